This is an optimization exercise on Yosys and OpenROAD, whose aim is small area, not a production implementation.
In this exercise RTL edits were held to simulation tests only and were not proved equivalent to the original.
Runs are listed by start time; runs that overlapped did not see each other's results, and the first one shown may already differ from the original design.
Not every run is shown, and edits may drop behaviour that the tests do not exercise.
Power and IR drop assume default switching activity.

[flow/design.v]
package rv_pkg;
    localparam int XLEN = 32;
endpackage
`timescale 1ns/1ps
module rv_slice_top (
    input  logic        clk,
    input  logic        rst_n,
    input  logic [11:0] paddr,
    input  logic        psel,
    input  logic        penable,
    input  logic        pwrite,
    input  logic [31:0] pwdata,
    output logic [31:0] prdata,
    output logic        pready,
    output logic        pslverr
);
    logic [6:0] opc;
    logic [2:0] f3;
    logic [6:0] f7;
    logic       is_lui, is_auipc, is_jal, is_jalr, is_br, is_opi, is_op;
    logic       op_imm_ok, op_ok, legal;
    logic       is_alu, is_shift, is_slt, is_logic, is_sub, is_sra, cmp_signed;
    assign opc = pwdata[6:0];
    assign f3  = pwdata[14:12];
    assign f7  = pwdata[31:25];
    assign op_imm_ok = (f3 == 3'b001) ? (f7 == 7'h00) :
                       (f3 == 3'b101) ? (f7 == 7'h00 || f7 == 7'h20) : 1'b1;
    assign op_ok     = (f7 == 7'h00) || (f7 == 7'h20 && (f3 == 3'b000 || f3 == 3'b101));
    assign is_lui   = (opc == 7'b0110111);
    assign is_auipc = (opc == 7'b0010111);
    assign is_jal   = (opc == 7'b1101111);
    assign is_jalr  = (opc == 7'b1100111) && (f3 == 3'b000);
    assign is_br    = (opc == 7'b1100011) && (f3[2:1] != 2'b01);
    assign is_opi   = (opc == 7'b0010011) && op_imm_ok;
    assign is_op    = (opc == 7'b0110011) && op_ok;
    assign legal    = is_lui | is_auipc | is_jal | is_jalr | is_br | is_opi | is_op;
    assign is_alu     = is_opi | is_op;
    assign is_shift   = is_alu && (f3[1:0] == 2'b01);
    assign is_slt     = is_alu && (f3[2:1] == 2'b01);
    assign is_logic   = is_alu && f3[2] && (f3[1:0] != 2'b01);
    assign is_sub     = is_op && (f3 == 3'b000) && f7[5];
    assign is_sra     = f7[5];
    assign cmp_signed = is_br ? ~f3[1] : ~f3[0];
    logic a_instr, a_pc, a_reg, ex, rd_ok, err;
    assign a_instr = (paddr == 12'h084);
    assign a_pc    = (paddr == 12'h080);
    assign a_reg   = (paddr[11:7] == 5'd0) && (paddr[1:0] == 2'b00);
    assign ex      = pwrite & a_instr & legal;
    assign rd_ok   = ~pwrite & (a_reg | a_pc);
    assign err     = ~(ex | rd_ok);
    logic [4:0] phase;
    logic       clr;         
    logic       ph0, ph31;
    logic [5:0] cnt;         
    logic       a_seen;      
    logic       a_done;      
    logic       aw;          
    logic       first;       
    logic       fin;         
    logic       pc_in_t;
    assign ph0   = (phase == 5'd0);
    assign ph31  = (phase == 5'd31);
    assign aw    = psel & ~a_done & (a_seen | ph0);
    assign first = ~cnt[5];
    always_comb begin
        if (err)           pready = 1'b1;
        else if (rd_ok)    pready = aw & ph31;
        else if (is_shift) pready = (cnt == 6'd63);
        else if (is_slt)   pready = a_done;
        else               pready = aw & ph31;
    end
    assign fin     = psel & penable & pready;
    assign pslverr = err;
    always_ff @(posedge clk or negedge rst_n) begin
        if (!rst_n) begin
            phase  <= '0;
            clr    <= 1'b1;
            cnt    <= '0;
            a_seen <= 1'b0;
            a_done <= 1'b0;
        end else begin
            phase <= phase + 5'd1;
            if (ph31) clr <= 1'b0;
            if (!psel || fin) begin
                cnt    <= '0;
                a_seen <= 1'b0;
                a_done <= 1'b0;
            end else begin
                cnt <= cnt + 6'd1;
                if (ph0) a_seen <= 1'b1;
                if (aw && ph31) a_done <= 1'b1;
            end
        end
    end
    logic [31:0] head;       
    logic [31:1] wen;
    logic        wd;
    logic [31:0] p_q, t_q;
    logic        p_in, t_in;
    assign head[0] = 1'b0;
    for (genvar n = 1; n < 32; n++) begin : g_x
        logic [31:0] q;
        always_ff @(posedge clk) begin
            q <= {wen[n] ? wd : q[0], q[31:1]};
        end
        assign head[n] = q[0];
    end
    always_ff @(posedge clk) begin
        p_q <= {p_in, p_q[31:1]};
        t_q <= {t_in, t_q[31:1]};
    end
    logic [4:0] ra_idx;
    logic       rs1, rs2, pc_b, rstream;
    assign ra_idx  = pwrite ? pwdata[19:15] : paddr[6:2];
    assign rs1     = head[ra_idx] & ~clr;
    assign rs2     = head[pwdata[24:20]] & ~clr;
    assign pc_b    = ((pc_in_t & first) ? t_q[0] : p_q[0]) & ~clr;
    assign rstream = a_pc ? pc_b : rs1;
    logic imm;
    always_comb begin
        if (is_lui | is_auipc) begin
            imm = (phase < 5'd12) ? 1'b0 : pwdata[phase];
        end else if (is_jal) begin
            if (phase == 5'd0)       imm = 1'b0;
            else if (phase < 5'd11)  imm = pwdata[5'd20 + phase];
            else if (phase == 5'd11) imm = pwdata[20];
            else if (phase < 5'd20)  imm = pwdata[phase];
            else                     imm = pwdata[31];
        end else if (is_br) begin
            if (phase == 5'd0)       imm = 1'b0;
            else if (phase < 5'd5)   imm = pwdata[5'd7 + phase];
            else if (phase < 5'd11)  imm = pwdata[5'd20 + phase];
            else if (phase == 5'd11) imm = pwdata[7];
            else                     imm = pwdata[31];
        end else begin
            imm = (phase < 5'd11) ? pwdata[5'd20 + phase] : pwdata[31];
        end
    end
    logic a_add, b_add, b_cmp, sum, c_add, c_in;
    logic inc, c_inc, ci_inc;
    logic lt, eq, lt_nx, eq_nx, diff, taken;
    logic logic_b;
    assign a_add = (is_auipc | is_jal | is_br) ? pc_b : (is_lui ? 1'b0 : rs1);
    assign b_add = (is_op ? rs2 : imm) ^ is_sub;
    assign b_cmp = (is_op | is_br) ? rs2 : imm;
    assign c_in  = ph0 ? is_sub : c_add;
    assign sum   = a_add ^ b_add ^ c_in;
    assign ci_inc = (phase == 5'd2) | c_inc;
    assign inc    = pc_b ^ ci_inc;
    assign diff  = rs1 ^ b_cmp;
    assign eq_nx = (ph0 | eq) & ~diff;
    assign lt_nx = diff ? ((ph31 & cmp_signed) ? rs1 : b_cmp) : (~ph0 & lt);
    assign taken = (f3[2] ? lt_nx : eq_nx) ^ f3[0];
    always_comb begin
        case (f3[1:0])
            2'b00:   logic_b = rs1 ^ b_cmp;
            2'b10:   logic_b = rs1 | b_cmp;
            default: logic_b = rs1 & b_cmp;
        endcase
    end
    always_ff @(posedge clk) begin
        c_add <= (a_add & b_add) | (c_in & (a_add ^ b_add));
        c_inc <= ~ph31 & pc_b & ci_inc;
        eq    <= eq_nx;
        lt    <= lt_nx;
    end
    logic [4:0] shamt;
    logic       sgn;
    logic [4:0] tap;
    logic       fill, sh_b;
    logic [5:0] lim;
    always_ff @(posedge clk) begin
        if (first && phase < 5'd5) shamt[phase[2:0]] <= b_cmp;
        if (first && ph31) sgn <= rs1;
    end
    assign tap  = f3[2] ? shamt : (5'd0 - shamt);
    assign lim  = {1'b0, phase} + {1'b0, shamt};
    assign fill = f3[2] ? lim[5] : (phase < shamt);
    assign sh_b = fill ? (f3[2] & is_sra & sgn) : t_q[tap];
    logic go, rd_we;
    assign go = psel & ex;
    always_comb begin
        if (is_shift)          rd_we = ~first;
        else if (is_slt)       rd_we = (aw & ~ph0) | a_done;
        else                   rd_we = aw & ~is_br;
    end
    always_comb begin
        if (clr)                   wd = 1'b0;
        else if (is_shift)         wd = sh_b;
        else if (is_slt)           wd = a_done & lt;
        else if (is_jal | is_jalr) wd = inc;
        else if (is_logic)         wd = logic_b;
        else                       wd = sum;
    end
    for (genvar n = 1; n < 32; n++) begin : g_we
        assign wen[n] = clr | (go & rd_we & (pwdata[11:7] == n));
    end
    always_comb begin
        if (clr)                p_in = 1'b0;
        else if (go && aw) begin
            if (is_jal)         p_in = sum;
            else if (is_jalr)   p_in = sum & ~ph0;
            else                p_in = inc;
        end else                p_in = pc_b;
    end
    always_comb begin
        if (psel && rd_ok && aw)            t_in = rstream;
        else if (go && is_br && aw)         t_in = sum;
        else if (go && is_shift && first)   t_in = rs1;
        else                                t_in = t_q[0];
    end
    always_ff @(posedge clk or negedge rst_n) begin
        if (!rst_n) begin
            pc_in_t <= 1'b0;
        end else if (fin && !err) begin
            pc_in_t <= ex & is_br & taken;
        end
    end
    assign prdata = {rstream, t_q[31:1]};
endmodule
[flow/run.sh]
#!/bin/bash
# synth_recipe.tcl (not shown) runs the flow's synth.tcl, then flattens the netlist and writes it again
# the make line also repeats each setting of config.mk as NAME=value (left out here)
make -C /OpenROAD-flow-scripts/flow DESIGN_CONFIG=/design/flow/config.mk WORK_HOME=/design/flow/orfs CLKGATE_MAP_FILE= SYNTH_SCRIPT=/design/flow/synth_recipe.tcl finish
[flow/constraint.sdc]
create_clock -name core_clock -period 12.0 [get_ports {clk}]
set_input_delay 2.4000 -clock core_clock [delete_from_list [all_inputs] [get_ports {clk}]]
set_output_delay 2.4000 -clock core_clock [all_outputs]
set_load 0.01 [all_outputs]
[flow/config.mk]
export PLATFORM = sky130hd
export DESIGN_NAME = rv_slice_top
export DESIGN_NICKNAME = rv_slice_top
export VERILOG_FILES = /design/flow/design.v
export SDC_FILE = /design/flow/constraint.sdc
export NUM_CORES = 4
export LEC_CHECK = 0
export CAP_MARGIN = 20
export CORE_MARGIN = 2
export CORE_UTILIZATION = 25
export PLACE_DENSITY = 0.32
export SLEW_MARGIN = 20
==> impl_metrics.toml, run 1 <==
[run_status]
status = "no timing/DRC/antenna violations"

[timing]
timing.fmax_mhz = 120.2
setup_ws_ps = 3682
min_period_ps = 8318
maxSlewHeadroom_pct = 33.29
rsz0062_at_grt = "false"
hold_viol = 0
fin_setup_tns_ps = 0
slew_viol_final = 0
fin_crit_sh_pct = 69.32
clock_skew_ps = 29.49
setup-violations-final = 0
worst_pin_slew_ps = 993.5

[yosys]
yosysWarnings = 1
synthFlopType = "dfxtp_1"
synth_edf_count = 6
synth_top_area_share_pct = 80.97
syn_inst = 1666
yosys.cell_types.count = 69
syn_area_per_cell_um2 = 15.73
synth.area.top_cells = "dfxtp_1 (81%), mux4_2 (3.2%), mux2i_1 (1.5%)"
yosysTopAreaCell = "dfxtp_1"
syn-num-nets = 1739
yosys_register_bits = 1081
async_flop_share_pct = 1.388
seq_area_frac_synth_pct = 83.10
syn_area_um2 = 26210

[drt]
dr_wl_met3_mm = 2.715
post_drt_wl_per_cell_um = 14.50
drc = 0
drtPass1Iterations = 5
top_layer_used = "met5"
drt-total-wl_mm = 47.31
vias = 11883
drt_iter0_drc = 459
wl_met1_mm = 23.31
ant_nets = 0
wl_met2_mm = 19.95
viasPerCell = 3.641

[clock_tree]
cts.sinks = 1081
cts.repair.resized = 0
clk_pin_slew_worst_paths_ps = 60
post-cts-setup-buffers = 0
tritoncts = "built"
cts_htree_levels = 3
cts_buffers = 108
cts_buffer_depth = 3
hold_buffers = 0
root_buffer = "clkbuf_16"
worstSkewPairLatency_ps = 680

[worst_setup_path]
crit_type = "in -> out"
cpPeakStageDelay_ps = 790
startpoint_type = "input pin"
crit_path_top_delay_cell = "clkdlybuf4s50_1"
crit_arrival_ps = 5920
crit_chain = "clkdlybuf4s50_1 > nor2b_1 > nor3_1 > a211oi_1 > o21ai_0 > and2_1 > a21o_1 > o21ai_0 > clkdlybuf4s50_1"
end_kind = "output port"
crit_fanout = 12
cp_data_required_time_ps = 9600

[floorplan]
initial_core_util_pct = 25.25
ios = 83
core_region_area_um2 = 103800
die_y_um = 327.8
die_w_um = 327.8
die_area_um2 = 107400
row_count = 118

[job]
drv_cap = 0

[final_layout]
nFillCells = 10243
post-route-util_pct = 30.99
layout-drive-gt1-share_pct = 13.02
fin_cells = 3264
area_growth_pct = 22.73
fin_nets = 1864

[power_and_ir_drop]
power_w = 0.007097
powerDensity_nw_per_um2 = 220.7
worst_ir_drop_vdd_mv = 0.1281
power.leakage_nw = 12.51

[worst_hold_path]
min_path_type = "reg -> reg"

[grt]
grt_usage_pct = 8.976
grt_pass1_vias = 12210
antenna_found_initial = 4
grt_max_degree = 41
grt_overflow_total = 0
grt_pass1_wl_mm = 73.90

[placed_design]
port-buffer-count = 82
pre_cts_ws_ps = 3215
place.gp.congestion = 0.7630
dp_hpwl_mm = 30.07
dp_cells = 3061
## power by group
| group | switching [W] | internal (W) |
|---|---|---|
| sequential | 0.000000801 | 0.00359 |
| combinational | 0.0000548 | 0.0000369 |
| clock | 0.00137 | 0.00204 |
| total | 0.00142 | 0.00567 |
## layout by cell type (no fill, tap or decap), types with 8 or more instances in the layout
cell | netlist | routed
clkbuf_1 | 28 | 17
mux4_2 | 37 | 37
nand2_1 | 38 | 38
nor2b_1 | 25 | 25
nor4_1 | 8 | 8
a21oi_1 | 17 | 17
mux2_2 | 10 | 10
clkdlybuf4s50_1 | 0 | 82
clkinv_2 | 0 | 23
ha_1 | 23 | 23
inv_1 | 20 | 20
nand3_1 | 16 | 16
xnor2_1 | 12 | 12
nand4_1 | 8 | 8
nor3_1 | 23 | 23
mux2i_1 | 40 | 39
dfxtp_1 | 1060 | 1060
bufinv_16 | 0 | 9
dfrtp_1 | 14 | 13
o21ai_0 | 30 | 30
nor2_1 | 50 | 50
clkbuf_16 | 0 | 109
o31ai_1 | 20 | 20
clkbuf_8 | 0 | 27
a31oi_1 | 8 | 8
nand2b_1 | 30 | 30
## Yosys cell counts, drive strengths merged, types with 14 or more instances
cell type,count
a21oi,17
buf,45
clkbuf,28
dfrtp,14
dfxtp,1060
ha,23
inv,20
mux2i,40
mux4,37
nand2,38
nand2b,30
nand3,16
nor2,50
nor2b,25
nor3,23
o21ai,35
o31ai,20
## path summary, 6_finish.rpt
kind	from	endpoint	slack [ps]	cells after the start
min	g_x[26].q[14]	g_x[26].q[13]	300	0
min in group asynchronous	rst_n	phase[4]	2260	1
max	pwdata[13]	pready	3680	9
min reg2reg	g_x[26].q[14]	g_x[26].q[13]	300	0
max in group asynchronous	rst_n	phase[0]	9070	1
max reg2reg	phase[0]	g_x[20].q[31]	6480	17
## routing by layer
layer,up-vias,GRT usage [%]
met5,-,0
met2,262,13.25
li1,5813,-
met4,2,3.750
met1,5693,12.15
met3,113,2.723
## metrics by stage
stage	cell area (um^2)	hold WS, ps
5_1_grt	32160	297.7
4_1_cts	32150	284.5
6_report	32160	299.3
2_1_floorplan	26210	309.6
3_3_place_gp	28380	309.5
3_5_place_dp	28380	312.1
## worst max-delay path: cells and delay by family
family / cells / cell delay (ps)
AOI/OAI and AO/OA: 4 / 1060
buffers and inverters: 2 / 1390
and+or+nand+nor: 3 / 1070
## final cells by class
cell class              instances  area (um^2)  share of cell area, %
flip-flops and latches       1081        21780                  67.71
inverters                      20        75.07                 0.2334
well taps                    1380         1727                  5.369
clock buffers                 153         3163                  9.835
repair buffers                 88        865.8                  2.692
multi-input cells             492         3936                  12.24
clock inverters                48        611.8                  1.902
diodes                          2        5.005                0.01556
## state kept, by name (all words and copies together), names as in the netlist, 5 cells and up
signal,count
g_x.q,992
p_q,32
t_q,32
cnt,6
phase,5
shamt,5
## cell families (layout without fill, tap and decap cells)
family | count (synthesis) | in the layout | share of synthesized area (%)
adder cells (fa/ha/maj) | 24 | 24 | 1.175
other | 0 | 2 | 0
flip-flops | 1081 | 1081 | 83.10
buffers and inverters | 93 | 309 | 1.895
AND/OR/NAND/NOR | 229 | 229 | 4.574
XOR/XNOR | 17 | 17 | 0.5681
multiplexers | 89 | 89 | 5.252
AO/OA/AOI/OAI | 133 | 133 | 3.438
==> inputs of run 2 (changes only) <==
--- a/flow/config.mk
+++ b/flow/config.mk
@@ -9,4 +9,7 @@
 export CORE_MARGIN = 2
-export CORE_UTILIZATION = 25
-export PLACE_DENSITY = 0.32
+export CORE_UTILIZATION = 60
+export CTS_BUF_LIST = sky130_fd_sc_hd__clkbuf_8
+export CTS_CLUSTER_DIAMETER = 50
+export CTS_CLUSTER_SIZE = 20
+export PLACE_DENSITY = 0.7
 export SLEW_MARGIN = 20
==> run 2 against run 1 <==
  * Still clean on timing, DRC and antenna
  * Sequential power barely moved
  * Via count fell by 3.2%
  * Area after synthesis did not move
  * Clock power fell by 53%
  * Utilization rose by 35 points
  * Synthesized cell count did not move
==> impl_metrics.toml, run 2 <==
[run_status]
status = "no timing/DRC/antenna violations"

[floorplan]
core_region_area_um2 = 43080
die_area_um2 = 45360
initial_core_util_pct = 60.84
die_w_um = 213.0
row_count = 76
die_y_um = 213.0
ios = 83

[clock_tree]
cts.sinks = 1081
clk_pin_slew_worst_paths_ps = 110
worstSkewPairLatency_ps = 660
root_buffer = "clkbuf_8"
cts_htree_levels = 3
cts_buffer_depth = 3
cts_buffers = 70
post-cts-setup-buffers = 0
cts.repair.resized = 0
hold_buffers = 0
tritoncts = "built"

[timing]
maxSlewHeadroom_pct = 36.92
slew_viol_final = 0
setup_ws_ps = 3880
min_period_ps = 8120
clock_skew_ps = 48.80
timing.fmax_mhz = 123.2
fin_crit_sh_pct = 67.66
whs_ps = 289.1
setup-violations-final = 0
rsz0062_at_grt = "false"
hold_viol = 0
worst_pin_slew_ps = 943.3
fin_setup_tns_ps = 0

[job]
drv_cap = 0

[worst_setup_path]
cp_top_family = "buffers and inverters"
reg2reg_depth = 17
startpoint_type = "input pin"
cp_data_required_time_ps = 9600
crit_fanout = 9
end_kind = "output port"
crit_path_top_delay_cell = "clkdlybuf4s50_1"
reg2reg_slack_ps = 6600
crit_type = "in -> out"
reg2reg_to = "g_x[21].q[31]"
crit_chain = "clkdlybuf4s50_1 > mux2i_1 > mux4_2 > nand3_1 > a31oi_1 > a31oi_1 > o31ai_1 > clkdlybuf4s50_1"
crit_arrival_ps = 5720
timing.rr.start = "phase[3]"
worst-path-buf-inv = 2
cpPeakStageDelay_ps = 770

[yosys]
syn-num-nets = 1739
synth_top_area_share_pct = 80.97
synth.area.top_cells = "dfxtp_1 (81%), mux4_2 (3.2%), mux2i_1 (1.5%)"
yosysTopAreaCell = "dfxtp_1"
synthFlopType = "dfxtp_1"
syn_inst = 1666
seq_area_frac_synth_pct = 83.10
async_flop_share_pct = 1.388
synth_edf_count = 6
yosysWarnings = 1
syn_area_um2 = 26210
yosys.cell_types.count = 69
yosys_register_bits = 1081
synth_most_common_cell = "dfxtp_1"
synth_common_cells = "dfxtp_1 (1,060), nor2_1 (50), mux2i_1 (40)"
syn_area_per_cell_um2 = 15.73

[final_layout]
fin_nets = 1824
reg_top3 = "g_x.q x992, p_q x32, t_q x32"
multi_input_area_um2 = 3938
nFillCells = 3031
layout_commonest_cell = "dfxtp_1"
design_area_um2 = 28540
area_growth_pct = 8.914
largest_reg_flops = 992
final_cell_mix = "dfxtp_1 (1,060), clkdlybuf4s50_1 (82), clkbuf_8 (73), nor2_1 (50), mux2i_1 (40)"
seq_area_um2 = 21780
largest_register = "g_x.q"
layout-drive-gt1-share_pct = 8.197

[placed_design]
dp_hpwl_mm = 26.01
pre_cts_ws_ps = 3861
place.gp.congestion = 0.8370
port-buffer-count = 82
dpl_cell_area_um2 = 27370

[drt]
vias = 11504
drtPass1Iterations = 6
viasPerCell = 4.883
drt-total-wl_mm = 39.87
ant_nets = 0
post_drt_wl_per_cell_um = 16.92
drc = 0
drt_iter0_drc = 670

[power_and_ir_drop]
worst_ir_drop_vdd_mv = 0.1476
powerDensity_nw_per_um2 = 185.0
power.leakage_nw = 11.25
power_w = 0.005282

[worst_hold_path]
hold_depth = 0
min_from = "p_q[24]"
min_path_type = "reg -> reg"
worstHoldEndpoint = "p_q[23]"

[grt]
grt_max_degree = 41
antenna_found_initial = 1
grt_pass1_vias = 11440
grt_usage_pct = 18.08
grt_overflow_total = 0
grt_pass1_wl_mm = 62.24
-- run 2: cells by family after synthesis --
logic type                 share of synthesized area (%)
xor gates and xnor gates                          0.5681
buffers and inverters                              1.895
DFF                                                83.10
AOI/OAI and AO/OA                                  3.438
and+or+nand+nor                                    4.574
muxes                                              5.252
adders and majority gates                          1.175
-- run 2: metal layers --
metal	GRT usage [%]	vias to the layer above	part of all wire [%]
met5	0	-	0
met4	7.331	0	3.2
met3	4.236	82	5.6
met2	26.81	295	42
met1	25.78	5497	49
li1	-	5630	-
-- run 2: layout make-up --
| type | instances | share of cell area (%) |
|---|---|---|
| diodes | 2 | 0.01753 |
| clock buffers | 73 | 3.520 |
| clock inverters | 17 | 0.5611 |
| inverters | 20 | 0.2630 |
| multi-input cells | 492 | 13.80 |
| flip-flops and latches | 1081 | 76.30 |
| well taps | 585 | 2.564 |
| repair buffers | 86 | 2.981 |
-- run 2: how the worst max path moves through the flow --
stage                      end  cells past startpoint    from  slack (ps)
floorplan           prdata[31]                      8  pwrite        5460
global placement    prdata[31]                      8  pwrite        3860
detailed placement  prdata[31]                      8  pwrite        3860
CTS                 prdata[31]                      8  pwrite        3870
global route        prdata[31]                      8  pwrite        3710
finish              prdata[31]                      8  pwrite        3880
-- run 2: stage by stage --
stage	cells	utilization, %
floorplan	1666	-
global placement	2264	63.53
detailed placement	2264	63.54
CTS	2354	66.25
global route	2354	66.25
finish	2356	66.26
-- run 2: power by group --
part           switching [W]  internal, W  leakage [nW]
Sequential       0.000000960      0.00359          8.80
Combinational      0.0000500    0.0000358          1.83
Clock                0.00103     0.000579         0.613
Total                0.00108      0.00421          11.2
-- run 2: worst reg2reg max path: stages, from the launching register on --
cell	delay, ps
dfrtp_1	730
inv_1	210
ha_1	590
mux4_2	280
o22ai_1	80
a311o_1	340
o211ai_1	130
nand4_1	190
nand4b_1	190
and2_1	380
inv_1	90
ha_1	360
nor2_1	60
a211oi_1	210
a2111oi_0	100
o311ai_1	320
nand3_2	580
o31ai_1	480
==> inputs of run 3 (changes only) <==
--- a/flow/config.mk
+++ b/flow/config.mk
@@ -10,5 +10,5 @@
 export CORE_UTILIZATION = 60
-export CTS_BUF_LIST = sky130_fd_sc_hd__clkbuf_8
-export CTS_CLUSTER_DIAMETER = 50
-export CTS_CLUSTER_SIZE = 20
+export CTS_BUF_LIST = sky130_fd_sc_hd__clkbuf_16
+export CTS_CLUSTER_DIAMETER = 60
+export CTS_CLUSTER_SIZE = 40
 export PLACE_DENSITY = 0.7
==> run 3 against run 2 <==
  * Design area rose by 0.81%
  * Power rose by 3.6%
  * Sequential power barely moved
  * Register-to-register slack improved by 30 ps
  * First-iteration DRC count rose by 15%
  * Sequential share of layout area fell by 0.61 points
  * Clock power rose by 12%
  * Synthesized cell count did not move
  * Area after synthesis did not move
  * Utilization rose by 0.54 points
  * Maximum frequency rose by 0.19%
  * Critical path depth did not move
  * Critical path type unchanged
==> impl_metrics.toml, run 3 <==
[clock_tree]
clk_pin_slew_worst_paths_ps = 120
worstSkewPairLatency_ps = 610
cts_htree_levels = 2
tritoncts = "built"
cts.repair.resized = 0
cts_buffers = 42
root_buffer = "clkbuf_16"
cts.sinks = 1081
hold_buffers = 0
cts_buffer_depth = 3
post-cts-setup-buffers = 0

[worst_setup_path]
reg2reg_to = "g_x[19].q[31]"
crit_arrival_ps = 5700
critPathLaunch = "pwrite"
timing.rr.start = "phase[3]"
crit_fanout = 9
startpoint_type = "input pin"
cp_data_required_time_ps = 9600
end_kind = "output port"
endpoint = "prdata[31]"
crit_type = "in -> out"
reg2reg_slack_ps = 6630
reg2reg_depth = 17

[worst_hold_path]
min_path_type = "reg -> reg"

[final_layout]
reg_top3 = "g_x.q x992, p_q x32, t_q x32"
final_cell_mix = "dfxtp_1 (1,060), clkdlybuf4s50_1 (82), nor2_1 (50), clkbuf_16 (43), mux2i_1 (40)"
area_growth_pct = 9.797
largest_register = "g_x.q"
layout-drive-gt1-share_pct = 7.151
layout_commonest_cell = "dfxtp_1"
largest_reg_flops = 992
fin_nets = 1796

[yosys]
async_flop_share_pct = 1.388
syn_area_per_cell_um2 = 15.73
synth.area.top_cells = "dfxtp_1 (81%), mux4_2 (3.2%), mux2i_1 (1.5%)"
seq_area_frac_synth_pct = 83.10
syn_area_um2 = 26210
yosys_register_bits = 1081
yosys.cell_types.count = 69
yosysWarnings = 1
synth_edf_count = 6
synth_top_area_share_pct = 80.97
yosysTopAreaCell = "dfxtp_1"
syn_inst = 1666
synthFlopType = "dfxtp_1"
synth_common_cells = "dfxtp_1 (1,060), nor2_1 (50), mux2i_1 (40)"
synth_most_common_cell = "dfxtp_1"
syn-num-nets = 1739

[timing]
maxSlewHeadroom_pct = 36.42
fin_setup_tns_ps = 0
worst_pin_slew_ps = 950.7
setup-violations-final = 0
clock_skew_ps = 44.44
rsz0062_at_grt = "false"
timing.fmax_mhz = 123.4
slew_viol_final = 0
hold_viol = 0
min_period_ps = 8104
fin_crit_sh_pct = 67.54
setup_ws_ps = 3896

[floorplan]
row_count = 76
ios = 83
core_region_area_um2 = 43080
die_y_um = 213.0
die_area_um2 = 45360
die_w_um = 213.0
initial_core_util_pct = 60.84

[drt]
drt_iter0_drc = 772
ant_nets = 0
top_layer_used = "met4"
viasPerCell = 4.872
dr_wl_met3_mm = 2.068
wl_met2_mm = 17.66
drtPass1Iterations = 5
drt-total-wl_mm = 40.49
post_drt_wl_per_cell_um = 17.34
drc = 0
wl_met1_mm = 19.67
vias = 11375

[grt]
antenna_found_initial = 1
grt_pass1_wl_mm = 62.64
grt_max_degree = 41
grt_pass1_vias = 11268
grt_overflow_total = 0
grt_usage_pct = 18.26

[power_and_ir_drop]
powerDensity_nw_per_um2 = 190.1
power.leakage_nw = 11.30
p_int_w = 0.004338
p_comb_share_pct = 1.6
pwr-share-clk_pct = 32.7
p_sw_w = 0.001132
worst_ir_drop_vdd_mv = 0.1846
switching_share_pct = 20.69
p_seq_share_pct = 65.7

[placed_design]
pre_cts_ws_ps = 3861
port-buffer-count = 82
dp_hpwl_mm = 26.01
place.gp.congestion = 0.8370

[run_status]
status = "no timing/DRC/antenna violations"

[job]
drv_cap = 0
==> run 3: cell count changes in the layout (fill, tap and decap cells not counted), sizes merged <==
cell      before  now
clkinvlp       1    3
inv           31   32
clkinv         5   11
clkbuf        73   43
==> run 3: cell type report <==
type	instances	area, um^2
Fill cell	2974	14300
Timing Repair Buffer	86	850.8
Inverter	20	75.07
Sequential cell	1081	21780
Clock inverter	26	320.3
Tap cell	585	732.0
Multi-Input combinational cell	492	3938
Antenna cell	2	5.005
Clock buffer	43	1076
==> run 3: how the worst min path moves through the flow <==
stage	start	cells past startpoint	slack, ps	endpoint
floorplan	g_x[10].q[1]	0	310	g_x[10].q[0]
detailed placement	g_x[14].q[19]	0	310	g_x[14].q[18]
global route	g_x[21].q[4]	0	280	g_x[21].q[3]
global placement	g_x[12].q[1]	0	310	g_x[12].q[0]
finish	g_x[16].q[19]	0	290	g_x[16].q[18]
CTS	g_x[16].q[19]	0	280	g_x[16].q[18]
==> run 3: metal layers <==
| layer | vias to the layer above | GRT usage, % |
|---|---|---|
| li1 | 5599 | - |
| met1 | 5459 | 25.93 |
| met2 | 256 | 28.13 |
| met3 | 61 | 3.603 |
| met4 | 0 | 6.535 |
| met5 | - | 0 |
==> run 3: logic make-up (layout without fill, tap and decap cells) <==
group / count (synthesis) / count (layout) / share of synthesized area [%]
xor gates and xnor gates: 17 / 17 / 0.5681
and+or+nand+nor: 229 / 229 / 4.574
DFF: 1081 / 1081 / 83.10
AOI/OAI and AO/OA: 133 / 133 / 3.438
adders and majority gates: 24 / 24 / 1.175
other: 0 / 2 / 0
buffers and inverters: 93 / 175 / 1.895
muxes: 89 / 89 / 5.252
==> run 3: worst max-delay path: stages <==
cell             delay, ps
clkdlybuf4s50_1        780
mux2i_1                730
mux4_2                 340
nand3_1                 80
a31oi_1                180
a31oi_1                100
o31ai_1                450
clkdlybuf4s50_1        630
==> run 3: power by group through the flow <==
stage                     Combinational (W)  Clock (W)  Sequential [W]
after floorplan                   0.0000486          0         0.00367
after global placement            0.0000846          0         0.00367
after detailed placement          0.0000845          0         0.00367
after CTS                         0.0000852    0.00185         0.00359
after global routing              0.0000922    0.00196         0.00359
final                             0.0000859    0.00179         0.00359
==> run 3: per-stage QoR <==
step / std cells / util (%) / area, um^2 / hold slack (ps) / total power [W]
2_1_floorplan: 1666 / - / 26210 / 309.6 / 0.003722
3_5_place_dp: 2264 / 63.54 / 27370 / 312.1 / 0.003758
5_1_grt: 2333 / 66.79 / 28770 / 282.0 / 0.005645
6_report: 2335 / 66.80 / 28770 / 287.6 / 0.005470
3_3_place_gp: 2264 / 63.53 / 27370 / 309.9 / 0.003758
4_1_cts: 2333 / 66.79 / 28770 / 283.5 / 0.005524
==> inputs of run 4 (changes only) <==
--- a/flow/config.mk
+++ b/flow/config.mk
@@ -9,7 +9,7 @@
 export CORE_MARGIN = 2
-export CORE_UTILIZATION = 60
-export CTS_BUF_LIST = sky130_fd_sc_hd__clkbuf_16
-export CTS_CLUSTER_DIAMETER = 60
-export CTS_CLUSTER_SIZE = 40
-export PLACE_DENSITY = 0.7
+export CORE_UTILIZATION = 70
+export CTS_BUF_LIST = sky130_fd_sc_hd__clkbuf_4
+export CTS_CLUSTER_DIAMETER = 40
+export CTS_CLUSTER_SIZE = 12
+export PLACE_DENSITY = 0.8
 export SLEW_MARGIN = 20
==> run 4 against run 3 <==
  * Worst hold slack gained 13 ps
  * Largest power group unchanged
  * Design area is 1.8% lower
  * Non-clock buffer count shrank 2
  * Register-to-register slack got worse by 590 ps
  * Combinational power grew 2%
  * Sequential power about the same
==> impl_metrics.toml, run 4 <==
[yosys]
syn_area_per_cell_um2 = 15.73
async_flop_share_pct = 1.388
synth_compound_area_share_pct = 3.438
synth_edf_count = 6
yosysTopAreaCell = "dfxtp_1"
syn_area_um2 = 26210
synthFlopType = "dfxtp_1"
syn_inst = 1666
seq_area_frac_synth_pct = 83.10
syn-num-nets = 1739
synth_common_cells = "dfxtp_1 (1,060), nor2_1 (50), mux2i_1 (40)"
yosys.cell_types.count = 69
synth_top_area_share_pct = 80.97
yosysWarnings = 1
synth_mux_area_share_pct = 5.252
synth_comb_area_leader = "multiplexers"
yosys_register_bits = 1081
synth-simple-area-share_pct = 4.574
synth.area.top_cells = "dfxtp_1 (81%), mux4_2 (3.2%), mux2i_1 (1.5%)"
synthAdderAreaFrac_pct = 1.175
synthXorXnorAreaFrac_pct = 0.5682
synth_most_common_cell = "dfxtp_1"

[timing]
clock_skew_ps = 40.99
setup-violations-final = 0
worst_pin_slew_ps = 898.7
rsz0062_at_grt = "false"
timing.fmax_mhz = 122.1
maxSlewHeadroom_pct = 38.37
setup_ws_ps = 3813
slew_viol_final = 0
fin_crit_sh_pct = 68.22
fin_setup_tns_ps = 0
whs_ps = 301.0
hold_viol = 0
min_period_ps = 8187

[final_layout]
seq_area_um2 = 21780
reg_top3 = "g_x.q x992, p_q x32, t_q x32"
fin_nets = 1856
final_cell_mix = "dfxtp_1 (1,060), clkbuf_4 (109), clkdlybuf4s50_1 (82), nor2_1 (50), mux2i_1 (40)"
layout-drive-gt1-share_pct = 10.08
layout_commonest_cell = "dfxtp_1"
largest_reg_flops = 992
largest_register = "g_x.q"
post-route-util_pct = 76.97
area_growth_pct = 7.778
nFillCells = 1957
multi_input_area_um2 = 3938

[drt]
viasPerCell = 5.234
vias = 11912
post_drt_wl_per_cell_um = 19.21
ant_nets = 0
wl_met2_mm = 20.05
drt-total-wl_mm = 43.73
dr_wl_met3_mm = 2.630
top_layer_used = "met5"
drc = 0
wl_met1_mm = 19.48
drtPass1Iterations = 5
drt_iter0_drc = 704

[floorplan]
ios = 83
core_region_area_um2 = 36700
die_y_um = 197.5
die_area_um2 = 39000
initial_core_util_pct = 71.41
die_w_um = 197.5
row_count = 70

[worst_setup_path]
crit_chain = "clkdlybuf4s50_1 > mux2i_1 > mux4_2 > nand3_1 > a31oi_1 > a31oi_1 > o31ai_1 > clkdlybuf4s50_1"
worst-path-buf-inv = 2
startpoint_type = "input pin"
crit_fanout = 9
cp_top_family = "buffers and inverters"
crit_arrival_ps = 5790
crit_path_top_delay_cell = "mux2i_1"
end_kind = "output port"
cpPeakStageDelay_ps = 820
crit_type = "in -> out"
cp_data_required_time_ps = 9600

[clock_tree]
tritoncts = "built"
hold_buffers = 0
post-cts-setup-buffers = 0
clk_pin_slew_worst_paths_ps = 120
cts_buffer_depth = 3
root_buffer = "clkbuf_4"
worstSkewPairLatency_ps = 860
cts.repair.resized = 0
cts.sinks = 1081
cts_buffers = 104
cts_htree_levels = 3

[grt]
antenna_found_initial = 3
grt_pass1_wl_mm = 67.59
grt_max_degree = 41
grt_overflow_total = 0
grt_pass1_vias = 12457
grt_usage_pct = 23.17

[run_status]
status = "no timing/DRC/antenna violations"

[power_and_ir_drop]
p_int_w = 0.004129
p_seq_share_pct = 69.2
pwr-share-clk_pct = 29.1
switching_share_pct = 20.47
powerDensity_nw_per_um2 = 183.8
p_sw_w = 0.001063
power.leakage_nw = 11.23
worst_ir_drop_vdd_mv = 0.1430
p_comb_share_pct = 1.7

[job]
drv_cap = 0

[worst_hold_path]
min_path_type = "reg -> reg"

[placed_design]
port-buffer-count = 82
dp_hpwl_mm = 28.66
place.gp.congestion = 0.8571
pre_cts_ws_ps = 3599
==> run 4: cell counts after synthesis <==
No cell type changed its count.
==> run 4: final cells by class <==
cell class | count | area share (%)
timing repair buffer | 84 | 2.959
multi-input combinational | 492 | 13.94
tap | 468 | 2.073
clock inverter | 19 | 0.7354
clock buffer | 109 | 2.897
antenna | 3 | 0.02658
inverter | 20 | 0.2658
sequential | 1081 | 77.10
==> run 4: worst paths after layout <==
path / startpoint / end / slack, ps / cells after the start
max: pwrite / prdata[31] / 3810 / 8
min: g_x[13].q[12] / g_x[13].q[11] / 300 / 0
max reg2reg: phase[2] / g_x[24].q[31] / 6040 / 17
min reg2reg: g_x[13].q[12] / g_x[13].q[11] / 300 / 0
max in group asynchronous: rst_n / phase[0] / 9370 / 1
min in group asynchronous: rst_n / phase[1] / 2050 / 1
==> run 4: cell families (layout without fill, tap and decap cells) <==
group | count (synthesis) | after routing
AO/OA/AOI/OAI | 133 | 133
XOR/XNOR | 17 | 17
adder cells (fa/ha/maj) | 24 | 24
buffers and inverters | 93 | 232
flip-flops | 1081 | 1081
multiplexers | 89 | 89
other | 0 | 3
AND/OR/NAND/NOR | 229 | 229
==> run 4: per-layer routing <==
metal,vias to the layer above,track usage (%)
met3,112,5.651
met2,378,36.61
met5,-,0
li1,5735,-
met4,2,11.00
met1,5685,30.46
==> run 4: per-stage QoR <==
step           total power, W  cells  cell area (um^2)
4_1_cts              0.005233   2273             28230
2_1_floorplan        0.003722   1666             26210
3_5_place_dp         0.003759   2145             27210
3_3_place_gp         0.003757   2145             27210
5_1_grt              0.005361   2274             28240
6_report             0.005192   2276             28240
==> run 4: power by group through the flow <==
stage / sequential (W) / clock (W) / combinational (W)
6_report: 0.00359 / 0.00151 / 0.0000875
5_1_grt: 0.00359 / 0.00167 / 0.0000933
4_1_cts: 0.00359 / 0.00155 / 0.0000855
3_5_place_dp: 0.00367 / 0 / 0.0000849
3_3_place_gp: 0.00367 / 0 / 0.0000835
2_1_floorplan: 0.00367 / 0 / 0.0000486
==> run 4: worst reg2reg max path, delay by kind of cell, from the launching register on <==
kind | cells | cell delay [ps]
simple gates | 5 | 1420
flops | 1 | 930
compound gates | 7 | 1840
fa+ha+maj | 2 | 1000
buf+inv | 2 | 390
mux | 1 | 280
==> inputs of run 5 (changes only) <==
==> flow/flow/run.sh (new file) <==
#!/bin/bash
# The standard layout (standard.sh), with two changes:
#  - port buffers use the smallest buffer (buf_1) instead of clkdlybuf4s50_1
#  - the clock tree uses clkbuf_8 leaf clusters of at most 20 sinks, without dummy loads
export BUFFER_PORTS_ARGS="-buffer_cell sky130_fd_sc_hd__buf_1"
export CTS_ARGS="-sink_clustering_enable -repair_clock_nets -sink_clustering_size 20 -sink_clustering_max_diameter 50 -buf_list sky130_fd_sc_hd__clkbuf_8 -dont_use_dummy_load"
bash standard.sh > standard.log 2>&1
==> flow/standard.sh (new file) <==
#!/bin/bash
# synth_recipe.tcl (not shown) runs the flow's synth.tcl, then flattens the netlist and writes it again
# the make line also repeats each setting of config.mk as NAME=value (left out here)
make -C /OpenROAD-flow-scripts/flow DESIGN_CONFIG=/design/flow/config.mk WORK_HOME=/design/flow/orfs CLKGATE_MAP_FILE= SYNTH_SCRIPT=/design/flow/synth_recipe.tcl "${@:-finish}"
--- a/flow/config.mk
+++ b/flow/config.mk
@@ -9,7 +9,4 @@
 export CORE_MARGIN = 2
-export CORE_UTILIZATION = 70
-export CTS_BUF_LIST = sky130_fd_sc_hd__clkbuf_4
-export CTS_CLUSTER_DIAMETER = 40
-export CTS_CLUSTER_SIZE = 12
-export PLACE_DENSITY = 0.8
+export CORE_UTILIZATION = 60
+export PLACE_DENSITY = 0.7
 export SLEW_MARGIN = 20
removed: flow/run.sh
==> run 5 against run 4 <==
  * Still clean on timing, DRC and antenna
  * Maximum frequency increased by 9.4%
  * Via count shrank 3.3%
  * Global-route usage decreased by 5.3 points
  * Worst hold slack worse by 25 ps
  * Worst setup slack gained 710 ps
  * Largest cell class unchanged
  * Largest power group unchanged
==> impl_metrics.toml, run 5 <==
[floorplan]
ios = 83
die_area_um2 = 45360
initial_core_util_pct = 60.84
die_y_um = 213.0
die_w_um = 213.0
row_count = 76
core_region_area_um2 = 43080

[worst_setup_path]
timing.rr.start = "phase[1]"
crit_type = "in -> out"
worst-path-buf-inv = 2
end_kind = "output port"
crit_chain = "buf_1 > mux2i_1 > mux4_2 > a22oi_1 > a31oi_1 > a31oi_1 > o31ai_1 > buf_1"
critPathLaunch = "pwrite"
cp_data_required_time_ps = 9600
reg2reg_to = "g_x[23].q[31]"
cp_top_family = "multiplexers"
startpoint_type = "input pin"
crit_fanout = 9
endpoint = "prdata[31]"
crit_arrival_ps = 5080
cp_num_cells = 8
reg2reg_depth = 15
cpPeakStageDelay_ps = 770
reg2reg_slack_ps = 5890
crit_path_top_delay_cell = "mux2i_1"

[yosys]
synthFlopType = "dfxtp_1"
yosysWarnings = 1
yosysTopAreaCell = "dfxtp_1"
yosys.cell_types.count = 69
syn_area_per_cell_um2 = 15.73
syn_inst = 1666
synth_most_common_cell = "dfxtp_1"
synth_common_cells = "dfxtp_1 (1,060), nor2_1 (50), mux2i_1 (40)"
seq_area_frac_synth_pct = 83.10
yosys_register_bits = 1081
synth.area.top_cells = "dfxtp_1 (81%), mux4_2 (3.2%), mux2i_1 (1.5%)"
syn-num-nets = 1739
syn_area_um2 = 26210
async_flop_share_pct = 1.388
synth_top_area_share_pct = 80.97
synth_edf_count = 6

[timing]
fin_setup_tns_ps = 0
timing.fmax_mhz = 133.7
rsz0062_at_grt = "false"
setup-violations-final = 0
min_period_ps = 7480
hold_viol = 0
maxSlewHeadroom_pct = 37.53
slew_viol_final = 0
clock_skew_ps = 103.9
fin_crit_sh_pct = 62.34
worst_pin_slew_ps = 937.1

[run_status]
status = "no timing/DRC/antenna violations"

[grt]
antenna_found_initial = 2
grt_usage_pct = 17.90
grt_pass1_vias = 11390
grt_pass1_wl_mm = 61.62
grt_max_degree = 41
grt_overflow_total = 0

[drt]
viasPerCell = 4.938
vias = 11520
drt_iter0_drc = 674
post_drt_wl_per_cell_um = 16.98
ant_nets = 0
drc = 0
drtPass1Iterations = 5
drt-total-wl_mm = 39.61

[job]
drv_cap = 0

[final_layout]
reg_top3 = "g_x.q x992, p_q x32, t_q x32"
largest_register = "g_x.q"
fin_nets = 1822
nFillCells = 3059
post-route-util_pct = 64.55
final_cell_mix = "dfxtp_1 (1,060), buf_1 (82), clkbuf_8 (69), nor2_1 (50), mux2i_1 (40)"
area_growth_pct = 6.097
layout-drive-gt1-share_pct = 7.212
largest_reg_flops = 992
multi_input_area_um2 = 3938
layout_commonest_cell = "dfxtp_1"
seq_area_um2 = 21780

[clock_tree]
clk_pin_slew_worst_paths_ps = 90
hold_buffers = 0
cts_buffer_depth = 3
post-cts-setup-buffers = 0
root_buffer = "clkbuf_8"
worstSkewPairLatency_ps = 670
tritoncts = "built"
cts_htree_levels = 3
cts_buffers = 69
cts.repair.resized = 0
cts.sinks = 1081

[worst_hold_path]
min_path_type = "reg -> reg"

[placed_design]
port-buffer-count = 82
place.gp.congestion = 0.8232
dp_hpwl_mm = 25.83

[power_and_ir_drop]
worst_ir_drop_vdd_mv = 0.1780
power.leakage_nw = 10.92
powerDensity_nw_per_um2 = 185.0
power_w = 0.005143
run 5: layout make-up:
cell class	instances	share of cell area, %
well taps	585	2.633
inverters	20	0.2700
flip-flops and latches	1081	78.32
repair buffers	85	1.188
clock buffers	69	3.416
multi-input cells	492	14.16
diodes	1	0.009000
run 5: how the worst min path moves through the flow:
stage                     to           from  slack [ps]  cells after the start
6_report             p_q[25]        p_q[26]         280                      0
5_1_grt              p_q[25]        p_q[26]         280                      0
4_1_cts              p_q[25]        p_q[26]         280                      0
3_5_place_dp   g_x[18].q[18]  g_x[18].q[19]         310                      0
3_3_place_gp         p_q[24]        p_q[25]         310                      0
2_1_floorplan   g_x[10].q[0]   g_x[10].q[1]         310                      0
run 5: report_power, final:
part           total [W]  switching, W  internal, W
combinational  0.0000753     0.0000501    0.0000253
clock            0.00148      0.000956     0.000520
sequential       0.00359   0.000000849      0.00359
run 5: metrics by stage:
step                      cell area [um^2]  std cells  setup slack, ps  hold slack (ps)
after floorplan                      26210       1666             5459            309.6
after global placement               26850       2263             4467            309.8
after detailed placement             26850       2263             4215            312.1
after CTS                            27800       2332             4499            281.0
after global routing                 27800       2332             4364            278.0
final                                27800       2333             4520            275.6
run 5: routing by layer:
metal | track usage (%) | part of all wire (%) | vias to the layer above
met1 | 24.63 | 48 | 5524
met5 | 0 | 0.033 | -
li1 | - | - | 5604
met4 | 7.596 | 3.5 | 2
met3 | 4.618 | 5.9 | 92
met2 | 27.07 | 43 | 298
run 5: logic make-up (layout without fill, tap and decap cells):
family	Yosys count	in the layout	share of synthesized area, %
flops	1081	1081	83.10
compound gates	133	133	3.438
simple gates	229	229	4.574
fa+ha+maj	24	24	1.175
xor+xnor	17	17	0.5681
buf+inv	93	174	1.895
mux	89	89	5.252
other cells	0	1	0
==> inputs of run 6 (changes only) <==
==> flow/flow/run.sh (replaced) <==
#!/bin/bash
export BUFFER_PORTS_ARGS="-buffer_cell sky130_fd_sc_hd__buf_1"
export CTS_ARGS="-sink_clustering_enable -repair_clock_nets -sink_clustering_size 45 -sink_clustering_max_diameter 45 -buf_list sky130_fd_sc_hd__clkbuf_16 -dont_use_dummy_load"
bash standard.sh > standard.log 2>&1
--- a/flow/config.mk
+++ b/flow/config.mk
@@ -9,4 +9,4 @@
 export CORE_MARGIN = 2
-export CORE_UTILIZATION = 60
-export PLACE_DENSITY = 0.7
+export CORE_UTILIZATION = 70
+export PLACE_DENSITY = 0.8
 export SLEW_MARGIN = 20
==> run 6 against run 5 <==
  * Power increased by 7.2%
  * Wire length grew 20%
  * Maximum frequency down 0.16%
  * Utilization increased by 12 points
  * Final cell count fell by 5.5%
  * First-iteration DRC count is 43% higher
  * Sequential cell count is the same
  * Global-route usage up 7.1 points
  * Via count is 3.9% higher
  * Critical endpoint unchanged
  * Clock-buffer cell count fell by 14
  * Clock power rose by 24%
  * Area after synthesis did not move
==> impl_metrics.toml, run 6 <==
[timing]
setup-violations-final = 0
whs_ps = 224.2
worst_pin_slew_ps = 971.7
min_period_ps = 7493
slew_viol_final = 0
setup_ws_ps = 4507
rsz0062_at_grt = "false"
timing.fmax_mhz = 133.5
hold_viol = 0
fin_setup_tns_ps = 0
clock_skew_ps = 113.5
maxSlewHeadroom_pct = 35.22
fin_crit_sh_pct = 62.44

[yosys]
synth_common_cells = "dfxtp_1 (1,060), nor2_1 (50), mux2i_1 (40)"
syn_area_per_cell_um2 = 15.73
synth_edf_count = 6
synth_most_common_cell = "dfxtp_1"
async_flop_share_pct = 1.388
yosys_register_bits = 1081
yosys.cell_types.count = 69
syn-num-nets = 1739
seq_area_frac_synth_pct = 83.10
synth.area.top_cells = "dfxtp_1 (81%), mux4_2 (3.2%), mux2i_1 (1.5%)"
syn_area_um2 = 26210
yosysWarnings = 1
synth_top_area_share_pct = 80.97
syn_inst = 1666
synthFlopType = "dfxtp_1"
yosysTopAreaCell = "dfxtp_1"

[floorplan]
core_region_area_um2 = 36700
die_w_um = 197.5
initial_core_util_pct = 71.41
die_area_um2 = 39000
row_count = 70
die_y_um = 197.5
ios = 83

[worst_setup_path]
reg2reg_slack_ps = 6090
startpoint_type = "input pin"
crit_type = "in -> out"
cp_data_required_time_ps = 9600
reg2reg_to = "g_x[9].q[31]"
crit_fanout = 9
reg2reg_depth = 16
crit_arrival_ps = 5090
timing.rr.start = "phase[0]"
end_kind = "output port"

[clock_tree]
worstSkewPairLatency_ps = 640
cts_buffers = 55
cts.sinks = 1081
hold_buffers = 0
clk_pin_slew_worst_paths_ps = 100
tritoncts = "built"
root_buffer = "clkbuf_16"
cts_htree_levels = 2
cts_buffer_depth = 3
cts.repair.resized = 0
post-cts-setup-buffers = 0

[final_layout]
largest_reg_flops = 992
fin_nets = 1809
layout_commonest_cell = "dfxtp_1"
nFillCells = 1920
largest_register = "g_x.q"
layout-drive-gt1-share_pct = 6.517
area_growth_pct = 7.204
final_cell_mix = "dfxtp_1 (1,060), buf_1 (82), clkbuf_16 (55), nor2_1 (50), mux2i_1 (40)"
reg_top3 = "g_x.q x992, p_q x32, t_q x32"
seq_area_um2 = 21780
multi_input_area_um2 = 3938
design_area_um2 = 28090

[grt]
grt_usage_pct = 25.02
antenna_found_initial = 3
grt_pass1_wl_mm = 72.94
gr-usage-met2_pct = 41.16
met1_usage_pct = 33.12
grt_overflow_total = 0
grt_busiest_layer = "met2"
grt_pass1_vias = 12448
grt_max_degree = 41
use_met3_pct = 5.856

[power_and_ir_drop]
power_w = 0.005512
powerDensity_nw_per_um2 = 196.2
worst_ir_drop_vdd_mv = 0.1947
power.leakage_nw = 11.10

[job]
drv_cap = 0

[drt]
drt-total-wl_mm = 47.55
drt_iter0_drc = 966
ant_nets = 0
drc = 0
drtPass1Iterations = 5
vias = 11968
viasPerCell = 5.430
post_drt_wl_per_cell_um = 21.57

[worst_hold_path]
hold_depth = 0
worstHoldEndpoint = "g_x[23].q[1]"
min_path_type = "reg -> reg"
min_from = "g_x[23].q[2]"

[placed_design]
dp_hpwl_mm = 27.58
place.gp.congestion = 0.8438
pre_cts_ws_ps = 4204
dpl_cell_area_um2 = 26710
port-buffer-count = 82

[run_status]
status = "no timing/DRC/antenna violations"
run 6: how the worst max path moves through the flow:
stage,from,cells after the start,end
after detailed placement,pwrite,13,g_x[18].q[31]
final,pwrite,8,prdata[31]
after CTS,pwrite,8,prdata[31]
after global routing,pwrite,8,prdata[31]
after global placement,pwrite,13,g_x[17].q[31]
after floorplan,pwrite,8,prdata[31]
run 6: stage by stage:
| stage | utilization, % | instances |
|---|---|---|
| 4_1_cts | 76.53 | 2202 |
| 5_1_grt | 76.54 | 2202 |
| 6_report | 76.56 | 2204 |
| 3_3_place_gp | 72.78 | 2147 |
| 3_5_place_dp | 72.78 | 2147 |
| 2_1_floorplan | - | 1666 |
run 6: cell type report:
class / count / area share, %
sequential: 1081 / 77.51
antenna: 2 / 0.01781
timing repair buffer: 86 / 1.202
inverter: 20 / 0.2672
clock buffer: 55 / 4.899
multi-input combinational: 492 / 14.02
tap: 468 / 2.084
run 6: worst max-delay path, cell delays in order:
cell and delay [ps]:
buf_1 450, mux2i_1 830, mux4_2 440, a22oi_1 180
a31oi_1 100, a31oi_1 330, o31ai_1 160, buf_1 180
run 6: metal layers:
metal / share of wire [%] / wire length (um) / vias to the layer above
li1: - / - / 5591
met1: 43 / 20310 / 5838
met2: 48 / 22700 / 423
met3: 6.5 / 3105 / 116
met4: 3.0 / 1426 / 0
met5: 0 / 0 / -
run 6: cells by family after synthesis:
logic type	Yosys count	share of synthesized area (%)
compound gates	133	3.438
xor+xnor	17	0.5681
simple gates	229	4.574
flops	1081	83.10
buf+inv	93	1.895
fa+ha+maj	24	1.175
mux	89	5.252
run 6: where the power goes:
group	switching [W]	internal [W]	total, W	leakage, nW
clock	0.00103	0.000815	0.00184	0.678
sequential	0.000000993	0.00359	0.00359	8.80
combinational	0.0000523	0.0000253	0.0000776	1.62
total	0.00108	0.00443	0.00551	11.1
==> inputs of run 7 (changes only) <==
--- a/flow/design.v
+++ b/flow/design.v
@@ -75,4 +75,11 @@
         if (!rst_n) begin
-            phase  <= '0;
-            clr    <= 1'b1;
+            phase <= '0;
+            clr   <= 1'b1;
+        end else begin
+            phase <= phase + 5'd1;
+            if (ph31) clr <= 1'b0;
+        end
+    end
+    always_ff @(posedge clk) begin
+        if (!psel || fin) begin
             cnt    <= '0;
@@ -81,13 +88,5 @@
         end else begin
-            phase <= phase + 5'd1;
-            if (ph31) clr <= 1'b0;
-            if (!psel || fin) begin
-                cnt    <= '0;
-                a_seen <= 1'b0;
-                a_done <= 1'b0;
-            end else begin
-                cnt <= cnt + 6'd1;
-                if (ph0) a_seen <= 1'b1;
-                if (aw && ph31) a_done <= 1'b1;
-            end
+            cnt <= cnt + 6'd1;
+            if (ph0) a_seen <= 1'b1;
+            if (aw && ph31) a_done <= 1'b1;
         end
@@ -118,20 +117,23 @@
     assign rstream = a_pc ? pc_b : rs1;
-    logic imm;
-    always_comb begin
-        if (is_lui | is_auipc) begin
-            imm = (phase < 5'd12) ? 1'b0 : pwdata[phase];
-        end else if (is_jal) begin
-            if (phase == 5'd0)       imm = 1'b0;
-            else if (phase < 5'd11)  imm = pwdata[5'd20 + phase];
-            else if (phase == 5'd11) imm = pwdata[20];
-            else if (phase < 5'd20)  imm = pwdata[phase];
-            else                     imm = pwdata[31];
-        end else if (is_br) begin
-            if (phase == 5'd0)       imm = 1'b0;
-            else if (phase < 5'd5)   imm = pwdata[5'd7 + phase];
-            else if (phase < 5'd11)  imm = pwdata[5'd20 + phase];
-            else if (phase == 5'd11) imm = pwdata[7];
-            else                     imm = pwdata[31];
+    logic imm, fmt_u, fmt_b, fmt_j;
+    logic m_lo, m_hi, m_mid, m_b;
+    assign fmt_u = is_lui | is_auipc;
+    assign fmt_b = is_br;
+    assign fmt_j = is_jal;
+    assign m_lo  = pwdata[5'd20 + {1'b0, phase[3:0]}];    
+    assign m_hi  = pwdata[{1'b1, phase[3:0]}];            
+    assign m_mid = pwdata[{3'b011, phase[1:0]}];          
+    assign m_b   = pwdata[5'd7 + {2'b0, phase[2:0]}];     
+    always_comb begin
+        if (phase < 5'd11) begin
+            if (fmt_u)                        imm = 1'b0;
+            else if (phase == 5'd0)           imm = ~(fmt_b | fmt_j) & pwdata[20];
+            else if (fmt_b && phase < 5'd5)   imm = m_b;
+            else                              imm = m_lo;
+        end else if (phase == 5'd11) begin
+            imm = fmt_u ? 1'b0 : fmt_b ? pwdata[7] : fmt_j ? pwdata[20] : pwdata[31];
+        end else if (fmt_u || (fmt_j && phase < 5'd20)) begin
+            imm = phase[4] ? m_hi : m_mid;
         end else begin
-            imm = (phase < 5'd11) ? pwdata[5'd20 + phase] : pwdata[31];
+            imm = pwdata[31];
         end
@@ -170,3 +172,2 @@
     logic       fill, sh_b;
-    logic [5:0] lim;
     always_ff @(posedge clk) begin
@@ -176,4 +177,3 @@
     assign tap  = f3[2] ? shamt : (5'd0 - shamt);
-    assign lim  = {1'b0, phase} + {1'b0, shamt};
-    assign fill = f3[2] ? lim[5] : (phase < shamt);
+    assign fill = f3[2] ? (~shamt < phase) : (phase < shamt);
     assign sh_b = fill ? (f3[2] & is_sra & sgn) : t_q[tap];
@@ -194,4 +194,12 @@
     end
+    logic [7:0] we_hi;
+    logic [3:0] we_lo;
+    for (genvar i = 0; i < 8; i++) begin : g_wh
+        assign we_hi[i] = clr | (go & rd_we & (pwdata[11:9] == i));
+    end
+    for (genvar i = 0; i < 4; i++) begin : g_wl
+        assign we_lo[i] = clr | (pwdata[8:7] == i);
+    end
     for (genvar n = 1; n < 32; n++) begin : g_we
-        assign wen[n] = clr | (go & rd_we & (pwdata[11:7] == n));
+        assign wen[n] = we_hi[n / 4] & we_lo[n % 4];
     end
@@ -211,4 +219,4 @@
     end
-    always_ff @(posedge clk or negedge rst_n) begin
-        if (!rst_n) begin
+    always_ff @(posedge clk) begin
+        if (clr) begin
             pc_in_t <= 1'b0;
==> flow/flow/run.sh (replaced) <==
#!/bin/bash
# The standard layout (standard.sh), with two changes:
#  - port buffers use the smallest buffer (buf_1) instead of clkdlybuf4s50_1
#  - the clock tree uses clkbuf_8 leaf clusters of at most 20 sinks, without dummy loads
export BUFFER_PORTS_ARGS="-buffer_cell sky130_fd_sc_hd__buf_1"
export CTS_ARGS="-sink_clustering_enable -repair_clock_nets -sink_clustering_size 20 -sink_clustering_max_diameter 50 -buf_list sky130_fd_sc_hd__clkbuf_8 -dont_use_dummy_load"
bash standard.sh > standard.log 2>&1
--- a/flow/config.mk
+++ b/flow/config.mk
@@ -9,4 +9,4 @@
 export CORE_MARGIN = 2
-export CORE_UTILIZATION = 70
-export PLACE_DENSITY = 0.8
+export CORE_UTILIZATION = 60
+export PLACE_DENSITY = 0.7
 export SLEW_MARGIN = 20
==> run 7 against run 6 <==
  * Via count fell by 8.2%
  * First-iteration DRC count is 39% lower
  * Clock-buffer cell count increased by 12
==> impl_metrics.toml, run 7 <==
[final_layout]
layout-drive-gt1-share_pct = 7.720
fin_nets = 1770
largest_reg_flops = 992
post-route-util_pct = 64.94
largest_register = "g_x.q"
area_growth_pct = 6.155
final_cell_mix = "dfxtp_1 (1,069), buf_1 (82), clkbuf_8 (67), nand2_1 (58), mux2i_1 (52)"
nFillCells = 2953
layout_commonest_cell = "dfxtp_1"
reg_top3 = "g_x.q x992, p_q x32, t_q x32"

[yosys]
syn_area_um2 = 25780
yosysWarnings = 1
synth_most_common_cell = "dfxtp_1"
syn-num-nets = 1674
synth_top_area_share_pct = 83.02
yosys_register_bits = 1081
synth_common_cells = "dfxtp_1 (1,069), nand2_1 (58), mux2i_1 (52)"
syn_inst = 1603
synthFlopType = "dfxtp_1"
yosys.cell_types.count = 81
seq_area_frac_synth_pct = 84.31
yosysTopAreaCell = "dfxtp_1"
async_flop_share_pct = 0.5550
syn_area_per_cell_um2 = 16.08
synth.area.top_cells = "dfxtp_1 (83%), mux4_2 (2.6%), mux2i_1 (2.0%)"
synth_edf_count = 6

[worst_setup_path]
timing.rr.start = "phase[0]"
critPathLaunch = "pwrite"
cp_data_required_time_ps = 9600
startpoint_type = "input pin"
reg2reg_depth = 17
crit_fanout = 16
worst-path-buf-inv = 3
cpPeakStageDelay_ps = 580
crit_chain = "buf_1 > mux2i_1 > mux2_2 > a221oi_1 > nor2_1 > a32o_1 > inv_1 > o21ai_0 > buf_1"
end_kind = "output port"
cp_top_family = "multiplexers"
crit_path_top_delay_cell = "buf_1"
crit_arrival_ps = 5050
reg2reg_slack_ps = 6900
reg2reg_to = "g_x[29].q[31]"
timing.critical_path.mode_cell = "buf_1"
crit_type = "in -> out"

[drt]
drt-total-wl_mm = 38.36
vias = 10982
drc = 0
wl_met2_mm = 16.50
viasPerCell = 4.909
top_layer_used = "met4"
ant_nets = 0
drtPass1Iterations = 5
wl_met1_mm = 18.90
dr_wl_met3_mm = 1.699
drt_iter0_drc = 590
post_drt_wl_per_cell_um = 17.15

[timing]
setup-violations-final = 0
maxSlewHeadroom_pct = 29.17
fin_crit_sh_pct = 62.10
clock_skew_ps = 109.8
slew_viol_final = 0
fin_setup_tns_ps = 0
min_period_ps = 7451
timing.fmax_mhz = 134.2
rsz0062_at_grt = "false"
hold_viol = 0
worst_pin_slew_ps = 1062

[placed_design]
dp_hpwl_mm = 25.27
place.gp.congestion = 0.8586
port-buffer-count = 82

[clock_tree]
cts_htree_levels = 3
cts.repair.resized = 0
worstSkewPairLatency_ps = 660
clk_pin_slew_worst_paths_ps = 90
cts.sinks = 1081
cts_buffer_depth = 3
root_buffer = "clkbuf_8"
tritoncts = "built"
post-cts-setup-buffers = 0
cts_buffers = 67
hold_buffers = 0

[floorplan]
initial_core_util_pct = 61.18
die_area_um2 = 44640
row_count = 75
die_y_um = 211.3
die_w_um = 211.3
ios = 83
core_region_area_um2 = 42130

[run_status]
status = "no timing/DRC/antenna violations"

[power_and_ir_drop]
worst_ir_drop_vdd_mv = 0.1529
power.leakage_nw = 10.76
powerDensity_nw_per_um2 = 187.2

[worst_hold_path]
hold_depth = 0
min_from = "g_x[4].q[21]"
worstHoldEndpoint = "g_x[4].q[20]"
min_path_type = "reg -> reg"

[job]
drv_cap = 0

[grt]
grt_overflow_total = 0
grt_usage_pct = 17.65
grt_pass1_vias = 10810
antenna_found_initial = 0
grt_pass1_wl_mm = 59.33
grt_max_degree = 36
==> run 7: cell count changes after synthesis, moves of 7 or more <==
| cell | delta |
|---|---|
| clkbuf_1 | -16 |
| dfrtp_1 | -9 |
| dfxtp_1 | +9 |
| mux2i_1 | +12 |
| mux4_2 | -7 |
| nand2_1 | +20 |
| nand2b_1 | -20 |
| nor2_1 | -9 |
| nor2b_1 | -16 |
| nor3_1 | -11 |
| o211ai_1 | +11 |
| o21ai_0 | -13 |
==> run 7: power by group <==
part / leakage (nW) / internal [W] / total (W) / switching, W
clock: 0.482 / 0.000506 / 0.00145 / 0.000945
sequential: 8.76 / 0.00359 / 0.00359 / 0.000000664
combinational: 1.52 / 0.0000291 / 0.0000816 / 0.0000525
total: 10.8 / 0.00412 / 0.00512 / 0.000998
==> run 7: cells by family (layout without fill, tap and decap cells) <==
group	count (synthesis)	after routing	share of synthesized area, %
DFF	1081	1081	84.31
and+or+nand+nor	195	195	4.005
AOI/OAI and AO/OA	118	118	3.359
muxes	88	88	4.902
buffers and inverters	84	178	1.791
adders and majority gates	22	22	1.097
xor gates and xnor gates	15	15	0.5388
other	0	1	0
==> run 7: stage by stage <==
step	setup WS, ps	instance area, um^2	std cells	hold slack [ps]	power, W
2_1_floorplan	5342	25780	1603	309.6	0.003726
3_3_place_gp	4599	26440	2169	309.6	0.003755
3_5_place_dp	4529	26440	2169	312.1	0.003754
4_1_cts	4526	27360	2236	261.5	0.005183
5_1_grt	4270	27360	2236	247.4	0.005305
6_report	4549	27360	2237	258.8	0.005123
==> run 7: final cells by class <==
class	instances	area [um^2]	area share [%]
Inverter	22	82.58	0.3018
Tap cell	539	674.4	2.465
Sequential cell	1081	21730	79.42
Multi-Input combinational cell	438	3590	13.12
Clock buffer	67	922.1	3.370
Antenna cell	1	2.502	0.009145
Timing Repair Buffer	89	360.3	1.317
==> run 7: worst max-delay path by stage <==
stage            endpoint  slack [ps]  cells after the start
3_5_place_dp   prdata[31]        4530                      9
4_1_cts        prdata[31]        4530                      9
6_report       prdata[31]        4550                      9
5_1_grt        prdata[31]        4270                      9
3_3_place_gp   prdata[31]        4600                      9
2_1_floorplan  prdata[31]        5340                      9
==> run 7: metal layers <==
metal,GRT usage (%),vias up
met2,26.62,230
met4,7.115,0
li1,-,5410
met1,24.93,5253
met3,3.985,89
met5,0,-
==> inputs of run 8 (changes only) <==
==> flow/flow/run.sh (replaced) <==
#!/bin/bash
export BUFFER_PORTS_ARGS="-buffer_cell sky130_fd_sc_hd__buf_1"
export CTS_ARGS="-sink_clustering_enable -repair_clock_nets -sink_clustering_size 12 -sink_clustering_max_diameter 35 -buf_list sky130_fd_sc_hd__clkbuf_4 -dont_use_dummy_load"
bash standard.sh > standard.log 2>&1
==> run 8 against run 7 <==
  * Synthesized cell count unchanged
  * Maximum frequency about the same
  * Non-clock buffer count unchanged
  * Power decreased by 1.5%
  * Clock power decreased by 6%
  * Combinational power about the same
  * Critical path type unchanged
  * Clock-buffer cell count increased by 43
  * Design area decreased by 0.32%
  * Worst setup slack got worse by 2.7 ps
  * Worst hold slack improved by 10 ps
==> impl_metrics.toml, run 8 <==
[yosys]
async_flop_share_pct = 0.5550
syn_inst = 1603
syn_area_um2 = 25780
yosysTopAreaCell = "dfxtp_1"
synthFlopType = "dfxtp_1"
synth_common_cells = "dfxtp_1 (1,069), nand2_1 (58), mux2i_1 (52)"
yosysWarnings = 1
synth_most_common_cell = "dfxtp_1"
seq_area_frac_synth_pct = 84.31
yosys_register_bits = 1081
syn-num-nets = 1674
syn_area_per_cell_um2 = 16.08
synth.area.top_cells = "dfxtp_1 (83%), mux4_2 (2.6%), mux2i_1 (2.0%)"
synth_top_area_share_pct = 83.02
yosys.cell_types.count = 81
synth_edf_count = 6

[worst_setup_path]
crit_path_top_delay_cell = "buf_1"
cp_data_required_time_ps = 9600
crit_arrival_ps = 5050
startpoint_type = "input pin"
end_kind = "output port"
crit_chain = "buf_1 > mux2i_1 > mux2_2 > a221oi_1 > nor2_1 > a32o_1 > inv_1 > o21ai_0 > buf_1"
cpPeakStageDelay_ps = 580
timing.critical_path.mode_cell = "buf_1"
crit_type = "in -> out"
crit_fanout = 16

[final_layout]
largest_register = "g_x.q"
largest_reg_flops = 992
post-route-util_pct = 64.74
multi_input_area_um2 = 3590
design_area_um2 = 27280
fin_nets = 1813
layout_commonest_cell = "dfxtp_1"
seq_area_um2 = 21730
nFillCells = 3024
reg_top3 = "g_x.q x992, p_q x32, t_q x32"
area_growth_pct = 5.820
final_cell_mix = "dfxtp_1 (1,069), clkbuf_4 (110), buf_1 (82), nand2_1 (58), mux2i_1 (52)"
layout-drive-gt1-share_pct = 10.00

[clock_tree]
tritoncts = "built"
cts.sinks = 1081
clk_pin_slew_worst_paths_ps = 100
hold_buffers = 0
cts_htree_levels = 3
cts.repair.resized = 0
post-cts-setup-buffers = 0
root_buffer = "clkbuf_4"
cts_buffers = 110
cts_buffer_depth = 3
worstSkewPairLatency_ps = 850

[power_and_ir_drop]
powerDensity_nw_per_um2 = 185.0
power.leakage_nw = 10.79
worst_ir_drop_vdd_mv = 0.1357

[placed_design]
dpl_cell_area_um2 = 26440
dp_hpwl_mm = 25.27
pre_cts_ws_ps = 4529
port-buffer-count = 82
place.gp.congestion = 0.8586

[timing]
timing.fmax_mhz = 134.2
clock_skew_ps = 101.5
worst_pin_slew_ps = 1057
setup-violations-final = 0
min_period_ps = 7454
setup_ws_ps = 4546
fin_setup_tns_ps = 0
maxSlewHeadroom_pct = 29.54
rsz0062_at_grt = "false"
hold_viol = 0
slew_viol_final = 0
fin_crit_sh_pct = 62.12

[drt]
drc = 0
drt-total-wl_mm = 38.62
viasPerCell = 4.919
vias = 11235
ant_nets = 0
drt_iter0_drc = 577
drtPass1Iterations = 5
post_drt_wl_per_cell_um = 16.91

[grt]
grt_pass1_vias = 11260
antenna_found_initial = 2
grt_overflow_total = 0
grt_usage_pct = 17.92
grt_max_degree = 36
grt_pass1_wl_mm = 60.44

[floorplan]
die_y_um = 211.3
core_region_area_um2 = 42130
row_count = 75
die_area_um2 = 44640
initial_core_util_pct = 61.18
die_w_um = 211.3
ios = 83

[worst_hold_path]
min_path_type = "reg -> reg"

[run_status]
status = "no timing/DRC/antenna violations"

[job]
drv_cap = 0
run 8: cell count changes in the layout (fill, tap and decap cells not counted):
cell      delta
clkbuf_4   +110
clkbuf_8    -67
diode_2      +4
run 8: cell families after synthesis:
logic type | synth area share, %
AOI/OAI and AO/OA | 3.359
xor gates and xnor gates | 0.5388
adders and majority gates | 1.097
buffers and inverters | 1.791
DFF | 84.31
muxes | 4.902
and+or+nand+nor | 4.005
run 8: layout make-up:
class                   count  area share (%)
flip-flops and latches   1081           79.67
multi-input cells         438           13.16
clock buffers             110           3.027
well taps                 539           2.472
repair buffers             89           1.321
inverters                  22          0.3027
diodes                      5         0.04587
run 8: final timing paths:
| check | slack (ps) | start | to | depth (start not counted) |
|---|---|---|---|---|
| worst max register to register | 6880 | phase[0] | g_x[3].q[31] | 17 |
| worst min-delay path | 270 | g_x[21].q[21] | g_x[21].q[20] | 0 |
| min in group asynchronous | 1460 | rst_n | phase[3] | 1 |
| worst max-delay path | 4550 | pwrite | prdata[31] | 9 |
| worst min register to register | 270 | g_x[21].q[21] | g_x[21].q[20] | 0 |
| max in group asynchronous | 10190 | rst_n | clr | 1 |
run 8: worst max-delay path: cells and delay by family:
kind	cells	cell delay (ps)
AO/OA/AOI/OAI	3	790
buffers and inverters	3	860
multiplexers	2	900
AND/OR/NAND/NOR	1	80
run 8: layer usage:
layer  vias to the layer above  share of wire [%]  wire, um  track usage (%)
met5                         -                  0         0                0
met4                         0                3.1      1182            7.479
met3                        83                5.2      2024            4.713
met2                       263                 43     16590            26.85
met1                      5346                 49     18830            24.90
li1                       5543                  -         -                -
run 8: power by group:
group / leakage (nW) / switching, W / internal [W]
Sequential: 8.76 / 0.000000664 / 0.00359
Clock: 0.506 / 0.000953 / 0.000421
Combinational: 1.52 / 0.0000524 / 0.0000290
Total: 10.8 / 0.00101 / 0.00404
run 8: per-stage QoR:
stage	hold slack (ps)	std cells	total power, W
final	268.8	2284	0.005046
after global routing	267.2	2284	0.005257
after CTS	268.3	2279	0.005113
after detailed placement	312.1	2169	0.003754
after global placement	309.6	2169	0.003755
after floorplan	309.6	1603	0.003726
==> inputs of run 9 (changes only) <==
==> flow/flow/run.sh (replaced) <==
#!/bin/bash
export BUFFER_PORTS_ARGS="-buffer_cell sky130_fd_sc_hd__buf_1"
export CTS_ARGS="-sink_clustering_enable -repair_clock_nets -sink_clustering_size 36 -sink_clustering_max_diameter 50 -buf_list sky130_fd_sc_hd__clkbuf_16 -dont_use_dummy_load"
bash standard.sh > standard.log 2>&1
==> run 9 against run 8 <==
  * Design area is 1.3% higher
  * Combinational power hardly changed
  * Worst hold slack worse by 31 ps
  * Die area stayed put
  * Clock-buffer cell count is 62 lower
  * Global-route usage is 0.20 points lower
  * Worst setup slack better by 18 ps
  * Final cell count is 2.9% lower
  * Sequential share of layout area is 1.0 points lower
  * First-iteration DRC count is 2.3% lower
  * Non-clock buffer count stayed put
  * Largest cell class unchanged
  * Largest power group unchanged
==> impl_metrics.toml, run 9 <==
[run_status]
status = "no timing/DRC/antenna violations"

[timing]
timing.fmax_mhz = 134.5
whs_ps = 237.8
fin_crit_sh_pct = 61.97
setup-violations-final = 0
min_period_ps = 7436
worst_pin_slew_ps = 1070
slew_viol_final = 0
maxSlewHeadroom_pct = 28.70
clock_skew_ps = 114.2
setup_ws_ps = 4564
rsz0062_at_grt = "false"
fin_setup_tns_ps = 0
hold_viol = 0

[yosys]
yosysTopAreaCell = "dfxtp_1"
syn_area_per_cell_um2 = 16.08
syn_area_um2 = 25780
syn_inst = 1603
synth.area.top_cells = "dfxtp_1 (83%), mux4_2 (2.6%), mux2i_1 (2.0%)"
synth_top_area_share_pct = 83.02
yosys_register_bits = 1081
synth_most_common_cell = "dfxtp_1"
yosys.cell_types.count = 81
synth_common_cells = "dfxtp_1 (1,069), nand2_1 (58), mux2i_1 (52)"
seq_area_frac_synth_pct = 84.31
syn-num-nets = 1674
synthFlopType = "dfxtp_1"
synth_edf_count = 6
async_flop_share_pct = 0.5550
yosysWarnings = 1

[floorplan]
ios = 83
core_region_area_um2 = 42130
die_area_um2 = 44640
row_count = 75
die_y_um = 211.3
die_w_um = 211.3
initial_core_util_pct = 61.18

[clock_tree]
cts_buffers = 48
hold_buffers = 0
post-cts-setup-buffers = 0
clk_pin_slew_worst_paths_ps = 110
cts_buffer_depth = 3
cts.repair.resized = 0
tritoncts = "built"
worstSkewPairLatency_ps = 630
cts_htree_levels = 2
cts.sinks = 1081
root_buffer = "clkbuf_16"

[drt]
post_drt_wl_per_cell_um = 17.50
wl_met2_mm = 16.98
drt-total-wl_mm = 38.81
drt_iter0_drc = 564
vias = 10827
drtPass1Iterations = 5
dr_wl_met3_mm = 1.714
top_layer_used = "met4"
drc = 0
viasPerCell = 4.884
wl_met1_mm = 19.24
ant_nets = 0

[final_layout]
largest_register = "g_x.q"
design_area_um2 = 27640
layout_commonest_cell = "dfxtp_1"
seq_area_um2 = 21730
final_cell_mix = "dfxtp_1 (1,069), buf_1 (82), nand2_1 (58), mux2i_1 (52), clkbuf_16 (48)"
fin_cells = 2217
reg_top3 = "g_x.q x992, p_q x32, t_q x32"
nFillCells = 2926
fin_nets = 1751
largest_reg_flops = 992
area_growth_pct = 7.228
num_antenna_cells = 0
multi_input_area_um2 = 3590
layout-drive-gt1-share_pct = 6.675

[worst_setup_path]
crit_arrival_ps = 5040
cpPeakStageDelay_ps = 560
cp_data_required_time_ps = 9600
timing.rr.start = "phase[0]"
end_kind = "output port"
reg2reg_to = "g_x[12].q[31]"
timing.critical_path.mode_cell = "buf_1"
crit_chain = "buf_1 > mux2i_1 > mux2_2 > a221oi_1 > nor2_1 > a32o_1 > inv_1 > o21ai_0 > buf_1"
crit_fanout = 16
startpoint_type = "input pin"
crit_path_top_delay_cell = "buf_1"
reg2reg_slack_ps = 6900
reg2reg_depth = 17
crit_type = "in -> out"

[grt]
grt_max_degree = 37
grt_pass1_vias = 10731
grt_usage_pct = 17.72
grt_pass1_wl_mm = 59.85
antenna_found_initial = 0
grt_overflow_total = 0

[power_and_ir_drop]
p_int_w = 0.004335
p_sw_w = 0.001016
switching_share_pct = 18.99
pwr-share-clk_pct = 31.4
power.leakage_nw = 10.87
p_comb_share_pct = 1.5
worst_ir_drop_vdd_mv = 0.1649
p_seq_share_pct = 67.1
powerDensity_nw_per_um2 = 193.6

[placed_design]
dp_cells = 2169
dpl_cell_area_um2 = 26440
port-buffer-count = 82
dp_hpwl_mm = 25.27
pre_cts_ws_ps = 4529
place.gp.congestion = 0.8586

[job]
drv_cap = 0

[worst_hold_path]
min_from = "g_x[1].q[10]"
hold_depth = 0
min_path_type = "reg -> reg"
worstHoldEndpoint = "g_x[1].q[9]"
-- run 9: how the worst max path moves through the flow --
stage	start	endpoint	slack [ps]	cells past startpoint
6_report	pwrite	prdata[31]	4560	9
5_1_grt	pwrite	prdata[31]	4270	9
4_1_cts	pwrite	prdata[31]	4530	9
3_5_place_dp	pwrite	prdata[31]	4530	9
3_3_place_gp	pwrite	prdata[31]	4600	9
2_1_floorplan	pwrite	prdata[31]	5340	9
-- run 9: stage by stage --
stage / utilization, % / power, W
after floorplan: - / 0.003726
after global placement: 62.75 / 0.003755
after detailed placement: 62.75 / 0.003754
after CTS: 65.60 / 0.005400
after global routing: 65.60 / 0.005522
final: 65.60 / 0.005351
-- run 9: critical path: cells and delay by family --
family	cells	cell delay (ps)
compound gates	3	800
buf+inv	3	840
mux	2	900
simple gates	1	80
-- run 9: final cells by class --
cell class	instances	area share, %
clock buffer	48	4.346
sequential	1081	78.62
inverter	22	0.2988
multi-input combinational	438	12.99
timing repair buffer	89	1.304
tap	539	2.440
-- run 9: metal layers --
| metal | track usage [%] | vias to the layer above |
|---|---|---|
| met5 | 0 | - |
| met1 | 25.29 | 5177 |
| met4 | 5.488 | 0 |
| met2 | 27.45 | 206 |
| li1 | - | 5384 |
| met3 | 3.657 | 60 |
-- run 9: cell families (layout without fill, tap and decap cells) --
| logic type | count (synthesis) | in the layout | share of synthesized area, % |
|---|---|---|---|
| buffers and inverters | 84 | 159 | 1.791 |
| AND/OR/NAND/NOR | 195 | 195 | 4.005 |
| adder cells (fa/ha/maj) | 22 | 22 | 1.097 |
| flip-flops | 1081 | 1081 | 84.31 |
| multiplexers | 88 | 88 | 4.902 |
| AO/OA/AOI/OAI | 118 | 118 | 3.359 |
| XOR/XNOR | 15 | 15 | 0.5388 |
-- run 9: power groups by stage --
stage           logic, W  registers, W  clock network (W)
2_1_floorplan  0.0000525       0.00367                  0
3_3_place_gp   0.0000811       0.00367                  0
3_5_place_dp   0.0000807       0.00367                  0
4_1_cts        0.0000810       0.00359            0.00173
5_1_grt        0.0000883       0.00359            0.00184
6_report       0.0000812       0.00359            0.00168
==> inputs of run 10 (changes only) <==
==> flow/flow/run.sh (replaced) <==
#!/bin/bash
export BUFFER_PORTS_ARGS="-buffer_cell sky130_fd_sc_hd__buf_1"
export CTS_ARGS="-sink_clustering_enable -repair_clock_nets -sink_clustering_size 12 -sink_clustering_max_diameter 35 -buf_list sky130_fd_sc_hd__clkbuf_4 -dont_use_dummy_load"
bash standard.sh > standard.log 2>&1
--- a/flow/config.mk
+++ b/flow/config.mk
@@ -7,2 +7,3 @@
 export LEC_CHECK = 0
+export ABC_AREA = 1
 export CAP_MARGIN = 20
==> run 10 against run 9 <==
  * Still clean on timing, DRC and antenna
  * Maximum frequency increased by 4.9%
  * Wire length increased by 4.2%
  * Die area increased by 1.2%
  * Via count increased by 15%
  * Register-to-register slack improved by 620 ps
  * Power decreased by 5.3%
  * Utilization decreased by 1.4 points
  * Worst hold slack got worse by 24 ps
  * Final cell count increased by 20%
  * Synthesized cell count increased by 21%
  * Sequential cell count unchanged
  * Critical path type unchanged
  * Largest cell class unchanged
==> impl_metrics.toml, run 10 <==
[final_layout]
fin_cells = 2663
seq_area_um2 = 21730
multi_input_area_um2 = 3525
area_growth_pct = 5.771
nFillCells = 3222
largest_reg_flops = 992
final_cell_mix = "dfxtp_1 (1,069), nand2_1 (219), clkbuf_4 (110), inv_1 (104), nor2_1 (96)"
fin_nets = 2146
largest_register = "g_x.q"
layout-drive-gt1-share_pct = 10.13
layout_commonest_cell = "dfxtp_1"
reg_top3 = "g_x.q x992, p_q x32, t_q x32"

[worst_setup_path]
crit_type = "in -> out"
cp_data_required_time_ps = 9600
crit_arrival_ps = 4690
cpPeakStageDelay_ps = 380
crit_path_top_delay_cell = "buf_1"
crit_chain = "buf_1 > inv_1 > nand2_1 > nand2_2 > inv_2 > nand2_1 > nand3_1 > nand3_1 > nand3_1 > nand3_1 > nand2_1 > nand2_2 > a21oi_1 > buf_1"
crit_fanout = 17
startpoint_type = "input pin"
end_kind = "output port"
timing.critical_path.mode_cell = "nand3_1"
reg2reg_slack_ps = 7520

[yosys]
yosys_register_bits = 1081
yosys.cell_types.count = 52
synth_top_area_share_pct = 81.99
yosysWarnings = 1
async_flop_share_pct = 0.5550
syn_area_um2 = 26100
synth_common_cells = "dfxtp_1 (1,069), nand2_1 (219), inv_1 (104)"
syn_area_per_cell_um2 = 13.50
syn_inst = 1934
seq_area_frac_synth_pct = 83.26
synth_edf_count = 6
syn-num-nets = 2005
synth.area.top_cells = "dfxtp_1 (82%), nand2_1 (3.1%), nand3_1 (1.8%)"
synthFlopType = "dfxtp_1"
synth_most_common_cell = "dfxtp_1"
yosysTopAreaCell = "dfxtp_1"

[drt]
drc = 0
vias = 12413
ant_nets = 0
post_drt_wl_per_cell_um = 15.18
drt_iter0_drc = 565
drt-total-wl_mm = 40.42
viasPerCell = 4.661
drtPass1Iterations = 5

[power_and_ir_drop]
powerDensity_nw_per_um2 = 183.5
worst_ir_drop_vdd_mv = 0.1294
power_w = 0.005065
power.leakage_nw = 11.57

[grt]
grt_overflow_total = 0
grt_max_degree = 33
grt_pass1_wl_mm = 63.22
antenna_found_initial = 5
grt_usage_pct = 18.49
grt_pass1_vias = 12293

[floorplan]
core_region_area_um2 = 42980
ios = 83
initial_core_util_pct = 60.73
die_area_um2 = 45190
row_count = 76
die_y_um = 212.6
die_w_um = 212.6

[timing]
fin_setup_tns_ps = 0
maxSlewHeadroom_pct = 47.27
worst_pin_slew_ps = 782.6
min_period_ps = 7088
fin_crit_sh_pct = 59.07
slew_viol_final = 0
clock_skew_ps = 143.4
rsz0062_at_grt = "false"
hold_viol = 0
timing.fmax_mhz = 141.1
whs_ps = 213.4
setup-violations-final = 0

[clock_tree]
cts_buffer_depth = 3
worstSkewPairLatency_ps = 890
tritoncts = "built"
cts.sinks = 1081
cts.repair.resized = 0
cts_htree_levels = 3
root_buffer = "clkbuf_4"
clk_pin_slew_worst_paths_ps = 110
hold_buffers = 0
post-cts-setup-buffers = 0
cts_buffers = 110

[placed_design]
dp_cells = 2548
place.gp.congestion = 0.8341
dp_hpwl_mm = 27.49
port-buffer-count = 82

[job]
drv_cap = 0

[run_status]
status = "no timing/DRC/antenna violations"

[worst_hold_path]
min_path_type = "reg -> reg"
-- run 10: changes by cell type after synthesis, sizes merged, moves of 11 or more --
cell / previous run / this run
a21oi: 16 / 34
inv: 21 / 115
mux2i: 52 / 5
mux4: 30 / 0
nand2: 58 / 285
nand2b: 11 / 0
nand3: 19 / 96
nor2: 42 / 100
nor3: 12 / 24
o21ai: 19 / 56
o31ai: 18 / 1
-- run 10: cell type report --
class | instances | share of cell area, %
Sequential cell | 1081 | 78.72
Multi-Input combinational cell | 677 | 12.77
Clock buffer | 110 | 2.991
Tap cell | 585 | 2.651
Inverter | 120 | 1.632
Timing Repair Buffer | 85 | 1.196
Antenna cell | 5 | 0.04532
-- run 10: per-stage QoR --
step,setup slack [ps],util [%],area (um^2)
CTS,4855,64.20,27600
detailed placement,4870,62.28,26770
global placement,4882,62.28,26770
global route,4643,64.21,27600
finish,4912,64.23,27610
floorplan,5887,-,26100
-- run 10: worst max-delay path: cells and delay by family --
family	cells	cell delay, ps
AND/OR/NAND/NOR	9	1020
AO/OA/AOI/OAI	1	250
buffers and inverters	4	1000
-- run 10: final timing paths --
check,startpoint,end,depth (start not counted)
hold / removal,g_x[2].q[1],g_x[2].q[0],0
max in group asynchronous,rst_n,clr,1
min in group asynchronous,rst_n,phase[4],1
setup reg to reg,phase[1],g_x[31].q[31],22
hold reg to reg,g_x[2].q[1],g_x[2].q[0],0
setup / recovery,pwrite,prdata[31],14
-- run 10: per-layer routing --
metal	wire, um	up-vias	GRT usage [%]
li1	-	6306	-
met1	19970	5762	25.63
met2	17240	254	27.51
met3	1836	91	4.417
met4	1373	0	8.850
met5	0	-	0
-- run 10: kinds of logic after synthesis --
| kind of cell | Yosys count | synth area share, % |
|---|---|---|
| xor+xnor | 8 | 0.2685 |
| compound gates | 118 | 2.728 |
| buf+inv | 176 | 3.236 |
| fa+ha+maj | 22 | 1.083 |
| simple gates | 524 | 9.233 |
| flops | 1081 | 83.26 |
| mux | 5 | 0.1918 |
-- run 10: power breakdown --
group / total (W) / internal [W] / switching (W)
Combinational: 0.000104 / 0.0000305 / 0.0000737
Sequential: 0.00359 / 0.00359 / 0.00000163
Clock: 0.00137 / 0.000420 / 0.000946
Total: 0.00507 / 0.00404 / 0.00102
==> inputs of run 11 (changes only) <==
--- a/flow/flow/run.sh
+++ b/flow/flow/run.sh
@@ -1,2 +1,12 @@
 #!/bin/bash
+# The standard layout (standard.sh), with three changes:
+#  - synthesis maps the logic with an area-oriented ABC script (flow/abc_area_map.script)
+#    instead of ORFS's delay-oriented one; everything else in synthesis is unchanged
+#  - port buffers use the smallest buffer (buf_1) instead of clkdlybuf4s50_1
+#  - the clock tree uses clkbuf_4 leaf clusters of at most 12 sinks, without dummy loads
+set -e
+rm -rf scripts_area
+cp -r "$FLOW_HOME/scripts" scripts_area
+cp flow/abc_area_map.script scripts_area/abc_speed.script
+export SCRIPTS_DIR="$PWD/scripts_area"
 export BUFFER_PORTS_ARGS="-buffer_cell sky130_fd_sc_hd__buf_1"
==> flow/flow/abc_area_map.script (new file) <==
strash
dch
amap -m
topo
strash
dch
amap -m
topo
--- a/flow/config.mk
+++ b/flow/config.mk
@@ -7,3 +7,2 @@
 export LEC_CHECK = 0
-export ABC_AREA = 1
 export CAP_MARGIN = 20
==> run 11 against run 10 <==
  * Via count is 5.2% lower
  * Non-clock buffer count is 8 higher
  * Critical endpoint unchanged
  * Maximum frequency is 16% lower
  * Clock-buffer cell count is 3 higher
  * Largest cell class unchanged
  * Utilization is 1.0 points higher
==> impl_metrics.toml, run 11 <==
[drt]
viasPerCell = 4.982
post_drt_wl_per_cell_um = 16.79
drtPass1Iterations = 5
drc = 0
ant_nets = 0
drt_iter0_drc = 581
vias = 11768
drt-total-wl_mm = 39.65

[timing]
setup-violations-final = 0
min_period_ps = 8397
hold_viol = 0
clock_skew_ps = 111.8
worst_pin_slew_ps = 959.1
fin_setup_tns_ps = 0
slew_viol_final = 0
fin_crit_sh_pct = 69.97
whs_ps = 279.8
maxSlewHeadroom_pct = 36.06
rsz0062_at_grt = "false"
timing.fmax_mhz = 119.1

[floorplan]
row_count = 74
die_w_um = 208.5
initial_core_util_pct = 61.18
die_y_um = 208.5
core_region_area_um2 = 41020
ios = 83
die_area_um2 = 43470

[yosys]
yosysTopAreaCell = "dfxtp_1"
yosys_register_bits = 1081
synth_edf_count = 6
synth_top_area_share_pct = 85.29
synth_most_common_cell = "dfxtp_1"
yosys.cell_types.count = 41
syn_area_um2 = 25090
synthFlopType = "dfxtp_1"
async_flop_share_pct = 0.5550
seq_area_frac_synth_pct = 86.61
syn_inst = 1654
synth_common_cells = "dfxtp_1 (1,069), nor2_1 (101), clkinv_1 (97)"
syn_area_per_cell_um2 = 15.17
syn-num-nets = 1725
yosysWarnings = 1
synth.area.top_cells = "dfxtp_1 (85%), nor2_1 (1.5%), clkinv_1 (1.5%)"

[worst_setup_path]
crit_chain = "buf_1 > clkinv_1 > o22ai_1 > buf_4 > clkinv_1 > a221oi_1 > nor3_1 > o311a_1 > o21ai_0 > clkinv_1 > nand2_1 > o21ai_0 > buf_1"
cpPeakStageDelay_ps = 570
cp_data_required_time_ps = 9600
end_kind = "output port"
crit_path_top_delay_cell = "o22ai_1"
crit_fanout = 16
crit_type = "in -> out"
crit_arrival_ps = 6000
timing.critical_path.mode_cell = "clkinv_1"
startpoint_type = "input pin"

[clock_tree]
cts_buffers = 113
root_buffer = "clkbuf_4"
hold_buffers = 0
tritoncts = "built"
cts.sinks = 1081
worstSkewPairLatency_ps = 870
clk_pin_slew_worst_paths_ps = 120
post-cts-setup-buffers = 0
cts_htree_levels = 3
cts_buffer_depth = 3
cts.repair.resized = 0

[grt]
grt_overflow_total = 0
grt_pass1_vias = 11765
grt_pass1_wl_mm = 62.84
antenna_found_initial = 2
grt_max_degree = 32
grt_usage_pct = 18.85

[final_layout]
largest_reg_flops = 992
reg_top3 = "g_x.q x992, p_q x32, t_q x32"
area_growth_pct = 6.652
nFillCells = 2921
largest_register = "g_x.q"
layout_commonest_cell = "dfxtp_1"
fin_nets = 1901
final_cell_mix = "dfxtp_1 (1,069), clkbuf_4 (113), nor2_1 (101), clkinv_1 (97), buf_1 (82)"
layout-drive-gt1-share_pct = 6.838

[run_status]
status = "no timing/DRC/antenna violations"

[worst_hold_path]
min_path_type = "reg -> reg"

[power_and_ir_drop]
worst_ir_drop_vdd_mv = 0.1269
power.leakage_nw = 10.34
powerDensity_nw_per_um2 = 189.1

[placed_design]
dp_hpwl_mm = 26.21
place.gp.congestion = 0.8369
port-buffer-count = 82

[job]
drv_cap = 0
run 11: worst max-delay path: cells and delay by family:
family / cells / cell delay (ps)
AOI/OAI and AO/OA: 5 / 1850
buffers and inverters: 6 / 1540
and+or+nand+nor: 2 / 200
run 11: routing by layer:
layer	share of wire, %	up-vias	GRT usage [%]
met1	47	5502	25.29
met3	4.8	101	4.815
met5	0.023	-	0
li1	-	5869	-
met2	44	294	28.95
met4	3.5	2	8.782
run 11: path summary, 6_finish.rpt:
kind	to	cells past startpoint	startpoint	slack, ps
hold reg to reg	g_x[10].q[29]	0	g_x[10].q[30]	280
hold / removal	g_x[10].q[29]	0	g_x[10].q[30]	280
setup reg to reg	g_x[9].q[31]	20	phase[2]	6650
setup / recovery	prdata[31]	13	pwrite	3600
min in group asynchronous	phase[4]	1	rst_n	1500
max in group asynchronous	clr	1	rst_n	10120
run 11: layout make-up:
cell class / count / area (um^2) / share of cell area [%]
clock buffer: 113 / 848.3 / 3.170
tap: 532 / 665.6 / 2.487
multi-input combinational: 444 / 2756 / 10.30
inverter: 97 / 364.1 / 1.361
antenna: 2 / 5.005 / 0.01870
sequential: 1081 / 21730 / 81.21
timing repair buffer: 93 / 390.4 / 1.459
run 11: cells by family after synthesis:
logic type / Yosys count / share of synthesized area, %
buf+inv: 129 / 2.408
simple gates: 193 / 3.465
fa+ha+maj: 22 / 1.127
flops: 1081 / 86.61
compound gates: 229 / 6.393
run 11: metrics by stage:
| step | util, % | power, W | worst slack, ps | instance area [um^2] | instances |
|---|---|---|---|---|---|
| after global routing | 65.25 | 0.005269 | 3143 | 26760 | 2362 |
| final | 65.25 | 0.005060 | 3603 | 26760 | 2362 |
| after CTS | 65.23 | 0.005132 | 3669 | 26760 | 2360 |
| after detailed placement | 63.17 | 0.003764 | 3671 | 25910 | 2247 |
| after global placement | 63.15 | 0.003764 | 3145 | 25900 | 2246 |
| after floorplan | - | 0.003725 | 4347 | 25090 | 1654 |
run 11: report_power, final:
| part | leakage (nW) | internal (W) | switching [W] | total [W] |
|---|---|---|---|---|
| clock network | 0.520 | 0.000431 | 0.000946 | 0.00138 |
| logic | 1.05 | 0.0000250 | 0.0000655 | 0.0000905 |
| registers | 8.77 | 0.00359 | 0.000000891 | 0.00359 |
| total | 10.3 | 0.00405 | 0.00101 | 0.00506 |
==> inputs of run 12 (changes only) <==
--- a/flow/flow/run.sh
+++ b/flow/flow/run.sh
@@ -12,3 +12,3 @@
 export BUFFER_PORTS_ARGS="-buffer_cell sky130_fd_sc_hd__buf_1"
-export CTS_ARGS="-sink_clustering_enable -repair_clock_nets -sink_clustering_size 12 -sink_clustering_max_diameter 35 -buf_list sky130_fd_sc_hd__clkbuf_4 -dont_use_dummy_load"
+export CTS_ARGS="-sink_clustering_enable -repair_clock_nets -sink_clustering_size 12 -sink_clustering_max_diameter 50 -buf_list sky130_fd_sc_hd__clkbuf_4 -dont_use_dummy_load"
 bash standard.sh > standard.log 2>&1
==> run 12 against run 11 <==
  * Still clean on timing, DRC and antenna
  * Clock-buffer cell count is 9 lower
  * Worst hold slack better by 2.9 ps
  * Design area is 0.22% lower
  * Sequential cell count stayed put
  * Final cell count is 0.25% lower
  * Register-to-register slack worse by 30 ps
  * Via count is 0.64% lower
  * Synthesized cell count stayed put
  * Maximum frequency hardly changed
  * Critical path type unchanged
  * Largest cell class unchanged
==> impl_metrics.toml, run 12 <==
[run_status]
status = "no timing/DRC/antenna violations"

[worst_setup_path]
critPathLaunch = "pwrite"
cp_data_required_time_ps = 9600
end_kind = "output port"
crit_fanout = 16
crit_arrival_ps = 5990
crit_type = "in -> out"
reg2reg_depth = 20
timing.rr.start = "phase[2]"
startpoint_type = "input pin"

[power_and_ir_drop]
worst_ir_drop_vdd_mv = 0.1386
powerDensity_nw_per_um2 = 188.3
power.leakage_nw = 10.30

[final_layout]
multi_input_area_um2 = 2756
post-route-util_pct = 65.10
layout-drive-gt1-share_pct = 6.377
design_area_um2 = 26700
final_cell_mix = "dfxtp_1 (1,069), clkbuf_4 (104), nor2_1 (101), clkinv_1 (97), buf_1 (82)"
layout_commonest_cell = "dfxtp_1"
largest_register = "g_x.q"
fin_nets = 1892
largest_reg_flops = 992
area_growth_pct = 6.413
nFillCells = 2912
seq_area_um2 = 21730
reg_top3 = "g_x.q x992, p_q x32, t_q x32"

[yosys]
syn-num-nets = 1725
synth.area.top_cells = "dfxtp_1 (85%), nor2_1 (1.5%), clkinv_1 (1.5%)"
syn_inst = 1654
async_flop_share_pct = 0.5550
synth_comb_area_leader = "compound AO/OA/AOI/OAI gates"
seq_area_frac_synth_pct = 86.61
yosysWarnings = 1
synth_top_area_share_pct = 85.29
synth_mux_area_share_pct = 0
synthAdderAreaFrac_pct = 1.127
synthXorXnorAreaFrac_pct = 0
syn_area_um2 = 25090
synth-simple-area-share_pct = 3.465
synth_compound_area_share_pct = 6.392
synthFlopType = "dfxtp_1"
synth_edf_count = 6
synth_most_common_cell = "dfxtp_1"
yosys_register_bits = 1081
yosys.cell_types.count = 41
yosysTopAreaCell = "dfxtp_1"
syn_area_per_cell_um2 = 15.17
synth_common_cells = "dfxtp_1 (1,069), nor2_1 (101), clkinv_1 (97)"

[worst_hold_path]
min_path_type = "reg -> reg"
hold_depth = 0
min_from = "g_x[9].q[30]"

[drt]
drt-total-wl_mm = 39.85
drt_iter0_drc = 626
drc = 0
drtPass1Iterations = 4
viasPerCell = 4.963
ant_nets = 0
vias = 11693
post_drt_wl_per_cell_um = 16.92

[clock_tree]
tritoncts = "built"
cts_htree_levels = 3
post-cts-setup-buffers = 0
clk_pin_slew_worst_paths_ps = 120
cts_buffers = 104
cts.repair.resized = 0
root_buffer = "clkbuf_4"
worstSkewPairLatency_ps = 840
cts.sinks = 1081
cts_buffer_depth = 3
hold_buffers = 0

[job]
drv_cap = 0

[grt]
use_met3_pct = 4.438
grt_max_degree = 32
antenna_found_initial = 3
grt_busiest_layer = "met2"
grt_overflow_total = 0
gr-usage-met2_pct = 29.14
grt_usage_pct = 18.91
grt_pass1_vias = 11701
grt_pass1_wl_mm = 63.18
met1_usage_pct = 25.69

[placed_design]
dpl_cell_area_um2 = 25910
pre_cts_ws_ps = 3671
port-buffer-count = 82
place.gp.congestion = 0.8369
dp_hpwl_mm = 26.21

[floorplan]
die_y_um = 208.5
ios = 83
die_w_um = 208.5
row_count = 74
initial_core_util_pct = 61.18
die_area_um2 = 43470
core_region_area_um2 = 41020

[timing]
slew_viol_final = 0
timing.fmax_mhz = 119.1
fin_crit_sh_pct = 69.95
maxSlewHeadroom_pct = 34.37
whs_ps = 282.7
worst_pin_slew_ps = 984.5
clock_skew_ps = 104.5
min_period_ps = 8394
hold_viol = 0
fin_setup_tns_ps = 0
rsz0062_at_grt = "false"
setup_ws_ps = 3606
setup-violations-final = 0
## run 12: cell counts after synthesis
No cell type changed its count.
## run 12: kinds of logic (layout without fill, tap and decap cells)
kind of cell / after synthesis / after routing
AO/OA/AOI/OAI: 229 / 229
adder cells (fa/ha/maj): 22 / 22
buffers and inverters: 129 / 294
flip-flops: 1081 / 1081
other: 0 / 5
AND/OR/NAND/NOR: 193 / 193
## run 12: worst paths after layout
kind / end / slack (ps)
hold reg to reg: g_x[9].q[29] / 280
min in group asynchronous: phase[0] / 1480
hold / removal: g_x[9].q[29] / 280
setup reg to reg: g_x[9].q[31] / 6620
setup / recovery: prdata[31] / 3610
max in group asynchronous: clr / 10100
## run 12: worst max-delay path, stage by stage
cell	delay, ps
buf_1	230
clkinv_1	220
o22ai_1	560
buf_4	280
clkinv_1	360
a221oi_1	420
nor3_1	100
o311a_1	340
o21ai_0	410
clkinv_1	270
nand2_1	100
o21ai_0	110
buf_1	170
## run 12: per-stage QoR
stage / cells / power (W)
after floorplan: 1654 / 0.003725
after detailed placement: 2247 / 0.003764
after global routing: 2355 / 0.005236
after global placement: 2246 / 0.003764
final: 2356 / 0.005028
after CTS: 2351 / 0.005089
## run 12: area by class of cell
| class | count | share of cell area (%) |
|---|---|---|
| Timing Repair Buffer | 93 | 1.462 |
| Clock buffer | 104 | 2.924 |
| Inverter | 97 | 1.364 |
| Antenna cell | 5 | 0.04686 |
| Sequential cell | 1081 | 81.39 |
| Tap cell | 532 | 2.493 |
| Multi-Input combinational cell | 444 | 10.32 |
## run 12: power breakdown
part           switching, W  internal [W]  total [W]
registers       0.000000890       0.00359    0.00359
logic             0.0000654     0.0000250  0.0000904
clock network      0.000946      0.000399    0.00134
total               0.00101       0.00402    0.00503
## run 12: metal layers
| metal | routed length (um) | vias up |
|---|---|---|
| met5 | 9 | - |
| met1 | 19150 | 5483 |
| met2 | 17780 | 270 |
| met3 | 1729 | 84 |
| met4 | 1189 | 2 |
| li1 | - | 5854 |
==> inputs of run 13 (changes only) <==
--- a/flow/design.v
+++ b/flow/design.v
@@ -113,29 +113,8 @@
     assign ra_idx  = pwrite ? pwdata[19:15] : paddr[6:2];
-    assign rs1     = head[ra_idx] & ~clr;
-    assign rs2     = head[pwdata[24:20]] & ~clr;
+    rmux u_r1(.head(head), .idx(ra_idx), .clr(clr), .o(rs1));
+    rmux u_r2(.head(head), .idx(pwdata[24:20]), .clr(clr), .o(rs2));
     assign pc_b    = ((pc_in_t & first) ? t_q[0] : p_q[0]) & ~clr;
     assign rstream = a_pc ? pc_b : rs1;
-    logic imm, fmt_u, fmt_b, fmt_j;
-    logic m_lo, m_hi, m_mid, m_b;
-    assign fmt_u = is_lui | is_auipc;
-    assign fmt_b = is_br;
-    assign fmt_j = is_jal;
-    assign m_lo  = pwdata[5'd20 + {1'b0, phase[3:0]}];    
-    assign m_hi  = pwdata[{1'b1, phase[3:0]}];            
-    assign m_mid = pwdata[{3'b011, phase[1:0]}];          
-    assign m_b   = pwdata[5'd7 + {2'b0, phase[2:0]}];     
-    always_comb begin
-        if (phase < 5'd11) begin
-            if (fmt_u)                        imm = 1'b0;
-            else if (phase == 5'd0)           imm = ~(fmt_b | fmt_j) & pwdata[20];
-            else if (fmt_b && phase < 5'd5)   imm = m_b;
-            else                              imm = m_lo;
-        end else if (phase == 5'd11) begin
-            imm = fmt_u ? 1'b0 : fmt_b ? pwdata[7] : fmt_j ? pwdata[20] : pwdata[31];
-        end else if (fmt_u || (fmt_j && phase < 5'd20)) begin
-            imm = phase[4] ? m_hi : m_mid;
-        end else begin
-            imm = pwdata[31];
-        end
-    end
+    logic imm;
+    imm_gen u_imm(.pwdata(pwdata), .phase(phase), .fmt_u(is_lui | is_auipc), .fmt_b(is_br), .fmt_j(is_jal), .imm(imm));
     logic a_add, b_add, b_cmp, sum, c_add, c_in;
@@ -170,4 +149,3 @@
     logic       sgn;
-    logic [4:0] tap;
-    logic       fill, sh_b;
+    logic       sh_b;
     always_ff @(posedge clk) begin
@@ -176,5 +154,3 @@
     end
-    assign tap  = f3[2] ? shamt : (5'd0 - shamt);
-    assign fill = f3[2] ? (~shamt < phase) : (phase < shamt);
-    assign sh_b = fill ? (f3[2] & is_sra & sgn) : t_q[tap];
+    sh_gen u_sh(.t_q(t_q), .shamt(shamt), .phase(phase), .right(f3[2]), .sra(is_sra), .sgn(sgn), .sh_b(sh_b));
     logic go, rd_we;
@@ -228 +204,42 @@
 endmodule
+module rmux(input logic [31:0] head, input logic [4:0] idx, input logic clr, output logic o);
+    assign o = head[idx] & ~clr;
+endmodule
+module sh_gen(input logic [31:0] t_q, input logic [4:0] shamt, input logic [4:0] phase, input logic right, sra, sgn, output logic sh_b);
+    logic [4:0] tap;
+    logic       gt_r, lt_l, fill;
+    always_comb begin
+        gt_r = 1'b0;     
+        lt_l = 1'b0;     
+        for (int i = 0; i < 5; i++) begin
+            if (phase[i] != ~shamt[i]) gt_r = phase[i];
+            if (phase[i] != shamt[i])  lt_l = shamt[i];
+        end
+    end
+    assign tap  = right ? shamt : (5'd0 - shamt);
+    assign fill = right ? gt_r : lt_l;
+    assign sh_b = fill ? (right & sra & sgn) : t_q[tap];
+endmodule
+module imm_gen(input logic [31:0] pwdata, input logic [4:0] phase, input logic fmt_u, fmt_b, fmt_j, output logic imm);
+    logic [31:0] v;
+    logic        m, m_b;
+    logic [3:0]  vb;
+    assign v  = {pwdata[31:12], 1'b0, pwdata[30:20]};
+    assign m  = v[phase];
+    assign vb = {pwdata[10:8], pwdata[11]};    
+    assign m_b = vb[phase[1:0]];
+    always_comb begin
+        if (phase < 5'd11) begin
+            if (fmt_u)                              imm = 1'b0;
+            else if (phase == 5'd0)                 imm = ~(fmt_b | fmt_j) & m;
+            else if (fmt_b && phase < 5'd5)         imm = m_b;
+            else                                    imm = m;
+        end else if (phase == 5'd11) begin
+            imm = fmt_u ? 1'b0 : fmt_b ? pwdata[7] : fmt_j ? pwdata[20] : pwdata[31];
+        end else if (fmt_u || (fmt_j && phase < 5'd20)) begin
+            imm = m;
+        end else begin
+            imm = pwdata[31];
+        end
+    end
+endmodule
--- a/flow/flow/run.sh
+++ b/flow/flow/run.sh
@@ -12,3 +12,3 @@
 export BUFFER_PORTS_ARGS="-buffer_cell sky130_fd_sc_hd__buf_1"
-export CTS_ARGS="-sink_clustering_enable -repair_clock_nets -sink_clustering_size 12 -sink_clustering_max_diameter 50 -buf_list sky130_fd_sc_hd__clkbuf_4 -dont_use_dummy_load"
+export CTS_ARGS="-sink_clustering_enable -repair_clock_nets -sink_clustering_size 12 -sink_clustering_max_diameter 35 -buf_list sky130_fd_sc_hd__clkbuf_4 -dont_use_dummy_load"
 bash standard.sh > standard.log 2>&1
==> run 13 against run 12 <==
  * Largest power group unchanged
  * Utilization is 0.47 points lower
  * Die area is 1.2% lower
  * Final cell count is 0.98% lower
  * Sequential share of layout area is 0.96 points higher
  * Worst setup slack better by 490 ps
  * Power is 0.46% higher
  * Combinational power is 3.5% higher
  * Sequential power hardly changed
  * Clock skew is 8.1 ps higher
  * Critical endpoint is now pready
==> impl_metrics.toml, run 13 <==
[run_status]
status = "no timing/DRC/antenna violations"

[worst_setup_path]
cpPeakStageDelay_ps = 590
end_kind = "output port"
crit_chain = "buf_1 > or4_1 > nor4_1 > a211oi_1 > nor3b_1 > clkinv_1 > o31ai_1 > nor3_1 > nor4_1 > nor2_1 > nor2_1 > o21ai_0 > buf_1"
cp_data_required_time_ps = 9600
startpoint_type = "input pin"
crit_path_top_delay_cell = "or4_1"
crit_arrival_ps = 5510
crit_fanout = 4
crit_type = "in -> out"

[floorplan]
initial_core_util_pct = 60.69
row_count = 74
core_region_area_um2 = 40830
die_area_um2 = 42940
ios = 83
die_y_um = 207.2
die_w_um = 207.2

[yosys]
yosys_register_bits = 1081
synth_most_common_cell = "dfxtp_1"
synth.area.top_cells = "dfxtp_1 (86%), nor2_1 (1.9%), o22ai_1 (1.3%)"
seq_area_frac_synth_pct = 87.70
synth_edf_count = 6
syn_inst = 1631
syn_area_per_cell_um2 = 15.19
yosysWarnings = 3
synth_common_cells = "dfxtp_1 (1,069), nor2_1 (125), clkinv_1 (60)"
yosys.cell_types.count = 49
async_flop_share_pct = 0.5550
synthFlopType = "dfxtp_1"
syn_area_um2 = 24780
yosysTopAreaCell = "dfxtp_1"
syn-num-nets = 1692
synth_top_area_share_pct = 86.37

[clock_tree]
worstSkewPairLatency_ps = 870
cts_buffer_depth = 3
cts_htree_levels = 3
root_buffer = "clkbuf_4"
hold_buffers = 0
cts.sinks = 1081
clk_pin_slew_worst_paths_ps = 110
post-cts-setup-buffers = 0
cts.repair.resized = 0
cts_buffers = 110
tritoncts = "built"

[timing]
maxSlewHeadroom_pct = 30.93
timing.fmax_mhz = 126.5
slew_viol_final = 0
fin_setup_tns_ps = 0
hold_viol = 0
fin_crit_sh_pct = 65.89
min_period_ps = 7907
worst_pin_slew_ps = 1036
setup-violations-final = 0
clock_skew_ps = 112.7
rsz0062_at_grt = "false"

[final_layout]
reg_top3 = "g_x.q x992, p_q x32, t_q x32"
largest_reg_flops = 992
layout-drive-gt1-share_pct = 6.514
nFillCells = 2945
layout_commonest_cell = "dfxtp_1"
area_growth_pct = 6.504
final_cell_mix = "dfxtp_1 (1,069), nor2_1 (125), clkbuf_4 (111), buf_1 (82), clkinv_1 (60)"
fin_nets = 1859
post-route-util_pct = 64.63
largest_register = "g_x.q"

[placed_design]
port-buffer-count = 82
place.gp.congestion = 0.8815
dp_hpwl_mm = 25.07

[power_and_ir_drop]
power_w = 0.005051
power.leakage_nw = 10.19
powerDensity_nw_per_um2 = 191.4
worst_ir_drop_vdd_mv = 0.1487

[drt]
post_drt_wl_per_cell_um = 16.23
ant_nets = 0
drt_iter0_drc = 673
drc = 0
vias = 11385
drt-total-wl_mm = 37.87
viasPerCell = 4.880
drtPass1Iterations = 5

[grt]
grt_max_degree = 32
grt_overflow_total = 0
antenna_found_initial = 2
grt_pass1_wl_mm = 60.80
grt_pass1_vias = 11298
grt_usage_pct = 18.20

[job]
drv_cap = 0

[worst_hold_path]
min_path_type = "reg -> reg"
run 13: cell count changes in the layout (fill, tap and decap cells not counted), sizes merged, moves of 7 or more:
cell	delta
a221oi	-11
clkinv	-37
clkbuf	+7
ha	-10
a21oi	+28
o32ai	-27
nor2	+24
buf	-7
nand2	+12
a22oi	+7
run 13: routing by layer:
metal	global-route usage, %	vias up	wire [um]
met2	26.23	288	16140
met5	0	-	0
met3	4.433	83	1904
li1	-	5705	-
met4	7.611	0	1114
met1	26.51	5309	18710
run 13: logic make-up (layout without fill, tap and decap cells):
family                   after synthesis  after routing  synth area share [%]
flip-flops                          1081           1081                 87.70
AO/OA/AOI/OAI                        223            223                 5.873
AND/OR/NAND/NOR                      223            223                 3.908
buffers and inverters                 92            257                 1.878
adder cells (fa/ha/maj)               12             12                0.6362
other                                  0              5                     0
run 13: report_power, final:
part / switching, W / internal [W] / leakage (nW)
Combinational: 0.0000667 / 0.0000269 / 0.950
Sequential: 0.00000119 / 0.00359 / 8.73
Clock: 0.000944 / 0.000420 / 0.506
run 13: cell type report:
type,instances,area (um^2),share of cell area (%)
clock buffers,110,825.8,3.129
inverters,60,225.2,0.8534
multi-input cells,458,2584,9.790
well taps,532,665.6,2.522
flip-flops and latches,1081,21730,82.35
diodes,5,12.51,0.04741
repair buffers,87,345.3,1.309
run 13: final timing paths:
kind | from | end | slack, ps | cells past startpoint
min in group asynchronous | rst_n | phase[1] | 1480 | 1
worst max-delay path | pwdata[27] | pready | 4090 | 13
worst max register to register | phase[0] | g_x[2].q[31] | 5630 | 25
worst min register to register | g_x[19].q[31] | g_x[19].q[30] | 270 | 0
max in group asynchronous | rst_n | clr | 10150 | 1
worst min-delay path | g_x[19].q[31] | g_x[19].q[30] | 270 | 0
run 13: worst max-delay path, delay by kind of cell:
family / cells / cell delay [ps]
simple gates: 7 / 2270
compound gates: 3 / 430
buf+inv: 3 / 400
run 13: metrics by stage:
step                      setup slack (ps)  std cells  area (um^2)  hold slack [ps]
after floorplan                       4474       1631        24780            309.6
after global routing                  3618       2331        26390            251.5
after CTS                             4098       2327        26370            277.6
final                                 4093       2333        26390            268.4
after global placement                4152       2217        25540            309.6
after detailed placement              3985       2217        25540            312.1
==> inputs of run 14 (changes only) <==
--- a/flow/config.mk
+++ b/flow/config.mk
@@ -9,4 +9,4 @@
 export CORE_MARGIN = 2
-export CORE_UTILIZATION = 60
-export PLACE_DENSITY = 0.7
+export CORE_UTILIZATION = 70
+export PLACE_DENSITY = 0.8
 export SLEW_MARGIN = 20
==> run 14 against run 13 <==
  * Worst setup slack gained 77 ps
  * Critical endpoint unchanged
  * Power hardly changed
  * Synthesized cell count is the same
  * First-iteration DRC count rose by 11%
  * Highest routed layer unchanged
  * Sequential cell count did not move
  * Utilization increased by 11 points
  * Maximum frequency grew 0.98%
  * Area after synthesis unchanged
  * Still clean
  * Design area is 0.37% lower
  * Clock skew up 52 ps
  * Combinational power is 0.5% higher
  * Register-to-register slack worse by 20 ps
==> impl_metrics.toml, run 14 <==
[worst_setup_path]
cp_top_family = "simple AND/OR/NAND/NOR gates"
cp_data_required_time_ps = 9600
crit_path_top_delay_cell = "or4_1"
cpPeakStageDelay_ps = 590
worst-path-buf-inv = 3
crit_fanout = 4
crit_type = "in -> out"
startpoint_type = "input pin"
crit_arrival_ps = 5430
end_kind = "output port"
crit_chain = "buf_1 > or4_1 > nor4_1 > a211oi_1 > nor3b_1 > clkinv_1 > o31ai_1 > nor3_1 > nor4_1 > nor2_1 > nor2_1 > o21ai_0 > buf_1"

[drt]
drtPass1Iterations = 5
ant_nets = 0
drt_iter0_drc = 747
drc = 0
viasPerCell = 5.171
post_drt_wl_per_cell_um = 18.18
drt-total-wl_mm = 41.00
vias = 11661

[timing]
setup_ws_ps = 4170
hold_viol = 0
min_period_ps = 7830
whs_ps = 254.4
rsz0062_at_grt = "false"
slew_viol_final = 0
worst_pin_slew_ps = 1037
fin_setup_tns_ps = 0
setup-violations-final = 0
maxSlewHeadroom_pct = 30.84
fin_crit_sh_pct = 65.25
clock_skew_ps = 164.9
timing.fmax_mhz = 127.7

[placed_design]
dp_cells = 2140
place.gp.congestion = 0.9305
dp_hpwl_mm = 28.10
port-buffer-count = 82
pre_cts_ws_ps = 3972

[grt]
grt_max_degree = 32
grt_pass1_wl_mm = 62.91
grt_pass1_vias = 11948
grt_usage_pct = 22.78
antenna_found_initial = 3
grt_overflow_total = 0

[yosys]
synth_compound_area_share_pct = 5.873
syn-num-nets = 1692
syn_area_um2 = 24780
synth_comb_area_leader = "compound AO/OA/AOI/OAI gates"
yosysWarnings = 3
syn_area_per_cell_um2 = 15.19
synthXorXnorAreaFrac_pct = 0
seq_area_frac_synth_pct = 87.70
syn_inst = 1631
synth_mux_area_share_pct = 0
async_flop_share_pct = 0.5550
synth-simple-area-share_pct = 3.908
synth_edf_count = 6
synth_most_common_cell = "dfxtp_1"
synthFlopType = "dfxtp_1"
synth.area.top_cells = "dfxtp_1 (86%), nor2_1 (1.9%), o22ai_1 (1.3%)"
yosys_register_bits = 1081
yosys.cell_types.count = 49
yosysTopAreaCell = "dfxtp_1"
synthAdderAreaFrac_pct = 0.6362
synth_common_cells = "dfxtp_1 (1,069), nor2_1 (125), clkinv_1 (60)"
synth_top_area_share_pct = 86.37

[floorplan]
die_y_um = 192.1
ios = 83
row_count = 68
core_region_area_um2 = 34710
die_area_um2 = 36920
initial_core_util_pct = 71.38
die_w_um = 192.1

[final_layout]
layout_commonest_cell = "dfxtp_1"
largest_reg_flops = 992
largest_register = "g_x.q"
fin_cells = 2255
reg_top3 = "g_x.q x992, p_q x32, t_q x32"
nFillCells = 2030
layout-drive-gt1-share_pct = 6.514
fin_nets = 1859
area_growth_pct = 6.105
final_cell_mix = "dfxtp_1 (1,069), nor2_1 (125), clkbuf_4 (111), buf_1 (82), clkinv_1 (60)"

[power_and_ir_drop]
power.leakage_nw = 10.19
worst_ir_drop_vdd_mv = 0.1336
powerDensity_nw_per_um2 = 192.2

[run_status]
status = "no timing/DRC/antenna violations"

[clock_tree]
tritoncts = "built"
clk_pin_slew_worst_paths_ps = 110
worstSkewPairLatency_ps = 850
cts_buffer_depth = 3
cts_buffers = 110
cts.sinks = 1081
root_buffer = "clkbuf_4"
hold_buffers = 0
cts_htree_levels = 3
post-cts-setup-buffers = 0
cts.repair.resized = 0

[worst_hold_path]
min_path_type = "reg -> reg"

[job]
drv_cap = 0
## run 14: logic make-up after synthesis
group | after synthesis
simple gates | 223
fa+ha+maj | 12
flops | 1081
compound gates | 223
buf+inv | 92
## run 14: through the flow
stage	util (%)	cell area (um^2)	power (W)
2_1_floorplan	-	24780	0.003729
3_3_place_gp	73.30	25450	0.003764
3_5_place_dp	73.30	25450	0.003765
4_1_cts	75.68	26270	0.005093
5_1_grt	75.72	26290	0.005226
6_report	75.74	26290	0.005054
## run 14: worst register-to-register path, stage by stage, from the launching register on
cell and delay, ps:
dfrtp_1 830, clkinv_1 630, nor2_1 580, clkinv_1 230, o22ai_1 160, a31oi_1 80, o22a_1 220, o22a_1 150
o221ai_1 230, nor2_1 90, a211oi_1 150, o21ai_0 120, nand2b_1 80, and2_0 120, a21o_1 100, a21boi_0 230
o21ai_0 150, fa_1 520, clkinv_1 100, o21ai_0 180, a31oi_1 60, nor2_1 130, a22oi_1 70, a21oi_1 270
nand2_2 440, o32ai_1 400
## run 14: report_power, final
group | internal (W) | switching (W)
sequential | 0.00359 | 0.00000113
clock | 0.000421 | 0.000946
combinational | 0.0000268 | 0.0000673
## run 14: worst paths after layout
check / startpoint / to / slack, ps / cells after the start
worst max-delay path: pwdata[27] / pready / 4170 / 13
worst min-delay path: g_x[2].q[27] / g_x[2].q[26] / 250 / 0
worst max register to register: phase[0] / g_x[2].q[31] / 5610 / 25
worst min register to register: g_x[2].q[27] / g_x[2].q[26] / 250 / 0
max in group asynchronous: rst_n / clr / 10070 / 1
min in group asynchronous: rst_n / phase[0] / 1540 / 1
## run 14: routing by layer
layer  vias up  GRT usage (%)  routed length [um]
met5         -              0                   0
met4         0          9.836                1230
met3        93          5.555                2479
met2       370          36.21               18860
met1      5497          30.05               18430
li1       5701              -                   -
## run 14: layout make-up
type	instances	area, um^2	share of cell area (%)
antenna	4	10.01	0.03807
clock buffer	110	825.8	3.141
inverter	60	225.2	0.8566
multi-input combinational	458	2584	9.827
sequential	1081	21730	82.66
tap	455	569.3	2.165
timing repair buffer	87	345.3	1.313
==> inputs of run 15 (changes only) <==
--- a/flow/flow/run.sh
+++ b/flow/flow/run.sh
@@ -12,3 +12,3 @@
 export BUFFER_PORTS_ARGS="-buffer_cell sky130_fd_sc_hd__buf_1"
-export CTS_ARGS="-sink_clustering_enable -repair_clock_nets -sink_clustering_size 12 -sink_clustering_max_diameter 35 -buf_list sky130_fd_sc_hd__clkbuf_4 -dont_use_dummy_load"
+export CTS_ARGS="-sink_clustering_enable -repair_clock_nets -sink_clustering_size 12 -sink_clustering_max_diameter 42 -buf_list sky130_fd_sc_hd__clkbuf_4 -dont_use_dummy_load"
 bash standard.sh > standard.log 2>&1
--- a/flow/config.mk
+++ b/flow/config.mk
@@ -9,4 +9,4 @@
 export CORE_MARGIN = 2
-export CORE_UTILIZATION = 70
-export PLACE_DENSITY = 0.8
+export CORE_UTILIZATION = 60
+export PLACE_DENSITY = 0.7
 export SLEW_MARGIN = 20
==> run 15 against run 14 <==
  * Still clean on timing, DRC and antenna
  * Sequential cell count did not move
  * Worst hold slack better by 9.3 ps
  * Via count is 2.3% lower
  * Clock-buffer cell count is 6 lower
  * Global-route usage is 4.5 points lower
  * Worst setup slack worse by 79 ps
  * Sequential power barely moved
  * Utilization shrank 11 points
  * Power down 0.38%
  * Die area grew 16%
  * Sequential share of layout area fell by 0.24 points
  * Combinational power grew 4.8%
  * Largest power group unchanged
==> impl_metrics.toml, run 15 <==
[run_status]
status = "no timing/DRC/antenna violations"

[drt]
drtPass1Iterations = 7
drc = 0
viasPerCell = 4.885
vias = 11392
drt-total-wl_mm = 38.14
ant_nets = 0
drt_iter0_drc = 672
post_drt_wl_per_cell_um = 16.35

[clock_tree]
cts_buffer_depth = 3
tritoncts = "built"
hold_buffers = 0
clk_pin_slew_worst_paths_ps = 110
root_buffer = "clkbuf_4"
cts_buffers = 104
post-cts-setup-buffers = 0
cts_htree_levels = 3
cts.repair.resized = 0
worstSkewPairLatency_ps = 850
cts.sinks = 1081

[worst_setup_path]
crit_arrival_ps = 5510
crit_chain = "buf_1 > or4_1 > nor4_1 > a211oi_1 > nor3b_1 > clkinv_1 > o31ai_1 > nor3_1 > nor4_1 > nor2_1 > nor2_1 > o21ai_0 > buf_1"
worst-path-buf-inv = 3
crit_path_top_delay_cell = "or4_1"
cp_top_family = "simple AND/OR/NAND/NOR gates"
cpPeakStageDelay_ps = 600
startpoint_type = "input pin"
end_kind = "output port"
crit_fanout = 4
cp_data_required_time_ps = 9600
crit_type = "in -> out"

[final_layout]
largest_reg_flops = 992
layout-drive-gt1-share_pct = 6.198
fin_nets = 1854
reg_top3 = "g_x.q x992, p_q x32, t_q x32"
final_cell_mix = "dfxtp_1 (1,069), nor2_1 (125), clkbuf_4 (105), buf_1 (82), clkinv_1 (60)"
largest_register = "g_x.q"
layout_commonest_cell = "dfxtp_1"
area_growth_pct = 6.413

[grt]
grt_pass1_wl_mm = 61.00
grt_max_degree = 32
grt_busiest_layer = "met1"
gr-usage-met2_pct = 26.29
use_met3_pct = 4.629
grt_pass1_vias = 11284
grt_overflow_total = 0
met1_usage_pct = 26.47
grt_usage_pct = 18.24
antenna_found_initial = 6

[yosys]
seq_area_frac_synth_pct = 87.70
synth_most_common_cell = "dfxtp_1"
syn-num-nets = 1692
synthFlopType = "dfxtp_1"
synth_common_cells = "dfxtp_1 (1,069), nor2_1 (125), clkinv_1 (60)"
synth.area.top_cells = "dfxtp_1 (86%), nor2_1 (1.9%), o22ai_1 (1.3%)"
yosysTopAreaCell = "dfxtp_1"
syn_inst = 1631
synth_edf_count = 6
async_flop_share_pct = 0.5550
syn_area_um2 = 24780
syn_area_per_cell_um2 = 15.19
yosys_register_bits = 1081
yosys.cell_types.count = 49
yosysWarnings = 3
synth_top_area_share_pct = 86.37

[floorplan]
die_y_um = 207.2
core_region_area_um2 = 40830
ios = 83
row_count = 74
die_w_um = 207.2
die_area_um2 = 42940
initial_core_util_pct = 60.69

[job]
drv_cap = 0

[timing]
fin_setup_tns_ps = 0
clock_skew_ps = 124.6
fin_crit_sh_pct = 65.91
maxSlewHeadroom_pct = 29.55
timing.fmax_mhz = 126.4
hold_viol = 0
slew_viol_final = 0
worst_pin_slew_ps = 1057
setup_ws_ps = 4091
rsz0062_at_grt = "false"
setup-violations-final = 0
min_period_ps = 7909

[placed_design]
dp_hpwl_mm = 25.07
port-buffer-count = 82
pre_cts_ws_ps = 3985
place.gp.congestion = 0.8815

[power_and_ir_drop]
powerDensity_nw_per_um2 = 191.0
power.leakage_nw = 10.17
worst_ir_drop_vdd_mv = 0.1414

[worst_hold_path]
min_path_type = "reg -> reg"
run 15: cell counts after synthesis:
Identical to the previous run, type by type.
run 15: cell families (layout without fill, tap and decap cells):
logic type      after synthesis  in the layout  share of synthesized area (%)
compound gates              223            223                          5.873
simple gates                223            223                          3.908
buf+inv                      92            252                          1.878
fa+ha+maj                    12             12                         0.6362
flops                      1081           1081                          87.70
other cells                   0              9                              0
run 15: report_power, final:
part | internal (W) | switching, W
clock network | 0.000399 | 0.000945
registers | 0.00359 | 0.00000119
logic | 0.0000307 | 0.0000679
run 15: through the flow:
stage / util (%) / area (um^2) / power, W / hold slack, ps / cells
3_3_place_gp: 62.55 / 25540 / 0.003768 / 309.6 / 2217
2_1_floorplan: - / 24780 / 0.003729 / 309.6 / 1631
5_1_grt: 64.56 / 26360 / 0.005250 / 257.5 / 2330
6_report: 64.58 / 26370 / 0.005035 / 263.6 / 2332
3_5_place_dp: 62.55 / 25540 / 0.003768 / 312.1 / 2217
4_1_cts: 64.47 / 26320 / 0.005099 / 262.9 / 2321
run 15: cell type report:
type / count / area, um^2
timing repair buffer: 88 / 360.3
sequential: 1081 / 21730
clock buffer: 104 / 780.7
multi-input combinational: 458 / 2581
tap: 532 / 665.6
antenna: 9 / 22.52
inverter: 60 / 225.2
fill: 2941 / 14460
run 15: routing by layer:
layer,up-vias,wire length [um]
li1,5700,-
met1,5323,18710
met2,292,16290
met3,77,2088
met4,0,1045
met5,-,0
run 15: path summary, 6_finish.rpt:
check / startpoint / endpoint / slack [ps] / depth (start not counted)
max: pwdata[27] / pready / 4090 / 13
min: g_x[12].q[9] / g_x[12].q[8] / 260 / 0
max reg2reg: phase[0] / g_x[2].q[31] / 5680 / 23
min reg2reg: g_x[12].q[9] / g_x[12].q[8] / 260 / 0
max in group asynchronous: rst_n / phase[4] / 10160 / 1
min in group asynchronous: rst_n / phase[0] / 1470 / 1
==> inputs of run 16 (changes only) <==
--- a/flow/flow/run.sh
+++ b/flow/flow/run.sh
@@ -12,3 +12,3 @@
 export BUFFER_PORTS_ARGS="-buffer_cell sky130_fd_sc_hd__buf_1"
-export CTS_ARGS="-sink_clustering_enable -repair_clock_nets -sink_clustering_size 12 -sink_clustering_max_diameter 42 -buf_list sky130_fd_sc_hd__clkbuf_4 -dont_use_dummy_load"
+export CTS_ARGS="-sink_clustering_enable -repair_clock_nets -sink_clustering_size 13 -sink_clustering_max_diameter 30 -buf_list sky130_fd_sc_hd__clkbuf_4 -dont_use_dummy_load"
 bash standard.sh > standard.log 2>&1
==> run 16 against run 15 <==
  * Critical path type unchanged
  * Worst hold slack worse by 15 ps
  * Sequential share of layout area shrank 0.23 points
  * Non-clock buffer count stayed put
  * Sequential cell count stayed put
  * Power grew 0.84%
  * Area after synthesis is the same
  * Worst setup slack better by 14 ps
  * Critical endpoint unchanged
  * Still clean
  * Sequential power barely moved
  * Design area grew 0.28%
  * Clock-buffer cell count is 11 higher
  * Die area unchanged
  * Combinational power barely moved
==> impl_metrics.toml, run 16 <==
[timing]
clock_skew_ps = 163.7
worst_pin_slew_ps = 1048
min_period_ps = 7895
timing.fmax_mhz = 126.7
whs_ps = 249.0
rsz0062_at_grt = "false"
fin_setup_tns_ps = 0
setup-violations-final = 0
slew_viol_final = 0
maxSlewHeadroom_pct = 30.16
hold_viol = 0
fin_crit_sh_pct = 65.79

[drt]
viasPerCell = 4.884
drc = 0
top_layer_used = "met4"
wl_met1_mm = 18.64
ant_nets = 0
vias = 11429
wl_met2_mm = 16.13
post_drt_wl_per_cell_um = 16.19
drt-total-wl_mm = 37.88
drt_iter0_drc = 693
drtPass1Iterations = 5
dr_wl_met3_mm = 2.040

[run_status]
status = "no timing/DRC/antenna violations"

[worst_setup_path]
reg2reg_slack_ps = 5730
crit_path_top_delay_cell = "or4_1"
worst-path-buf-inv = 3
crit_fanout = 4
cpPeakStageDelay_ps = 590
reg2reg_depth = 23
critPathLaunch = "pwdata[27]"
crit_arrival_ps = 5500
crit_type = "in -> out"
end_kind = "output port"
crit_chain = "buf_1 > or4_1 > nor4_1 > a211oi_1 > nor3b_1 > clkinv_1 > o31ai_1 > nor3_1 > nor4_1 > nor2_1 > nor2_1 > o21ai_0 > buf_1"
cp_top_family = "simple AND/OR/NAND/NOR gates"
timing.rr.start = "phase[0]"
startpoint_type = "input pin"
reg2reg_to = "g_x[2].q[31]"
cp_data_required_time_ps = 9600

[placed_design]
place.gp.congestion = 0.8815
dp_hpwl_mm = 25.07
port-buffer-count = 82

[power_and_ir_drop]
switching_share_pct = 20.02
worst_ir_drop_vdd_mv = 0.1421
p_sw_w = 0.001017
power.leakage_nw = 10.22
p_int_w = 0.004061
powerDensity_nw_per_um2 = 192.0
p_comb_share_pct = 1.9
pwr-share-clk_pct = 27.3
p_seq_share_pct = 70.8

[yosys]
synth_most_common_cell = "dfxtp_1"
syn_inst = 1631
yosys_register_bits = 1081
async_flop_share_pct = 0.5550
synthFlopType = "dfxtp_1"
syn-num-nets = 1692
syn_area_per_cell_um2 = 15.19
yosysWarnings = 3
syn_area_um2 = 24780
yosys.cell_types.count = 49
seq_area_frac_synth_pct = 87.70
synth_common_cells = "dfxtp_1 (1,069), nor2_1 (125), clkinv_1 (60)"
synth_top_area_share_pct = 86.37
synth.area.top_cells = "dfxtp_1 (86%), nor2_1 (1.9%), o22ai_1 (1.3%)"
synth_edf_count = 6
yosysTopAreaCell = "dfxtp_1"

[floorplan]
core_region_area_um2 = 40830
die_y_um = 207.2
row_count = 74
ios = 83
die_w_um = 207.2
die_area_um2 = 42940
initial_core_util_pct = 60.69

[grt]
grt_pass1_wl_mm = 60.96
grt_usage_pct = 18.21
grt_max_degree = 32
grt_overflow_total = 0
antenna_found_initial = 4
grt_pass1_vias = 11306

[final_layout]
fin_nets = 1865
largest_register = "g_x.q"
final_cell_mix = "dfxtp_1 (1,069), nor2_1 (125), clkbuf_4 (116), buf_1 (82), clkinv_1 (60)"
reg_top3 = "g_x.q x992, p_q x32, t_q x32"
seq_area_um2 = 21730
nFillCells = 2942
layout-drive-gt1-share_pct = 6.770
multi_input_area_um2 = 2581
largest_reg_flops = 992
area_growth_pct = 6.716
layout_commonest_cell = "dfxtp_1"

[worst_hold_path]
worstHoldEndpoint = "g_x[12].q[8]"
min_from = "g_x[12].q[9]"
hold_depth = 0
min_path_type = "reg -> reg"

[clock_tree]
post-cts-setup-buffers = 0
cts_buffers = 115
cts.repair.resized = 0
cts.sinks = 1081
clk_pin_slew_worst_paths_ps = 100
tritoncts = "built"
hold_buffers = 0
cts_buffer_depth = 3
cts_htree_levels = 3
root_buffer = "clkbuf_4"
worstSkewPairLatency_ps = 890

[job]
drv_cap = 0
run 16: cell count changes in the layout (fill, tap and decap cells not counted):
cell,change
clkbuf_4,+11
diode_2,-3
run 16: worst max path at each step:
stage | cells after the start | endpoint | slack (ps)
2_1_floorplan | 11 | prdata[31] | 4470
3_3_place_gp | 24 | g_x[2].q[31] | 4150
3_5_place_dp | 24 | g_x[2].q[31] | 3980
4_1_cts | 13 | pready | 4100
5_1_grt | 13 | pready | 3620
6_report | 13 | pready | 4100
run 16: layout make-up:
cell class,count,area share (%)
multi-input cells,458,9.762
diodes,6,0.05678
flip-flops and latches,1081,82.19
well taps,532,2.517
repair buffers,88,1.363
inverters,60,0.8517
clock buffers,115,3.265
run 16: logic make-up (layout without fill, tap and decap cells):
group           after synthesis  count (layout)  synth area share [%]
flops                      1081            1081                 87.70
compound gates              223             223                 5.873
simple gates                223             223                 3.908
buf+inv                      92             263                 1.878
fa+ha+maj                    12              12                0.6362
other cells                   0               6                     0
run 16: per-layer routing:
layer | vias to the layer above | track usage, %
met5 | - | 0
met4 | 0 | 7.463
met3 | 83 | 4.781
met1 | 5299 | 26.46
li1 | 5736 | -
met2 | 311 | 26.11
run 16: power by group through the flow:
stage / Sequential [W] / Clock [W] / Combinational (W)
floorplan: 0.00367 / 0 / 0.0000546
detailed placement: 0.00368 / 0 / 0.0000926
global placement: 0.00368 / 0 / 0.0000930
global route: 0.00360 / 0.00159 / 0.000108
finish: 0.00359 / 0.00139 / 0.0000984
CTS: 0.00359 / 0.00146 / 0.0000930
run 16: stage by stage:
| stage | util, % | area [um^2] | total power, W | setup WS [ps] | cells |
|---|---|---|---|---|---|
| after CTS | 64.67 | 26410 | 0.005146 | 4098 | 2332 |
| after global routing | 64.74 | 26440 | 0.005297 | 3618 | 2337 |
| after global placement | 62.55 | 25540 | 0.003768 | 4152 | 2217 |
| after detailed placement | 62.55 | 25540 | 0.003768 | 3985 | 2217 |
| final | 64.76 | 26440 | 0.005077 | 4105 | 2340 |
| after floorplan | - | 24780 | 0.003729 | 4474 | 1631 |
==> inputs of run 17 (changes only) <==
--- a/flow/flow/run.sh
+++ b/flow/flow/run.sh
@@ -12,3 +12,3 @@
 export BUFFER_PORTS_ARGS="-buffer_cell sky130_fd_sc_hd__buf_1"
-export CTS_ARGS="-sink_clustering_enable -repair_clock_nets -sink_clustering_size 13 -sink_clustering_max_diameter 30 -buf_list sky130_fd_sc_hd__clkbuf_4 -dont_use_dummy_load"
+export CTS_ARGS="-sink_clustering_enable -repair_clock_nets -sink_clustering_size 13 -sink_clustering_max_diameter 38 -buf_list sky130_fd_sc_hd__clkbuf_4 -dont_use_dummy_load"
 bash standard.sh > standard.log 2>&1
==> run 17 against run 16 <==
  * Register-to-register slack got worse by 40 ps
  * Global-route usage barely moved
  * Clock skew fell by 15 ps
  * Die area did not move
  * Utilization fell by 0.24 points
  * Largest cell class unchanged
==> impl_metrics.toml, run 17 <==
[clock_tree]
cts_buffer_depth = 3
tritoncts = "built"
cts_buffers = 105
hold_buffers = 0
clk_pin_slew_worst_paths_ps = 110
cts.repair.resized = 0
cts_htree_levels = 3
root_buffer = "clkbuf_4"
worstSkewPairLatency_ps = 840
cts.sinks = 1081
post-cts-setup-buffers = 0

[final_layout]
layout_commonest_cell = "dfxtp_1"
largest_reg_flops = 992
fin_nets = 1854
nFillCells = 2944
reg_top3 = "g_x.q x992, p_q x32, t_q x32"
layout-drive-gt1-share_pct = 6.253
post-route-util_pct = 64.52
largest_register = "g_x.q"
final_cell_mix = "dfxtp_1 (1,069), nor2_1 (125), clkbuf_4 (106), buf_1 (82), clkinv_1 (60)"
area_growth_pct = 6.322

[power_and_ir_drop]
powerDensity_nw_per_um2 = 190.7
p_seq_share_pct = 71.5
p_sw_w = 0.001001
power_w = 0.005023
worst_ir_drop_vdd_mv = 0.1388
switching_share_pct = 19.93
pwr-share-clk_pct = 26.6
p_int_w = 0.004022
p_comb_share_pct = 1.9
power.leakage_nw = 10.17

[timing]
fin_crit_sh_pct = 66.04
min_period_ps = 7925
timing.fmax_mhz = 126.2
worst_pin_slew_ps = 1057
setup_ws_ps = 4075
setup-violations-final = 0
maxSlewHeadroom_pct = 29.52
clock_skew_ps = 148.3
hold_viol = 0
whs_ps = 222.9
slew_viol_final = 0
fin_setup_tns_ps = 0
rsz0062_at_grt = "false"

[yosys]
syn_area_per_cell_um2 = 15.19
seq_area_frac_synth_pct = 87.70
synth_mux_area_share_pct = 0
synthFlopType = "dfxtp_1"
synth.area.top_cells = "dfxtp_1 (86%), nor2_1 (1.9%), o22ai_1 (1.3%)"
synth_most_common_cell = "dfxtp_1"
yosys.cell_types.count = 49
synthXorXnorAreaFrac_pct = 0
syn_inst = 1631
async_flop_share_pct = 0.5550
synth-simple-area-share_pct = 3.908
syn_area_um2 = 24780
synth_common_cells = "dfxtp_1 (1,069), nor2_1 (125), clkinv_1 (60)"
yosysWarnings = 3
synthAdderAreaFrac_pct = 0.6362
yosys_register_bits = 1081
yosysTopAreaCell = "dfxtp_1"
synth_edf_count = 6
synth_comb_area_leader = "compound AO/OA/AOI/OAI gates"
syn-num-nets = 1692
synth_top_area_share_pct = 86.37
synth_compound_area_share_pct = 5.873

[worst_setup_path]
end_kind = "output port"
cpPeakStageDelay_ps = 600
reg2reg_to = "g_x[29].q[31]"
reg2reg_depth = 22
cp_data_required_time_ps = 9600
startpoint_type = "input pin"
crit_path_top_delay_cell = "or4_1"
timing.rr.start = "phase[0]"
crit_fanout = 4
crit_chain = "buf_1 > or4_1 > nor4_1 > a211oi_1 > nor3b_1 > clkinv_1 > o31ai_1 > nor3_1 > nor4_1 > nor2_1 > nor2_1 > o21ai_0 > buf_1"
reg2reg_slack_ps = 5690
crit_arrival_ps = 5520
crit_type = "in -> out"

[floorplan]
ios = 83
die_area_um2 = 42940
row_count = 74
initial_core_util_pct = 60.69
die_y_um = 207.2
core_region_area_um2 = 40830
die_w_um = 207.2

[grt]
grt_pass1_wl_mm = 60.82
grt_pass1_vias = 11242
grt_max_degree = 32
grt_overflow_total = 0
antenna_found_initial = 2
grt_usage_pct = 18.17

[worst_hold_path]
min_from = "g_x[12].q[9]"
min_path_type = "reg -> reg"
worstHoldEndpoint = "g_x[12].q[8]"
hold_depth = 0

[run_status]
status = "no timing/DRC/antenna violations"

[drt]
drc = 0
post_drt_wl_per_cell_um = 16.26
ant_nets = 0
drt_iter0_drc = 687
drtPass1Iterations = 5
viasPerCell = 4.891
drt-total-wl_mm = 37.80
vias = 11372

[placed_design]
place.gp.congestion = 0.8815
dp_hpwl_mm = 25.07
port-buffer-count = 82
pre_cts_ws_ps = 3985

[job]
drv_cap = 0
## run 17: cell counts after synthesis
No cell type changed its count.
## run 17: worst max-delay path: cells and delay by family
kind / cells / cell delay [ps]
AO/OA/AOI/OAI: 3 / 430
buffers and inverters: 3 / 400
AND/OR/NAND/NOR: 7 / 2290
## run 17: worst max-delay path by stage
stage              endpoint  slack, ps       start
2_1_floorplan    prdata[31]       4470      pwrite
3_3_place_gp   g_x[2].q[31]       4150  pwdata[20]
3_5_place_dp   g_x[2].q[31]       3980  pwdata[20]
4_1_cts              pready       4100  pwdata[27]
5_1_grt              pready       3620  pwdata[27]
6_report             pready       4080  pwdata[27]
## run 17: metrics by stage
stage	instance area (um^2)	cells
detailed placement	25540	2217
global placement	25540	2217
CTS	26330	2322
global route	26340	2324
floorplan	24780	1631
finish	26350	2325
## run 17: logic make-up after synthesis
| group | count (synthesis) |
|---|---|
| buffers and inverters | 92 |
| and+or+nand+nor | 223 |
| DFF | 1081 |
| adders and majority gates | 12 |
| AOI/OAI and AO/OA | 223 |
## run 17: cell type report
cell class	instances	area (um^2)	area share, %
Tap cell	532	665.6	2.527
Multi-Input combinational cell	458	2584	9.807
Sequential cell	1081	21730	82.49
Timing Repair Buffer	87	345.3	1.311
Clock buffer	105	788.3	2.992
Inverter	60	225.2	0.8549
Antenna cell	2	5.005	0.01900
## run 17: power groups by stage
stage	Sequential, W	Clock (W)	Combinational, W
2_1_floorplan	0.00367	0	0.0000546
3_3_place_gp	0.00368	0	0.0000930
3_5_place_dp	0.00368	0	0.0000926
4_1_cts	0.00359	0.00141	0.0000931
5_1_grt	0.00360	0.00154	0.000104
6_report	0.00359	0.00134	0.0000938
## run 17: routing by layer
metal | GRT usage (%) | up-vias | wire length, um
li1 | - | 5698 | -
met1 | 26.59 | 5290 | 18660
met2 | 26.28 | 306 | 16130
met3 | 4.387 | 78 | 1987
met4 | 7.143 | 0 | 1018
met5 | 0 | - | 0
==> inputs of run 18 (changes only) <==
--- a/flow/flow/run.sh
+++ b/flow/flow/run.sh
@@ -5,3 +5,3 @@
 #  - port buffers use the smallest buffer (buf_1) instead of clkdlybuf4s50_1
-#  - the clock tree uses clkbuf_4 leaf clusters of at most 12 sinks, without dummy loads
+#  - the clock tree uses clkbuf_4 leaf clusters of at most 12 sinks (42 um across), without dummy loads
 set -e
@@ -12,3 +12,3 @@
 export BUFFER_PORTS_ARGS="-buffer_cell sky130_fd_sc_hd__buf_1"
-export CTS_ARGS="-sink_clustering_enable -repair_clock_nets -sink_clustering_size 13 -sink_clustering_max_diameter 38 -buf_list sky130_fd_sc_hd__clkbuf_4 -dont_use_dummy_load"
+export CTS_ARGS="-sink_clustering_enable -repair_clock_nets -sink_clustering_size 12 -sink_clustering_max_diameter 42 -buf_list sky130_fd_sc_hd__clkbuf_4 -dont_use_dummy_load"
 bash standard.sh > standard.log 2>&1
==> run 18 against run 17 <==
  * Highest routed layer unchanged
  * Still clean on timing, DRC and antenna
  * Sequential cell count stayed put
  * Sequential share of layout area decreased by 0.070 points
  * Via count up 0.18%
  * Power is 0.24% higher
  * Final cell count up 0.30%
  * Synthesized cell count unchanged
  * Clock power hardly changed
  * Largest cell class unchanged
  * Worst setup slack improved by 16 ps
  * Maximum frequency rose by 0.20%
  * Sequential power barely moved
  * Critical path type unchanged
==> impl_metrics.toml, run 18 <==
[run_status]
status = "no timing/DRC/antenna violations"

[worst_setup_path]
cp_top_family = "simple AND/OR/NAND/NOR gates"
startpoint_type = "input pin"
reg2reg_depth = 23
cp_num_cells = 13
crit_type = "in -> out"
timing.rr.start = "phase[0]"
crit_fanout = 4
reg2reg_slack_ps = 5680
critPathLaunch = "pwdata[27]"
reg2reg_to = "g_x[2].q[31]"
end_kind = "output port"
cp_data_required_time_ps = 9600
endpoint = "pready"
crit_path_top_delay_cell = "or4_1"
crit_chain = "buf_1 > or4_1 > nor4_1 > a211oi_1 > nor3b_1 > clkinv_1 > o31ai_1 > nor3_1 > nor4_1 > nor2_1 > nor2_1 > o21ai_0 > buf_1"
crit_arrival_ps = 5510
worst-path-buf-inv = 3
cpPeakStageDelay_ps = 600

[placed_design]
dp_hpwl_mm = 25.07
pre_cts_ws_ps = 3985
dpl_cell_area_um2 = 25540
place.gp.congestion = 0.8815
port-buffer-count = 82

[yosys]
synth_edf_count = 6
syn_inst = 1631
async_flop_share_pct = 0.5550
synth_common_cells = "dfxtp_1 (1,069), nor2_1 (125), clkinv_1 (60)"
synth.area.top_cells = "dfxtp_1 (86%), nor2_1 (1.9%), o22ai_1 (1.3%)"
yosys.cell_types.count = 49
yosysTopAreaCell = "dfxtp_1"
synthFlopType = "dfxtp_1"
yosysWarnings = 3
seq_area_frac_synth_pct = 87.70
synth_most_common_cell = "dfxtp_1"
synth_top_area_share_pct = 86.37
syn-num-nets = 1692
syn_area_um2 = 24780
yosys_register_bits = 1081
syn_area_per_cell_um2 = 15.19

[timing]
worst_pin_slew_ps = 1057
setup-violations-final = 0
setup_ws_ps = 4091
fin_crit_sh_pct = 65.91
maxSlewHeadroom_pct = 29.55
fin_setup_tns_ps = 0
min_period_ps = 7909
hold_viol = 0
clock_skew_ps = 124.6
rsz0062_at_grt = "false"
slew_viol_final = 0
timing.fmax_mhz = 126.4

[power_and_ir_drop]
worst_ir_drop_vdd_mv = 0.1414
power_w = 0.005035
powerDensity_nw_per_um2 = 191.0
power.leakage_nw = 10.17

[grt]
antenna_found_initial = 6
use_met3_pct = 4.629
grt_overflow_total = 0
met1_usage_pct = 26.47
gr-usage-met2_pct = 26.29
grt_pass1_wl_mm = 61.00
grt_pass1_vias = 11284
grt_max_degree = 32
grt_usage_pct = 18.24
grt_busiest_layer = "met1"

[clock_tree]
cts_buffer_depth = 3
worstSkewPairLatency_ps = 850
root_buffer = "clkbuf_4"
post-cts-setup-buffers = 0
hold_buffers = 0
cts.repair.resized = 0
tritoncts = "built"
cts_htree_levels = 3
clk_pin_slew_worst_paths_ps = 110
cts.sinks = 1081
cts_buffers = 104

[drt]
drtPass1Iterations = 7
drc = 0
viasPerCell = 4.885
drt_iter0_drc = 672
drt-total-wl_mm = 38.14
vias = 11392
ant_nets = 0
post_drt_wl_per_cell_um = 16.35

[final_layout]
multi_input_area_um2 = 2581
nFillCells = 2941
largest_register = "g_x.q"
largest_reg_flops = 992
layout_commonest_cell = "dfxtp_1"
post-route-util_pct = 64.58
seq_area_um2 = 21730
design_area_um2 = 26370
fin_nets = 1854
reg_top3 = "g_x.q x992, p_q x32, t_q x32"
area_growth_pct = 6.413
layout-drive-gt1-share_pct = 6.198
final_cell_mix = "dfxtp_1 (1,069), nor2_1 (125), clkbuf_4 (105), buf_1 (82), clkinv_1 (60)"

[floorplan]
row_count = 74
core_region_area_um2 = 40830
die_w_um = 207.2
die_area_um2 = 42940
initial_core_util_pct = 60.69
die_y_um = 207.2
ios = 83

[worst_hold_path]
min_path_type = "reg -> reg"
hold_depth = 0

[job]
drv_cap = 0
-- run 18: worst reg2reg max path: cells and delay by family (launching register included) --
| kind | cells | cell delay [ps] |
|---|---|---|
| buf+inv | 3 | 1260 |
| compound gates | 13 | 2770 |
| fa+ha+maj | 1 | 300 |
| flops | 1 | 770 |
| simple gates | 6 | 1030 |
-- run 18: worst min path at each step --
stage | start | end | slack (ps)
after global routing | g_x[12].q[5] | g_x[12].q[4] | 260
after global placement | g_x[8].q[26] | g_x[8].q[25] | 310
after detailed placement | g_x[11].q[26] | g_x[11].q[25] | 310
after floorplan | g_x[10].q[1] | g_x[10].q[0] | 310
after CTS | g_x[12].q[9] | g_x[12].q[8] | 260
final | g_x[12].q[9] | g_x[12].q[8] | 260
-- run 18: routing by layer --
layer,vias to the layer above,wire (um)
li1,5700,-
met1,5323,18710
met2,292,16290
met3,77,2088
met4,0,1045
met5,-,0
-- run 18: stage by stage --
stage,instances,hold WS (ps)
after CTS,2321,262.9
final,2332,263.6
after floorplan,1631,309.6
after detailed placement,2217,312.1
after global placement,2217,309.6
after global routing,2330,257.5
-- run 18: where the power goes --
part | switching, W | internal, W | total (W)
sequential | 0.00000119 | 0.00359 | 0.00359
clock | 0.000945 | 0.000399 | 0.00134
combinational | 0.0000679 | 0.0000307 | 0.0000986
-- run 18: final cells by class --
type,instances,area share (%)
Timing Repair Buffer,88,1.367
Multi-Input combinational cell,458,9.789
Tap cell,532,2.524
Inverter,60,0.8541
Clock buffer,104,2.961
Antenna cell,9,0.08541
Sequential cell,1081,82.42
-- run 18: cells by family (layout without fill, tap and decap cells) --
logic type      Yosys count  in the layout  share of synthesized area [%]
fa+ha+maj                12             12                         0.6362
flops                  1081           1081                          87.70
simple gates            223            223                          3.908
other cells               0              9                              0
buf+inv                  92            252                          1.878
compound gates          223            223                          5.873
==> inputs of run 19 (changes only) <==
==> flow/run.sh (new file) <==
#!/bin/bash
# synth_recipe.tcl (not shown) runs the flow's synth.tcl, then flattens the netlist and writes it again
# the make line also repeats each setting of config.mk as NAME=value (left out here)
make -C /OpenROAD-flow-scripts/flow DESIGN_CONFIG=/design/flow/config.mk WORK_HOME=/design/flow/orfs CLKGATE_MAP_FILE= SYNTH_SCRIPT=/design/flow/synth_recipe.tcl finish
--- a/flow/config.mk
+++ b/flow/config.mk
@@ -10,2 +10,5 @@
 export CORE_UTILIZATION = 60
+export CTS_BUF_LIST = sky130_fd_sc_hd__clkbuf_4
+export CTS_CLUSTER_DIAMETER = 35
+export CTS_CLUSTER_SIZE = 12
 export PLACE_DENSITY = 0.7
removed: flow/flow/run.sh
removed: flow/flow/abc_area_map.script
removed: flow/standard.sh
==> run 19 against run 18 <==
  * Utilization grew 2.2 points
  * Worst setup slack lost 460 ps
  * Non-clock buffer count unchanged
  * Sequential power about the same
  * Combinational power shrank 17%
  * Register-to-register slack improved by 740 ps
  * Sequential cell count stayed put
  * Design area grew 6.4%
  * Highest routed layer is now met5
==> impl_metrics.toml, run 19 <==
[run_status]
status = "no timing/DRC/antenna violations"

[drt]
post_drt_wl_per_cell_um = 17.20
drt_iter0_drc = 589
wl_met2_mm = 17.04
wl_met1_mm = 19.07
drtPass1Iterations = 5
dr_wl_met3_mm = 2.278
drt-total-wl_mm = 39.54
viasPerCell = 4.859
drc = 0
top_layer_used = "met5"
ant_nets = 0
vias = 11170

[worst_hold_path]
min_path_type = "reg -> reg"
hold_depth = 0

[floorplan]
row_count = 75
initial_core_util_pct = 60.97
die_area_um2 = 44390
ios = 83
die_y_um = 210.7
core_region_area_um2 = 42040
die_w_um = 210.7

[final_layout]
reg_top3 = "g_x.q x992, p_q x32, t_q x32"
nFillCells = 2862
seq_area_um2 = 21730
largest_reg_flops = 992
design_area_um2 = 28060
area_growth_pct = 9.460
layout_commonest_cell = "dfxtp_1"
layout-drive-gt1-share_pct = 13.70
final_cell_mix = "dfxtp_1 (1,069), clkbuf_4 (123), clkdlybuf4s50_1 (82), nor2_1 (40), nand2_1 (32)"
post-route-util_pct = 66.74
multi_input_area_um2 = 3433
largest_register = "g_x.q"
fin_nets = 1770

[grt]
antenna_found_initial = 3
grt_usage_pct = 18.65
grt_max_degree = 41
grt_overflow_total = 0
grt_pass1_vias = 11511
grt_pass1_wl_mm = 62.60

[yosys]
syn_inst = 1574
synth_top_area_share_pct = 83.49
yosys.cell_types.count = 75
synthFlopType = "dfxtp_1"
synth_common_cells = "dfxtp_1 (1,069), nor2_1 (40), buf_4 (33)"
syn_area_per_cell_um2 = 16.29
yosys_register_bits = 1081
async_flop_share_pct = 0.5550
synth.area.top_cells = "dfxtp_1 (83%), mux4_2 (2.5%), mux2_2 (1.1%)"
yosysWarnings = 3
syn-num-nets = 1635
synth_most_common_cell = "dfxtp_1"
yosysTopAreaCell = "dfxtp_1"
synth_edf_count = 6
syn_area_um2 = 25630
seq_area_frac_synth_pct = 84.78

[clock_tree]
post-cts-setup-buffers = 0
clk_pin_slew_worst_paths_ps = 110
worstSkewPairLatency_ps = 920
cts.repair.resized = 0
cts.sinks = 1081
hold_buffers = 0
tritoncts = "built"
cts_htree_levels = 3
cts_buffers = 112
root_buffer = "clkbuf_4"
cts_buffer_depth = 3

[timing]
maxSlewHeadroom_pct = 29.14
hold_viol = 0
fin_crit_sh_pct = 69.73
slew_viol_final = 0
worst_pin_slew_ps = 1055
clock_skew_ps = 65.26
rsz0062_at_grt = "false"
fin_setup_tns_ps = 0
timing.fmax_mhz = 119.5
setup-violations-final = 0
min_period_ps = 8368
whs_ps = 292.3

[worst_setup_path]
timing.critical_path.mode_cell = "mux2i_1"
crit_arrival_ps = 5970
crit_fanout = 11
reg2reg_depth = 17
crit_chain = "clkdlybuf4s50_1 > mux2i_1 > mux4_2 > mux2i_1 > nor4_1 > nor4_2 > buf_4 > mux2i_1 > clkdlybuf4s50_1"
end_kind = "output port"
worst-path-buf-inv = 3
cp_num_cells = 9
cpPeakStageDelay_ps = 890
crit_type = "in -> out"
cp_top_family = "multiplexers"
startpoint_type = "input pin"
cp_data_required_time_ps = 9600
crit_path_top_delay_cell = "mux2i_1"

[power_and_ir_drop]
power.leakage_nw = 11.17
power_w = 0.005324
powerDensity_nw_per_um2 = 189.7
worst_ir_drop_vdd_mv = 0.1401

[placed_design]
dp_hpwl_mm = 25.92
dpl_cell_area_um2 = 26780
port-buffer-count = 82
place.gp.congestion = 0.8398

[job]
drv_cap = 0
run 19: cell count changes after synthesis, sizes merged, moves of 14 or more:
cell	previous run	this run
mux2	0	43
o22ai	51	6
a31oi	8	23
nor2	125	40
clkbuf	0	23
a21oi	59	17
mux2i	0	14
inv	0	20
nor2b	3	21
o221ai	14	0
clkinv	60	0
mux4	0	28
run 19: worst paths after layout:
path	endpoint	slack (ps)	start
setup / recovery	prdata[31]	3630	pwrite
hold / removal	g_x[20].q[26]	290	g_x[20].q[27]
setup reg to reg	g_x[1].q[31]	6420	phase[0]
hold reg to reg	g_x[20].q[26]	290	g_x[20].q[27]
max in group asynchronous	clr	9920	rst_n
min in group asynchronous	phase[0]	1720	rst_n
run 19: cells by family (layout without fill, tap and decap cells):
logic type | count (synthesis) | after routing | synth area share (%)
xor+xnor | 12 | 12 | 0.4100
simple gates | 172 | 172 | 3.739
fa+ha+maj | 12 | 12 | 0.6150
flops | 1081 | 1081 | 84.78
compound gates | 125 | 125 | 3.568
buf+inv | 87 | 265 | 1.845
other cells | 0 | 8 | 0
mux | 85 | 85 | 5.042
run 19: area by class of cell:
class / count / area share (%)
Clock buffer: 123 / 3.291
Clock inverter: 34 / 1.191
Sequential cell: 1081 / 77.45
Antenna cell: 8 / 0.07135
Timing Repair Buffer: 88 / 3.086
Multi-Input combinational cell: 406 / 12.24
Tap cell: 539 / 2.404
Inverter: 20 / 0.2676
run 19: per-layer routing:
metal,GRT usage [%],vias to the layer above
li1,-,5525
met1,26.07,5297
met2,27.86,263
met3,4.802,83
met4,7.892,2
met5,0,-
run 19: stage by stage:
stage | worst slack [ps] | cells
6_report | 3632 | 2299
5_1_grt | 3358 | 2297
4_1_cts | 3616 | 2291
3_5_place_dp | 3621 | 2134
3_3_place_gp | 3632 | 2134
2_1_floorplan | 5142 | 1574
run 19: power breakdown:
| group | switching, W | internal [W] |
|---|---|---|
| Sequential | 0.000000709 | 0.00359 |
| Clock | 0.00106 | 0.000593 |
| Combinational | 0.0000474 | 0.0000348 |
==> inputs of run 20 (changes only) <==
==> flow/flow/run.sh (new file) <==
#!/bin/bash
# The standard layout (standard.sh), with three changes:
#  - synthesis maps the logic with an area-oriented ABC script (flow/abc_area_map.script)
#    instead of ORFS's delay-oriented one; everything else in synthesis is unchanged
#  - port buffers use the smallest buffer (buf_1) instead of clkdlybuf4s50_1
#  - the clock tree uses clkbuf_4 leaf clusters of at most 12 sinks (42 um across), without dummy loads
set -e
rm -rf scripts_area
cp -r "$FLOW_HOME/scripts" scripts_area
cp flow/abc_area_map.script scripts_area/abc_speed.script
export SCRIPTS_DIR="$PWD/scripts_area"
export BUFFER_PORTS_ARGS="-buffer_cell sky130_fd_sc_hd__buf_1"
export CTS_ARGS="-sink_clustering_enable -repair_clock_nets -sink_clustering_size 12 -sink_clustering_max_diameter 42 -buf_list sky130_fd_sc_hd__clkbuf_4 -dont_use_dummy_load"
bash standard.sh > standard.log 2>&1
==> flow/flow/abc_area_map.script (new file) <==
strash
dch
amap
topo
strash
dch
amap
topo
strash
dch
amap
topo
==> flow/standard.sh (new file) <==
#!/bin/bash
# synth_recipe.tcl (not shown) runs the flow's synth.tcl, then flattens the netlist and writes it again
# the make line also repeats each setting of config.mk as NAME=value (left out here)
make -C /OpenROAD-flow-scripts/flow DESIGN_CONFIG=/design/flow/config.mk WORK_HOME=/design/flow/orfs CLKGATE_MAP_FILE= SYNTH_SCRIPT=/design/flow/synth_recipe.tcl "${@:-finish}"
--- a/flow/config.mk
+++ b/flow/config.mk
@@ -10,5 +10,2 @@
 export CORE_UTILIZATION = 60
-export CTS_BUF_LIST = sky130_fd_sc_hd__clkbuf_4
-export CTS_CLUSTER_DIAMETER = 35
-export CTS_CLUSTER_SIZE = 12
 export PLACE_DENSITY = 0.7
removed: flow/run.sh
==> run 20 against run 19 <==
  * Still clean
  * Synthesized cell count rose by 3.6%
  * Clock skew rose by 48 ps
  * First-iteration DRC count is 9.8% higher
  * Critical endpoint unchanged
  * Largest cell class unchanged
==> impl_metrics.toml, run 20 <==
[yosys]
yosys.cell_types.count = 43
synth_most_common_cell = "dfxtp_1"
synth_top_area_share_pct = 86.39
yosysWarnings = 3
yosys_register_bits = 1081
async_flop_share_pct = 0.5550
syn-num-nets = 1691
seq_area_frac_synth_pct = 87.73
synthFlopType = "dfxtp_1"
synth_common_cells = "dfxtp_1 (1,069), nor2_1 (131), clkinv_1 (59)"
synth_edf_count = 6
synth.area.top_cells = "dfxtp_1 (86%), nor2_1 (2.0%), o22ai_1 (1.3%)"
syn_area_per_cell_um2 = 15.20
yosysTopAreaCell = "dfxtp_1"
syn_inst = 1630
syn_area_um2 = 24770

[final_layout]
post-route-util_pct = 64.47
largest_register = "g_x.q"
largest_reg_flops = 992
layout_commonest_cell = "dfxtp_1"
fin_nets = 1850
reg_top3 = "g_x.q x992, p_q x32, t_q x32"
nFillCells = 2948
final_cell_mix = "dfxtp_1 (1,069), nor2_1 (131), clkbuf_4 (105), buf_1 (82), clkinv_1 (59)"
area_growth_pct = 6.268
layout-drive-gt1-share_pct = 6.100

[clock_tree]
cts_buffer_depth = 3
post-cts-setup-buffers = 0
cts_htree_levels = 3
clk_pin_slew_worst_paths_ps = 110
hold_buffers = 0
tritoncts = "built"
cts_buffers = 104
root_buffer = "clkbuf_4"
cts.sinks = 1081
cts.repair.resized = 0
worstSkewPairLatency_ps = 850

[power_and_ir_drop]
worst_ir_drop_vdd_mv = 0.1430
powerDensity_nw_per_um2 = 191.2
power.leakage_nw = 10.15

[drt]
drtPass1Iterations = 7
ant_nets = 0
drt-total-wl_mm = 37.89
viasPerCell = 4.903
drc = 0
drt_iter0_drc = 647
post_drt_wl_per_cell_um = 16.31
vias = 11390

[worst_setup_path]
reg2reg_to = "g_x[31].q[31]"
cp_top_family = "buffers and inverters"
reg2reg_depth = 22
worst-path-buf-inv = 5
reg2reg_slack_ps = 5370
crit_type = "in -> out"
cpPeakStageDelay_ps = 670
crit_path_top_delay_cell = "o22ai_1"
crit_arrival_ps = 6310
timing.rr.start = "phase[0]"
cp_data_required_time_ps = 9600
timing.critical_path.mode_cell = "clkinv_1"
end_kind = "output port"
crit_fanout = 9
crit_chain = "buf_1 > clkinv_1 > o22ai_1 > clkinv_1 > a221oi_1 > nor3_1 > o21a_1 > nor3_1 > clkinv_1 > o21ai_0 > buf_1"
startpoint_type = "input pin"

[floorplan]
ios = 83
initial_core_util_pct = 60.67
row_count = 74
die_w_um = 207.2
die_area_um2 = 42930
core_region_area_um2 = 40830
die_y_um = 207.2

[worst_hold_path]
hold_depth = 0
min_path_type = "reg -> reg"
worstHoldEndpoint = "g_x[8].q[16]"
min_from = "g_x[8].q[17]"

[timing]
slew_viol_final = 0
clock_skew_ps = 113.5
fin_crit_sh_pct = 72.61
rsz0062_at_grt = "false"
min_period_ps = 8714
setup-violations-final = 0
hold_viol = 0
maxSlewHeadroom_pct = 28.44
timing.fmax_mhz = 114.8
fin_setup_tns_ps = 0
worst_pin_slew_ps = 1073

[grt]
grt_busiest_layer = "met2"
grt_max_degree = 32
gr-usage-met2_pct = 26.63
grt_overflow_total = 0
antenna_found_initial = 4
grt_pass1_vias = 11197
met1_usage_pct = 25.76
grt_pass1_wl_mm = 60.40
use_met3_pct = 4.078
grt_usage_pct = 18.04

[placed_design]
dp_hpwl_mm = 24.83
port-buffer-count = 82
place.gp.congestion = 0.8596

[job]
drv_cap = 0

[run_status]
status = "no timing/DRC/antenna violations"
==> run 20: cell types whose count changed after synthesis, moves of 18 or more <==
cell / previous run / this run
clkbuf_1: 21 / 0
nor2b_1: 21 / 3
inv_1: 20 / 0
mux2_2: 25 / 0
a21oi_1: 17 / 56
o22ai_1: 6 / 50
nor2_1: 40 / 131
mux4_2: 28 / 0
clkinv_1: 0 / 59
==> run 20: logic make-up (layout without fill, tap and decap cells) <==
group	count (synthesis)	in the layout	synth area share [%]
compound gates	219	219	5.829
flops	1081	1081	87.73
fa+ha+maj	12	12	0.6364
buf+inv	91	248	1.864
other cells	0	4	0
simple gates	227	227	3.945
==> run 20: metal layers <==
metal	wire, um	share of wire, %	up-vias
li1	-	-	5708
met1	18650	49	5316
met2	16260	43	279
met3	1711	4.5	87
met4	1269	3.3	0
met5	0	0	-
==> run 20: per-stage QoR <==
step / total power (W) / worst slack (ps) / hold slack [ps] / std cells / area (um^2)
3_5_place_dp: 0.003764 / 3351 / 312.1 / 2214 / 25530
5_1_grt: 0.005241 / 2886 / 220.1 / 2323 / 26330
4_1_cts: 0.005095 / 3345 / 219.3 / 2318 / 26310
2_1_floorplan: 0.003729 / 4730 / 309.6 / 1630 / 24770
6_report: 0.005033 / 3286 / 235.6 / 2323 / 26330
3_3_place_gp: 0.003765 / 3446 / 310.0 / 2214 / 25520
==> run 20: how the worst max path moves through the flow <==
stage,end,from,slack (ps),depth (start not counted)
after floorplan,prdata[31],pwrite,4730,11
after global placement,prdata[31],pwrite,3450,12
after detailed placement,prdata[31],pwrite,3350,11
after CTS,prdata[31],pwrite,3350,11
after global routing,prdata[31],pwrite,2890,11
final,prdata[31],pwrite,3290,11
==> run 20: final cells by class <==
class / instances / area (um^2) / share of cell area, %
Timing Repair Buffer: 85 / 330.3 / 1.255
Antenna cell: 4 / 10.01 / 0.03802
Multi-Input combinational cell: 458 / 2585 / 9.819
Clock buffer: 104 / 780.7 / 2.966
Tap cell: 532 / 665.6 / 2.529
Sequential cell: 1081 / 21730 / 82.55
Inverter: 59 / 221.5 / 0.8413
==> run 20: worst register-to-register path, stage by stage, from the launching register on <==
cell      delay [ps]
dfrtp_1          720
clkinv_1         670
nor2_1           520
clkinv_1         310
o22ai_1          180
a31oi_1           80
o22ai_1          170
a221o_1          170
o41ai_1           90
o21ai_0          200
a21oi_1           60
o21a_1           200
or3_1            360
o22ai_1          360
clkinv_1         260
ha_1             390
o32ai_1          250
a31oi_1           90
a21oi_1          170
a221oi_1          70
a21oi_1          160
a211o_1          850
a21oi_1          190
==> run 20: power breakdown <==
group	internal [W]	total (W)	switching, W
registers	0.00359	0.00359	0.00000152
clock network	0.000399	0.00135	0.000951
logic	0.0000263	0.0000900	0.0000638
total	0.00402	0.00503	0.00102
==> inputs of run 21 (changes only) <==
--- a/flow/flow/run.sh
+++ b/flow/flow/run.sh
@@ -12,3 +12,3 @@
 export BUFFER_PORTS_ARGS="-buffer_cell sky130_fd_sc_hd__buf_1"
-export CTS_ARGS="-sink_clustering_enable -repair_clock_nets -sink_clustering_size 12 -sink_clustering_max_diameter 42 -buf_list sky130_fd_sc_hd__clkbuf_4 -dont_use_dummy_load"
+export CTS_ARGS="-sink_clustering_enable -sink_clustering_size 12 -sink_clustering_max_diameter 42 -buf_list sky130_fd_sc_hd__clkbuf_4 -dont_use_dummy_load"
 bash standard.sh > standard.log 2>&1
==> flow/flow/abc_area_map.script (replaced) <==
strash
dch
amap -m -x
topo
strash
dch
amap -m -x
topo
==> run 21 against run 20 <==
  * Still clean
  * First-iteration DRC count rose by 7.6%
  * Sequential share of layout area barely moved
  * Non-clock buffer count did not move
  * Critical path type unchanged
  * Critical endpoint is now pready
  * Largest cell class unchanged
  * Highest routed layer unchanged
==> impl_metrics.toml, run 21 <==
[placed_design]
port-buffer-count = 82
dp_hpwl_mm = 25.35
place.gp.congestion = 0.8726
pre_cts_ws_ps = 3757

[drt]
drt_iter0_drc = 696
drtPass1Iterations = 5
viasPerCell = 4.891
drc = 0
drt-total-wl_mm = 38.05
vias = 11358
ant_nets = 0
post_drt_wl_per_cell_um = 16.39

[yosys]
syn_area_per_cell_um2 = 15.19
async_flop_share_pct = 0.5550
yosysWarnings = 3
syn_inst = 1631
synth_most_common_cell = "dfxtp_1"
yosys_register_bits = 1081
synth_common_cells = "dfxtp_1 (1,069), nor2_1 (124), a21oi_1 (60), clkinv_1 (60), o22ai_1 (51)"
synth_top_area_share_pct = 86.37
synthFlopType = "dfxtp_1"
syn_area_um2 = 24780
seq_area_frac_synth_pct = 87.71
yosysTopAreaCell = "dfxtp_1"
syn-num-nets = 1692
yosys.cell_types.count = 49
synth.area.top_cells = "dfxtp_1 (86%), nor2_1 (1.9%), o22ai_1 (1.3%)"
synth_edf_count = 6

[final_layout]
largest_reg_flops = 992
multi_input_area_um2 = 2580
reg_top3 = "g_x.q x992, p_q x32, t_q x32"
layout-drive-gt1-share_pct = 6.040
area_growth_pct = 6.221
seq_area_um2 = 21730
layout_commonest_cell = "dfxtp_1"
largest_register = "g_x.q"
post-route-util_pct = 64.46
nFillCells = 2974
fin_nets = 1851
final_cell_mix = "dfxtp_1 (1,069), nor2_1 (124), clkbuf_4 (104), buf_1 (82)"

[worst_hold_path]
min_path_type = "reg -> reg"

[timing]
setup-violations-final = 0
fin_setup_tns_ps = 0
setup_ws_ps = 4137
clock_skew_ps = 136.5
hold_viol = 0
fin_crit_sh_pct = 65.53
timing.fmax_mhz = 127.2
worst_pin_slew_ps = 1085
maxSlewHeadroom_pct = 27.67
slew_viol_final = 0
rsz0062_at_grt = "false"
min_period_ps = 7863

[power_and_ir_drop]
power_w = 0.005023
worst_ir_drop_vdd_mv = 0.1181
power.leakage_nw = 10.15
powerDensity_nw_per_um2 = 190.9

[clock_tree]
clk_pin_slew_worst_paths_ps = 110
cts.repair.resized = 0
cts.sinks = 1081
worstSkewPairLatency_ps = 840
cts_buffers = 104
hold_buffers = 0
cts_buffer_depth = 3
root_buffer = "clkbuf_4"
cts_htree_levels = 3
tritoncts = "built"
post-cts-setup-buffers = 0

[grt]
grt_max_degree = 32
grt_pass1_vias = 11618
antenna_found_initial = 4
grt_usage_pct = 18.36
grt_overflow_total = 0
grt_pass1_wl_mm = 61.80

[worst_setup_path]
crit_fanout = 9
cp_data_required_time_ps = 9600
end_kind = "output port"
crit_type = "in -> out"
crit_arrival_ps = 5460
startpoint_type = "input pin"

[floorplan]
ios = 83
core_region_area_um2 = 40830
row_count = 74
die_y_um = 207.2
die_area_um2 = 42940
initial_core_util_pct = 60.68
die_w_um = 207.2

[run_status]
status = "no timing/DRC/antenna violations"

[job]
drv_cap = 0
==> run 21: cell count changes after synthesis, moves of 6 or more <==
cell	change
a221oi_1	-9
o221ai_1	+8
a22oi_1	+6
nor2_1	-7
==> run 21: power by group <==
group / internal [W] / switching, W / total, W
Clock: 0.000399 / 0.000941 / 0.00134
Combinational: 0.0000261 / 0.0000636 / 0.0000897
Sequential: 0.00359 / 0.00000112 / 0.00359
Total: 0.00402 / 0.00101 / 0.00502
==> run 21: critical path, cell delays in order <==
cell and delay (ps):
buf_1 360, clkinv_1 370, nor4_1 340, a211oi_1 160
nor3b_1 360, clkinv_1 140, o31ai_1 150, nor3_1 140
nor4_1 490, nor2_1 160, nor2_1 120, o21ai_0 120
buf_1 150
==> run 21: cells by family (layout without fill, tap and decap cells) <==
family / count (synthesis) / count (layout) / share of synthesized area [%]
DFF: 1081 / 1081 / 87.71
AOI/OAI and AO/OA: 223 / 223 / 5.863
and+or+nand+nor: 223 / 223 / 3.914
buffers and inverters: 92 / 249 / 1.879
adders and majority gates: 12 / 12 / 0.6363
other: 0 / 2 / 0
==> run 21: routing by layer <==
metal	global-route usage (%)	vias up	wire length, um
met5	0	-	0
met4	7.759	0	1251
met3	4.433	91	1651
met2	27.76	246	16610
met1	25.56	5332	18530
li1	-	5689	-
==> run 21: layout make-up <==
cell class | instances | share of cell area [%]
antenna | 2 | 0.01902
clock buffer | 104 | 2.966
multi-input combinational | 458 | 9.803
timing repair buffer | 85 | 1.255
inverter | 60 | 0.8557
sequential | 1081 | 82.57
tap | 532 | 2.529
==> run 21: stage by stage <==
stage | instance area (um^2) | hold WS (ps) | cells
2_1_floorplan | 24780 | 309.6 | 1631
5_1_grt | 26320 | 229.6 | 2322
3_3_place_gp | 25530 | 309.9 | 2215
6_report | 26320 | 248.1 | 2322
3_5_place_dp | 25530 | 312.1 | 2216
4_1_cts | 26310 | 237.9 | 2320
==> run 21: worst paths after layout <==
| check | start | endpoint | slack [ps] | cells after the start |
|---|---|---|---|---|
| min | g_x[5].q[14] | g_x[5].q[13] | 250 | 0 |
| min reg2reg | g_x[5].q[14] | g_x[5].q[13] | 250 | 0 |
| min in group asynchronous | rst_n | phase[0] | 1500 | 1 |
| max | pwdata[14] | pready | 4140 | 13 |
| max reg2reg | phase[0] | g_x[3].q[31] | 5390 | 25 |
| max in group asynchronous | rst_n | clr | 10200 | 1 |
==> inputs of run 22 (changes only) <==
--- a/flow/flow/run.sh
+++ b/flow/flow/run.sh
@@ -12,3 +12,3 @@
 export BUFFER_PORTS_ARGS="-buffer_cell sky130_fd_sc_hd__buf_1"
-export CTS_ARGS="-sink_clustering_enable -sink_clustering_size 12 -sink_clustering_max_diameter 42 -buf_list sky130_fd_sc_hd__clkbuf_4 -dont_use_dummy_load"
+export CTS_ARGS="-sink_clustering_enable -repair_clock_nets -sink_clustering_size 12 -sink_clustering_max_diameter 42 -buf_list sky130_fd_sc_hd__clkbuf_4 -dont_use_dummy_load"
 bash standard.sh > standard.log 2>&1
==> run 22 against run 21 <==
  * Still clean
  * Wire length unchanged
  * Critical path depth unchanged
  * Design area unchanged
  * Final cell count unchanged
  * Sequential share of layout area unchanged
  * Largest cell class unchanged
  * Highest routed layer unchanged
==> impl_metrics.toml, run 22 <==
[run_status]
status = "no timing/DRC/antenna violations"

[yosys]
synth-simple-area-share_pct = 3.914
yosysTopAreaCell = "dfxtp_1"
synth.area.top_cells = "dfxtp_1 (86%), nor2_1 (1.9%), o22ai_1 (1.3%)"
yosys.cell_types.count = 49
synth_most_common_cell = "dfxtp_1"
syn_area_um2 = 24780
synth_mux_area_share_pct = 0
async_flop_share_pct = 0.5550
yosysWarnings = 3
syn_area_per_cell_um2 = 15.19
seq_area_frac_synth_pct = 87.71
synth_common_cells = "dfxtp_1 (1,069), nor2_1 (124), a21oi_1 (60), clkinv_1 (60), o22ai_1 (51)"
syn-num-nets = 1692
synth_comb_area_leader = "compound AO/OA/AOI/OAI gates"
syn_inst = 1631
synth_compound_area_share_pct = 5.863
synthFlopType = "dfxtp_1"
synth_edf_count = 6
synthAdderAreaFrac_pct = 0.6363
synth_top_area_share_pct = 86.37
yosys_register_bits = 1081
synthXorXnorAreaFrac_pct = 0

[placed_design]
dpl_cell_area_um2 = 25530
dp_cells = 2216
place.gp.congestion = 0.8726
port-buffer-count = 82
dp_hpwl_mm = 25.35

[worst_setup_path]
startpoint_type = "input pin"
crit_chain = "buf_1 > clkinv_1 > nor4_1 > a211oi_1 > nor3b_1 > clkinv_1 > o31ai_1 > nor3_1 > nor4_1 > nor2_1 > nor2_1 > o21ai_0 > buf_1"
crit_arrival_ps = 5460
crit_fanout = 9
worst-path-buf-inv = 4
crit_path_top_delay_cell = "nor4_1"
cp_data_required_time_ps = 9600
cpPeakStageDelay_ps = 490
cp_top_family = "simple AND/OR/NAND/NOR gates"
end_kind = "output port"
crit_type = "in -> out"

[timing]
worst_pin_slew_ps = 1085
clock_skew_ps = 136.5
min_period_ps = 7863
timing.fmax_mhz = 127.2
hold_viol = 0
whs_ps = 248.1
setup-violations-final = 0
slew_viol_final = 0
fin_crit_sh_pct = 65.53
rsz0062_at_grt = "false"
maxSlewHeadroom_pct = 27.67
fin_setup_tns_ps = 0

[grt]
grt_usage_pct = 18.36
antenna_found_initial = 4
grt_pass1_vias = 11618
grt_pass1_wl_mm = 61.80
grt_max_degree = 32
grt_overflow_total = 0

[final_layout]
final_cell_mix = "dfxtp_1 (1,069), nor2_1 (124), clkbuf_4 (104), buf_1 (82)"
area_growth_pct = 6.221
fin_nets = 1851
design_area_um2 = 26320
largest_reg_flops = 992
layout-drive-gt1-share_pct = 6.040
layout_commonest_cell = "dfxtp_1"
reg_top3 = "g_x.q x992, p_q x32, t_q x32"
largest_register = "g_x.q"
fin_cells = 2322

[drt]
viasPerCell = 4.891
drtPass1Iterations = 5
drt_iter0_drc = 696
drt-total-wl_mm = 38.05
drc = 0
vias = 11358
ant_nets = 0
post_drt_wl_per_cell_um = 16.39

[floorplan]
die_y_um = 207.2
row_count = 74
ios = 83
die_area_um2 = 42940
core_region_area_um2 = 40830
die_w_um = 207.2
initial_core_util_pct = 60.68

[worst_hold_path]
min_path_type = "reg -> reg"

[clock_tree]
tritoncts = "built"
clk_pin_slew_worst_paths_ps = 110
cts_buffer_depth = 3
hold_buffers = 0
worstSkewPairLatency_ps = 840
cts_htree_levels = 3
root_buffer = "clkbuf_4"
post-cts-setup-buffers = 0
cts.sinks = 1081
cts.repair.resized = 0
cts_buffers = 104

[power_and_ir_drop]
power.leakage_nw = 10.15
powerDensity_nw_per_um2 = 190.9
worst_ir_drop_vdd_mv = 0.1181

[job]
drv_cap = 0
-- run 22: cell counts after synthesis --
Identical to the previous run, type by type.
-- run 22: worst reg2reg max path, stage by stage (launching register included) --
cell and delay [ps]:
dfrtp_1 750, clkinv_1 590, nor2_1 530, clkinv_1 190
o22ai_1 140, a31oi_1 80, o22a_1 220, o22a_1 150
o221ai_1 280, nor2_1 100, a211oi_1 170, o21ai_0 120
nand2b_1 70, and2_0 110, a21o_1 90, a21boi_0 320
o21ai_0 180, fa_1 530, clkinv_1 100, o21ai_0 190
a31oi_1 70, nor3_1 150, a21oi_1 60, a21oi_1 200
nand2_1 640, o32ai_1 480
-- run 22: logic make-up (layout without fill, tap and decap cells) --
logic type / count (synthesis) / count (layout)
DFF: 1081 / 1081
AOI/OAI and AO/OA: 223 / 223
and+or+nand+nor: 223 / 223
buffers and inverters: 92 / 249
adders and majority gates: 12 / 12
other: 0 / 2
-- run 22: final timing paths --
kind	depth (start not counted)	slack (ps)	start	to
setup / recovery	13	4140	pwdata[14]	pready
max in group asynchronous	1	10200	rst_n	clr
setup reg to reg	25	5390	phase[0]	g_x[3].q[31]
min in group asynchronous	1	1500	rst_n	phase[0]
hold reg to reg	0	250	g_x[5].q[14]	g_x[5].q[13]
hold / removal	0	250	g_x[5].q[14]	g_x[5].q[13]
-- run 22: power breakdown --
part / leakage, nW / total [W] / internal, W / switching [W]
sequential: 8.73 / 0.00359 / 0.00359 / 0.00000112
clock: 0.478 / 0.00134 / 0.000399 / 0.000941
combinational: 0.938 / 0.0000897 / 0.0000261 / 0.0000636
-- run 22: final cells by class --
class | instances | area, um^2
sequential | 1081 | 21730
tap | 532 | 665.6
multi-input combinational | 458 | 2580
timing repair buffer | 85 | 330.3
inverter | 60 | 225.2
antenna | 2 | 5.005
fill | 2974 | 14510
clock buffer | 104 | 780.7
-- run 22: through the flow --
stage	utilization, %	power (W)	worst slack [ps]
floorplan	-	0.003729	4474
global placement	62.51	0.003762	3726
detailed placement	62.53	0.003764	3757
CTS	64.45	0.005093	4141
global route	64.46	0.005240	3769
finish	64.46	0.005023	4137
-- run 22: metal layers --
| metal | share of wire [%] | up-vias | GRT usage (%) | routed length (um) |
|---|---|---|---|---|
| met5 | 0 | - | 0 | 0 |
| met4 | 3.3 | 0 | 7.759 | 1251 |
| met3 | 4.3 | 91 | 4.433 | 1651 |
| met2 | 44 | 246 | 27.76 | 16610 |
| met1 | 49 | 5332 | 25.56 | 18530 |
| li1 | - | 5689 | - | - |
==> inputs of run 23 (changes only) <==
--- a/flow/flow/run.sh
+++ b/flow/flow/run.sh
@@ -12,3 +12,3 @@
 export BUFFER_PORTS_ARGS="-buffer_cell sky130_fd_sc_hd__buf_1"
-export CTS_ARGS="-sink_clustering_enable -repair_clock_nets -sink_clustering_size 12 -sink_clustering_max_diameter 42 -buf_list sky130_fd_sc_hd__clkbuf_4 -dont_use_dummy_load"
+export CTS_ARGS="-sink_clustering_enable -repair_clock_nets -sink_clustering_size 12 -sink_clustering_max_diameter 42 -buf_list {sky130_fd_sc_hd__clkbuf_2 sky130_fd_sc_hd__clkbuf_4} -dont_use_dummy_load"
 bash standard.sh > standard.log 2>&1
==> run 23 against run 22 <==
  * Worst setup slack unchanged
  * Sequential power is essentially flat
  * Register-to-register slack is essentially flat
  * Worst hold slack did not move
  * Clock skew unchanged
  * Critical endpoint unchanged
  * Still clean on timing, DRC and antenna
  * Critical path type unchanged
==> impl_metrics.toml, run 23 <==
[yosys]
synth_common_cells = "dfxtp_1 (1,069), nor2_1 (124), a21oi_1 (60), clkinv_1 (60), o22ai_1 (51)"
syn-num-nets = 1692
synth_top_area_share_pct = 86.37
yosysWarnings = 3
yosys_register_bits = 1081
synth_edf_count = 6
yosys.cell_types.count = 49
synth.area.top_cells = "dfxtp_1 (86%), nor2_1 (1.9%), o22ai_1 (1.3%)"
seq_area_frac_synth_pct = 87.71
yosysTopAreaCell = "dfxtp_1"
synth_most_common_cell = "dfxtp_1"
synthFlopType = "dfxtp_1"
syn_inst = 1631
syn_area_um2 = 24780
syn_area_per_cell_um2 = 15.19
async_flop_share_pct = 0.5550

[timing]
fin_setup_tns_ps = 0
slew_viol_final = 0
clock_skew_ps = 136.5
timing.fmax_mhz = 127.2
fin_crit_sh_pct = 65.53
hold_viol = 0
setup-violations-final = 0
min_period_ps = 7863
rsz0062_at_grt = "false"
maxSlewHeadroom_pct = 27.67
worst_pin_slew_ps = 1085

[clock_tree]
tritoncts = "built"
post-cts-setup-buffers = 0
clk_pin_slew_worst_paths_ps = 110
cts.repair.resized = 0
cts_buffer_depth = 3
worstSkewPairLatency_ps = 840
cts_htree_levels = 3
root_buffer = "clkbuf_4"
cts_buffers = 104
hold_buffers = 0
cts.sinks = 1081

[floorplan]
ios = 83
row_count = 74
initial_core_util_pct = 60.68
core_region_area_um2 = 40830
die_y_um = 207.2
die_area_um2 = 42940
die_w_um = 207.2

[worst_hold_path]
min_path_type = "reg -> reg"

[final_layout]
largest_reg_flops = 992
fin_nets = 1851
reg_top3 = "g_x.q x992, p_q x32, t_q x32"
layout_commonest_cell = "dfxtp_1"
layout-drive-gt1-share_pct = 6.040
fin_cells = 2322
post-route-util_pct = 64.46
largest_register = "g_x.q"
nFillCells = 2974
area_growth_pct = 6.221
final_cell_mix = "dfxtp_1 (1,069), nor2_1 (124), clkbuf_4 (104), buf_1 (82)"

[power_and_ir_drop]
worst_ir_drop_vdd_mv = 0.1181
power.leakage_nw = 10.15
power_w = 0.005023
powerDensity_nw_per_um2 = 190.9

[placed_design]
dp_cells = 2216
place.gp.congestion = 0.8726
dp_hpwl_mm = 25.35
port-buffer-count = 82

[worst_setup_path]
crit_type = "in -> out"
cp_data_required_time_ps = 9600
end_kind = "output port"
startpoint_type = "input pin"
crit_arrival_ps = 5460
crit_fanout = 9

[run_status]
status = "no timing/DRC/antenna violations"

[grt]
antenna_found_initial = 4
grt_pass1_wl_mm = 61.80
grt_usage_pct = 18.36
grt_overflow_total = 0
grt_pass1_vias = 11618
grt_max_degree = 32

[drt]
drt-total-wl_mm = 38.05
drtPass1Iterations = 5
ant_nets = 0
drc = 0
post_drt_wl_per_cell_um = 16.39
drt_iter0_drc = 696
vias = 11358
viasPerCell = 4.891

[job]
drv_cap = 0
-- run 23: cells by family (layout without fill, tap and decap cells) --
group | Yosys count | in the layout | synth area share [%]
adders and majority gates | 12 | 12 | 0.6363
other | 0 | 2 | 0
buffers and inverters | 92 | 249 | 1.879
DFF | 1081 | 1081 | 87.71
and+or+nand+nor | 223 | 223 | 3.914
AOI/OAI and AO/OA | 223 | 223 | 5.863
-- run 23: layer usage --
metal	routed length, um	up-vias	global-route usage, %
met5	0	-	0
met3	1651	91	4.433
met4	1251	0	7.759
met2	16610	246	27.76
li1	-	5689	-
met1	18530	5332	25.56
-- run 23: power breakdown --
part / internal, W / switching (W)
sequential: 0.00359 / 0.00000112
clock: 0.000399 / 0.000941
combinational: 0.0000261 / 0.0000636
total: 0.00402 / 0.00101
-- run 23: stage by stage --
step | hold WS, ps | setup WS, ps | cell area [um^2]
6_report | 248.1 | 4137 | 26320
5_1_grt | 229.6 | 3769 | 26320
4_1_cts | 237.9 | 4141 | 26310
3_5_place_dp | 312.1 | 3757 | 25530
3_3_place_gp | 309.9 | 3726 | 25530
2_1_floorplan | 309.6 | 4474 | 24780
-- run 23: critical path: stages --
cell and delay, ps:
buf_1 360, clkinv_1 370, nor4_1 340, a211oi_1 160, nor3b_1 360, clkinv_1 140
o31ai_1 150, nor3_1 140, nor4_1 490, nor2_1 160, nor2_1 120, o21ai_0 120
buf_1 150
-- run 23: final cells by class --
class                           count  area, um^2  area share (%)
Antenna cell                        2       5.005         0.01902
Clock buffer                      104       780.7           2.966
Inverter                           60       225.2          0.8557
Multi-Input combinational cell    458        2580           9.803
Sequential cell                  1081       21730           82.57
Tap cell                          532       665.6           2.529
Timing Repair Buffer               85       330.3           1.255
-- run 23: path summary, 6_finish.rpt --
kind | start | to | slack [ps] | cells after the start
setup reg to reg | phase[0] | g_x[3].q[31] | 5390 | 25
hold / removal | g_x[5].q[14] | g_x[5].q[13] | 250 | 0
hold reg to reg | g_x[5].q[14] | g_x[5].q[13] | 250 | 0
setup / recovery | pwdata[14] | pready | 4140 | 13
min in group asynchronous | rst_n | phase[0] | 1500 | 1
max in group asynchronous | rst_n | clr | 10200 | 1
==> inputs of run 24 (changes only) <==
--- a/flow/flow/run.sh
+++ b/flow/flow/run.sh
@@ -12,3 +12,3 @@
 export BUFFER_PORTS_ARGS="-buffer_cell sky130_fd_sc_hd__buf_1"
-export CTS_ARGS="-sink_clustering_enable -repair_clock_nets -sink_clustering_size 12 -sink_clustering_max_diameter 42 -buf_list {sky130_fd_sc_hd__clkbuf_2 sky130_fd_sc_hd__clkbuf_4} -dont_use_dummy_load"
+export CTS_ARGS="-sink_clustering_enable -repair_clock_nets -sink_clustering_size 12 -sink_clustering_max_diameter 42 -buf_list sky130_fd_sc_hd__clkbuf_4 -dont_use_dummy_load"
 bash standard.sh > standard.log 2>&1
==> flow/flow/abc_area_map.script (replaced) <==
strash
&get -n
&deepsyn -T 60 -I 4
&put
dch
amap -m -x
topo
strash
dch
amap -m -x
topo
==> run 24 against run 23 <==
  * Still clean on timing, DRC and antenna
  * Combinational power is 13% lower
  * Utilization about the same
  * Register-to-register slack better by 1200 ps
  * Via count increased by 0.18%
  * Worst setup slack gained 51 ps
  * Largest cell class unchanged
  * Highest routed layer is now met5
==> impl_metrics.toml, run 24 <==
[timing]
timing.fmax_mhz = 128.0
hold_viol = 0
clock_skew_ps = 100.6
fin_setup_tns_ps = 0
rsz0062_at_grt = "false"
min_period_ps = 7813
worst_pin_slew_ps = 926.0
maxSlewHeadroom_pct = 37.62
setup-violations-final = 0
setup_ws_ps = 4187
slew_viol_final = 0
fin_crit_sh_pct = 65.11

[grt]
grt_pass1_wl_mm = 58.75
grt_pass1_vias = 11143
antenna_found_initial = 3
grt_max_degree = 18
grt_usage_pct = 18.30
grt_overflow_total = 0

[placed_design]
dp_cells = 2215
port-buffer-count = 82
place.gp.congestion = 0.8676
pre_cts_ws_ps = 4183
dp_hpwl_mm = 25.53

[final_layout]
final_cell_mix = "dfxtp_1 (1,069), clkbuf_4 (103), o21ai_0 (100), nor2_1 (86), buf_1 (82)"
reg_top3 = "g_x.q x992, p_q x32, t_q x32"
layout-drive-gt1-share_pct = 5.879
post-route-util_pct = 64.41
largest_reg_flops = 992
fin_cells = 2322
layout_commonest_cell = "dfxtp_1"
nFillCells = 2947
largest_register = "g_x.q"
fin_nets = 1849
area_growth_pct = 6.166

[drt]
drt_iter0_drc = 663
vias = 11378
viasPerCell = 4.900
drc = 0
drtPass1Iterations = 8
post_drt_wl_per_cell_um = 16.53
ant_nets = 0
drt-total-wl_mm = 38.38

[power_and_ir_drop]
power.leakage_nw = 10.14
worst_ir_drop_vdd_mv = 0.1227
powerDensity_nw_per_um2 = 190.8
power_w = 0.005007

[yosys]
synth_edf_count = 6
synth_mux_area_share_pct = 0
synthAdderAreaFrac_pct = 0.6378
syn_area_per_cell_um2 = 15.14
async_flop_share_pct = 0.5550
yosysTopAreaCell = "dfxtp_1"
synth_comb_area_leader = "compound AO/OA/AOI/OAI gates"
seq_area_frac_synth_pct = 87.93
yosys.cell_types.count = 46
synth-simple-area-share_pct = 3.832
yosys_register_bits = 1081
synthFlopType = "dfxtp_1"
synthXorXnorAreaFrac_pct = 0
synth_most_common_cell = "dfxtp_1"
synth_top_area_share_pct = 86.58
yosysWarnings = 3
synth_common_cells = "dfxtp_1 (1,069), o21ai_0 (100), nor2_1 (86)"
syn-num-nets = 1693
synth.area.top_cells = "dfxtp_1 (87%), o21ai_0 (2.0%), nor2_1 (1.3%)"
synth_compound_area_share_pct = 5.493
syn_inst = 1632
syn_area_um2 = 24720

[job]
drv_cap = 0

[clock_tree]
tritoncts = "built"
clk_pin_slew_worst_paths_ps = 120
cts.repair.resized = 0
cts_buffer_depth = 3
cts.sinks = 1081
post-cts-setup-buffers = 0
root_buffer = "clkbuf_4"
hold_buffers = 0
cts_buffers = 103
worstSkewPairLatency_ps = 860
cts_htree_levels = 3

[worst_setup_path]
crit_chain = "buf_1 > clkinv_1 > or3_1 > nor3_1 > nand2_1 > nand2_1 > nor2_1 > a311oi_1 > nand3_1 > a22o_1 > buf_1"
startpoint_type = "input pin"
worst-path-buf-inv = 3
crit_arrival_ps = 5410
cpPeakStageDelay_ps = 760
crit_fanout = 5
cp_data_required_time_ps = 9600
crit_path_top_delay_cell = "a311oi_1"
end_kind = "output port"
crit_type = "in -> out"
cp_top_family = "simple AND/OR/NAND/NOR gates"

[worst_hold_path]
min_path_type = "reg -> reg"

[run_status]
status = "no timing/DRC/antenna violations"

[floorplan]
die_y_um = 207.0
die_area_um2 = 42830
ios = 83
row_count = 74
die_w_um = 207.0
core_region_area_um2 = 40740
initial_core_util_pct = 60.67
run 24: cell types whose count changed after synthesis, sizes merged, moves of 11 or more:
cell,previous run,this run
o22ai,51,24
o21ai,29,100
a221oi,14,3
clkinv,60,75
nor2,124,86
nand2,35,51
a21oi,60,18
run 24: path summary, 6_finish.rpt:
| path | startpoint | endpoint | slack [ps] | cells past startpoint |
|---|---|---|---|---|
| min in group asynchronous | rst_n | phase[2] | 1480 | 1 |
| worst min-delay path | g_x[15].q[2] | g_x[15].q[1] | 260 | 0 |
| worst max register to register | phase[1] | g_x[14].q[31] | 6550 | 24 |
| max in group asynchronous | rst_n | clr | 10120 | 1 |
| worst max-delay path | pwdata[5] | pready | 4190 | 11 |
| worst min register to register | g_x[15].q[2] | g_x[15].q[1] | 260 | 0 |
run 24: report_power, final:
part / leakage (nW) / internal [W] / switching [W] / total (W)
sequential: 8.73 / 0.00359 / 0.00000154 / 0.00359
combinational: 0.931 / 0.0000242 / 0.0000535 / 0.0000777
clock: 0.474 / 0.000395 / 0.000941 / 0.00134
run 24: layer usage:
| layer | GRT usage (%) | wire length [um] | up-vias |
|---|---|---|---|
| li1 | - | - | 5621 |
| met1 | 24.72 | 18370 | 5385 |
| met2 | 28.06 | 16820 | 290 |
| met3 | 5.259 | 2166 | 80 |
| met4 | 7.143 | 999 | 2 |
| met5 | 0 | 16 | - |
run 24: through the flow:
stage	area (um^2)	hold WS (ps)
floorplan	24720	309.6
global placement	25460	310.1
detailed placement	25460	312.1
CTS	26230	256.3
global route	26240	264.3
finish	26240	262.5
run 24: cell families (layout without fill, tap and decap cells):
family,Yosys count,in the layout
flops,1081,1081
other cells,0,4
compound gates,218,218
simple gates,214,214
fa+ha+maj,12,12
buf+inv,107,261
run 24: final cells by class:
class                   count  area, um^2  area share (%)
well taps                 532       665.6           2.537
inverters                  75       281.5           1.073
flip-flops and latches   1081       21730           82.82
clock buffers             103       773.2           2.947
repair buffers             83       315.3           1.202
multi-input cells         444        2462           9.384
diodes                      4       10.01         0.03815
==> inputs of run 25 (changes only) <==
--- a/flow/flow/run.sh
+++ b/flow/flow/run.sh
@@ -2,3 +2,4 @@
 # The standard layout (standard.sh), with three changes:
-#  - synthesis maps the logic with an area-oriented ABC script (flow/abc_area_map.script)
+#  - synthesis optimises and maps the logic with an area-oriented ABC script
+#    (flow/abc_area_map.script: a time-bounded &deepsyn pass, then amap)
 #    instead of ORFS's delay-oriented one; everything else in synthesis is unchanged
==> run 25 against run 24 <==
  * Still clean on timing, DRC and antenna
  * Combinational power about the same
  * Maximum frequency is the same
  * Non-clock buffer count did not move
  * Wire length did not move
  * Worst setup slack did not move
  * Clock power hardly changed
  * Synthesized cell count is the same
  * Global-route usage did not move
==> impl_metrics.toml, run 25 <==
[yosys]
syn_inst = 1632
synth_mux_area_share_pct = 0
yosys_register_bits = 1081
yosysWarnings = 3
yosysTopAreaCell = "dfxtp_1"
yosys.cell_types.count = 46
synth_common_cells = "dfxtp_1 (1,069), o21ai_0 (100), nor2_1 (86)"
synth-simple-area-share_pct = 3.832
synth_top_area_share_pct = 86.58
synth_compound_area_share_pct = 5.493
syn_area_um2 = 24720
syn_area_per_cell_um2 = 15.14
synthAdderAreaFrac_pct = 0.6378
seq_area_frac_synth_pct = 87.93
synth_edf_count = 6
synth_most_common_cell = "dfxtp_1"
synthXorXnorAreaFrac_pct = 0
synth_comb_area_leader = "compound AO/OA/AOI/OAI gates"
syn-num-nets = 1693
synth.area.top_cells = "dfxtp_1 (87%), o21ai_0 (2.0%), nor2_1 (1.3%)"
async_flop_share_pct = 0.5550
synthFlopType = "dfxtp_1"

[floorplan]
initial_core_util_pct = 60.67
die_y_um = 207.0
row_count = 74
core_region_area_um2 = 40740
die_w_um = 207.0
ios = 83
die_area_um2 = 42830

[worst_setup_path]
cpPeakStageDelay_ps = 760
crit_fanout = 5
cp_data_required_time_ps = 9600
crit_path_top_delay_cell = "a311oi_1"
timing.rr.start = "phase[1]"
crit_chain = "buf_1 > clkinv_1 > or3_1 > nor3_1 > nand2_1 > nand2_1 > nor2_1 > a311oi_1 > nand3_1 > a22o_1 > buf_1"
critPathLaunch = "pwdata[5]"
end_kind = "output port"
startpoint_type = "input pin"
crit_type = "in -> out"
crit_arrival_ps = 5410
reg2reg_depth = 24
reg2reg_to = "g_x[14].q[31]"
reg2reg_slack_ps = 6550
endpoint = "pready"

[drt]
drt_iter0_drc = 663
ant_nets = 0
viasPerCell = 4.900
drtPass1Iterations = 8
vias = 11378
drc = 0
drt-total-wl_mm = 38.38
post_drt_wl_per_cell_um = 16.53

[final_layout]
fin_nets = 1849
area_growth_pct = 6.166
multi_input_area_um2 = 2462
final_cell_mix = "dfxtp_1 (1,069), clkbuf_4 (103), o21ai_0 (100), nor2_1 (86), buf_1 (82)"
fin_cells = 2322
nFillCells = 2947
largest_register = "g_x.q"
seq_area_um2 = 21730
largest_reg_flops = 992
layout_commonest_cell = "dfxtp_1"
reg_top3 = "g_x.q x992, p_q x32, t_q x32"
layout-drive-gt1-share_pct = 5.879

[clock_tree]
cts.sinks = 1081
clk_pin_slew_worst_paths_ps = 120
cts_htree_levels = 3
post-cts-setup-buffers = 0
worstSkewPairLatency_ps = 860
tritoncts = "built"
cts_buffer_depth = 3
cts_buffers = 103
cts.repair.resized = 0
root_buffer = "clkbuf_4"
hold_buffers = 0

[placed_design]
dp_cells = 2215
pre_cts_ws_ps = 4183
place.gp.congestion = 0.8676
dp_hpwl_mm = 25.53
port-buffer-count = 82

[timing]
min_period_ps = 7813
slew_viol_final = 0
worst_pin_slew_ps = 926.0
maxSlewHeadroom_pct = 37.62
setup_ws_ps = 4187
clock_skew_ps = 100.6
hold_viol = 0
setup-violations-final = 0
fin_setup_tns_ps = 0
timing.fmax_mhz = 128.0
fin_crit_sh_pct = 65.11
rsz0062_at_grt = "false"

[run_status]
status = "no timing/DRC/antenna violations"

[grt]
grt_max_degree = 18
grt_overflow_total = 0
grt_pass1_wl_mm = 58.75
antenna_found_initial = 3
grt_usage_pct = 18.30
grt_pass1_vias = 11143

[worst_hold_path]
min_path_type = "reg -> reg"
min_from = "g_x[15].q[2]"

[power_and_ir_drop]
powerDensity_nw_per_um2 = 190.8
power.leakage_nw = 10.14
worst_ir_drop_vdd_mv = 0.1227

[job]
drv_cap = 0
==> run 25: cell counts after synthesis <==
Identical to the previous run, type by type.
==> run 25: final cells by class <==
| class | count | share of cell area [%] |
|---|---|---|
| flip-flops and latches | 1081 | 82.82 |
| multi-input cells | 444 | 9.384 |
| clock buffers | 103 | 2.947 |
| well taps | 532 | 2.537 |
| repair buffers | 83 | 1.202 |
| inverters | 75 | 1.073 |
| diodes | 4 | 0.03815 |
==> run 25: per-stage QoR <==
stage	utilization, %	area [um^2]	hold WS, ps	total power (W)
floorplan	-	24720	309.6	0.003720
detailed placement	62.49	25460	312.1	0.003752
global placement	62.49	25460	310.1	0.003753
CTS	64.39	26230	256.3	0.005077
finish	64.41	26240	262.5	0.005007
global route	64.40	26240	264.3	0.005215
==> run 25: worst min path at each step <==
stage,to,depth (start not counted)
floorplan,g_x[10].q[0],0
global route,g_x[15].q[1],0
detailed placement,g_x[20].q[24],0
global placement,g_x[7].q[0],0
CTS,g_x[15].q[1],0
finish,g_x[15].q[1],0
==> run 25: kinds of logic (layout without fill, tap and decap cells) <==
group,after synthesis,after routing
compound gates,218,218
buf+inv,107,261
fa+ha+maj,12,12
flops,1081,1081
other cells,0,4
simple gates,214,214
==> run 25: report_power, final <==
| part | switching [W] | total (W) | internal (W) | leakage [nW] |
|---|---|---|---|---|
| clock | 0.000941 | 0.00134 | 0.000395 | 0.474 |
| combinational | 0.0000535 | 0.0000777 | 0.0000242 | 0.931 |
| sequential | 0.00000154 | 0.00359 | 0.00359 | 8.73 |
| total | 0.000996 | 0.00501 | 0.00401 | 10.1 |
==> run 25: worst max-delay path, delay by kind of cell <==
| kind | cells | cell delay, ps |
|---|---|---|
| compound gates | 2 | 1010 |
| buf+inv | 3 | 370 |
| simple gates | 6 | 1630 |
==> run 25: layer usage <==
| metal | global-route usage (%) | vias up | share of wire [%] |
|---|---|---|---|
| met4 | 7.143 | 2 | 2.6 |
| met5 | 0 | - | 0.042 |
| met2 | 28.06 | 290 | 44 |
| met1 | 24.72 | 5385 | 48 |
| li1 | - | 5621 | - |
| met3 | 5.259 | 80 | 5.6 |
==> inputs of run 26 (changes only) <==
==> flow/flow/abc_area_map.script (replaced) <==
strash
&get -n
&deepsyn -T 150 -I 4
&put
dch
amap -m -x
topo
strash
dch
amap -m -x
topo
==> run 26 against run 25 <==
  * Non-clock buffer count did not move
  * Area after synthesis did not move
  * Global-route usage did not move
  * Largest cell class unchanged
  * Still clean
  * Clock-buffer cell count did not move
  * Maximum frequency did not move
==> impl_metrics.toml, run 26 <==
[placed_design]
port-buffer-count = 82
dp_hpwl_mm = 25.53
dp_cells = 2215
place.gp.congestion = 0.8676

[timing]
clock_skew_ps = 100.6
fin_setup_tns_ps = 0
maxSlewHeadroom_pct = 37.62
slew_viol_final = 0
rsz0062_at_grt = "false"
setup-violations-final = 0
timing.fmax_mhz = 128.0
hold_viol = 0
worst_pin_slew_ps = 926.0
min_period_ps = 7813
fin_crit_sh_pct = 65.11

[yosys]
yosysWarnings = 3
synth_edf_count = 6
synth_mux_area_share_pct = 0
yosysTopAreaCell = "dfxtp_1"
seq_area_frac_synth_pct = 87.93
synth_top_area_share_pct = 86.58
async_flop_share_pct = 0.5550
synth_common_cells = "dfxtp_1 (1,069), o21ai_0 (100), nor2_1 (86)"
synth_comb_area_leader = "compound AO/OA/AOI/OAI gates"
synth_compound_area_share_pct = 5.493
synth_most_common_cell = "dfxtp_1"
synthXorXnorAreaFrac_pct = 0
syn-num-nets = 1693
synth-simple-area-share_pct = 3.832
yosys.cell_types.count = 46
syn_inst = 1632
syn_area_per_cell_um2 = 15.14
syn_area_um2 = 24720
synthFlopType = "dfxtp_1"
synth.area.top_cells = "dfxtp_1 (87%), o21ai_0 (2.0%), nor2_1 (1.3%)"
synthAdderAreaFrac_pct = 0.6378
yosys_register_bits = 1081

[worst_hold_path]
min_path_type = "reg -> reg"

[final_layout]
seq_area_um2 = 21730
final_cell_mix = "dfxtp_1 (1,069), clkbuf_4 (103), o21ai_0 (100), nor2_1 (86), buf_1 (82)"
area_growth_pct = 6.166
largest_reg_flops = 992
largest_register = "g_x.q"
fin_nets = 1849
reg_top3 = "g_x.q x992, p_q x32, t_q x32"
fin_cells = 2322
nFillCells = 2947
multi_input_area_um2 = 2462
layout_commonest_cell = "dfxtp_1"
layout-drive-gt1-share_pct = 5.879

[clock_tree]
post-cts-setup-buffers = 0
clk_pin_slew_worst_paths_ps = 120
hold_buffers = 0
cts_htree_levels = 3
root_buffer = "clkbuf_4"
worstSkewPairLatency_ps = 860
tritoncts = "built"
cts_buffers = 103
cts.repair.resized = 0
cts_buffer_depth = 3
cts.sinks = 1081

[grt]
grt_pass1_vias = 11143
antenna_found_initial = 3
grt_usage_pct = 18.30
grt_max_degree = 18
grt_overflow_total = 0
grt_pass1_wl_mm = 58.75

[worst_setup_path]
reg2reg_slack_ps = 6550
reg2reg_to = "g_x[14].q[31]"
reg2reg_depth = 24
startpoint_type = "input pin"
cp_data_required_time_ps = 9600
end_kind = "output port"
endpoint = "pready"
crit_type = "in -> out"
crit_arrival_ps = 5410
timing.rr.start = "phase[1]"
critPathLaunch = "pwdata[5]"
crit_fanout = 5

[floorplan]
die_w_um = 207.0
core_region_area_um2 = 40740
initial_core_util_pct = 60.67
ios = 83
die_area_um2 = 42830
die_y_um = 207.0
row_count = 74

[drt]
ant_nets = 0
vias = 11378
drt-total-wl_mm = 38.38
drt_iter0_drc = 663
drtPass1Iterations = 8
viasPerCell = 4.900
post_drt_wl_per_cell_um = 16.53
drc = 0

[power_and_ir_drop]
worst_ir_drop_vdd_mv = 0.1227
powerDensity_nw_per_um2 = 190.8
power.leakage_nw = 10.14

[run_status]
status = "no timing/DRC/antenna violations"

[job]
drv_cap = 0
-- run 26: cell counts after synthesis --
No cell type changed its count.
-- run 26: cell type report --
| type | count | share of cell area [%] |
|---|---|---|
| Sequential cell | 1081 | 82.82 |
| Multi-Input combinational cell | 444 | 9.384 |
| Clock buffer | 103 | 2.947 |
| Tap cell | 532 | 2.537 |
| Timing Repair Buffer | 83 | 1.202 |
| Inverter | 75 | 1.073 |
| Antenna cell | 4 | 0.03815 |
-- run 26: power breakdown --
| part | internal (W) | switching (W) | leakage [nW] | total, W |
|---|---|---|---|---|
| logic | 0.0000242 | 0.0000535 | 0.931 | 0.0000777 |
| clock network | 0.000395 | 0.000941 | 0.474 | 0.00134 |
| registers | 0.00359 | 0.00000154 | 8.73 | 0.00359 |
| total | 0.00401 | 0.000996 | 10.1 | 0.00501 |
-- run 26: cells by family after synthesis --
logic type / count (synthesis)
adders and majority gates: 12
DFF: 1081
AOI/OAI and AO/OA: 218
and+or+nand+nor: 214
buffers and inverters: 107
-- run 26: routing by layer --
layer | GRT usage, % | part of all wire, % | vias up | routed length, um
li1 | - | - | 5621 | -
met1 | 24.72 | 48 | 5385 | 18370
met2 | 28.06 | 44 | 290 | 16820
met3 | 5.259 | 5.6 | 80 | 2166
met4 | 7.143 | 2.6 | 2 | 999
met5 | 0 | 0.042 | - | 16
-- run 26: worst min-delay path by stage --
| stage | start | endpoint | slack (ps) | cells past startpoint |
|---|---|---|---|---|
| floorplan | g_x[10].q[1] | g_x[10].q[0] | 310 | 0 |
| global placement | g_x[7].q[1] | g_x[7].q[0] | 310 | 0 |
| detailed placement | g_x[20].q[25] | g_x[20].q[24] | 310 | 0 |
| CTS | g_x[15].q[2] | g_x[15].q[1] | 260 | 0 |
| global route | g_x[15].q[2] | g_x[15].q[1] | 260 | 0 |
| finish | g_x[15].q[2] | g_x[15].q[1] | 260 | 0 |
-- run 26: per-stage QoR --
stage	area [um^2]	power (W)	setup WS [ps]	util (%)	hold slack (ps)
2_1_floorplan	24720	0.003720	5199	-	309.6
3_3_place_gp	25460	0.003753	4265	62.49	310.1
3_5_place_dp	25460	0.003752	4183	62.49	312.1
4_1_cts	26230	0.005077	4182	64.39	256.3
5_1_grt	26240	0.005215	3958	64.40	264.3
6_report	26240	0.005007	4187	64.41	262.5
-- run 26: critical path, stage by stage --
cell	delay (ps)
buf_1	80
clkinv_1	140
or3_1	410
nor3_1	540
nand2_1	240
nand2_1	180
nor2_1	110
a311oi_1	760
nand3_1	150
a22o_1	250
buf_1	150

-- separate check: timing with driven ports --
No port has a modelled driver above. Below, the same layouts with a new extraction and two added sets of constraints. Step 1, drivers: a clkbuf_16 drives clk and a buf_2 each remaining input, both assumed. Step 2, shift: input delay + t, output delay - t, t = (earliest + latest rising clock arrival at the registers) / 2. This alone moves slack from input paths to output paths. Slacks: ideal / step 1 / step 2; pairs: ideal / step 1.
run	shift t [ns]	setup slack, ns	latest minus earliest clock arrival (ns)	worst register clock-pin slew, ns
run 1	0.730	3.682 / 3.624 / 3.624	0.030 / 0.031	0.07 / 0.07
run 2	0.686	3.880 / 3.856 / 3.856	0.050 / 0.050	0.11 / 0.11
run 3	0.641	3.896 / 3.870 / 3.870	0.046 / 0.047	0.13 / 0.13
run 4	0.885	3.813 / 3.778 / 3.778	0.041 / 0.041	0.12 / 0.12
run 5	0.666	4.520 / 4.495 / 4.495	0.109 / 0.109	0.11 / 0.11
run 6	0.638	4.507 / 4.481 / 4.355	0.123 / 0.123	0.12 / 0.12
run 7	0.656	4.549 / 4.470 / 4.470	0.111 / 0.111	0.11 / 0.11
run 8	0.855	4.546 / 4.464 / 4.464	0.104 / 0.104	0.12 / 0.12
run 9	0.630	4.564 / 4.482 / 4.482	0.117 / 0.116	0.12 / 0.12
run 10	0.873	4.912 / 4.887 / 4.887	0.144 / 0.145	0.11 / 0.11
run 11	0.869	3.603 / 3.549 / 3.549	0.130 / 0.129	0.12 / 0.12
run 12	0.858	3.606 / 3.554 / 3.554	0.139 / 0.139	0.12 / 0.12
run 13	0.865	4.093 / 4.072 / 4.073	0.119 / 0.118	0.12 / 0.12
run 14	0.822	4.170 / 4.147 / 4.147	0.165 / 0.165	0.12 / 0.12
run 15	0.852	4.091 / 4.070 / 4.070	0.141 / 0.141	0.12 / 0.12
run 16	0.860	4.105 / 4.084 / 4.084	0.164 / 0.164	0.12 / 0.12
run 17	0.821	4.075 / 4.054 / 4.054	0.162 / 0.161	0.13 / 0.13
run 18	0.852	4.091 / 4.070 / 4.070	0.141 / 0.141	0.12 / 0.12
run 19	0.940	3.632 / 3.593 / 3.593	0.065 / 0.065	0.12 / 0.12
run 20	0.847	3.286 / 3.236 / 3.236	0.114 / 0.113	0.12 / 0.12
run 21	0.821	4.137 / 4.096 / 3.621	0.141 / 0.141	0.12 / 0.12
run 22	0.821	4.137 / 4.096 / 3.621	0.141 / 0.141	0.12 / 0.12
run 23	0.821	4.137 / 4.096 / 3.621	0.141 / 0.141	0.12 / 0.12
run 24	0.864	4.187 / 4.166 / 4.166	0.103 / 0.103	0.12 / 0.12
run 25	0.864	4.187 / 4.166 / 4.166	0.103 / 0.103	0.12 / 0.12
run 26	0.864	4.187 / 4.166 / 4.166	0.103 / 0.103	0.12 / 0.12
After both steps setup and hold are still met in every run listed.
